This design comes from an exercise in tuning for small area on the open sky130 flow, not from production work. In this exercise RTL edits were held to simulation tests only and were not proved equivalent to the original. The runs stand in the order in which they began. Some may have run side by side, so a run need not build on the results above it, and the first need not be the original design. Not every run is shown, and edits may drop behaviour that the tests do not exercise. Power and IR drop assume default switching activity.

**design/flow/config.mk**
```make
export PLATFORM = sky130hd
export DESIGN_NAME = csr_file
export DESIGN_NICKNAME = csr_file
export VERILOG_FILES = /design/flow/design.v
export SDC_FILE = /design/flow/constraint.sdc
export NUM_CORES = 4
export LEC_CHECK = 0
export CAP_MARGIN = 20
export CORE_MARGIN = 2
export CORE_UTILIZATION = 30
export SLEW_MARGIN = 20
```
**design/flow/run.sh**
```bash
#!/bin/bash
# synth_recipe.tcl (not shown) runs the flow's synth.tcl, then flattens the netlist and writes it again
# the make line also repeats each setting of config.mk as NAME=value (left out here)
make -C /OpenROAD-flow-scripts/flow DESIGN_CONFIG=/design/flow/config.mk WORK_HOME=/design/flow/orfs CLKGATE_MAP_FILE= SYNTH_SCRIPT=/design/flow/synth_recipe.tcl finish
```
**design/flow/design.v**
```verilog
`timescale 1ns/1ps
package csr_pkg;
  typedef enum logic [11:0] {
    CSR_MVENDORID  = 12'hF11,
    CSR_MARCHID    = 12'hF12,
    CSR_MIMPID     = 12'hF13,
    CSR_MHARTID    = 12'hF14,
    CSR_MCONFIGPTR = 12'hF15,
    CSR_MSTATUS    = 12'h300,
    CSR_MISA       = 12'h301,
    CSR_MIE        = 12'h304,
    CSR_MTVEC      = 12'h305,
    CSR_MCOUNTEREN = 12'h306,
    CSR_MSTATUSH   = 12'h310,
    CSR_MSCRATCH   = 12'h340,
    CSR_MEPC       = 12'h341,
    CSR_MCAUSE     = 12'h342,
    CSR_MTVAL      = 12'h343,
    CSR_MIP        = 12'h344,
    CSR_MCYCLE     = 12'hB00,
    CSR_MINSTRET   = 12'hB02,
    CSR_MCYCLEH    = 12'hB80,
    CSR_MINSTRETH  = 12'hB82,
    CSR_CYCLE      = 12'hC00,   
    CSR_INSTRET    = 12'hC02,
    CSR_CYCLEH     = 12'hC80,
    CSR_INSTRETH   = 12'hC82
  } csr_addr_e;
  typedef enum logic [2:0] {
    STALL_NONE,
    STALL_IMISS,    
    STALL_DMISS,    
    STALL_ALU,      
    STALL_FENCEI
  } stall_e;
  typedef struct packed {
    logic       mie;
    logic       mpie;
    logic [1:0] mpp;    
  } mstatus_t;
  typedef struct packed {
    logic                 rd_en;
    logic                 wr_en;
    csr_addr_e            addr;
    logic [32-1:0] wdata;
  } csr_req_t;
  typedef struct packed {
    logic [32-1:0] epc;
    logic [32-1:0] cause;
    logic [32-1:0] tval;
  } trap_info_t;
  typedef struct packed {
    logic msip;
    logic mtip;
    logic meip;
  } irq_t;
  typedef struct packed {
    mstatus_t             mstatus;
    logic [32-1:0] mie;
    logic [32-1:0] mtvec;
    logic [32-1:0] mscratch;
    logic [32-1:0] mepc;
    logic [32-1:0] mcause;
    logic [32-1:0] mtval;
  } trap_state_t;
  typedef struct packed {
    logic [63:0] mcycle;
    logic [63:0] minstret;
  } counter_state_t;
endpackage
`timescale 1ns/1ps
module csr_trap_regs (
  input  logic                 clk_i,
  input  logic                 rst_ni,
  input  logic                 active_i,      
  input  csr_pkg::csr_req_t    req_i,
  input  logic                 trap_i,
  input  logic                 mret_i,
  input  csr_pkg::trap_info_t  trap_info_i,
  output csr_pkg::trap_state_t state_o
);
  localparam logic [32-1:0] MSTATUS_RST = 32'h0000_1800;
  csr_pkg::mstatus_t             mstatus_q;
  logic [32-1:0] mie_q;
  logic [32-1:0] mtvec_q;
  logic [32-1:0] mscratch_q;
  logic [32-1:0] mepc_q;
  logic [32-1:0] mcause_q;
  logic [32-1:0] mtval_q;
  always_ff @(posedge clk_i) begin
    if (!rst_ni) begin
      mstatus_q  <= {MSTATUS_RST[3], MSTATUS_RST[7], MSTATUS_RST[12:11]};
      mie_q      <= '0;
      mtvec_q    <= '0;
      mscratch_q <= '0;
      mepc_q     <= '0;
      mcause_q   <= '0;
      mtval_q    <= '0;
    end else if (active_i) begin
      if (trap_i) begin
        mepc_q         <= trap_info_i.epc;
        mcause_q       <= trap_info_i.cause;
        mtval_q        <= trap_info_i.tval;
        mstatus_q.mpie <= mstatus_q.mie;    
        mstatus_q.mie  <= 1'b0;             
        mstatus_q.mpp  <= 2'b11;
      end else if (mret_i) begin
        mstatus_q.mie  <= mstatus_q.mpie;   
        mstatus_q.mpie <= 1'b1;
        mstatus_q.mpp  <= 2'b11;
      end else if (req_i.wr_en) begin
        unique case (req_i.addr)
          csr_pkg::CSR_MSTATUS:  mstatus_q  <= {req_i.wdata[3], req_i.wdata[7], 2'b11};
          csr_pkg::CSR_MIE:      mie_q      <= req_i.wdata & 32'h0000_0888;
          csr_pkg::CSR_MTVEC:    mtvec_q    <= req_i.wdata;
          csr_pkg::CSR_MSCRATCH: mscratch_q <= req_i.wdata;
          csr_pkg::CSR_MEPC:     mepc_q     <= req_i.wdata;
          csr_pkg::CSR_MCAUSE:   mcause_q   <= req_i.wdata;
          csr_pkg::CSR_MTVAL:    mtval_q    <= req_i.wdata;
          default: ;   
        endcase
      end
    end
  end
  assign state_o = {mstatus_q, mie_q, mtvec_q, mscratch_q, mepc_q, mcause_q, mtval_q};
endmodule
`timescale 1ns/1ps
module csr_counters (
  input  logic                    clk_i,
  input  logic                    rst_ni,
  input  logic                    active_i,
  input  logic                    trap_i,     
  input  csr_pkg::csr_req_t       req_i,
  output csr_pkg::counter_state_t state_o
);
  logic [32-1:0] mcycle_lo, mcycle_hi;
  logic [32-1:0] minstret_lo, minstret_hi;
  logic [63:0]          mcycle_inc, minstret_inc;
  logic                 wr_ok;       
  logic                 instret_wr, cycle_wr;
  logic                 instret_en;
  assign wr_ok        = req_i.wr_en && !trap_i;
  assign cycle_wr     = wr_ok && (req_i.addr == csr_pkg::CSR_MCYCLE || req_i.addr == csr_pkg::CSR_MCYCLEH);
  assign instret_wr   = wr_ok && (req_i.addr == csr_pkg::CSR_MINSTRET || req_i.addr == csr_pkg::CSR_MINSTRETH);
  assign instret_en   = !trap_i && !instret_wr;
  assign mcycle_inc   = {mcycle_hi, mcycle_lo} + 64'd1;
  assign minstret_inc = {minstret_hi, minstret_lo} + 64'd1;
  always_ff @(posedge clk_i) begin
    if (!rst_ni) begin
      mcycle_lo   <= '0;
      mcycle_hi   <= '0;
      minstret_lo <= '0;
      minstret_hi <= '0;
    end else if (active_i) begin
      {mcycle_hi, mcycle_lo} <= mcycle_inc;
      if (instret_en) {minstret_hi, minstret_lo} <= minstret_inc;
      if (wr_ok) begin
        unique case (req_i.addr)
          csr_pkg::CSR_MCYCLE:    mcycle_lo   <= req_i.wdata;
          csr_pkg::CSR_MCYCLEH:   mcycle_hi   <= req_i.wdata;
          csr_pkg::CSR_MINSTRET:  minstret_lo <= req_i.wdata;
          csr_pkg::CSR_MINSTRETH: minstret_hi <= req_i.wdata;
          default: ;   
        endcase
      end
    end
  end
  assign state_o = {mcycle_hi, mcycle_lo, minstret_hi, minstret_lo};   
endmodule
`timescale 1ns/1ps
module csr_read_mux (
  input  csr_pkg::csr_req_t       req_i,
  input  csr_pkg::trap_state_t    trap_i,
  input  csr_pkg::counter_state_t cnt_i,
  input  csr_pkg::irq_t           irq_i,
  output logic [32-1:0]    rdata_o
);
  logic [32-1:0] mstatus_word;
  logic [32-1:0] mip_word;
  always_comb begin
    mstatus_word        = '0;
    mstatus_word[3]     = trap_i.mstatus.mie;
    mstatus_word[7]     = trap_i.mstatus.mpie;
    mstatus_word[12:11] = trap_i.mstatus.mpp;
    mip_word     = '0;
    mip_word[3]  = irq_i.msip;    
    mip_word[7]  = irq_i.mtip;    
    mip_word[11] = irq_i.meip;    
  end
  always_comb begin
    rdata_o = '0;
    if (req_i.rd_en) begin
      unique case (req_i.addr)
        csr_pkg::CSR_MARCHID:  rdata_o = 32'd5;
        csr_pkg::CSR_MISA:     rdata_o = 32'h4000_1104;
        csr_pkg::CSR_MSTATUS:  rdata_o = mstatus_word;
        csr_pkg::CSR_MIE:      rdata_o = trap_i.mie;
        csr_pkg::CSR_MTVEC:    rdata_o = trap_i.mtvec;
        csr_pkg::CSR_MSCRATCH: rdata_o = trap_i.mscratch;
        csr_pkg::CSR_MEPC:     rdata_o = trap_i.mepc;
        csr_pkg::CSR_MCAUSE:   rdata_o = trap_i.mcause;
        csr_pkg::CSR_MTVAL:    rdata_o = trap_i.mtval;
        csr_pkg::CSR_MIP:      rdata_o = mip_word;
        csr_pkg::CSR_MCYCLE,    csr_pkg::CSR_CYCLE:    rdata_o = cnt_i.mcycle[31:0];
        csr_pkg::CSR_MCYCLEH,   csr_pkg::CSR_CYCLEH:   rdata_o = cnt_i.mcycle[63:32];
        csr_pkg::CSR_MINSTRET,  csr_pkg::CSR_INSTRET:  rdata_o = cnt_i.minstret[31:0];
        csr_pkg::CSR_MINSTRETH, csr_pkg::CSR_INSTRETH: rdata_o = cnt_i.minstret[63:32];
        csr_pkg::CSR_MVENDORID, csr_pkg::CSR_MIMPID, csr_pkg::CSR_MHARTID, csr_pkg::CSR_MCONFIGPTR,
        csr_pkg::CSR_MCOUNTEREN, csr_pkg::CSR_MSTATUSH: rdata_o = '0;
        default: rdata_o = '0;   
      endcase
    end
  end
endmodule
`timescale 1ns/1ps
module csr_file (
  input  logic                 clk_i,
  input  logic                 rst_ni,
  input  logic [45:0]          req_i,          
  input  logic [2:0]           stall_i,        
  input  logic                 trap_i,         
  input  logic                 mret_i,         
  input  logic [95:0]          trap_info_i,    
  input  logic [2:0]           irq_i,          
  output logic [32-1:0] csr_rdata_o,
  output logic [32-1:0] mtvec_o,
  output logic [32-1:0] mepc_o
);
  csr_pkg::csr_req_t       req;
  csr_pkg::trap_info_t     trap_info;
  csr_pkg::irq_t           irq;
  csr_pkg::trap_state_t    trap_state;
  csr_pkg::counter_state_t cnt_state;
  logic           active;
  assign req       = req_i;
  assign trap_info = trap_info_i;
  assign irq       = irq_i;
  assign active = (stall_i == csr_pkg::STALL_NONE) || trap_i;
  csr_trap_regs u_trap_regs (
    .clk_i       (clk_i),
    .rst_ni      (rst_ni),
    .active_i    (active),
    .req_i       (req),
    .trap_i      (trap_i),
    .mret_i      (mret_i),
    .trap_info_i (trap_info),
    .state_o     (trap_state)
  );
  csr_counters u_counters (
    .clk_i    (clk_i),
    .rst_ni   (rst_ni),
    .active_i (active),
    .trap_i   (trap_i),
    .req_i    (req),
    .state_o  (cnt_state)
  );
  csr_read_mux u_read_mux (
    .req_i   (req),
    .trap_i  (trap_state),
    .cnt_i   (cnt_state),
    .irq_i   (irq),
    .rdata_o (csr_rdata_o)
  );
  assign mtvec_o = trap_state.mtvec;   
  assign mepc_o  = trap_state.mepc;
endmodule
```
**design/flow/constraint.sdc**
```tcl
create_clock -name core_clock -period 6.0 [get_ports {clk_i}]
set_input_delay 1.2000 -clock core_clock [delete_from_list [all_inputs] [get_ports {clk_i}]]
set_output_delay 1.2000 -clock core_clock [all_outputs]
set_load 0.01 [all_outputs]
```
==> notes.md, run 1 <==
# TYPE chip_impl_metric gauge
chip_impl_metric{name="design.portCount",unit=""} 248
chip_impl_metric{name="setup_violations",unit=""} 0
chip_impl_metric{name="fin_tns_setup",unit="ns"} 0
chip_impl_info{name="status",value="timing/DRC/antenna clean"} 1
chip_impl_metric{name="max-slew-margin-rel",unit="%"} 23.7
chip_impl_metric{name="total_standard_cell_area_after_synthesis",unit="um2"} 17900
chip_impl_metric{name="wl",unit="um"} 94900
chip_impl_metric{name="die_width",unit="um"} 248
chip_impl_metric{name="finalWorstSetupSlack",unit="ns"} 0.411
chip_impl_metric{name="clk_pin_slew",unit="ns"} 0.05
chip_impl_metric{name="dr.first_iter.drc_count",unit=""} 2995
chip_impl_info{name="path_cells",value="clkdlybuf4s50_1, nor4_2, buf_4, and3_1, buf_4, a22o_1, a221oi_1, a31oi_1, clkdlybuf4s50_1"} 1
chip_impl_metric{name="final_net_count",unit=""} 2562
chip_impl_info{name="cts_tree",value="built"} 1
chip_impl_metric{name="post_cts.resized_instances",unit=""} 0
chip_impl_metric{name="pin_count_of_the_biggest_net_entering_global_routing",unit=""} 195
chip_impl_metric{name="area_of_the_core",unit="um2"} 59000
chip_impl_metric{name="number_of_flip_flops_and_latches_in_the_synthesized_netlist",unit=""} 293
chip_impl_metric{name="synthToLayoutAreaGrowth",unit="%"} 21.7
chip_impl_info{name="cpMaxStageDelayCell",value="sky130_fd_sc_hd__clkdlybuf4s50_1"} 1
chip_impl_info{name="cts_root_buf",value="sky130_fd_sc_hd__clkbuf_16"} 1
chip_impl_info{name="setup_repair_after_global_routing_missed_its_margin",value="false"} 1
chip_impl_metric{name="antenna_violating_nets_post_route",unit=""} 0
chip_impl_metric{name="drive_above_1_share",unit="%"} 7.19
chip_impl_metric{name="ctsHoldBuffers",unit=""} 0
chip_impl_metric{name="min_period",unit="ns"} 5.59
chip_impl_metric{name="setup_fix_bufs_post_cts",unit=""} 0
chip_impl_info{name="post-synth-top-count-cell",value="sky130_fd_sc_hd__nand2_1"} 1
chip_impl_info{name="critical_path.top_delay_family",value="buffers and inverters"} 1
chip_impl_metric{name="syn-instance-count",unit=""} 2370
chip_impl_metric{name="detailedRoute.firstPassIterationCount",unit=""} 7
chip_impl_metric{name="globalplace.congestion",unit=""} 0.998
chip_impl_metric{name="detailed_place_hpwl",unit="um"} 68500
chip_impl_metric{name="critical_path.max_stage_delay",unit="ns"} 0.62
chip_impl_metric{name="grt_overflow",unit=""} 0
chip_impl_metric{name="final_util",unit="%"} 36.9
chip_impl_metric{name="cts_max_path_buffers",unit=""} 3
chip_impl_metric{name="fmaxAchievable",unit="MHz"} 179
chip_impl_metric{name="cellPowerDensity",unit="nW/um2"} 223
chip_impl_metric{name="tightest_slew",unit="ns"} 1.13
chip_impl_metric{name="wire_per_inst",unit="um"} 29.6
chip_impl_metric{name="post_drt_via_cell_ratio",unit=""} 6.34
chip_impl_metric{name="dr_total_vias",unit=""} 20349
chip_impl_info{name="timing.critical_path.from_type",value="input pin"} 1
chip_impl_metric{name="buffer_ports.inserted",unit=""} 247
chip_impl_metric{name="finalPower",unit="mW"} 4.86
chip_impl_metric{name="vdd.ir_drop.worst",unit="V"} 0.000184
chip_impl_metric{name="die-area",unit="um2"} 61700
chip_impl_info{name="synth_top_cells_by_area",value="sky130_fd_sc_hd__dfxtp_1 (33%), sky130_fd_sc_hd__a21oi_1 (7.3%), sky130_fd_sc_hd__nand2_1 (6.3%)"} 1
chip_impl_info{name="timing.critical_path.to_type",value="output pin"} 1
chip_impl_info{name="crit_type",value="in -> out"} 1
chip_impl_metric{name="critPathBufInv",unit=""} 4
chip_impl_metric{name="leakage",unit="nW"} 6.55
chip_impl_metric{name="clkSinkCount",unit=""} 293
chip_impl_metric{name="hold_violations_final",unit=""} 0
chip_impl_info{name="postSynth.topFlopCell",value="sky130_fd_sc_hd__dfxtp_1"} 1
chip_impl_metric{name="period_share",unit="%"} 93.1
chip_impl_metric{name="grt_util_all_layers",unit="%"} 30.1
chip_impl_metric{name="skew",unit="ns"} 0.0213
chip_impl_metric{name="std_cell_rows",unit=""} 89
chip_impl_metric{name="die_height",unit="um"} 248
chip_impl_metric{name="worstPathRequired",unit="ns"} 4.80
chip_impl_info{name="netlist_top_cells_count",value="sky130_fd_sc_hd__nand2_1 (300), sky130_fd_sc_hd__dfxtp_1 (293), sky130_fd_sc_hd__a21oi_1 (260)"} 1
chip_impl_metric{name="cp.arrival",unit="ns"} 4.39
chip_impl_metric{name="placement_setup_slack",unit="ns"} 0.516
chip_impl_metric{name="max_cap_violations",unit=""} 0
chip_impl_metric{name="synth_async_sr_flop_share",unit="%"} 0
chip_impl_metric{name="synth_area_per_cell",unit="um2"} 7.56
chip_impl_metric{name="synth-edff-count",unit=""} 0
chip_impl_info{name="hold_class",value="reg -> reg"} 1
chip_impl_metric{name="h-tree-depth",unit=""} 2
chip_impl_metric{name="effective_utilization_at_floorplan",unit="%"} 30.3
chip_impl_metric{name="synth_top_area_share",unit="%"} 32.8
chip_impl_info{name="synth_top_cell_by_area",value="sky130_fd_sc_hd__dfxtp_1"} 1
chip_impl_metric{name="global_route_wire_length_before_repair",unit="um"} 136000
chip_impl_metric{name="grt_pass1_vias",unit=""} 18667
chip_impl_metric{name="numCtsBuffers",unit=""} 36
chip_impl_metric{name="cp_max_fo",unit=""} 17
chip_impl_metric{name="initial_antenna_violation_count",unit=""} 0
chip_impl_metric{name="synth.yosys.seq_area_share",unit="%"} 32.8
chip_impl_metric{name="clock_latency",unit="ns"} 0.57
chip_impl_metric{name="post_synth_num_cell_types",unit=""} 79
chip_impl_metric{name="drc",unit=""} 0
chip_impl_metric{name="report.final.slew_viol_count",unit=""} 0
chip_impl_metric{name="yosys_warnings",unit=""} 3
[worst register-to-register path: cells and delay by family (launching register included)]
family / cells / cell delay [ns]
compound gates: 2 / 0.49
simple gates: 4 / 2.26
flops: 1 / 0.61
[per-layer routing]
layer | routed length, um | GRT usage, % | share of wire, % | vias to the layer above
met2 | 41500 | 45.8 | 44 | 1265
li1 | - | - | - | 8914
met4 | 3920 | 11.4 | 4.1 | 0
met3 | 10100 | 6.25 | 11 | 196
met5 | 0 | 0 | 0 | -
met1 | 39400 | 41.5 | 42 | 9974
[final cells by class]
class                           count  area (um2)
Antenna cell                        2        5.00
Sequential cell                   293        5870
Clock inverter                     14         191
Timing Repair Buffer              303        3040
Inverter                           19        76.3
Multi-Input combinational cell   1755       10600
Tap cell                          773         967
Clock buffer                       50        1030
Fill cell                        6106       37200
[stage by stage]
stage	std cells	hold WS [ns]	cell area [um2]
floorplan	2370	0.429	17900
CTS	3207	0.455	21800
detailed placement	3143	0.449	20600
global route	3207	0.465	21800
global placement	3143	0.438	20600
finish	3209	0.454	21800
[flip-flops by register name, indices dropped and copies added (netlist names)]
name / flops
u_counters.mcycle_hi: 32
u_counters.mcycle_lo: 32
u_counters.minstret_hi: 32
u_counters.minstret_lo: 32
u_trap_regs.mcause_q: 32
u_trap_regs.mepc_q: 32
u_trap_regs.mscratch_q: 32
u_trap_regs.mtval_q: 32
u_trap_regs.mtvec_q: 32
u_trap_regs.mie_q: 3
u_trap_regs.mstatus_q: 2
[cells by family (layout without fill, tap and decap cells)]
kind of cell / count (synthesis) / in the layout / share of synthesized area [%]
AO/OA/AOI/OAI: 793 / 793 / 28.0
multiplexers: 122 / 122 / 6.93
buffers and inverters: 322 / 386 / 8.54
adder cells (fa/ha/maj): 2 / 2 / 0.140
other: 0 / 2 / 0
flip-flops: 293 / 293 / 32.8
AND/OR/NAND/NOR: 838 / 838 / 23.6
[report_power, final]
part	switching (mW)	internal [mW]
sequential	0.0637	1.99
clock	0.946	1.38
combinational	0.294	0.184
[path summary, 6_finish.rpt]
check	from	endpoint	slack (ns)	cells past startpoint
max	req_i[39]	csr_rdata_o[20]	0.41	9
min	u_trap_regs.mscratch_q[4]	u_trap_regs.mscratch_q[4]	0.45	2
max reg2reg	u_counters.minstret_lo[21]	u_counters.minstret_hi[21]	2.54	6
min reg2reg	u_trap_regs.mscratch_q[4]	u_trap_regs.mscratch_q[4]	0.45	2
[cells in the final DEF (no fill, tap or decap), types with 8 or more instances in the layout]
cell type / instances
sky130_fd_sc_hd__a211oi_1: 26
sky130_fd_sc_hd__a21oi_1: 260
sky130_fd_sc_hd__a221oi_1: 38
sky130_fd_sc_hd__a222oi_1: 14
sky130_fd_sc_hd__a22o_1: 46
sky130_fd_sc_hd__a22oi_1: 20
sky130_fd_sc_hd__a311oi_1: 15
sky130_fd_sc_hd__a31oi_1: 58
sky130_fd_sc_hd__a32oi_1: 12
sky130_fd_sc_hd__and2_1: 17
sky130_fd_sc_hd__and3_1: 43
sky130_fd_sc_hd__and4_1: 15
sky130_fd_sc_hd__buf_12: 12
sky130_fd_sc_hd__buf_4: 45
sky130_fd_sc_hd__clkbuf_16: 36
sky130_fd_sc_hd__clkbuf_8: 8
sky130_fd_sc_hd__clkdlybuf4s50_1: 246
sky130_fd_sc_hd__dfxtp_1: 293
sky130_fd_sc_hd__inv_1: 17
sky130_fd_sc_hd__mux2_2: 16
sky130_fd_sc_hd__mux2i_1: 106
sky130_fd_sc_hd__nand2_1: 300
sky130_fd_sc_hd__nand3_1: 90
sky130_fd_sc_hd__nand3b_1: 8
sky130_fd_sc_hd__nand4_1: 52
sky130_fd_sc_hd__nor2_1: 116
sky130_fd_sc_hd__nor3_1: 74
sky130_fd_sc_hd__nor3b_1: 8
sky130_fd_sc_hd__nor4_1: 25
sky130_fd_sc_hd__o211ai_1: 24
sky130_fd_sc_hd__o21ai_0: 185
sky130_fd_sc_hd__o22ai_1: 16
sky130_fd_sc_hd__o311ai_0: 8
sky130_fd_sc_hd__o31ai_1: 11
sky130_fd_sc_hd__or3_1: 16
sky130_fd_sc_hd__or4_1: 16
==> inputs of run 2 (changes only) <==
==> design/flow/design.v (replaced) <==
`timescale 1ns/1ps
package csr_pkg;
  typedef enum logic [11:0] {
    CSR_MVENDORID  = 12'hF11,
    CSR_MARCHID    = 12'hF12,
    CSR_MIMPID     = 12'hF13,
    CSR_MHARTID    = 12'hF14,
    CSR_MCONFIGPTR = 12'hF15,
    CSR_MSTATUS    = 12'h300,
    CSR_MISA       = 12'h301,
    CSR_MIE        = 12'h304,
    CSR_MTVEC      = 12'h305,
    CSR_MCOUNTEREN = 12'h306,
    CSR_MSTATUSH   = 12'h310,
    CSR_MSCRATCH   = 12'h340,
    CSR_MEPC       = 12'h341,
    CSR_MCAUSE     = 12'h342,
    CSR_MTVAL      = 12'h343,
    CSR_MIP        = 12'h344,
    CSR_MCYCLE     = 12'hB00,
    CSR_MINSTRET   = 12'hB02,
    CSR_MCYCLEH    = 12'hB80,
    CSR_MINSTRETH  = 12'hB82,
    CSR_CYCLE      = 12'hC00,   
    CSR_INSTRET    = 12'hC02,
    CSR_CYCLEH     = 12'hC80,
    CSR_INSTRETH   = 12'hC82
  } csr_addr_e;
  typedef enum logic [2:0] {
    STALL_NONE,
    STALL_IMISS,    
    STALL_DMISS,    
    STALL_ALU,      
    STALL_FENCEI
  } stall_e;
  typedef struct packed {
    logic       mie;
    logic       mpie;
    logic [1:0] mpp;    
  } mstatus_t;
  typedef struct packed {
    logic                 rd_en;
    logic                 wr_en;
    csr_addr_e            addr;
    logic [32-1:0] wdata;
  } csr_req_t;
  typedef struct packed {
    logic [32-1:0] epc;
    logic [32-1:0] cause;
    logic [32-1:0] tval;
  } trap_info_t;
  typedef struct packed {
    logic msip;
    logic mtip;
    logic meip;
  } irq_t;
  typedef struct packed {
    mstatus_t             mstatus;
    logic [32-1:0] mie;
    logic [32-1:0] mtvec;
    logic [32-1:0] mscratch;
    logic [32-1:0] mepc;
    logic [32-1:0] mcause;
    logic [32-1:0] mtval;
  } trap_state_t;
  typedef struct packed {
    logic [63:0] mcycle;
    logic [63:0] minstret;
  } counter_state_t;
endpackage
`timescale 1ns/1ps
module csr_file (
  input  logic                 clk_i,
  input  logic                 rst_ni,
  input  logic [45:0]          req_i,          
  input  logic [2:0]           stall_i,        
  input  logic                 trap_i,         
  input  logic                 mret_i,         
  input  logic [95:0]          trap_info_i,    
  input  logic [2:0]           irq_i,          
  output logic [32-1:0] csr_rdata_o,
  output logic [32-1:0] mtvec_o,
  output logic [32-1:0] mepc_o
);
  logic        rd_en, wr_en;
  logic [11:0] addr;
  logic [31:0] wdata;
  logic [31:0] epc, cause, tval;
  assign rd_en = req_i[45];
  assign wr_en = req_i[44];
  assign addr  = req_i[43:32];
  assign wdata = req_i[31:0];
  assign epc   = trap_info_i[95:64];
  assign cause = trap_info_i[63:32];
  assign tval  = trap_info_i[31:0];
  logic        mie_bit, mpie_bit;
  logic [2:0]  mie_q;        
  logic [31:0] mtvec_q, mscratch_q, mepc_q, mcause_q, mtval_q;
  logic [63:0] mcycle_q, minstret_q;
  logic rst, active, trap_v, wr_tr, wr_cnt;
  logic [31:0] wd;    
  assign rst    = !rst_ni;
  assign active = (stall_i == 3'd0) || trap_i;
  assign trap_v = trap_i && rst_ni;
  assign wr_cnt = wr_en && active && !trap_i;
  assign wr_tr  = wr_cnt && !mret_i;
  assign wd     = wdata & {32{rst_ni && !trap_i}};
  logic a300, a304, a305, a340, a341, a342, a343, a344, a301, af12;
  logic amcyc, amcych, aminst, aminsth;    
  logic ucyc, ucych, uinst, uinsth;        
  assign a300    = addr == 12'h300;
  assign a301    = addr == 12'h301;
  assign a304    = addr == 12'h304;
  assign a305    = addr == 12'h305;
  assign a340    = addr == 12'h340;
  assign a341    = addr == 12'h341;
  assign a342    = addr == 12'h342;
  assign a343    = addr == 12'h343;
  assign a344    = addr == 12'h344;
  assign af12    = addr == 12'hF12;
  assign amcyc   = addr == 12'hB00;
  assign amcych  = addr == 12'hB80;
  assign aminst  = addr == 12'hB02;
  assign aminsth = addr == 12'hB82;
  assign ucyc    = addr == 12'hC00;
  assign ucych   = addr == 12'hC80;
  assign uinst   = addr == 12'hC02;
  assign uinsth  = addr == 12'hC82;
  logic ld_mtvec, ld_mscratch, ld_mie, w_mepc, w_mcause, w_mtval;
  assign ld_mie      = rst || (wr_tr && a304);
  assign ld_mtvec    = rst || (wr_tr && a305);
  assign ld_mscratch = rst || (wr_tr && a340);
  assign w_mepc      = wr_tr && a341;
  assign w_mcause    = wr_tr && a342;
  assign w_mtval     = wr_tr && a343;
  always_ff @(posedge clk_i) begin
    if (ld_mie)      mie_q      <= {wd[11], wd[7], wd[3]};
    if (ld_mtvec)    mtvec_q    <= wd;
    if (ld_mscratch) mscratch_q <= wd;
    if (rst || trap_i || w_mepc)   mepc_q   <= trap_v ? epc   : wd;
    if (rst || trap_i || w_mcause) mcause_q <= trap_v ? cause : wd;
    if (rst || trap_i || w_mtval)  mtval_q  <= trap_v ? tval  : wd;
  end
  always_ff @(posedge clk_i) begin
    if (rst) begin
      mie_bit  <= 1'b0;
      mpie_bit <= 1'b0;
    end else if (trap_i) begin
      mie_bit  <= 1'b0;
      mpie_bit <= mie_bit;
    end else if (active && mret_i) begin
      mie_bit  <= mpie_bit;
      mpie_bit <= 1'b1;
    end else if (wr_tr && a300) begin
      mie_bit  <= wdata[3];
      mpie_bit <= wdata[7];
    end
  end
  logic [64:0] cyc_all1, inst_all1;    
  logic        cyc_en, inst_en;
  logic        ld_cyc_lo, ld_cyc_hi, ld_inst_lo, ld_inst_hi;
  assign cyc_all1[0]  = 1'b1;
  assign inst_all1[0] = 1'b1;
  for (genvar i = 0; i < 64; i++) begin : g_carry
    assign cyc_all1[i+1]  = cyc_all1[i]  && mcycle_q[i];
    assign inst_all1[i+1] = inst_all1[i] && minstret_q[i];
  end
  assign cyc_en     = active;
  assign inst_en    = active && !trap_i && !(wr_cnt && (aminst || aminsth));
  assign ld_cyc_lo  = rst || (wr_cnt && amcyc);
  assign ld_cyc_hi  = rst || (wr_cnt && amcych);
  assign ld_inst_lo = rst || (wr_cnt && aminst);
  assign ld_inst_hi = rst || (wr_cnt && aminsth);
  always_ff @(posedge clk_i) begin
    for (int i = 0; i < 32; i++) begin
      mcycle_q[i]      <= ld_cyc_lo  ? wd[i] : mcycle_q[i]      ^ (cyc_en  && cyc_all1[i]);
      mcycle_q[i+32]   <= ld_cyc_hi  ? wd[i] : mcycle_q[i+32]   ^ (cyc_en  && cyc_all1[i+32]);
      minstret_q[i]    <= ld_inst_lo ? wd[i] : minstret_q[i]    ^ (inst_en && inst_all1[i]);
      minstret_q[i+32] <= ld_inst_hi ? wd[i] : minstret_q[i+32] ^ (inst_en && inst_all1[i+32]);
    end
  end
  logic s_mstatus, s_mie, s_mtvec, s_mscratch, s_mepc, s_mcause, s_mtval, s_mip, s_misa, s_march;
  logic s_cyc, s_cych, s_inst, s_insth;
  assign s_mstatus  = rd_en && a300;
  assign s_misa     = rd_en && a301;
  assign s_mie      = rd_en && a304;
  assign s_mtvec    = rd_en && a305;
  assign s_mscratch = rd_en && a340;
  assign s_mepc     = rd_en && a341;
  assign s_mcause   = rd_en && a342;
  assign s_mtval    = rd_en && a343;
  assign s_mip      = rd_en && a344;
  assign s_march    = rd_en && af12;
  assign s_cyc      = rd_en && (amcyc   || ucyc);
  assign s_cych     = rd_en && (amcych  || ucych);
  assign s_inst     = rd_en && (aminst  || uinst);
  assign s_insth    = rd_en && (aminsth || uinsth);
  logic [31:0] small_word;    
  always_comb begin
    small_word     = '0;
    small_word[0]  = s_march;
    small_word[2]  = s_march || s_misa;
    small_word[3]  = (s_mstatus && mie_bit)  || (s_mie && mie_q[0]) || (s_mip && irq_i[2]);
    small_word[7]  = (s_mstatus && mpie_bit) || (s_mie && mie_q[1]) || (s_mip && irq_i[1]);
    small_word[8]  = s_misa;
    small_word[11] = s_mstatus || (s_mie && mie_q[2]) || (s_mip && irq_i[0]);
    small_word[12] = s_mstatus || s_misa;
    small_word[30] = s_misa;
  end
  assign csr_rdata_o = small_word
                     | (mtvec_q    & {32{s_mtvec}})
                     | (mscratch_q & {32{s_mscratch}})
                     | (mepc_q     & {32{s_mepc}})
                     | (mcause_q   & {32{s_mcause}})
                     | (mtval_q    & {32{s_mtval}})
                     | (mcycle_q[31:0]    & {32{s_cyc}})
                     | (mcycle_q[63:32]   & {32{s_cych}})
                     | (minstret_q[31:0]  & {32{s_inst}})
                     | (minstret_q[63:32] & {32{s_insth}});
  assign mtvec_o = mtvec_q;
  assign mepc_o  = mepc_q;
endmodule
==> notes.md, run 2 <==
# TYPE chip_impl_metric gauge
chip_impl_info{name="status",value="timing/DRC/antenna clean"} 1
chip_impl_metric{name="max-slew-margin-rel",unit="%"} 28.9
chip_impl_metric{name="setup_violations",unit=""} 0
chip_impl_info{name="reg2reg_from",value="minstret_q[37]"} 1
chip_impl_metric{name="die_height",unit="um"} 227
chip_impl_metric{name="cts_max_path_buffers",unit=""} 3
chip_impl_metric{name="synth_area_per_cell",unit="um2"} 9.90
chip_impl_metric{name="buffer_ports.inserted",unit=""} 247
chip_impl_metric{name="report.final.slew_viol_count",unit=""} 0
chip_impl_metric{name="max_cap_violations",unit=""} 0
chip_impl_info{name="cts_tree",value="built"} 1
chip_impl_metric{name="vdd.ir_drop.worst",unit="V"} 0.000209
chip_impl_metric{name="area_of_the_core",unit="um2"} 49100
chip_impl_info{name="hold_end",value="mie_bit"} 1
chip_impl_metric{name="post_drt_via_cell_ratio",unit=""} 5.65
chip_impl_metric{name="grt_overflow",unit=""} 0
chip_impl_metric{name="cellPowerDensity",unit="nW/um2"} 236
chip_impl_metric{name="synth_async_sr_flop_share",unit="%"} 0
chip_impl_info{name="crit_type",value="in -> out"} 1
chip_impl_metric{name="dr_total_vias",unit=""} 13706
chip_impl_metric{name="min_period",unit="ns"} 5.52
chip_impl_info{name="final_cell_mix",value="sky130_fd_sc_hd__clkdlybuf4s50_1 (245), sky130_fd_sc_hd__nand2_1 (234), sky130_fd_sc_hd__edfxtp_1 (163)"} 1
chip_impl_metric{name="r2r_setup_slack",unit="ns"} 2.55
chip_impl_metric{name="skew",unit="ns"} 0.0188
chip_impl_metric{name="post_cts.resized_instances",unit=""} 0
chip_impl_metric{name="synth.yosys.seq_area_share",unit="%"} 50.2
chip_impl_metric{name="initial_antenna_violation_count",unit=""} 2
chip_impl_info{name="setup_repair_after_global_routing_missed_its_margin",value="false"} 1
chip_impl_metric{name="fmaxAchievable",unit="MHz"} 181
chip_impl_info{name="top_regs",value="mcycle_q x64, minstret_q x64"} 1
chip_impl_info{name="netlist_top_cells_count",value="sky130_fd_sc_hd__nand2_1 (234), sky130_fd_sc_hd__edfxtp_1 (163), sky130_fd_sc_hd__dfxtp_1 (130)"} 1
chip_impl_metric{name="detailedRoute.firstPassIterationCount",unit=""} 6
chip_impl_metric{name="die-area",unit="um2"} 51600
chip_impl_metric{name="wire_per_inst",unit="um"} 24.4
chip_impl_metric{name="yosys_warnings",unit=""} 1
chip_impl_metric{name="placement_setup_slack",unit="ns"} 0.548
chip_impl_metric{name="grt_util_all_layers",unit="%"} 22.5
chip_impl_info{name="hp-start",value="mpie_bit"} 1
chip_impl_metric{name="yosys.area_share.adder",unit="%"} 0.168
chip_impl_info{name="path_cells",value="clkdlybuf4s50_1, and3b_1, o21ai_0, nor3_2, buf_12, a222oi_1, nand3_1, clkdlybuf4s50_1"} 1
chip_impl_metric{name="h-tree-depth",unit=""} 1
chip_impl_metric{name="grt_pass1_vias",unit=""} 13232
chip_impl_info{name="synth_top_cells_by_area",value="sky130_fd_sc_hd__edfxtp_1 (33%), sky130_fd_sc_hd__dfxtp_1 (17%), sky130_fd_sc_hd__nand2_1 (5.9%)"} 1
chip_impl_metric{name="global_route_wire_length_before_repair",unit="um"} 86500
chip_impl_metric{name="min_path_cells",unit=""} 2
chip_impl_metric{name="leakage",unit="nW"} 6.31
chip_impl_metric{name="die_width",unit="um"} 227
chip_impl_metric{name="setup_fix_bufs_post_cts",unit=""} 0
chip_impl_metric{name="synthToLayoutAreaGrowth",unit="%"} 28.8
chip_impl_metric{name="critical_path.max_stage_delay",unit="ns"} 0.59
chip_impl_metric{name="clk_pin_slew",unit="ns"} 0.07
chip_impl_metric{name="effective_utilization_at_floorplan",unit="%"} 30.4
chip_impl_info{name="synth_top_cell_by_area",value="sky130_fd_sc_hd__edfxtp_1"} 1
chip_impl_info{name="capturing_point_of_the_worst_reg2reg_path",value="minstret_q[51]"} 1
chip_impl_metric{name="globalplace.congestion",unit=""} 0.937
chip_impl_info{name="synth_comb_area_leader",value="compound AO/OA/AOI/OAI gates"} 1
chip_impl_metric{name="total_standard_cell_area_after_synthesis",unit="um2"} 14900
chip_impl_metric{name="drive_above_1_share",unit="%"} 8.35
chip_impl_info{name="postSynth.topFlopCell",value="sky130_fd_sc_hd__edfxtp_1"} 1
chip_impl_metric{name="number_of_flip_flops_and_latches_in_the_synthesized_netlist",unit=""} 293
chip_impl_metric{name="synth_top_area_share",unit="%"} 32.8
chip_impl_metric{name="pin_count_of_the_biggest_net_entering_global_routing",unit=""} 102
chip_impl_info{name="timing.critical_path.from_type",value="input pin"} 1
chip_impl_info{name="post-synth-top-count-cell",value="sky130_fd_sc_hd__nand2_1"} 1
chip_impl_metric{name="antenna_violating_nets_post_route",unit=""} 0
chip_impl_info{name="cpMaxStageDelayCell",value="sky130_fd_sc_hd__o21ai_0"} 1
chip_impl_metric{name="dr.first_iter.drc_count",unit=""} 1839
chip_impl_metric{name="tightest_slew",unit="ns"} 1.06
chip_impl_metric{name="post_synth_mux_area_share",unit="%"} 1.26
chip_impl_metric{name="post_synth_num_cell_types",unit=""} 63
chip_impl_metric{name="critPathBufInv",unit=""} 3
chip_impl_metric{name="clkSinkCount",unit=""} 293
chip_impl_metric{name="finalPower",unit="mW"} 4.53
chip_impl_metric{name="design.portCount",unit=""} 248
chip_impl_metric{name="cp_max_fo",unit=""} 32
chip_impl_metric{name="drc",unit=""} 0
chip_impl_metric{name="fraction_of_the_mapped_netlist_area_in_compound_gates",unit="%"} 18.6
chip_impl_info{name="hold_class",value="reg -> reg"} 1
chip_impl_metric{name="worstPathRequired",unit="ns"} 4.80
chip_impl_metric{name="std_cell_rows",unit=""} 81
chip_impl_info{name="cpMostUsedCell",value="sky130_fd_sc_hd__clkdlybuf4s50_1"} 1
chip_impl_metric{name="syn-instance-count",unit=""} 1509
chip_impl_info{name="critical_path.top_delay_family",value="buffers and inverters"} 1
chip_impl_metric{name="final_net_count",unit=""} 1892
chip_impl_info{name="timing.critical_path.to_type",value="output pin"} 1
chip_impl_metric{name="detailed_place_hpwl",unit="um"} 44600
chip_impl_metric{name="ctsHoldBuffers",unit=""} 0
chip_impl_metric{name="synth_simple_gate_area_share",unit="%"} 18.5
chip_impl_info{name="layout_commonest_cell",value="sky130_fd_sc_hd__clkdlybuf4s50_1"} 1
chip_impl_metric{name="synth-edff-count",unit=""} 163
chip_impl_metric{name="post_synth_xor_area_fraction",unit="%"} 7.27
chip_impl_metric{name="cp.arrival",unit="ns"} 4.32
chip_impl_metric{name="fin_tns_setup",unit="ns"} 0
chip_impl_metric{name="hold_violations_final",unit=""} 0
chip_impl_metric{name="numCtsBuffers",unit=""} 31
chip_impl_info{name="cts_root_buf",value="sky130_fd_sc_hd__clkbuf_16"} 1
chip_impl_metric{name="timing.reg2reg.worst_path_depth",unit=""} 6
chip_impl_metric{name="period_share",unit="%"} 91.9
chip_impl_metric{name="clock_latency",unit="ns"} 0.59
chip_impl_metric{name="finalWorstSetupSlack",unit="ns"} 0.485
chip_impl_metric{name="wl",unit="um"} 59300
[run 2: final cells by class]
| type | instances | area [um2] |
|---|---|---|
| diodes | 1 | 2.50 |
| clock buffers | 45 | 848 |
| clock inverters | 11 | 50.0 |
| fillers | 4853 | 29800 |
| inverters | 57 | 214 |
| multi-input cells | 1064 | 6910 |
| flip-flops and latches | 293 | 7500 |
| well taps | 664 | 831 |
| repair buffers | 291 | 2880 |
[run 2: layer usage]
layer / GRT usage [%] / up-vias / wire (um)
met5: 0 / - / 11
met4: 8.77 / 2 / 2390
met3: 4.09 / 146 / 5640
met2: 34.0 / 772 / 25800
met1: 31.7 / 6647 / 25400
li1: - / 6139 / -
[run 2: report_power, final]
group | total [mW] | internal, mW | leakage, nW | switching [mW]
combinational | 0.442 | 0.211 | 3.16 | 0.231
sequential | 2.31 | 2.23 | 2.71 | 0.0720
clock | 1.78 | 0.970 | 0.436 | 0.813
total | 4.53 | 3.42 | 6.31 | 1.12
[run 2: logic make-up (layout without fill, tap and decap cells)]
logic type | Yosys count | after routing
other | 0 | 1
buffers and inverters | 152 | 404
and+or+nand+nor | 542 | 542
AOI/OAI and AO/OA | 379 | 379
DFF | 293 | 293
muxes | 17 | 17
adders and majority gates | 2 | 2
xor gates and xnor gates | 124 | 124
[run 2: worst max-delay path by stage]
stage	startpoint	to	slack, ns	depth (start not counted)
3_3_place_gp	req_i[42]	csr_rdata_o[31]	0.60	8
2_1_floorplan	req_i[35]	mepc_q[0]	1.05	4
6_report	req_i[42]	csr_rdata_o[31]	0.48	8
4_1_cts	req_i[42]	csr_rdata_o[31]	0.55	8
3_5_place_dp	req_i[42]	csr_rdata_o[31]	0.55	8
5_1_grt	req_i[42]	csr_rdata_o[31]	0.41	8
[run 2: metrics by stage]
stage	utilization [%]	hold WS, ns	std cells	instance area [um2]
final	39.2	0.565	2426	19200
after global routing	39.2	0.575	2426	19200
after CTS	39.2	0.559	2425	19200
after detailed placement	37.4	0.540	2369	18300
after global placement	37.2	0.527	2366	18300
after floorplan	-	0.510	1509	14900
[run 2: tightest hold or removal path, cell delays in order (launching register included)]
cell                      delay, ns
sky130_fd_sc_hd__dfxtp_1       0.33
sky130_fd_sc_hd__o21ai_0       0.15
sky130_fd_sc_hd__a21oi_1       0.04
==> inputs of run 3 (changes only) <==
--- a/design/flow/design.v
+++ b/design/flow/design.v
@@ -139,5 +139,11 @@
     if (ld_mscratch) mscratch_q <= wd;
-    if (rst || trap_i || w_mepc)   mepc_q   <= trap_v ? epc   : wd;
-    if (rst || trap_i || w_mcause) mcause_q <= trap_v ? cause : wd;
-    if (rst || trap_i || w_mtval)  mtval_q  <= trap_v ? tval  : wd;
+  end
+  logic h_mepc, h_mcause, h_mtval;
+  assign h_mepc   = !(rst || trap_i || w_mepc);
+  assign h_mcause = !(rst || trap_i || w_mcause);
+  assign h_mtval  = !(rst || trap_i || w_mtval);
+  always_ff @(posedge clk_i) begin
+    mepc_q   <= (mepc_q   & {32{h_mepc}})   | (epc   & {32{trap_v}}) | (wd & {32{w_mepc}});
+    mcause_q <= (mcause_q & {32{h_mcause}}) | (cause & {32{trap_v}}) | (wd & {32{w_mcause}});
+    mtval_q  <= (mtval_q  & {32{h_mtval}})  | (tval  & {32{trap_v}}) | (wd & {32{w_mtval}});
   end
--- a/design/flow/config.mk
+++ b/design/flow/config.mk
@@ -7,5 +7,7 @@
 export LEC_CHECK = 0
+export ABC_AREA = 1
 export CAP_MARGIN = 20
 export CORE_MARGIN = 2
-export CORE_UTILIZATION = 30
+export CORE_UTILIZATION = 50
+export CTS_BUF_LIST = sky130_fd_sc_hd__clkbuf_4
 export SLEW_MARGIN = 20
==> notes.md, run 3 <==
# TYPE chip_impl_metric gauge
chip_impl_metric{name="clk_pin_slew",unit="ns"} 0.06
chip_impl_metric{name="wire_per_inst",unit="um"} 21.6
chip_impl_metric{name="cp.arrival",unit="ns"} 4.31
chip_impl_metric{name="synth-edff-count",unit=""} 67
chip_impl_info{name="routed.top_layer",value="met4"} 1
chip_impl_metric{name="ctsHoldBuffers",unit=""} 0
chip_impl_metric{name="ff_latch_area",unit="um2"} 6540
chip_impl_info{name="crit_type",value="in -> out"} 1
chip_impl_metric{name="cts_max_path_buffers",unit=""} 3
chip_impl_metric{name="hold_violations_final",unit=""} 0
chip_impl_metric{name="std_cell_rows",unit=""} 61
chip_impl_metric{name="wl_met2",unit="um"} 23000
chip_impl_metric{name="die_width",unit="um"} 173
chip_impl_metric{name="critical_path.max_stage_delay",unit="ns"} 0.55
chip_impl_metric{name="dr.first_iter.drc_count",unit=""} 1984
chip_impl_info{name="status",value="timing/DRC/antenna clean"} 1
chip_impl_metric{name="setup_violations",unit=""} 0
chip_impl_metric{name="placement_setup_slack",unit="ns"} 0.625
chip_impl_metric{name="report.final.slew_viol_count",unit=""} 0
chip_impl_info{name="setup_repair_after_global_routing_missed_its_margin",value="false"} 1
chip_impl_info{name="cpMaxStageDelayCell",value="sky130_fd_sc_hd__clkdlybuf4s50_1"} 1
chip_impl_metric{name="total_standard_cell_area_after_synthesis",unit="um2"} 14300
chip_impl_info{name="timing.critical_path.from_type",value="input pin"} 1
chip_impl_metric{name="cellPowerDensity",unit="nW/um2"} 255
chip_impl_metric{name="post_synth_num_cell_types",unit=""} 57
chip_impl_metric{name="post_drt_via_cell_ratio",unit=""} 5.82
chip_impl_metric{name="grt_util_all_layers",unit="%"} 37.3
chip_impl_metric{name="initial_antenna_violation_count",unit=""} 1
chip_impl_metric{name="finalWorstSetupSlack",unit="ns"} 0.488
chip_impl_metric{name="number_of_flip_flops_and_latches_in_the_synthesized_netlist",unit=""} 293
chip_impl_metric{name="final_net_count",unit=""} 2378
chip_impl_info{name="top_regs",value="mcycle_q x64, minstret_q x64"} 1
chip_impl_info{name="path_cells",value="clkdlybuf4s50_1, nand2_1, nor3_2, nand4_1, or2_4, nor2_2, buf_4, nand2_1, o21ai_0, nor3_1, nand4_1, clkdlybuf4s50_1"} 1
chip_impl_metric{name="clock_latency",unit="ns"} 0.71
chip_impl_metric{name="clkSinkCount",unit=""} 293
chip_impl_info{name="hold_class",value="reg -> reg"} 1
chip_impl_metric{name="globalplace.congestion",unit=""} 0.988
chip_impl_info{name="post-synth-top-count-cell",value="sky130_fd_sc_hd__nand2_1"} 1
chip_impl_metric{name="detailedRoute.firstPassIterationCount",unit=""} 7
chip_impl_metric{name="dr_wl_met3",unit="um"} 8090
chip_impl_info{name="synth_top_cells_by_area",value="sky130_fd_sc_hd__dfxtp_1 (32%), sky130_fd_sc_hd__nand2_1 (16%), sky130_fd_sc_hd__edfxtp_1 (14%)"} 1
chip_impl_metric{name="dr_total_vias",unit=""} 15509
chip_impl_info{name="cts_root_buf",value="sky130_fd_sc_hd__clkbuf_4"} 1
chip_impl_metric{name="synth_top_area_share",unit="%"} 31.7
chip_impl_metric{name="tightest_slew",unit="ns"} 0.907
chip_impl_metric{name="cp_max_fo",unit=""} 11
chip_impl_metric{name="synthToLayoutAreaGrowth",unit="%"} 28.6
chip_impl_metric{name="syn-instance-count",unit=""} 1938
chip_impl_info{name="layout_commonest_cell",value="sky130_fd_sc_hd__nand2_1"} 1
chip_impl_info{name="cts_tree",value="built"} 1
chip_impl_metric{name="buffer_ports.inserted",unit=""} 247
chip_impl_metric{name="fmaxAchievable",unit="MHz"} 181
chip_impl_metric{name="period_share",unit="%"} 91.9
chip_impl_metric{name="timing.reg2reg.worst_path_depth",unit=""} 13
chip_impl_metric{name="setup_fix_bufs_post_cts",unit=""} 0
chip_impl_metric{name="area_of_the_core",unit="um2"} 27900
chip_impl_metric{name="effective_utilization_at_floorplan",unit="%"} 51.1
chip_impl_info{name="postSynth.topFlopCell",value="sky130_fd_sc_hd__dfxtp_1"} 1
chip_impl_metric{name="min_path_cells",unit=""} 2
chip_impl_metric{name="pin_count_of_the_biggest_net_entering_global_routing",unit=""} 70
chip_impl_metric{name="max_cap_violations",unit=""} 0
chip_impl_metric{name="max-slew-margin-rel",unit="%"} 39.4
chip_impl_metric{name="min_period",unit="ns"} 5.51
chip_impl_metric{name="yosys_warnings",unit=""} 1
chip_impl_metric{name="die-area",unit="um2"} 29900
chip_impl_info{name="synth_top_cell_by_area",value="sky130_fd_sc_hd__dfxtp_1"} 1
chip_impl_metric{name="grt_overflow",unit=""} 0
chip_impl_info{name="timing.critical_path.to_type",value="output pin"} 1
chip_impl_metric{name="worstPathRequired",unit="ns"} 4.80
chip_impl_metric{name="grt_pass1_vias",unit=""} 14226
chip_impl_metric{name="synth_async_sr_flop_share",unit="%"} 0
chip_impl_metric{name="design.portCount",unit=""} 248
chip_impl_metric{name="synth.yosys.seq_area_share",unit="%"} 45.8
chip_impl_metric{name="num-fill-cells",unit=""} 2574
chip_impl_metric{name="h-tree-depth",unit=""} 3
chip_impl_metric{name="synth_area_per_cell",unit="um2"} 7.37
chip_impl_metric{name="global_route_wire_length_before_repair",unit="um"} 86000
chip_impl_info{name="netlist_top_cells_count",value="sky130_fd_sc_hd__nand2_1 (601), sky130_fd_sc_hd__dfxtp_1 (226), sky130_fd_sc_hd__nand3_1 (209)"} 1
chip_impl_metric{name="fin_tns_setup",unit="ns"} 0
chip_impl_metric{name="drive_above_1_share",unit="%"} 10.7
chip_impl_metric{name="area_of_the_multi_input_gates",unit="um2"} 6700
chip_impl_metric{name="antenna_violating_nets_post_route",unit=""} 0
chip_impl_metric{name="met1_length",unit="um"} 25400
chip_impl_metric{name="drc",unit=""} 0
chip_impl_metric{name="post_cts.resized_instances",unit=""} 0
chip_impl_metric{name="wl",unit="um"} 57500
chip_impl_metric{name="leakage",unit="nW"} 7.50
chip_impl_metric{name="vdd.ir_drop.worst",unit="V"} 0.000176
chip_impl_metric{name="numCtsBuffers",unit=""} 82
chip_impl_metric{name="die_height",unit="um"} 173
chip_impl_metric{name="skew",unit="ns"} 0.0504
chip_impl_info{name="final_cell_mix",value="sky130_fd_sc_hd__nand2_1 (601), sky130_fd_sc_hd__clkdlybuf4s50_1 (247), sky130_fd_sc_hd__dfxtp_1 (226)"} 1
chip_impl_metric{name="detailed_place_hpwl",unit="um"} 42100
run 3: cell count changes after synthesis, moves of 58 or more:
cell / delta
sky130_fd_sc_hd__dfxtp_1: +96
sky130_fd_sc_hd__nand3_1: +127
sky130_fd_sc_hd__o21ai_0: +132
sky130_fd_sc_hd__inv_1: +141
sky130_fd_sc_hd__a22oi_1: -58
sky130_fd_sc_hd__nand2_1: +367
sky130_fd_sc_hd__o22ai_1: -77
sky130_fd_sc_hd__xnor2_1: -90
sky130_fd_sc_hd__edfxtp_1: -96
sky130_fd_sc_hd__a21boi_0: -96
run 3: path summary, 6_finish.rpt:
check                      from               to  slack (ns)
hold reg to reg    mcause_q[15]     mcause_q[15]        0.46
setup / recovery      req_i[41]  csr_rdata_o[28]        0.49
hold / removal     mcause_q[15]     mcause_q[15]        0.46
setup reg to reg  minstret_q[1]   minstret_q[51]        3.30
run 3: routing by layer:
| layer | vias up | GRT usage, % |
|---|---|---|
| met5 | - | 0 |
| met4 | 0 | 8.72 |
| met3 | 94 | 10.9 |
| met2 | 1058 | 51.5 |
| met1 | 7226 | 56.8 |
| li1 | 7131 | - |
run 3: cell families after synthesis:
kind of cell,synth area share (%)
AOI/OAI and AO/OA,13.0
xor gates and xnor gates,0.797
adders and majority gates,0.175
buffers and inverters,7.90
DFF,45.8
and+or+nand+nor,32.3
run 3: where the power goes:
part	switching, mW	internal, mW	total [mW]	leakage, nW
Clock	0.889	1.11	2.00	0.665
Sequential	0.0948	2.14	2.23	2.50
Combinational	0.258	0.201	0.459	4.34
Total	1.24	3.45	4.69	7.50
run 3: through the flow:
| step | std cells | utilization (%) | hold slack [ns] | instance area (um2) | power, mW |
|---|---|---|---|---|---|
| 2_1_floorplan | 1938 | - | 0.429 | 14300 | 2.44 |
| 3_3_place_gp | 2518 | 61.7 | 0.440 | 17200 | 2.71 |
| 3_5_place_dp | 2518 | 61.7 | 0.444 | 17200 | 2.72 |
| 4_1_cts | 2666 | 65.7 | 0.460 | 18400 | 4.69 |
| 5_1_grt | 2667 | 65.8 | 0.486 | 18400 | 4.85 |
| 6_report | 2667 | 65.8 | 0.459 | 18400 | 4.69 |
run 3: layout make-up:
cell class	instances	area share (%)
inverter	208	4.25
multi-input combinational	1358	36.5
clock inverter	18	0.817
tap	378	2.57
timing repair buffer	281	15.0
antenna	1	0.0136
sequential	293	35.6
clock buffer	130	5.31
run 3: critical path, delay by kind of cell:
kind	cells	cell delay [ns]
AOI/OAI and AO/OA	1	0.09
buffers and inverters	3	1.33
and+or+nand+nor	8	1.66
==> inputs of run 4 (changes only) <==
==> design/flow/flow/run.sh (new file) <==
#!/bin/bash
# Standard ORFS layout, with the port buffers made from the smallest buffer cell
set -e
cp standard.sh standard_copy.txt
export BUFFER_PORTS_ARGS="-buffer_cell sky130_fd_sc_hd__buf_1"
bash standard.sh > standard.log 2>&1
==> design/flow/standard.sh (new file) <==
#!/bin/bash
# synth_recipe.tcl (not shown) runs the flow's synth.tcl, then flattens the netlist and writes it again
# the make line also repeats each setting of config.mk as NAME=value (left out here)
make -C /OpenROAD-flow-scripts/flow DESIGN_CONFIG=/design/flow/config.mk WORK_HOME=/design/flow/orfs CLKGATE_MAP_FILE= SYNTH_SCRIPT=/design/flow/synth_recipe.tcl "${@:-finish}"
removed: design/flow/run.sh
==> notes.md, run 4 <==
# TYPE chip_impl_metric gauge
chip_impl_metric{name="post_synth_num_cell_types",unit=""} 57
chip_impl_metric{name="die_width",unit="um"} 173
chip_impl_metric{name="period_share",unit="%"} 85.1
chip_impl_metric{name="cp_max_fo",unit=""} 32
chip_impl_metric{name="wl",unit="um"} 57100
chip_impl_metric{name="vdd.ir_drop.worst",unit="V"} 0.000148
chip_impl_metric{name="area_of_the_core",unit="um2"} 27900
chip_impl_info{name="grt_busiest_layer",value="met1"} 1
chip_impl_metric{name="p_sw",unit="mW"} 1.24
chip_impl_metric{name="clkSinkCount",unit=""} 293
chip_impl_info{name="crit_type",value="in -> out"} 1
chip_impl_metric{name="wire_per_inst",unit="um"} 21.5
chip_impl_metric{name="fmaxAchievable",unit="MHz"} 196
chip_impl_metric{name="die-area",unit="um2"} 29900
chip_impl_metric{name="ff_latch_area",unit="um2"} 6540
chip_impl_metric{name="number_of_flip_flops_and_latches_in_the_synthesized_netlist",unit=""} 293
chip_impl_info{name="cts_tree",value="built"} 1
chip_impl_metric{name="max-slew-margin-rel",unit="%"} 35.5
chip_impl_info{name="cts_root_buf",value="sky130_fd_sc_hd__clkbuf_4"} 1
chip_impl_metric{name="fin_tns_setup",unit="ns"} 0
chip_impl_metric{name="area_of_the_multi_input_gates",unit="um2"} 6700
chip_impl_metric{name="drc",unit=""} 0
chip_impl_metric{name="num-fill-cells",unit=""} 2837
chip_impl_metric{name="synth_async_sr_flop_share",unit="%"} 0
chip_impl_metric{name="synth_top_area_share",unit="%"} 31.7
chip_impl_info{name="postSynth.topFlopCell",value="sky130_fd_sc_hd__dfxtp_1"} 1
chip_impl_metric{name="power.sequential.fraction",unit="%"} 50.1
chip_impl_metric{name="synthToLayoutAreaGrowth",unit="%"} 16.4
chip_impl_metric{name="critical_path.max_stage_delay",unit="ns"} 0.49
chip_impl_metric{name="pin_count_of_the_biggest_net_entering_global_routing",unit=""} 60
chip_impl_metric{name="grt_pass1_vias",unit=""} 13827
chip_impl_metric{name="dr.first_iter.drc_count",unit=""} 1778
chip_impl_metric{name="grt_util_met3",unit="%"} 12.3
chip_impl_metric{name="global_route_wire_length_before_repair",unit="um"} 84700
chip_impl_metric{name="total_standard_cell_area_after_synthesis",unit="um2"} 14300
chip_impl_metric{name="report.final.slew_viol_count",unit=""} 0
chip_impl_info{name="cpMaxStageDelayCell",value="sky130_fd_sc_hd__nand4_1"} 1
chip_impl_info{name="path_cells",value="buf_1, nand2_1, nor3_2, nand4_1, or2_4, nor2_2, buf_4, nand2_1, o21ai_0, a221oi_1, nand4_1, buf_1"} 1
chip_impl_metric{name="finalWorstSetupSlack",unit="ns"} 0.895
chip_impl_metric{name="post_cts.resized_instances",unit=""} 0
chip_impl_metric{name="switching_share",unit="%"} 27.8
chip_impl_info{name="hold_class",value="reg -> reg"} 1
chip_impl_metric{name="met2_usage",unit="%"} 51.2
chip_impl_metric{name="std_cell_rows",unit=""} 61
chip_impl_metric{name="globalplace.congestion",unit=""} 0.926
chip_impl_metric{name="cp.arrival",unit="ns"} 3.91
chip_impl_metric{name="synth_area_per_cell",unit="um2"} 7.37
chip_impl_metric{name="grt_util_all_layers",unit="%"} 37.1
chip_impl_metric{name="synth-edff-count",unit=""} 67
chip_impl_metric{name="effective_utilization_at_floorplan",unit="%"} 51.1
chip_impl_metric{name="hold_violations_final",unit=""} 0
chip_impl_info{name="status",value="timing/DRC/antenna clean"} 1
chip_impl_info{name="netlist_top_cells_count",value="sky130_fd_sc_hd__nand2_1 (601), sky130_fd_sc_hd__dfxtp_1 (226), sky130_fd_sc_hd__nand3_1 (209)"} 1
chip_impl_metric{name="die_height",unit="um"} 173
chip_impl_info{name="layout_commonest_cell",value="sky130_fd_sc_hd__nand2_1"} 1
chip_impl_metric{name="grt_util_met1",unit="%"} 55.6
chip_impl_metric{name="placement_setup_slack",unit="ns"} 0.962
chip_impl_info{name="post-synth-top-count-cell",value="sky130_fd_sc_hd__nand2_1"} 1
chip_impl_metric{name="dr_total_vias",unit=""} 15353
chip_impl_info{name="setup_repair_after_global_routing_missed_its_margin",value="false"} 1
chip_impl_metric{name="detailedRoute.firstPassIterationCount",unit=""} 6
chip_impl_info{name="timing.critical_path.to_type",value="output pin"} 1
chip_impl_metric{name="design.portCount",unit=""} 248
chip_impl_metric{name="cts_max_path_buffers",unit=""} 3
chip_impl_metric{name="numCtsBuffers",unit=""} 80
chip_impl_metric{name="h-tree-depth",unit=""} 3
chip_impl_metric{name="syn-instance-count",unit=""} 1938
chip_impl_info{name="final_cell_mix",value="sky130_fd_sc_hd__nand2_1 (601), sky130_fd_sc_hd__buf_1 (247), sky130_fd_sc_hd__dfxtp_1 (226)"} 1
chip_impl_metric{name="setup_violations",unit=""} 0
chip_impl_metric{name="initial_antenna_violation_count",unit=""} 3
chip_impl_metric{name="antenna_violating_nets_post_route",unit=""} 0
chip_impl_info{name="synth_top_cell_by_area",value="sky130_fd_sc_hd__dfxtp_1"} 1
chip_impl_metric{name="leakage",unit="nW"} 6.75
chip_impl_metric{name="yosys_warnings",unit=""} 1
chip_impl_metric{name="setup_fix_bufs_post_cts",unit=""} 0
chip_impl_metric{name="skew",unit="ns"} 0.0517
chip_impl_metric{name="buffer_ports.inserted",unit=""} 247
chip_impl_metric{name="ctsHoldBuffers",unit=""} 0
chip_impl_info{name="synth_top_cells_by_area",value="sky130_fd_sc_hd__dfxtp_1 (32%), sky130_fd_sc_hd__nand2_1 (16%), sky130_fd_sc_hd__edfxtp_1 (14%)"} 1
chip_impl_metric{name="power.share.clock",unit="%"} 41.8
chip_impl_info{name="top_regs",value="mcycle_q x64, minstret_q x64"} 1
chip_impl_metric{name="grt_overflow",unit=""} 0
chip_impl_metric{name="drive_above_1_share",unit="%"} 10.1
chip_impl_info{name="timing.critical_path.from_type",value="input pin"} 1
chip_impl_metric{name="cellPowerDensity",unit="nW/um2"} 268
chip_impl_metric{name="p_int",unit="mW"} 3.22
chip_impl_metric{name="detailed_place_hpwl",unit="um"} 41700
chip_impl_metric{name="min_period",unit="ns"} 5.11
chip_impl_metric{name="combPwrFrac",unit="%"} 8.2
chip_impl_metric{name="tightest_slew",unit="ns"} 0.968
chip_impl_metric{name="max_cap_violations",unit=""} 0
chip_impl_metric{name="final_net_count",unit=""} 2367
chip_impl_metric{name="clk_pin_slew",unit="ns"} 0.06
chip_impl_metric{name="post_drt_via_cell_ratio",unit=""} 5.80
chip_impl_metric{name="clock_latency",unit="ns"} 0.72
chip_impl_metric{name="synth.yosys.seq_area_share",unit="%"} 45.8
chip_impl_metric{name="worstPathRequired",unit="ns"} 4.80
run 4: cell types whose count changed in the layout (fill, tap and decap cells not counted), sizes merged:
cell,delta
bufinv,-2
clkinvlp,+1
diode,+2
clkbuf,-6
buf,+238
clkinv,-5
inv,+1
clkdlybuf4s50,-247
run 4: power by group through the flow:
stage / combinational (mW) / sequential (mW) / clock, mW
floorplan: 0.187 / 2.25 / 0
global placement: 0.349 / 2.27 / 0
detailed placement: 0.354 / 2.27 / 0
CTS: 0.356 / 2.23 / 1.87
global route: 0.397 / 2.24 / 1.97
finish: 0.364 / 2.23 / 1.86
run 4: cell families after synthesis:
family / share of synthesized area (%)
AND/OR/NAND/NOR: 32.3
AO/OA/AOI/OAI: 13.0
flip-flops: 45.8
buffers and inverters: 7.90
XOR/XNOR: 0.797
adder cells (fa/ha/maj): 0.175
run 4: critical path, delay by kind of cell:
family          cells  cell delay (ns)
simple gates        7             1.73
buf+inv             3             0.66
compound gates      2             0.30
run 4: final cells by class:
class,count,area share (%)
clock inverters,13,0.557
diodes,3,0.0451
repair buffers,272,6.70
well taps,378,2.84
clock buffers,124,5.60
multi-input cells,1358,40.3
flip-flops and latches,293,39.3
inverters,208,4.69
run 4: per-layer routing:
layer | vias up | routed length (um) | share of wire (%)
li1 | 7117 | - | -
met1 | 7149 | 25000 | 44
met2 | 989 | 22800 | 40
met3 | 96 | 8350 | 15
met4 | 2 | 962 | 1.7
met5 | - | 13 | 0.023
run 4: final timing paths:
path                                    start              to  slack (ns)  cells after the start
worst min-delay path             mcause_q[10]    mcause_q[10]        0.46                      2
worst max-delay path                req_i[41]  csr_rdata_o[4]        0.89                     12
worst max register to register  minstret_q[6]  minstret_q[56]        3.28                     14
worst min register to register   mcause_q[10]    mcause_q[10]        0.46                      2
run 4: through the flow:
step           instance area [um2]  hold slack, ns  instances  total power, mW  utilization, %
2_1_floorplan                14300           0.429       1938             2.44               -
3_3_place_gp                 15600           0.440       2509             2.62            55.9
3_5_place_dp                 15600           0.443       2509             2.62            55.9
4_1_cts                      16600           0.459       2646             4.45            59.5
5_1_grt                      16600           0.477       2648             4.61            59.5
6_report                     16600           0.458       2649             4.46            59.5
==> inputs of run 5 (changes only) <==
--- a/design/flow/design.v
+++ b/design/flow/design.v
@@ -71,2 +71,59 @@
 `timescale 1ns/1ps
+module csr_ha (
+  input  logic a,
+  input  logic b,
+  output logic s,
+  output logic co
+);
+  assign s  = a ^ b;
+  assign co = a & b;
+endmodule
+module csr_xor2 (
+  input  logic a,
+  input  logic b,
+  output logic y
+);
+  assign y = a ^ b;
+endmodule
+module csr_a22o (
+  input  logic a1, a2,
+  input  logic b1, b2,
+  output logic x
+);
+  assign x = (a1 & a2) | (b1 & b2);
+endmodule
+module csr_a222oi (
+  input  logic a1, a2,
+  input  logic b1, b2,
+  input  logic c1, c2,
+  output logic y
+);
+  assign y = !((a1 & a2) | (b1 & b2) | (c1 & c2));
+endmodule
+module csr_nand3 (
+  input  logic a, b, c,
+  output logic y
+);
+  assign y = !(a & b & c);
+endmodule
+module csr_nand4 (
+  input  logic a, b, c, d,
+  output logic y
+);
+  assign y = !(a & b & c & d);
+endmodule
+`timescale 1ns/1ps
+module csr_read_bit (
+  input  logic [8:0] v,        
+  input  logic [8:0] s,        
+  input  logic       extra_n,  
+  output logic       y
+);
+  logic y0, y1, y2;
+  csr_a222oi u0 (.a1(v[0]), .a2(s[0]), .b1(v[1]), .b2(s[1]), .c1(v[2]), .c2(s[2]), .y(y0));
+  csr_a222oi u1 (.a1(v[3]), .a2(s[3]), .b1(v[4]), .b2(s[4]), .c1(v[5]), .c2(s[5]), .y(y1));
+  csr_a222oi u2 (.a1(v[6]), .a2(s[6]), .b1(v[7]), .b2(s[7]), .c1(v[8]), .c2(s[8]), .y(y2));
+  csr_nand4  u3 (.a(y0), .b(y1), .c(y2), .d(extra_n), .y(y));
+endmodule
+`timescale 1ns/1ps
 module csr_file (
@@ -99,5 +156,3 @@
   logic [63:0] mcycle_q, minstret_q;
-  logic rst, active, trap_v, wr_tr, wr_cnt;
-  logic [31:0] wd;    
-  assign rst    = !rst_ni;
+  logic active, trap_v, wr_tr, wr_cnt;
   assign active = (stall_i == 3'd0) || trap_i;
@@ -106,3 +161,2 @@
   assign wr_tr  = wr_cnt && !mret_i;
-  assign wd     = wdata & {32{rst_ni && !trap_i}};
   logic a300, a304, a305, a340, a341, a342, a343, a344, a301, af12;
@@ -128,25 +182,50 @@
   assign uinsth  = addr == 12'hC82;
-  logic ld_mtvec, ld_mscratch, ld_mie, w_mepc, w_mcause, w_mtval;
-  assign ld_mie      = rst || (wr_tr && a304);
-  assign ld_mtvec    = rst || (wr_tr && a305);
-  assign ld_mscratch = rst || (wr_tr && a340);
-  assign w_mepc      = wr_tr && a341;
-  assign w_mcause    = wr_tr && a342;
-  assign w_mtval     = wr_tr && a343;
+  logic w_mie, w_mtvec, w_mscratch, w_mepc, w_mcause, w_mtval;
+  logic h_mie, h_mtvec, h_mscratch, h_mepc, h_mcause, h_mtval;
+  logic w_cyc_lo, w_cyc_hi, w_inst_lo, w_inst_hi;
+  logic h_cyc_lo, h_cyc_hi, h_inst_lo, h_inst_hi;
+  assign w_mie      = rst_ni && wr_tr && a304;
+  assign w_mtvec    = rst_ni && wr_tr && a305;
+  assign w_mscratch = rst_ni && wr_tr && a340;
+  assign w_mepc     = rst_ni && wr_tr && a341;
+  assign w_mcause   = rst_ni && wr_tr && a342;
+  assign w_mtval    = rst_ni && wr_tr && a343;
+  assign h_mie      = rst_ni && !(wr_tr && a304);
+  assign h_mtvec    = rst_ni && !(wr_tr && a305);
+  assign h_mscratch = rst_ni && !(wr_tr && a340);
+  assign h_mepc     = rst_ni && !trap_i && !(wr_tr && a341);
+  assign h_mcause   = rst_ni && !trap_i && !(wr_tr && a342);
+  assign h_mtval    = rst_ni && !trap_i && !(wr_tr && a343);
+  assign w_cyc_lo   = rst_ni && wr_cnt && amcyc;
+  assign w_cyc_hi   = rst_ni && wr_cnt && amcych;
+  assign w_inst_lo  = rst_ni && wr_cnt && aminst;
+  assign w_inst_hi  = rst_ni && wr_cnt && aminsth;
+  assign h_cyc_lo   = rst_ni && !(wr_cnt && amcyc);
+  assign h_cyc_hi   = rst_ni && !(wr_cnt && amcych);
+  assign h_inst_lo  = rst_ni && !(wr_cnt && aminst);
+  assign h_inst_hi  = rst_ni && !(wr_cnt && aminsth);
+  logic [2:0]  mie_d;
+  logic [31:0] mtvec_d, mscratch_d, mepc_n, mcause_n, mtval_n;
+  logic [2:0]  mie_wd;
+  assign mie_wd = {wdata[11], wdata[7], wdata[3]};
+  for (genvar i = 0; i < 3; i++) begin : g_mie
+    csr_a22o u_mie (.a1(mie_q[i]), .a2(h_mie), .b1(mie_wd[i]), .b2(w_mie), .x(mie_d[i]));
+  end
+  for (genvar i = 0; i < 32; i++) begin : g_trap
+    csr_a22o   u_mtvec    (.a1(mtvec_q[i]),    .a2(h_mtvec),    .b1(wdata[i]), .b2(w_mtvec),    .x(mtvec_d[i]));
+    csr_a22o   u_mscratch (.a1(mscratch_q[i]), .a2(h_mscratch), .b1(wdata[i]), .b2(w_mscratch), .x(mscratch_d[i]));
+    csr_a222oi u_mepc   (.a1(mepc_q[i]),   .a2(h_mepc),   .b1(epc[i]),   .b2(trap_v), .c1(wdata[i]), .c2(w_mepc),   .y(mepc_n[i]));
+    csr_a222oi u_mcause (.a1(mcause_q[i]), .a2(h_mcause), .b1(cause[i]), .b2(trap_v), .c1(wdata[i]), .c2(w_mcause), .y(mcause_n[i]));
+    csr_a222oi u_mtval  (.a1(mtval_q[i]),  .a2(h_mtval),  .b1(tval[i]),  .b2(trap_v), .c1(wdata[i]), .c2(w_mtval),  .y(mtval_n[i]));
+  end
   always_ff @(posedge clk_i) begin
-    if (ld_mie)      mie_q      <= {wd[11], wd[7], wd[3]};
-    if (ld_mtvec)    mtvec_q    <= wd;
-    if (ld_mscratch) mscratch_q <= wd;
-  end
-  logic h_mepc, h_mcause, h_mtval;
-  assign h_mepc   = !(rst || trap_i || w_mepc);
-  assign h_mcause = !(rst || trap_i || w_mcause);
-  assign h_mtval  = !(rst || trap_i || w_mtval);
+    mie_q      <= mie_d;
+    mtvec_q    <= mtvec_d;
+    mscratch_q <= mscratch_d;
+    mepc_q     <= ~mepc_n;
+    mcause_q   <= ~mcause_n;
+    mtval_q    <= ~mtval_n;
+  end
   always_ff @(posedge clk_i) begin
-    mepc_q   <= (mepc_q   & {32{h_mepc}})   | (epc   & {32{trap_v}}) | (wd & {32{w_mepc}});
-    mcause_q <= (mcause_q & {32{h_mcause}}) | (cause & {32{trap_v}}) | (wd & {32{w_mcause}});
-    mtval_q  <= (mtval_q  & {32{h_mtval}})  | (tval  & {32{trap_v}}) | (wd & {32{w_mtval}});
-  end
-  always_ff @(posedge clk_i) begin
-    if (rst) begin
+    if (!rst_ni) begin
       mie_bit  <= 1'b0;
@@ -164,41 +243,63 @@
   end
-  logic [64:0] cyc_all1, inst_all1;    
-  logic        cyc_en, inst_en;
-  logic        ld_cyc_lo, ld_cyc_hi, ld_inst_lo, ld_inst_hi;
-  assign cyc_all1[0]  = 1'b1;
-  assign inst_all1[0] = 1'b1;
-  for (genvar i = 0; i < 64; i++) begin : g_carry
-    assign cyc_all1[i+1]  = cyc_all1[i]  && mcycle_q[i];
-    assign inst_all1[i+1] = inst_all1[i] && minstret_q[i];
-  end
-  assign cyc_en     = active;
-  assign inst_en    = active && !trap_i && !(wr_cnt && (aminst || aminsth));
-  assign ld_cyc_lo  = rst || (wr_cnt && amcyc);
-  assign ld_cyc_hi  = rst || (wr_cnt && amcych);
-  assign ld_inst_lo = rst || (wr_cnt && aminst);
-  assign ld_inst_hi = rst || (wr_cnt && aminsth);
+  logic cyc_en, inst_en;
+  assign cyc_en  = active;
+  assign inst_en = active && !trap_i && !(wr_cnt && (aminst || aminsth));
+  logic [63:0] cyc_inc, inst_inc;      
+  logic [63:0] cyc_d, inst_d;
+  logic [7:0]  cyc_g, inst_g;          
+  logic [7:0]  cyc_pre, inst_pre;      
+  logic [7:0]  cyc_cin, inst_cin;      
+  logic [64:0] cyc_c, inst_c;          
+  for (genvar k = 0; k < 8; k++) begin : g_grp
+    assign cyc_g[k]  = &mcycle_q[8*k +: 8];
+    assign inst_g[k] = &minstret_q[8*k +: 8];
+    if (k == 0) begin : g_first
+      assign cyc_pre[k]  = 1'b1;
+      assign inst_pre[k] = 1'b1;
+      assign cyc_cin[k]  = cyc_en;
+      assign inst_cin[k] = inst_en;
+    end else begin : g_rest
+      assign cyc_pre[k]  = cyc_pre[k-1]  && cyc_g[k-1];
+      assign inst_pre[k] = inst_pre[k-1] && inst_g[k-1];
+      assign cyc_cin[k]  = cyc_en  && cyc_pre[k];
+      assign inst_cin[k] = inst_en && inst_pre[k];
+    end
+    assign cyc_c[8*k]  = cyc_cin[k];
+    assign inst_c[8*k] = inst_cin[k];
+    for (genvar j = 0; j < 8; j++) begin : g_bit
+      if (j < 7) begin : g_ha
+        csr_ha u_cyc  (.a(mcycle_q[8*k+j]),   .b(cyc_c[8*k+j]),  .s(cyc_inc[8*k+j]),  .co(cyc_c[8*k+j+1]));
+        csr_ha u_inst (.a(minstret_q[8*k+j]), .b(inst_c[8*k+j]), .s(inst_inc[8*k+j]), .co(inst_c[8*k+j+1]));
+      end else begin : g_top
+        csr_xor2 u_cyc  (.a(mcycle_q[8*k+j]),   .b(cyc_c[8*k+j]),  .y(cyc_inc[8*k+j]));
+        csr_xor2 u_inst (.a(minstret_q[8*k+j]), .b(inst_c[8*k+j]), .y(inst_inc[8*k+j]));
+      end
+    end
+  end
+  for (genvar i = 0; i < 32; i++) begin : g_cnt
+    csr_a22o u_cyc_lo  (.a1(cyc_inc[i]),     .a2(h_cyc_lo),  .b1(wdata[i]), .b2(w_cyc_lo),  .x(cyc_d[i]));
+    csr_a22o u_cyc_hi  (.a1(cyc_inc[i+32]),  .a2(h_cyc_hi),  .b1(wdata[i]), .b2(w_cyc_hi),  .x(cyc_d[i+32]));
+    csr_a22o u_inst_lo (.a1(inst_inc[i]),    .a2(h_inst_lo), .b1(wdata[i]), .b2(w_inst_lo), .x(inst_d[i]));
+    csr_a22o u_inst_hi (.a1(inst_inc[i+32]), .a2(h_inst_hi), .b1(wdata[i]), .b2(w_inst_hi), .x(inst_d[i+32]));
+  end
   always_ff @(posedge clk_i) begin
-    for (int i = 0; i < 32; i++) begin
-      mcycle_q[i]      <= ld_cyc_lo  ? wd[i] : mcycle_q[i]      ^ (cyc_en  && cyc_all1[i]);
-      mcycle_q[i+32]   <= ld_cyc_hi  ? wd[i] : mcycle_q[i+32]   ^ (cyc_en  && cyc_all1[i+32]);
-      minstret_q[i]    <= ld_inst_lo ? wd[i] : minstret_q[i]    ^ (inst_en && inst_all1[i]);
-      minstret_q[i+32] <= ld_inst_hi ? wd[i] : minstret_q[i+32] ^ (inst_en && inst_all1[i+32]);
-    end
-  end
-  logic s_mstatus, s_mie, s_mtvec, s_mscratch, s_mepc, s_mcause, s_mtval, s_mip, s_misa, s_march;
-  logic s_cyc, s_cych, s_inst, s_insth;
-  assign s_mstatus  = rd_en && a300;
-  assign s_misa     = rd_en && a301;
-  assign s_mie      = rd_en && a304;
-  assign s_mtvec    = rd_en && a305;
-  assign s_mscratch = rd_en && a340;
-  assign s_mepc     = rd_en && a341;
-  assign s_mcause   = rd_en && a342;
-  assign s_mtval    = rd_en && a343;
-  assign s_mip      = rd_en && a344;
-  assign s_march    = rd_en && af12;
-  assign s_cyc      = rd_en && (amcyc   || ucyc);
-  assign s_cych     = rd_en && (amcych  || ucych);
-  assign s_inst     = rd_en && (aminst  || uinst);
-  assign s_insth    = rd_en && (aminsth || uinsth);
+    mcycle_q   <= cyc_d;
+    minstret_q <= inst_d;
+  end
+  logic s_mstatus, s_mie, s_mip, s_misa, s_march;
+  logic [8:0] sel;
+  assign s_mstatus = rd_en && a300;
+  assign s_misa    = rd_en && a301;
+  assign s_mie     = rd_en && a304;
+  assign s_mip     = rd_en && a344;
+  assign s_march   = rd_en && af12;
+  assign sel[0]    = rd_en && a305;
+  assign sel[1]    = rd_en && a340;
+  assign sel[2]    = rd_en && a341;
+  assign sel[3]    = rd_en && a342;
+  assign sel[4]    = rd_en && a343;
+  assign sel[5]    = rd_en && (amcyc   || ucyc);
+  assign sel[6]    = rd_en && (amcych  || ucych);
+  assign sel[7]    = rd_en && (aminst  || uinst);
+  assign sel[8]    = rd_en && (aminsth || uinsth);
   logic [31:0] small_word;    
@@ -215,12 +316,11 @@
   end
-  assign csr_rdata_o = small_word
-                     | (mtvec_q    & {32{s_mtvec}})
-                     | (mscratch_q & {32{s_mscratch}})
-                     | (mepc_q     & {32{s_mepc}})
-                     | (mcause_q   & {32{s_mcause}})
-                     | (mtval_q    & {32{s_mtval}})
-                     | (mcycle_q[31:0]    & {32{s_cyc}})
-                     | (mcycle_q[63:32]   & {32{s_cych}})
-                     | (minstret_q[31:0]  & {32{s_inst}})
-                     | (minstret_q[63:32] & {32{s_insth}});
+  for (genvar i = 0; i < 32; i++) begin : g_rd
+    csr_read_bit u_rd (
+      .v       ({minstret_q[i+32], minstret_q[i], mcycle_q[i+32], mcycle_q[i],
+                 mtval_q[i], mcause_q[i], mepc_q[i], mscratch_q[i], mtvec_q[i]}),
+      .s       (sel),
+      .extra_n (!small_word[i]),
+      .y       (csr_rdata_o[i])
+    );
+  end
   assign mtvec_o = mtvec_q;
--- a/design/flow/flow/run.sh
+++ b/design/flow/flow/run.sh
@@ -3,3 +3,2 @@
 set -e
-cp standard.sh standard_copy.txt
 export BUFFER_PORTS_ARGS="-buffer_cell sky130_fd_sc_hd__buf_1"
--- a/design/flow/config.mk
+++ b/design/flow/config.mk
@@ -7,3 +7,2 @@
 export LEC_CHECK = 0
-export ABC_AREA = 1
 export CAP_MARGIN = 20
@@ -13 +12,3 @@
 export SLEW_MARGIN = 20
+export SYNTH_HIERARCHICAL = 1
+export SYNTH_MINIMUM_KEEP_SIZE = 0
==> notes.md, run 5 <==
# TYPE chip_impl_metric gauge
chip_impl_info{name="cts_tree",value="built"} 1
chip_impl_metric{name="yosys.area_share.adder",unit="%"} 11.1
chip_impl_metric{name="std_cell_rows",unit=""} 58
chip_impl_metric{name="setup_violations",unit=""} 0
chip_impl_metric{name="initial_antenna_violation_count",unit=""} 1
chip_impl_info{name="setup_repair_after_global_routing_missed_its_margin",value="false"} 1
chip_impl_metric{name="cp_max_fo",unit=""} 14
chip_impl_metric{name="synth.yosys.seq_area_share",unit="%"} 46.5
chip_impl_info{name="cts_root_buf",value="sky130_fd_sc_hd__clkbuf_4"} 1
chip_impl_metric{name="finalWorstSetupSlack",unit="ns"} 0.909
chip_impl_metric{name="fin_tns_setup",unit="ns"} 0
chip_impl_metric{name="fmaxAchievable",unit="MHz"} 196
chip_impl_metric{name="drive_above_1_share",unit="%"} 12.5
chip_impl_metric{name="number_of_flip_flops_and_latches_in_the_synthesized_netlist",unit=""} 293
chip_impl_metric{name="effective_utilization_at_floorplan",unit="%"} 50.6
chip_impl_info{name="hold_class",value="reg -> reg"} 1
chip_impl_metric{name="hold_violations_final",unit=""} 0
chip_impl_metric{name="grt_overflow",unit=""} 0
chip_impl_metric{name="dp.cells",unit=""} 1739
chip_impl_metric{name="buffer_ports.inserted",unit=""} 247
chip_impl_info{name="crit_type",value="in -> out"} 1
chip_impl_metric{name="global_route_wire_length_before_repair",unit="um"} 68300
chip_impl_metric{name="synth-edff-count",unit=""} 0
chip_impl_metric{name="dr.first_iter.drc_count",unit=""} 2213
chip_impl_metric{name="placement_setup_slack",unit="ns"} 0.997
chip_impl_metric{name="pin_count_of_the_biggest_net_entering_global_routing",unit=""} 63
chip_impl_info{name="cpMaxStageDelayCell",value="sky130_fd_sc_hd__and2_1"} 1
chip_impl_metric{name="synth_top_area_share",unit="%"} 46.5
chip_impl_info{name="path_cells",value="buf_1, nor4_1, buf_4, nand4b_1, nor3_1, and2_1, buf_4, a222oi_1, nand4_1, buf_1"} 1
chip_impl_metric{name="vdd.ir_drop.worst",unit="V"} 0.000161
chip_impl_metric{name="total_standard_cell_area_after_synthesis",unit="um2"} 12600
chip_impl_metric{name="min_period",unit="ns"} 5.09
chip_impl_metric{name="synthToLayoutAreaGrowth",unit="%"} 22.7
chip_impl_metric{name="wire_per_inst",unit="um"} 24.3
chip_impl_info{name="synth_top_cell_by_area",value="sky130_fd_sc_hd__dfxtp_1"} 1
chip_impl_metric{name="wl",unit="um"} 45600
chip_impl_metric{name="area_of_the_core",unit="um2"} 25000
chip_impl_metric{name="design.portCount",unit=""} 248
chip_impl_info{name="synth_top_cells_by_area",value="sky130_fd_sc_hd__dfxtp_1 (46%), sky130_fd_sc_hd__a222oi_1 (15%), sky130_fd_sc_hd__a22o_1 (14%)"} 1
chip_impl_metric{name="cts_max_path_buffers",unit=""} 3
chip_impl_metric{name="timing.hold.ws",unit="ns"} 0.489
chip_impl_metric{name="yosys_warnings",unit=""} 7
chip_impl_info{name="top_regs",value="mcycle_q x64, minstret_q x64"} 1
chip_impl_metric{name="max_cap_violations",unit=""} 0
chip_impl_metric{name="layout.cells.non_filler",unit=""} 1879
chip_impl_metric{name="h-tree-depth",unit=""} 3
chip_impl_metric{name="dr_total_vias",unit=""} 12395
chip_impl_metric{name="finalPower",unit="mW"} 4.09
chip_impl_metric{name="ctsHoldBuffers",unit=""} 0
chip_impl_metric{name="drc",unit=""} 0
chip_impl_info{name="post-synth-top-count-cell",value="sky130_fd_sc_hd__dfxtp_1"} 1
chip_impl_metric{name="final_net_count",unit=""} 1754
chip_impl_metric{name="fraction_of_the_mapped_netlist_area_in_compound_gates",unit="%"} 30.3
chip_impl_metric{name="critical_path.max_stage_delay",unit="ns"} 0.67
chip_impl_info{name="netlist_top_cells_count",value="sky130_fd_sc_hd__dfxtp_1 (293), sky130_fd_sc_hd__a22o_1 (195), sky130_fd_sc_hd__a222oi_1 (192)"} 1
chip_impl_metric{name="leakage",unit="nW"} 7.08
chip_impl_metric{name="grt_pass1_vias",unit=""} 11494
chip_impl_info{name="final_cell_mix",value="sky130_fd_sc_hd__dfxtp_1 (293), sky130_fd_sc_hd__buf_1 (247), sky130_fd_sc_hd__a22o_1 (195)"} 1
chip_impl_metric{name="clkSinkCount",unit=""} 293
chip_impl_metric{name="period_share",unit="%"} 84.9
chip_impl_info{name="status",value="timing/DRC/antenna clean"} 1
chip_impl_metric{name="detailed_place_hpwl",unit="um"} 29200
chip_impl_metric{name="max-slew-margin-rel",unit="%"} 26.6
chip_impl_metric{name="clock_latency",unit="ns"} 0.68
chip_impl_metric{name="die_width",unit="um"} 163
chip_impl_metric{name="cellPowerDensity",unit="nW/um2"} 264
chip_impl_metric{name="die_height",unit="um"} 163
chip_impl_metric{name="globalplace.congestion",unit=""} 0.870
chip_impl_metric{name="numCtsBuffers",unit=""} 79
chip_impl_metric{name="synth_area_per_cell",unit="um2"} 11.4
chip_impl_metric{name="setup_fix_bufs_post_cts",unit=""} 0
chip_impl_metric{name="tightest_slew",unit="ns"} 1.10
chip_impl_metric{name="post_drt_via_cell_ratio",unit=""} 6.60
chip_impl_info{name="timing.critical_path.from_type",value="input pin"} 1
chip_impl_metric{name="post_synth_mux_area_share",unit="%"} 0
chip_impl_metric{name="detailedRoute.firstPassIterationCount",unit=""} 10
chip_impl_metric{name="post_synth_num_cell_types",unit=""} 47
chip_impl_metric{name="critPathBufInv",unit=""} 4
chip_impl_metric{name="synth_simple_gate_area_share",unit="%"} 7.57
chip_impl_metric{name="cp.arrival",unit="ns"} 3.89
chip_impl_info{name="critical_path.top_delay_family",value="simple AND/OR/NAND/NOR gates"} 1
chip_impl_info{name="timing.critical_path.to_type",value="output pin"} 1
chip_impl_info{name="postSynth.topFlopCell",value="sky130_fd_sc_hd__dfxtp_1"} 1
chip_impl_metric{name="skew",unit="ns"} 0.0330
chip_impl_metric{name="report.final.slew_viol_count",unit=""} 0
chip_impl_metric{name="grt_util_all_layers",unit="%"} 33.5
chip_impl_metric{name="worstPathRequired",unit="ns"} 4.80
chip_impl_metric{name="post_cts.resized_instances",unit=""} 0
chip_impl_metric{name="die-area",unit="um2"} 26500
chip_impl_info{name="synth_comb_area_leader",value="compound AO/OA/AOI/OAI gates"} 1
chip_impl_metric{name="syn-instance-count",unit=""} 1110
chip_impl_metric{name="post_synth_xor_area_fraction",unit="%"} 1.11
chip_impl_metric{name="synth_async_sr_flop_share",unit="%"} 0
chip_impl_metric{name="clk_pin_slew",unit="ns"} 0.06
chip_impl_metric{name="antenna_violating_nets_post_route",unit=""} 0
chip_impl_info{name="layout_commonest_cell",value="sky130_fd_sc_hd__dfxtp_1"} 1
[run 5: changes by cell type after synthesis, sizes merged, moves of 98 or more]
| cell | change |
|---|---|
| a222oi | +192 |
| a22o | +190 |
| ha | +110 |
| inv | -98 |
| nand2 | -596 |
| nand3 | -207 |
| nor2 | -101 |
| o21ai | -169 |
[run 5: kinds of logic after synthesis]
kind of cell             count (synthesis)
buffers and inverters                  112
flip-flops                             293
adder cells (fa/ha/maj)                112
XOR/XNOR                                16
other                                    1
AO/OA/AOI/OAI                          416
AND/OR/NAND/NOR                        160
[run 5: area by class of cell]
type | instances | area, um2
Fill cell | 2246 | 9470
Multi-Input combinational cell | 728 | 6550
Sequential cell | 293 | 5870
Timing Repair Buffer | 282 | 1230
Clock buffer | 120 | 901
Tap cell | 330 | 413
Inverter | 106 | 398
Clock inverter | 18 | 131
Antenna cell | 2 | 5.00
[run 5: modules after synthesis (local to each module, per instance), excerpt]
module / flip-flops and latches / cells inside
csr_a22o: 0 / 1
csr_file: 293 / 563
csr_ha: 0 / 1
csr_xor2: 0 / 1
csr_nand4: 0 / 1
csr_a222oi: 0 / 1
[run 5: per-stage QoR]
step | instance area, um2 | utilization [%]
6_report | 15500 | 62.1
5_1_grt | 15500 | 62.1
4_1_cts | 15500 | 62.0
3_5_place_dp | 14500 | 57.9
3_3_place_gp | 14500 | 57.9
2_1_floorplan | 12700 | -
[run 5: path summary, 6_finish.rpt]
kind                                   from              to  slack (ns)  cells after the start
worst max-delay path              req_i[39]  csr_rdata_o[8]        0.91                     10
worst max register to register  mcycle_q[7]    mcycle_q[63]        2.37                     13
worst min register to register     mie_q[0]        mie_q[0]        0.49                      1
worst min-delay path               mie_q[0]        mie_q[0]        0.49                      1
[run 5: layer usage]
metal | share of wire, % | vias to the layer above | track usage [%]
li1 | - | 5594 | -
met1 | 43 | 5979 | 46.8
met2 | 44 | 739 | 50.6
met3 | 11 | 83 | 7.21
met4 | 2.3 | 0 | 13.1
met5 | 0 | - | 0
[run 5: worst register-to-register path: stages, from the launching register on]
cell                       delay, ns
sky130_fd_sc_hd__dfxtp_1        0.39
sky130_fd_sc_hd__nand4_1        0.16
sky130_fd_sc_hd__a211oi_2       0.57
sky130_fd_sc_hd__nand3_1        0.33
sky130_fd_sc_hd__nor4_1         0.60
sky130_fd_sc_hd__ha_1           0.27
sky130_fd_sc_hd__ha_1           0.18
sky130_fd_sc_hd__ha_1           0.15
sky130_fd_sc_hd__ha_1           0.14
sky130_fd_sc_hd__ha_1           0.15
sky130_fd_sc_hd__ha_1           0.15
sky130_fd_sc_hd__ha_1           0.15
sky130_fd_sc_hd__xor2_1         0.07
sky130_fd_sc_hd__a22o_1         0.23
[run 5: report_power, final]
| part | total, mW | internal, mW | leakage [nW] | switching [mW] |
|---|---|---|---|---|
| registers | 2.01 | 1.99 | 2.38 | 0.0270 |
| clock network | 1.83 | 0.996 | 0.614 | 0.832 |
| logic | 0.247 | 0.0767 | 4.09 | 0.170 |
==> inputs of run 6 (changes only) <==
==> design/flow/flow/run.sh (replaced) <==
#!/bin/bash
# Standard ORFS layout with two changes: the port buffers use the smallest buffer cell, and
# the clock tree uses larger sink clusters without dummy loads.
set -e
export BUFFER_PORTS_ARGS="-buffer_cell sky130_fd_sc_hd__buf_1"
export CTS_ARGS="-sink_clustering_enable -repair_clock_nets -dont_use_dummy_load -buf_list sky130_fd_sc_hd__clkbuf_8 -sink_clustering_size 15 -sink_clustering_max_diameter 80"
bash standard.sh > standard.log 2>&1
--- a/design/flow/config.mk
+++ b/design/flow/config.mk
@@ -9,4 +9,3 @@
 export CORE_MARGIN = 2
-export CORE_UTILIZATION = 50
-export CTS_BUF_LIST = sky130_fd_sc_hd__clkbuf_4
+export CORE_UTILIZATION = 60
 export SLEW_MARGIN = 20
==> notes.md, run 6 <==
# TYPE chip_impl_metric gauge
chip_impl_metric{name="wl",unit="um"} 43800
chip_impl_metric{name="synth.yosys.seq_area_share",unit="%"} 46.5
chip_impl_info{name="cts_root_buf",value="sky130_fd_sc_hd__clkbuf_8"} 1
chip_impl_metric{name="syn-instance-count",unit=""} 1110
chip_impl_info{name="crit_type",value="in -> out"} 1
chip_impl_metric{name="drc",unit=""} 0
chip_impl_info{name="cts_tree",value="built"} 1
chip_impl_metric{name="detailedRoute.firstPassIterationCount",unit=""} 15
chip_impl_metric{name="grt_pass1_vias",unit=""} 11206
chip_impl_metric{name="post_cts.resized_instances",unit=""} 0
chip_impl_metric{name="synth-edff-count",unit=""} 0
chip_impl_metric{name="dr_total_vias",unit=""} 12210
chip_impl_metric{name="synth_async_sr_flop_share",unit="%"} 0
chip_impl_metric{name="setup_fix_bufs_post_cts",unit=""} 0
chip_impl_metric{name="synthToLayoutAreaGrowth",unit="%"} 16.2
chip_impl_metric{name="fin_tns_setup",unit="ns"} 0
chip_impl_info{name="post-synth-top-count-cell",value="sky130_fd_sc_hd__dfxtp_1"} 1
chip_impl_metric{name="buffer_ports.inserted",unit=""} 247
chip_impl_metric{name="min_period",unit="ns"} 5.22
chip_impl_metric{name="vdd.ir_drop.worst",unit="V"} 0.000161
chip_impl_metric{name="power.sequential.fraction",unit="%"} 62.7
chip_impl_metric{name="synth_top_area_share",unit="%"} 46.5
chip_impl_info{name="status",value="timing/DRC/antenna clean"} 1
chip_impl_info{name="synth_top_cell_by_area",value="sky130_fd_sc_hd__dfxtp_1"} 1
chip_impl_metric{name="effective_utilization_at_floorplan",unit="%"} 60.6
chip_impl_metric{name="stdcell_area",unit="um2"} 14700
chip_impl_metric{name="wire_per_inst",unit="um"} 25.6
chip_impl_metric{name="max-slew-margin-rel",unit="%"} 22.0
chip_impl_info{name="timing.critical_path.to_type",value="output pin"} 1
chip_impl_metric{name="power.share.clock",unit="%"} 29.7
chip_impl_metric{name="final_net_count",unit=""} 1701
chip_impl_metric{name="cp_max_fo",unit=""} 18
chip_impl_metric{name="antenna_violating_nets_post_route",unit=""} 0
chip_impl_metric{name="design.portCount",unit=""} 248
chip_impl_metric{name="finalPower",unit="mW"} 3.21
chip_impl_metric{name="yosys_warnings",unit=""} 7
chip_impl_metric{name="area_of_the_core",unit="um2"} 20800
chip_impl_metric{name="synth_area_per_cell",unit="um2"} 11.4
chip_impl_metric{name="clock_latency",unit="ns"} 0.57
chip_impl_metric{name="leakage",unit="nW"} 6.64
chip_impl_metric{name="tightest_slew",unit="ns"} 1.17
chip_impl_metric{name="total_standard_cell_area_after_synthesis",unit="um2"} 12600
chip_impl_metric{name="r2r_setup_slack",unit="ns"} 2.64
chip_impl_metric{name="globalplace.congestion",unit=""} 0.906
chip_impl_metric{name="std_cell_rows",unit=""} 53
chip_impl_metric{name="cp.arrival",unit="ns"} 4.02
chip_impl_metric{name="clkSinkCount",unit=""} 293
chip_impl_metric{name="timing.hold.ws",unit="ns"} 0.493
chip_impl_info{name="top_regs",value="mcycle_q x64, minstret_q x64"} 1
chip_impl_metric{name="grt_overflow",unit=""} 0
chip_impl_metric{name="die_width",unit="um"} 149
chip_impl_metric{name="grt_util_all_layers",unit="%"} 37.7
chip_impl_info{name="setup_repair_after_global_routing_missed_its_margin",value="false"} 1
chip_impl_metric{name="post_drt_via_cell_ratio",unit=""} 7.14
chip_impl_metric{name="p_int",unit="mW"} 2.40
chip_impl_metric{name="drive_above_1_share",unit="%"} 6.34
chip_impl_metric{name="p_sw",unit="uW"} 805
chip_impl_metric{name="numCtsBuffers",unit=""} 23
chip_impl_metric{name="max_cap_violations",unit=""} 0
chip_impl_metric{name="initial_antenna_violation_count",unit=""} 0
chip_impl_metric{name="dr.first_iter.drc_count",unit=""} 1891
chip_impl_info{name="netlist_top_cells_count",value="sky130_fd_sc_hd__dfxtp_1 (293), sky130_fd_sc_hd__a22o_1 (195), sky130_fd_sc_hd__a222oi_1 (192)"} 1
chip_impl_metric{name="post_synth_num_cell_types",unit=""} 47
chip_impl_metric{name="switching_share",unit="%"} 25.1
chip_impl_metric{name="worstPathRequired",unit="ns"} 4.80
chip_impl_metric{name="post_dp_cell_area",unit="um2"} 14400
chip_impl_metric{name="combPwrFrac",unit="%"} 7.7
chip_impl_info{name="layout_commonest_cell",value="sky130_fd_sc_hd__dfxtp_1"} 1
chip_impl_info{name="hold_class",value="reg -> reg"} 1
chip_impl_metric{name="antenna_cells",unit=""} 0
chip_impl_metric{name="fmaxAchievable",unit="MHz"} 192
chip_impl_info{name="timing.critical_path.from_type",value="input pin"} 1
chip_impl_metric{name="period_share",unit="%"} 87.0
chip_impl_metric{name="h-tree-depth",unit=""} 1
chip_impl_info{name="final_cell_mix",value="sky130_fd_sc_hd__dfxtp_1 (293), sky130_fd_sc_hd__buf_1 (247), sky130_fd_sc_hd__a22o_1 (195)"} 1
chip_impl_metric{name="die-area",unit="um2"} 22200
chip_impl_metric{name="ctsHoldBuffers",unit=""} 0
chip_impl_metric{name="global_route_wire_length_before_repair",unit="um"} 64900
chip_impl_metric{name="skew",unit="ns"} 0.0470
chip_impl_metric{name="number_of_flip_flops_and_latches_in_the_synthesized_netlist",unit=""} 293
chip_impl_metric{name="clk_pin_slew",unit="ns"} 0.06
chip_impl_metric{name="setup_violations",unit=""} 0
chip_impl_info{name="synth_top_cells_by_area",value="sky130_fd_sc_hd__dfxtp_1 (46%), sky130_fd_sc_hd__a222oi_1 (15%), sky130_fd_sc_hd__a22o_1 (14%)"} 1
chip_impl_metric{name="die_height",unit="um"} 149
chip_impl_metric{name="report.final.slew_viol_count",unit=""} 0
chip_impl_metric{name="cellPowerDensity",unit="nW/um2"} 219
chip_impl_info{name="postSynth.topFlopCell",value="sky130_fd_sc_hd__dfxtp_1"} 1
chip_impl_metric{name="pin_count_of_the_biggest_net_entering_global_routing",unit=""} 60
chip_impl_metric{name="hold_violations_final",unit=""} 0
chip_impl_metric{name="detailed_place_hpwl",unit="um"} 28200
chip_impl_metric{name="cts_max_path_buffers",unit=""} 3
-- run 6: cell count changes in the layout (fill, tap and decap cells not counted), moves of 3 or more --
cell and delta:
sky130_fd_sc_hd__buf_4 +6, sky130_fd_sc_hd__clkbuf_8 +23, sky130_fd_sc_hd__clkinv_1 -11, sky130_fd_sc_hd__buf_12 -3, sky130_fd_sc_hd__clkbuf_4 -120
-- run 6: metrics by stage --
stage                     util [%]  std cells  setup WS (ns)
final                         70.4       1710          0.780
after global routing          70.4       1710          0.671
after CTS                     70.4       1710          0.940
after detailed placement      68.9       1687          0.955
after global placement        68.9       1687          0.974
after floorplan                  -       1133          0.688
-- run 6: power groups by stage --
stage / sequential, mW / combinational, mW / clock (mW)
2_1_floorplan: 2.05 / 0.0966 / 0
3_3_place_gp: 2.05 / 0.234 / 0
3_5_place_dp: 2.06 / 0.238 / 0
4_1_cts: 2.01 / 0.239 / 0.959
5_1_grt: 2.02 / 0.263 / 1.04
6_report: 2.01 / 0.246 / 0.952
-- run 6: metal layers --
layer / track usage, % / part of all wire (%) / up-vias
met4: 11.6 / 2.7 / 0
met3: 9.85 / 13 / 98
li1: - / - / 5405
met2: 58.4 / 44 / 859
met5: 0 / 0 / -
met1: 51.8 / 40 / 5848
-- run 6: path summary, 6_finish.rpt --
check,cells past startpoint,startpoint,endpoint
min reg2reg,1,mscratch_q[27],mscratch_q[27]
min,1,mscratch_q[27],mscratch_q[27]
max,8,req_i[37],csr_rdata_o[30]
max reg2reg,12,mcycle_q[23],mcycle_q[62]
-- run 6: final cells by class --
class / instances / area (um2)
clock buffers: 23 / 317
fillers: 1702 / 6150
inverters: 106 / 398
multi-input cells: 728 / 6530
flip-flops and latches: 293 / 5870
well taps: 275 / 344
repair buffers: 285 / 1210
-- run 6: modules after synthesis (local to each module, per instance), a selection --
module | copies in the design | cells inside
csr_ha | 112 | 1
csr_nand4 | 32 | 1
csr_xor2 | 16 | 1
csr_a22o | 195 | 1
csr_file | 1 | 563
csr_a222oi | 192 | 1
-- run 6: worst max-delay path, stage by stage --
cell                       delay [ns]
sky130_fd_sc_hd__buf_1           0.13
sky130_fd_sc_hd__nor4b_2         0.52
sky130_fd_sc_hd__and4_1          0.34
sky130_fd_sc_hd__and2_1          0.93
sky130_fd_sc_hd__buf_4           0.44
sky130_fd_sc_hd__a222oi_1        0.15
sky130_fd_sc_hd__nand4_1         0.14
sky130_fd_sc_hd__buf_1           0.16
-- run 6: cells by family after synthesis --
kind of cell,count (synthesis),share of synthesized area (%)
xor gates and xnor gates,16,1.11
DFF,293,46.5
and+or+nand+nor,160,7.57
buffers and inverters,112,3.43
other,1,0.0297
adders and majority gates,112,11.1
AOI/OAI and AO/OA,416,30.3
==> inputs of run 7 (changes only) <==
--- a/design/flow/design.v
+++ b/design/flow/design.v
@@ -118,2 +118,13 @@
   input  logic [8:0] s,        
+  output logic       y
+);
+  logic y0, y1, y2;
+  csr_a222oi u0 (.a1(v[0]), .a2(s[0]), .b1(v[1]), .b2(s[1]), .c1(v[2]), .c2(s[2]), .y(y0));
+  csr_a222oi u1 (.a1(v[3]), .a2(s[3]), .b1(v[4]), .b2(s[4]), .c1(v[5]), .c2(s[5]), .y(y1));
+  csr_a222oi u2 (.a1(v[6]), .a2(s[6]), .b1(v[7]), .b2(s[7]), .c1(v[8]), .c2(s[8]), .y(y2));
+  csr_nand3  u3 (.a(y0), .b(y1), .c(y2), .y(y));
+endmodule
+module csr_read_bitx (
+  input  logic [8:0] v,        
+  input  logic [8:0] s,        
   input  logic       extra_n,  
@@ -154,3 +165,6 @@
   logic [2:0]  mie_q;        
-  logic [31:0] mtvec_q, mscratch_q, mepc_q, mcause_q, mtval_q;
+  logic [31:0] mscratch_q, mcause_q, mtval_q;
+  logic [31:0] mtvec_q, mepc_q;    
+  assign mtvec_q = mtvec_o;
+  assign mepc_q  = mepc_o;
   logic [63:0] mcycle_q, minstret_q;
@@ -222,5 +236,5 @@
     mie_q      <= mie_d;
-    mtvec_q    <= mtvec_d;
+    mtvec_o    <= mtvec_d;
     mscratch_q <= mscratch_d;
-    mepc_q     <= ~mepc_n;
+    mepc_o     <= ~mepc_n;
     mcause_q   <= ~mcause_n;
@@ -316,13 +330,21 @@
   end
+  localparam logic [31:0] EXTRA_BITS = 32'h4000_198D;    
   for (genvar i = 0; i < 32; i++) begin : g_rd
-    csr_read_bit u_rd (
-      .v       ({minstret_q[i+32], minstret_q[i], mcycle_q[i+32], mcycle_q[i],
-                 mtval_q[i], mcause_q[i], mepc_q[i], mscratch_q[i], mtvec_q[i]}),
-      .s       (sel),
-      .extra_n (!small_word[i]),
-      .y       (csr_rdata_o[i])
-    );
+    if (EXTRA_BITS[i]) begin : g_x
+      csr_read_bitx u_rd (
+        .v       ({minstret_q[i+32], minstret_q[i], mcycle_q[i+32], mcycle_q[i],
+                   mtval_q[i], mcause_q[i], mepc_q[i], mscratch_q[i], mtvec_q[i]}),
+        .s       (sel),
+        .extra_n (!small_word[i]),
+        .y       (csr_rdata_o[i])
+      );
+    end else begin : g_n
+      csr_read_bit u_rd (
+        .v ({minstret_q[i+32], minstret_q[i], mcycle_q[i+32], mcycle_q[i],
+             mtval_q[i], mcause_q[i], mepc_q[i], mscratch_q[i], mtvec_q[i]}),
+        .s (sel),
+        .y (csr_rdata_o[i])
+      );
+    end
   end
-  assign mtvec_o = mtvec_q;
-  assign mepc_o  = mepc_q;
 endmodule
==> notes.md, run 7 <==
# TYPE chip_impl_metric gauge
chip_impl_metric{name="fmaxAchievable",unit="MHz"} 217
chip_impl_info{name="status",value="timing/DRC/antenna clean"} 1
chip_impl_metric{name="synth.yosys.seq_area_share",unit="%"} 46.8
chip_impl_metric{name="cp_max_fo",unit=""} 16
chip_impl_metric{name="stdcell_area",unit="um2"} 14500
chip_impl_metric{name="period_share",unit="%"} 76.9
chip_impl_metric{name="die-area",unit="um2"} 22100
chip_impl_info{name="hold_class",value="reg -> reg"} 1
chip_impl_info{name="final_cell_mix",value="sky130_fd_sc_hd__dfxtp_1 (293), sky130_fd_sc_hd__buf_1 (247), sky130_fd_sc_hd__a22o_1 (198)"} 1
chip_impl_info{name="netlist_top_cells_count",value="sky130_fd_sc_hd__dfxtp_1 (293), sky130_fd_sc_hd__a22o_1 (198), sky130_fd_sc_hd__a222oi_1 (192)"} 1
chip_impl_metric{name="grt_pass1_vias",unit=""} 11580
chip_impl_info{name="synth_top_cell_by_area",value="sky130_fd_sc_hd__dfxtp_1"} 1
chip_impl_metric{name="grt_overflow",unit=""} 0
chip_impl_metric{name="detailedRoute.firstPassIterationCount",unit=""} 14
chip_impl_metric{name="post_synth_mux_area_share",unit="%"} 0
chip_impl_metric{name="setup_violations",unit=""} 0
chip_impl_metric{name="syn-instance-count",unit=""} 1105
chip_impl_info{name="crit_type",value="in -> out"} 1
chip_impl_info{name="layout_commonest_cell",value="sky130_fd_sc_hd__dfxtp_1"} 1
chip_impl_metric{name="cp.arrival",unit="ns"} 3.41
chip_impl_metric{name="report.final.slew_viol_count",unit=""} 0
chip_impl_metric{name="area_of_the_core",unit="um2"} 20400
chip_impl_metric{name="dr.first_iter.drc_count",unit=""} 1826
chip_impl_metric{name="ctsHoldBuffers",unit=""} 0
chip_impl_metric{name="h-tree-depth",unit=""} 1
chip_impl_metric{name="synth_async_sr_flop_share",unit="%"} 0
chip_impl_info{name="timing.critical_path.to_type",value="output pin"} 1
chip_impl_metric{name="dr_total_vias",unit=""} 12050
chip_impl_info{name="postSynth.topFlopCell",value="sky130_fd_sc_hd__dfxtp_1"} 1
chip_impl_metric{name="tightest_slew",unit="ns"} 1.23
chip_impl_metric{name="antenna_violating_nets_post_route",unit=""} 0
chip_impl_metric{name="numCtsBuffers",unit=""} 23
chip_impl_metric{name="post_dp_cell_area",unit="um2"} 14200
chip_impl_metric{name="max_cap_violations",unit=""} 0
chip_impl_metric{name="fin_tns_setup",unit="ns"} 0
chip_impl_metric{name="skew",unit="ns"} 0.0353
chip_impl_metric{name="wire_per_inst",unit="um"} 25.3
chip_impl_info{name="cts_tree",value="built"} 1
chip_impl_info{name="cts_root_buf",value="sky130_fd_sc_hd__clkbuf_8"} 1
chip_impl_metric{name="post_drt_via_cell_ratio",unit=""} 7.19
chip_impl_metric{name="min_period",unit="ns"} 4.61
chip_impl_metric{name="cts_max_path_buffers",unit=""} 3
chip_impl_metric{name="drc",unit=""} 0
chip_impl_info{name="timing.critical_path.from_type",value="input pin"} 1
chip_impl_metric{name="number_of_flip_flops_and_latches_in_the_synthesized_netlist",unit=""} 293
chip_impl_metric{name="total_standard_cell_area_after_synthesis",unit="um2"} 12500
chip_impl_metric{name="synth-edff-count",unit=""} 0
chip_impl_metric{name="clk_pin_slew",unit="ns"} 0.09
chip_impl_metric{name="drive_above_1_share",unit="%"} 6.61
chip_impl_info{name="post-synth-top-count-cell",value="sky130_fd_sc_hd__dfxtp_1"} 1
chip_impl_metric{name="post_cts.resized_instances",unit=""} 0
chip_impl_metric{name="detailed_place_hpwl",unit="um"} 27900
chip_impl_metric{name="power.share.clock",unit="%"} 30.1
chip_impl_info{name="setup_repair_after_global_routing_missed_its_margin",value="false"} 1
chip_impl_info{name="hp-start",value="mscratch_q[23]"} 1
chip_impl_metric{name="hold_violations_final",unit=""} 0
chip_impl_metric{name="grt_util_all_layers",unit="%"} 36.9
chip_impl_metric{name="synth_simple_gate_area_share",unit="%"} 7.32
chip_impl_metric{name="yosys.area_share.adder",unit="%"} 11.2
chip_impl_metric{name="cellPowerDensity",unit="nW/um2"} 220
chip_impl_metric{name="p_sw",unit="uW"} 802
chip_impl_metric{name="std_cell_rows",unit=""} 52
chip_impl_metric{name="clkSinkCount",unit=""} 293
chip_impl_metric{name="setup_fix_bufs_post_cts",unit=""} 0
chip_impl_info{name="synth_top_cells_by_area",value="sky130_fd_sc_hd__dfxtp_1 (47%), sky130_fd_sc_hd__a222oi_1 (15%), sky130_fd_sc_hd__a22o_1 (14%)"} 1
chip_impl_metric{name="p_int",unit="mW"} 2.40
chip_impl_metric{name="design.portCount",unit=""} 248
chip_impl_metric{name="switching_share",unit="%"} 25.1
chip_impl_metric{name="global_route_wire_length_before_repair",unit="um"} 64100
chip_impl_metric{name="yosys_warnings",unit=""} 7
chip_impl_metric{name="max-slew-margin-rel",unit="%"} 18.0
chip_impl_metric{name="effective_utilization_at_floorplan",unit="%"} 61.6
chip_impl_metric{name="die_height",unit="um"} 149
chip_impl_metric{name="wl",unit="um"} 42500
chip_impl_info{name="launch_point_of_the_worst_path",value="req_i[39]"} 1
chip_impl_metric{name="fraction_of_the_mapped_netlist_area_in_compound_gates",unit="%"} 30.3
chip_impl_metric{name="globalplace.congestion",unit=""} 0.950
chip_impl_metric{name="die_width",unit="um"} 149
chip_impl_metric{name="clock_latency",unit="ns"} 0.58
chip_impl_metric{name="buffer_ports.inserted",unit=""} 247
chip_impl_metric{name="final_net_count",unit=""} 1673
chip_impl_metric{name="initial_antenna_violation_count",unit=""} 0
chip_impl_metric{name="post_synth_num_cell_types",unit=""} 38
chip_impl_metric{name="combPwrFrac",unit="%"} 7.1
chip_impl_metric{name="antenna_cells",unit=""} 0
chip_impl_metric{name="synth_area_per_cell",unit="um2"} 11.3
chip_impl_metric{name="post_synth_xor_area_fraction",unit="%"} 1.12
chip_impl_info{name="top_regs",value="mcycle_q x64, minstret_q x64"} 1
chip_impl_metric{name="vdd.ir_drop.worst",unit="V"} 0.000177
chip_impl_info{name="reg2reg_from",value="mcycle_q[23]"} 1
chip_impl_metric{name="synth_top_area_share",unit="%"} 46.8
chip_impl_info{name="synth_comb_area_leader",value="compound AO/OA/AOI/OAI gates"} 1
chip_impl_metric{name="pin_count_of_the_biggest_net_entering_global_routing",unit=""} 58
chip_impl_metric{name="power.sequential.fraction",unit="%"} 62.8
chip_impl_metric{name="worstPathRequired",unit="ns"} 4.80
chip_impl_metric{name="synthToLayoutAreaGrowth",unit="%"} 15.8
chip_impl_metric{name="leakage",unit="nW"} 6.61
[run 7: cell count changes after synthesis, sizes merged, moves of 3 or more]
cell / previous run / this run
nand3: 7 / 32
nand4: 60 / 37
a21oi: 10 / 6
a22o: 195 / 198
nor2: 22 / 25
nor3: 13 / 17
buf: 5 / 2
[run 7: path summary, 6_finish.rpt]
path / endpoint / slack, ns / depth (start not counted)
worst max-delay path: csr_rdata_o[8] / 1.39 / 10
worst max register to register: mcycle_q[63] / 2.68 / 13
worst min register to register: mscratch_q[23] / 0.50 / 1
worst min-delay path: mscratch_q[23] / 0.50 / 1
[run 7: cell type report]
class | instances | area (um2)
timing repair buffer | 284 | 1220
sequential | 293 | 5870
fill | 1610 | 5850
clock buffer | 23 | 317
inverter | 104 | 390
tap | 270 | 338
multi-input combinational | 703 | 6380
[run 7: critical path, stage by stage]
cell and delay [ns]:
sky130_fd_sc_hd__buf_1 0.15, sky130_fd_sc_hd__nor4b_1 0.28, sky130_fd_sc_hd__buf_4 0.20, sky130_fd_sc_hd__nand2_1 0.06, sky130_fd_sc_hd__nor3_1 0.52, sky130_fd_sc_hd__and2_1 0.24, sky130_fd_sc_hd__buf_4 0.30, sky130_fd_sc_hd__a222oi_1 0.14
sky130_fd_sc_hd__nand4_1 0.13, sky130_fd_sc_hd__buf_1 0.19
[run 7: cells by family (layout without fill, tap and decap cells)]
family / after synthesis / count (layout)
compound gates: 412 / 412
flops: 293 / 293
fa+ha+maj: 112 / 112
xor+xnor: 16 / 16
buf+inv: 109 / 411
simple gates: 163 / 163
[run 7: stage by stage]
step | hold WS (ns) | power [mW] | util [%] | setup slack (ns) | cells
3_3_place_gp | 0.467 | 2.27 | 69.6 | 1.39 | 1653
6_report | 0.495 | 3.20 | 71.3 | 1.39 | 1677
3_5_place_dp | 0.473 | 2.28 | 69.7 | 1.32 | 1654
2_1_floorplan | 0.456 | 2.14 | - | 0.666 | 1105
5_1_grt | 0.512 | 3.30 | 71.3 | 1.25 | 1677
4_1_cts | 0.496 | 3.21 | 71.3 | 1.42 | 1677
[run 7: power groups by stage]
stage	Combinational, mW	Clock (mW)	Sequential (mW)
6_report	0.226	0.963	2.01
3_5_place_dp	0.221	0	2.06
3_3_place_gp	0.214	0	2.05
4_1_cts	0.222	0.976	2.01
5_1_grt	0.243	1.05	2.02
2_1_floorplan	0.0850	0	2.05
[run 7: per-layer routing]
| metal | part of all wire, % | vias up | GRT usage, % |
|---|---|---|---|
| met3 | 11 | 114 | 7.64 |
| li1 | - | 5326 | - |
| met1 | 38 | 5822 | 47.7 |
| met2 | 47 | 788 | 60.1 |
| met4 | 3.8 | 0 | 16.2 |
| met5 | 0 | - | 0 |
[run 7: Yosys stat by module, one instance, submodules excluded, excerpt]
module,times used,cells,flip-flops and latches
csr_a222oi,192,1,0
csr_a22o,195,1,0
csr_file,1,558,293
csr_ha,112,1,0
csr_nand3,24,1,0
csr_nand4,8,1,0
csr_xor2,16,1,0
==> inputs of run 8 (changes only) <==
--- a/design/flow/design.v
+++ b/design/flow/design.v
@@ -257,2 +257,4 @@
   end
+  localparam int GW = 16;           
+  localparam int NG = 64 / GW;      
   logic cyc_en, inst_en;
@@ -260,11 +262,11 @@
   assign inst_en = active && !trap_i && !(wr_cnt && (aminst || aminsth));
-  logic [63:0] cyc_inc, inst_inc;      
-  logic [63:0] cyc_d, inst_d;
-  logic [7:0]  cyc_g, inst_g;          
-  logic [7:0]  cyc_pre, inst_pre;      
-  logic [7:0]  cyc_cin, inst_cin;      
-  logic [64:0] cyc_c, inst_c;          
-  for (genvar k = 0; k < 8; k++) begin : g_grp
-    assign cyc_g[k]  = &mcycle_q[8*k +: 8];
-    assign inst_g[k] = &minstret_q[8*k +: 8];
+  logic [63:0]   cyc_inc, inst_inc;      
+  logic [63:0]   cyc_d, inst_d;
+  logic [NG-1:0] cyc_g, inst_g;          
+  logic [NG-1:0] cyc_pre, inst_pre;      
+  logic [NG-1:0] cyc_cin, inst_cin;      
+  logic [64:0]   cyc_c, inst_c;          
+  for (genvar k = 0; k < NG; k++) begin : g_grp
+    assign cyc_g[k]  = &mcycle_q[GW*k +: GW];
+    assign inst_g[k] = &minstret_q[GW*k +: GW];
     if (k == 0) begin : g_first
@@ -280,11 +282,11 @@
     end
-    assign cyc_c[8*k]  = cyc_cin[k];
-    assign inst_c[8*k] = inst_cin[k];
-    for (genvar j = 0; j < 8; j++) begin : g_bit
-      if (j < 7) begin : g_ha
-        csr_ha u_cyc  (.a(mcycle_q[8*k+j]),   .b(cyc_c[8*k+j]),  .s(cyc_inc[8*k+j]),  .co(cyc_c[8*k+j+1]));
-        csr_ha u_inst (.a(minstret_q[8*k+j]), .b(inst_c[8*k+j]), .s(inst_inc[8*k+j]), .co(inst_c[8*k+j+1]));
+    assign cyc_c[GW*k]  = cyc_cin[k];
+    assign inst_c[GW*k] = inst_cin[k];
+    for (genvar j = 0; j < GW; j++) begin : g_bit
+      if (j < GW-1) begin : g_ha
+        csr_ha u_cyc  (.a(mcycle_q[GW*k+j]),   .b(cyc_c[GW*k+j]),  .s(cyc_inc[GW*k+j]),  .co(cyc_c[GW*k+j+1]));
+        csr_ha u_inst (.a(minstret_q[GW*k+j]), .b(inst_c[GW*k+j]), .s(inst_inc[GW*k+j]), .co(inst_c[GW*k+j+1]));
       end else begin : g_top
-        csr_xor2 u_cyc  (.a(mcycle_q[8*k+j]),   .b(cyc_c[8*k+j]),  .y(cyc_inc[8*k+j]));
-        csr_xor2 u_inst (.a(minstret_q[8*k+j]), .b(inst_c[8*k+j]), .y(inst_inc[8*k+j]));
+        csr_xor2 u_cyc  (.a(mcycle_q[GW*k+j]),   .b(cyc_c[GW*k+j]),  .y(cyc_inc[GW*k+j]));
+        csr_xor2 u_inst (.a(minstret_q[GW*k+j]), .b(inst_c[GW*k+j]), .y(inst_inc[GW*k+j]));
       end
==> design/flow/flow/run.sh (replaced) <==
#!/bin/bash
# Standard ORFS layout with two changes: the port buffers use the smallest buffer cell, and
# the clock tree uses larger sink clusters without dummy loads.
set -e
export BUFFER_PORTS_ARGS="-buffer_cell sky130_fd_sc_hd__buf_1"
export CTS_ARGS="-sink_clustering_enable -repair_clock_nets -dont_use_dummy_load -buf_list sky130_fd_sc_hd__clkbuf_8 -sink_clustering_size 18 -sink_clustering_max_diameter 80"
bash standard.sh > standard.log 2>&1
--- a/design/flow/config.mk
+++ b/design/flow/config.mk
@@ -7,6 +7,6 @@
 export LEC_CHECK = 0
-export CAP_MARGIN = 20
+export CAP_MARGIN = 5
 export CORE_MARGIN = 2
-export CORE_UTILIZATION = 60
-export SLEW_MARGIN = 20
+export CORE_UTILIZATION = 70
+export SLEW_MARGIN = 5
 export SYNTH_HIERARCHICAL = 1
==> notes.md, run 8 <==
# TYPE chip_impl_metric gauge
chip_impl_info{name="status",value="timing/DRC/antenna clean"} 1
chip_impl_metric{name="antenna_violating_nets_post_route",unit=""} 0
chip_impl_metric{name="detailed_place_hpwl",unit="um"} 26800
chip_impl_info{name="path_cells",value="buf_1, nor4b_1, a31oi_1, and4_1, ha_1, ha_1, ha_1, ha_1, ha_1, ha_1, ha_1, ha_1, ha_1, ha_1, ha_1, ha_1, ha_1, ha_1, ha_1, xor2_1, a22o_1"} 1
chip_impl_metric{name="globalplace.congestion",unit=""} 1.01
chip_impl_metric{name="max_cap_violations",unit=""} 0
chip_impl_metric{name="period_share",unit="%"} 83.4
chip_impl_info{name="timing.critical_path.from_type",value="input pin"} 1
chip_impl_info{name="netlist_top_cells_count",value="sky130_fd_sc_hd__dfxtp_1 (293), sky130_fd_sc_hd__a22o_1 (195), sky130_fd_sc_hd__a222oi_1 (194)"} 1
chip_impl_metric{name="cts_max_path_buffers",unit=""} 3
chip_impl_metric{name="skew",unit="ns"} 0.0476
chip_impl_metric{name="wire_per_inst",unit="um"} 25.8
chip_impl_info{name="cpMaxStageDelayCell",value="sky130_fd_sc_hd__nor4b_1"} 1
chip_impl_metric{name="number_of_flip_flops_and_latches_in_the_synthesized_netlist",unit=""} 293
chip_impl_metric{name="timing.reg2reg.worst_path_depth",unit=""} 21
chip_impl_metric{name="tightest_slew",unit="ns"} 1.32
chip_impl_metric{name="min_path_cells",unit=""} 1
chip_impl_metric{name="fin_tns_setup",unit="ns"} 0
chip_impl_info{name="post-synth-top-count-cell",value="sky130_fd_sc_hd__dfxtp_1"} 1
chip_impl_metric{name="setup_violations",unit=""} 0
chip_impl_metric{name="buffer_ports.inserted",unit=""} 247
chip_impl_metric{name="final_net_count",unit=""} 1635
chip_impl_info{name="hp-start",value="mscratch_q[2]"} 1
chip_impl_info{name="synth_top_cell_by_area",value="sky130_fd_sc_hd__dfxtp_1"} 1
chip_impl_metric{name="drc",unit=""} 0
chip_impl_info{name="timing.critical_path.to_type",value="flip-flop"} 1
chip_impl_metric{name="synth_area_per_cell",unit="um2"} 11.6
chip_impl_metric{name="max-slew-margin-rel",unit="%"} 11.8
chip_impl_metric{name="detailedRoute.firstPassIterationCount",unit=""} 13
chip_impl_metric{name="effective_utilization_at_floorplan",unit="%"} 71.8
chip_impl_metric{name="yosys_warnings",unit=""} 7
chip_impl_metric{name="initial_antenna_violation_count",unit=""} 0
chip_impl_info{name="synth_top_cells_by_area",value="sky130_fd_sc_hd__dfxtp_1 (47%), sky130_fd_sc_hd__a222oi_1 (16%), sky130_fd_sc_hd__a22o_1 (14%)"} 1
chip_impl_metric{name="setup_fix_bufs_post_cts",unit=""} 0
chip_impl_metric{name="total_standard_cell_area_after_synthesis",unit="um2"} 12500
chip_impl_metric{name="die_width",unit="um"} 137
chip_impl_metric{name="hold_violations_final",unit=""} 0
chip_impl_metric{name="synth_async_sr_flop_share",unit="%"} 0
chip_impl_metric{name="synth_top_area_share",unit="%"} 47.0
chip_impl_info{name="capturing_point_of_the_worst_reg2reg_path",value="mcycle_q[63]"} 1
chip_impl_metric{name="design.portCount",unit=""} 248
chip_impl_info{name="cts_root_buf",value="sky130_fd_sc_hd__clkbuf_8"} 1
chip_impl_metric{name="syn-instance-count",unit=""} 1071
chip_impl_metric{name="wl",unit="um"} 40900
chip_impl_metric{name="h-tree-depth",unit=""} 1
chip_impl_metric{name="synth-edff-count",unit=""} 0
chip_impl_metric{name="clock_latency",unit="ns"} 0.56
chip_impl_metric{name="grt_util_all_layers",unit="%"} 42.2
chip_impl_metric{name="global_route_wire_length_before_repair",unit="um"} 61400
chip_impl_info{name="hold_class",value="reg -> reg"} 1
chip_impl_metric{name="post_cts.resized_instances",unit=""} 0
chip_impl_metric{name="antenna_cells",unit=""} 0
chip_impl_metric{name="leakage",unit="nW"} 6.52
chip_impl_metric{name="post_drt_via_cell_ratio",unit=""} 7.56
chip_impl_metric{name="dr_total_vias",unit=""} 11991
chip_impl_metric{name="worstPathRequired",unit="ns"} 6.46
chip_impl_metric{name="r2r_setup_slack",unit="ns"} 1.68
chip_impl_info{name="layout_commonest_cell",value="sky130_fd_sc_hd__dfxtp_1"} 1
chip_impl_metric{name="synthToLayoutAreaGrowth",unit="%"} 14.0
chip_impl_info{name="cts_tree",value="built"} 1
chip_impl_info{name="postSynth.topFlopCell",value="sky130_fd_sc_hd__dfxtp_1"} 1
chip_impl_info{name="setup_repair_after_global_routing_missed_its_margin",value="false"} 1
chip_impl_metric{name="report.final.slew_viol_count",unit=""} 0
chip_impl_metric{name="std_cell_rows",unit=""} 48
chip_impl_metric{name="min_period",unit="ns"} 5.01
chip_impl_metric{name="die_height",unit="um"} 137
chip_impl_metric{name="ctsHoldBuffers",unit=""} 0
chip_impl_metric{name="stdcell_area",unit="um2"} 14200
chip_impl_info{name="top_regs",value="mcycle_q x64, minstret_q x64"} 1
chip_impl_info{name="cpMostUsedCell",value="sky130_fd_sc_hd__ha_1"} 1
chip_impl_metric{name="cp.arrival",unit="ns"} 5.46
chip_impl_metric{name="dr.first_iter.drc_count",unit=""} 2056
chip_impl_metric{name="drive_above_1_share",unit="%"} 6.10
chip_impl_metric{name="area_of_the_core",unit="um2"} 17400
chip_impl_metric{name="post_synth_num_cell_types",unit=""} 48
chip_impl_info{name="crit_type",value="in -> reg"} 1
chip_impl_info{name="reg2reg_from",value="mcycle_q[28]"} 1
chip_impl_metric{name="synth.yosys.seq_area_share",unit="%"} 47.0
chip_impl_info{name="launch_point_of_the_worst_path",value="req_i[33]"} 1
chip_impl_metric{name="cp_max_fo",unit=""} 7
chip_impl_metric{name="pin_count_of_the_biggest_net_entering_global_routing",unit=""} 97
chip_impl_metric{name="clk_pin_slew",unit="ns"} 0.11
chip_impl_metric{name="grt_overflow",unit=""} 0
chip_impl_metric{name="vdd.ir_drop.worst",unit="V"} 0.000238
chip_impl_metric{name="cellPowerDensity",unit="nW/um2"} 220
chip_impl_metric{name="die-area",unit="um2"} 18900
chip_impl_metric{name="critical_path.max_stage_delay",unit="ns"} 0.41
chip_impl_metric{name="post_dp_cell_area",unit="um2"} 13900
chip_impl_metric{name="fmaxAchievable",unit="MHz"} 200
chip_impl_info{name="final_cell_mix",value="sky130_fd_sc_hd__dfxtp_1 (293), sky130_fd_sc_hd__buf_1 (247), sky130_fd_sc_hd__a22o_1 (195)"} 1
chip_impl_metric{name="grt_pass1_vias",unit=""} 11080
chip_impl_metric{name="numCtsBuffers",unit=""} 20
chip_impl_info{name="hold_end",value="mscratch_q[2]"} 1
chip_impl_metric{name="clkSinkCount",unit=""} 293
## run 8: through the flow
stage	hold WS, ns	util [%]	instances	setup slack (ns)	total power [mW]
CTS	0.499	81.9	1586	1.07	3.12
detailed placement	0.471	80.3	1566	0.492	2.27
floorplan	0.457	-	1071	0.782	2.14
global route	0.509	81.9	1586	0.674	3.21
finish	0.498	81.9	1586	0.993	3.14
global placement	0.467	80.3	1566	0.566	2.26
## run 8: power breakdown
part / internal [mW] / switching, mW
combinational: 0.0683 / 0.153
sequential: 1.98 / 0.0273
clock: 0.302 / 0.600
total: 2.36 / 0.780
## run 8: cell families (layout without fill, tap and decap cells)
kind of cell | after synthesis | in the layout | share of synthesized area (%)
flops | 293 | 293 | 47.0
fa+ha+maj | 120 | 120 | 12.0
buf+inv | 101 | 391 | 3.07
compound gates | 410 | 410 | 30.4
simple gates | 139 | 139 | 6.87
xor+xnor | 8 | 8 | 0.562
## run 8: cell type report
type                    instances  area (um2)
repair buffers                271        1120
inverters                     100         375
multi-input cells             677        6300
fillers                      1157        3140
well taps                     225         282
clock buffers                  20         275
flip-flops and latches        293        5870
## run 8: worst max path at each step
stage / endpoint / slack (ns) / depth (start not counted)
final: minstret_q[63] / 0.99 / 21
after global routing: minstret_q[63] / 0.67 / 21
after CTS: minstret_q[63] / 1.07 / 21
after detailed placement: minstret_q[63] / 0.49 / 21
after global placement: minstret_q[63] / 0.57 / 21
after floorplan: minstret_q[63] / 0.78 / 20
## run 8: per-module statistics from Yosys (local to each module, per instance), excerpt
module,area [um2],flops+latches,cells,times used
csr_a222oi,10.0,0,1,192
csr_a22o,8.76,0,1,195
csr_file,7100,293,524,1
csr_ha,12.5,0,1,120
csr_nand3,5.00,0,1,24
csr_xor2,8.76,0,1,8
## run 8: worst max-delay path, delay by kind of cell
| family | cells | cell delay (ns) |
|---|---|---|
| XOR/XNOR | 1 | 0.16 |
| adder cells (fa/ha/maj) | 15 | 2.72 |
| buffers and inverters | 1 | 0.19 |
| AND/OR/NAND/NOR | 2 | 0.66 |
| AO/OA/AOI/OAI | 2 | 0.54 |
## run 8: metal layers
layer	vias up	part of all wire, %	track usage [%]
li1	5205	-	-
met3	136	13	7.80
met4	0	3.7	17.6
met1	5699	37	56.5
met5	-	0	0
met2	951	46	67.1
==> inputs of run 9 (changes only) <==
--- a/design/flow/config.mk
+++ b/design/flow/config.mk
@@ -7,6 +7,6 @@
 export LEC_CHECK = 0
-export CAP_MARGIN = 5
+export CAP_MARGIN = 20
 export CORE_MARGIN = 2
-export CORE_UTILIZATION = 70
-export SLEW_MARGIN = 5
+export CORE_UTILIZATION = 60
+export SLEW_MARGIN = 20
 export SYNTH_HIERARCHICAL = 1
==> notes.md, run 9 <==
# TYPE chip_impl_metric gauge
chip_impl_metric{name="post_synth_num_cell_types",unit=""} 48
chip_impl_metric{name="detailed_place_hpwl",unit="um"} 27200
chip_impl_metric{name="fin_tns_setup",unit="ns"} 0
chip_impl_metric{name="buffer_ports.inserted",unit=""} 247
chip_impl_metric{name="syn-instance-count",unit=""} 1071
chip_impl_metric{name="h-tree-depth",unit=""} 1
chip_impl_info{name="top_regs",value="mcycle_q x64, minstret_q x64"} 1
chip_impl_metric{name="final_net_count",unit=""} 1638
chip_impl_metric{name="clk_pin_slew",unit="ns"} 0.07
chip_impl_metric{name="finalWorstSetupSlack",unit="ns"} 0.865
chip_impl_metric{name="grt_util_all_layers",unit="%"} 36.2
chip_impl_info{name="postSynth.topFlopCell",value="sky130_fd_sc_hd__dfxtp_1"} 1
chip_impl_metric{name="numCtsBuffers",unit=""} 20
chip_impl_metric{name="timing.hold.ws",unit="ns"} 0.490
chip_impl_metric{name="clock_latency",unit="ns"} 0.56
chip_impl_info{name="layout_commonest_cell",value="sky130_fd_sc_hd__dfxtp_1"} 1
chip_impl_metric{name="period_share",unit="%"} 85.6
chip_impl_info{name="synth_top_cell_by_area",value="sky130_fd_sc_hd__dfxtp_1"} 1
chip_impl_metric{name="post_drt_via_cell_ratio",unit=""} 7.19
chip_impl_metric{name="area_of_the_core",unit="um2"} 20300
chip_impl_metric{name="wl",unit="um"} 41400
chip_impl_metric{name="hold_violations_final",unit=""} 0
chip_impl_metric{name="grt_overflow",unit=""} 0
chip_impl_metric{name="setup_violations",unit=""} 0
chip_impl_info{name="status",value="timing/DRC/antenna clean"} 1
chip_impl_info{name="synth_top_cells_by_area",value="sky130_fd_sc_hd__dfxtp_1 (47%), sky130_fd_sc_hd__a222oi_1 (16%), sky130_fd_sc_hd__a22o_1 (14%)"} 1
chip_impl_metric{name="max_cap_violations",unit=""} 0
chip_impl_metric{name="synthToLayoutAreaGrowth",unit="%"} 15.0
chip_impl_metric{name="synth_top_area_share",unit="%"} 47.0
chip_impl_metric{name="yosys_warnings",unit=""} 7
chip_impl_metric{name="detailedRoute.firstPassIterationCount",unit=""} 14
chip_impl_info{name="hold_class",value="reg -> reg"} 1
chip_impl_metric{name="initial_antenna_violation_count",unit=""} 0
chip_impl_metric{name="synth-edff-count",unit=""} 0
chip_impl_metric{name="post_cts.resized_instances",unit=""} 0
chip_impl_metric{name="final_util",unit="%"} 70.6
chip_impl_metric{name="cp.arrival",unit="ns"} 3.94
chip_impl_metric{name="wire_per_inst",unit="um"} 25.3
chip_impl_metric{name="synth_async_sr_flop_share",unit="%"} 0
chip_impl_metric{name="die_height",unit="um"} 148
chip_impl_metric{name="synth.yosys.seq_area_share",unit="%"} 47.0
chip_impl_info{name="final_cell_mix",value="sky130_fd_sc_hd__dfxtp_1 (293), sky130_fd_sc_hd__buf_1 (247), sky130_fd_sc_hd__a22o_1 (195)"} 1
chip_impl_metric{name="antenna_violating_nets_post_route",unit=""} 0
chip_impl_info{name="netlist_top_cells_count",value="sky130_fd_sc_hd__dfxtp_1 (293), sky130_fd_sc_hd__a22o_1 (195), sky130_fd_sc_hd__a222oi_1 (194)"} 1
chip_impl_metric{name="cts_max_path_buffers",unit=""} 3
chip_impl_metric{name="dr_total_vias",unit=""} 11746
chip_impl_metric{name="dr.first_iter.drc_count",unit=""} 1912
chip_impl_metric{name="grt_pass1_vias",unit=""} 10678
chip_impl_metric{name="skew",unit="ns"} 0.0356
chip_impl_info{name="timing.critical_path.from_type",value="input pin"} 1
chip_impl_metric{name="cp_max_fo",unit=""} 18
chip_impl_metric{name="number_of_flip_flops_and_latches_in_the_synthesized_netlist",unit=""} 293
chip_impl_metric{name="report.final.slew_viol_count",unit=""} 0
chip_impl_metric{name="synth_area_per_cell",unit="um2"} 11.6
chip_impl_info{name="cts_tree",value="built"} 1
chip_impl_metric{name="layout.cells.non_filler",unit=""} 1634
chip_impl_metric{name="setup_fix_bufs_post_cts",unit=""} 0
chip_impl_metric{name="vdd.ir_drop.worst",unit="V"} 0.000185
chip_impl_metric{name="drc",unit=""} 0
chip_impl_metric{name="dp.cells",unit=""} 1613
chip_impl_metric{name="max-slew-margin-rel",unit="%"} 25.4
chip_impl_info{name="cts_root_buf",value="sky130_fd_sc_hd__clkbuf_8"} 1
chip_impl_metric{name="global_route_wire_length_before_repair",unit="um"} 62000
chip_impl_metric{name="effective_utilization_at_floorplan",unit="%"} 61.4
chip_impl_metric{name="std_cell_rows",unit=""} 52
chip_impl_metric{name="worstPathRequired",unit="ns"} 4.80
chip_impl_metric{name="antenna_cells",unit=""} 0
chip_impl_metric{name="leakage",unit="nW"} 6.54
chip_impl_metric{name="design.portCount",unit=""} 248
chip_impl_metric{name="drive_above_1_share",unit="%"} 6.45
chip_impl_metric{name="pin_count_of_the_biggest_net_entering_global_routing",unit=""} 97
chip_impl_metric{name="placement_setup_slack",unit="ns"} 0.461
chip_impl_info{name="timing.critical_path.to_type",value="output pin"} 1
chip_impl_metric{name="fmaxAchievable",unit="MHz"} 195
chip_impl_metric{name="min_period",unit="ns"} 5.14
chip_impl_info{name="post-synth-top-count-cell",value="sky130_fd_sc_hd__dfxtp_1"} 1
chip_impl_metric{name="globalplace.congestion",unit=""} 0.950
chip_impl_info{name="crit_type",value="in -> out"} 1
chip_impl_metric{name="cellPowerDensity",unit="nW/um2"} 218
chip_impl_info{name="setup_repair_after_global_routing_missed_its_margin",value="false"} 1
chip_impl_metric{name="ctsHoldBuffers",unit=""} 0
chip_impl_metric{name="total_standard_cell_area_after_synthesis",unit="um2"} 12500
chip_impl_metric{name="die_width",unit="um"} 148
chip_impl_metric{name="die-area",unit="um2"} 22000
chip_impl_metric{name="clkSinkCount",unit=""} 293
chip_impl_metric{name="tightest_slew",unit="ns"} 1.11
## run 9: cell counts after synthesis
Identical to the previous run, type by type.
## run 9: final timing paths
path | start | endpoint | slack [ns] | cells past startpoint
worst max register to register | mcycle_q[7] | mcycle_q[47] | 1.53 | 20
worst max-delay path | req_i[35] | csr_rdata_o[5] | 0.86 | 8
worst min register to register | mscratch_q[3] | mscratch_q[3] | 0.49 | 1
worst min-delay path | mscratch_q[3] | mscratch_q[3] | 0.49 | 1
## run 9: area by class of cell
type                    count  area (um2)
fillers                  1634        5960
well taps                 270         338
repair buffers            274        1160
clock buffers              20         275
multi-input cells         677        6320
flip-flops and latches    293        5870
inverters                 100         375
## run 9: per-layer routing
layer  GRT usage [%]  vias up  wire length [um]
met5               0        -                 0
met4            11.6        0              1140
met3            7.15       89              4660
met2            57.7      778             18900
met1            49.7     5682             16700
li1                -     5197                 -
## run 9: logic make-up after synthesis
family          Yosys count  synth area share [%]
compound gates          410                  30.4
xor+xnor                  8                 0.562
fa+ha+maj               120                  12.0
buf+inv                 101                  3.07
flops                   293                  47.0
simple gates            139                  6.87
## run 9: power breakdown
part           internal [mW]  total, mW  switching, mW
sequential              1.98       2.01         0.0264
clock                  0.302      0.897          0.595
combinational         0.0713      0.225          0.153
total                   2.36       3.13          0.775
## run 9: critical path: stages
cell and delay [ns]:
sky130_fd_sc_hd__buf_1 0.13, sky130_fd_sc_hd__nor2_1 0.38, sky130_fd_sc_hd__nand3b_1 0.35, sky130_fd_sc_hd__nor3_2 0.96, sky130_fd_sc_hd__buf_4 0.39, sky130_fd_sc_hd__a222oi_1 0.16, sky130_fd_sc_hd__nand3_1 0.20, sky130_fd_sc_hd__buf_1 0.16
## run 9: metrics by stage
step           power [mW]  instance area, um2
3_5_place_dp         2.27               14000
2_1_floorplan        2.14               12500
6_report             3.13               14300
5_1_grt              3.24               14300
3_3_place_gp         2.26               14000
4_1_cts              3.14               14300
## run 9: Yosys stat by module (local to each module, per instance), excerpt
module	area (um2)	times used
csr_a22o	8.76	195
csr_file	7100	1
csr_ha	12.5	120
csr_nand4	6.26	8
csr_a222oi	10.0	192
csr_nand3	5.00	24
csr_xor2	8.76	8
==> inputs of run 10 (changes only) <==
==> design/flow/flow/run.sh (replaced) <==
#!/bin/bash
# Standard ORFS layout with two changes: the port buffers use the smallest buffer cell, and
# the clock tree uses larger sink clusters without dummy loads; after global routing, cells
# with slack are downsized.
set -e
export BUFFER_PORTS_ARGS="-buffer_cell sky130_fd_sc_hd__buf_1"
export CTS_ARGS="-sink_clustering_enable -repair_clock_nets -dont_use_dummy_load -buf_list sky130_fd_sc_hd__clkbuf_8 -sink_clustering_size 18 -sink_clustering_max_diameter 80"
export RECOVER_POWER=100
bash standard.sh > standard.log 2>&1
--- a/design/flow/config.mk
+++ b/design/flow/config.mk
@@ -7,6 +7,6 @@
 export LEC_CHECK = 0
-export CAP_MARGIN = 20
+export CAP_MARGIN = 5
 export CORE_MARGIN = 2
-export CORE_UTILIZATION = 60
-export SLEW_MARGIN = 20
+export CORE_UTILIZATION = 70
+export SLEW_MARGIN = 5
 export SYNTH_HIERARCHICAL = 1
==> notes.md, run 10 <==
# TYPE chip_impl_metric gauge
chip_impl_info{name="status",value="finished with violations"} 1
chip_impl_info{name="check-failures",value="max-capacitance violations, max-slew violations"} 1
chip_impl_info{name="final_cell_mix",value="sky130_fd_sc_hd__dfxtp_1 (293), sky130_fd_sc_hd__buf_1 (245), sky130_fd_sc_hd__a22o_1 (195)"} 1
chip_impl_info{name="path_cells",value="buf_1, nor4_1, nand2_1, nor2_1, buf_12, a222oi_1, nand3_1, buf_1"} 1
chip_impl_metric{name="synthToLayoutAreaGrowth",unit="%"} 13.3
chip_impl_metric{name="max-slew-margin-rel",unit="%"} -159
chip_impl_metric{name="grt_pass1_vias",unit=""} 11080
chip_impl_info{name="hold_class",value="reg -> reg"} 1
chip_impl_info{name="timing.critical_path.to_type",value="output pin"} 1
chip_impl_metric{name="drive_above_1_share",unit="%"} 4.78
chip_impl_info{name="netlist_top_cells_count",value="sky130_fd_sc_hd__dfxtp_1 (293), sky130_fd_sc_hd__a22o_1 (195), sky130_fd_sc_hd__a222oi_1 (194)"} 1
chip_impl_metric{name="finalPower",unit="mW"} 3.13
chip_impl_metric{name="fraction_of_the_mapped_netlist_area_in_compound_gates",unit="%"} 30.4
chip_impl_metric{name="wl",unit="um"} 41000
chip_impl_metric{name="die_height",unit="um"} 137
chip_impl_info{name="launch_point_of_the_worst_path",value="req_i[36]"} 1
chip_impl_metric{name="fin_tns_setup",unit="ns"} 0
chip_impl_metric{name="grt_util_all_layers",unit="%"} 42.2
chip_impl_metric{name="initial_antenna_violation_count",unit=""} 0
chip_impl_metric{name="critical_path.max_stage_delay",unit="ns"} 1.09
chip_impl_metric{name="skew",unit="ns"} 0.0478
chip_impl_metric{name="global_route_wire_length_before_repair",unit="um"} 61400
chip_impl_metric{name="wire_per_inst",unit="um"} 25.8
chip_impl_metric{name="synth_async_sr_flop_share",unit="%"} 0
chip_impl_info{name="setup_repair_after_global_routing_missed_its_margin",value="false"} 1
chip_impl_metric{name="post_drt_via_cell_ratio",unit=""} 7.54
chip_impl_metric{name="cp_max_fo",unit=""} 19
chip_impl_metric{name="effective_utilization_at_floorplan",unit="%"} 71.8
chip_impl_metric{name="drc",unit=""} 0
chip_impl_info{name="layout_commonest_cell",value="sky130_fd_sc_hd__dfxtp_1"} 1
chip_impl_metric{name="cts_max_path_buffers",unit=""} 3
chip_impl_metric{name="cp.arrival",unit="ns"} 4.02
chip_impl_metric{name="setup_fix_bufs_post_cts",unit=""} 0
chip_impl_metric{name="total_standard_cell_area_after_synthesis",unit="um2"} 12500
chip_impl_metric{name="tightest_slew",unit="ns"} 3.87
chip_impl_metric{name="synth-edff-count",unit=""} 0
chip_impl_metric{name="clock_latency",unit="ns"} 0.56
chip_impl_info{name="cts_tree",value="built"} 1
chip_impl_metric{name="report.final.slew_viol_count",unit=""} 149
chip_impl_metric{name="pin_count_of_the_biggest_net_entering_global_routing",unit=""} 97
chip_impl_metric{name="synth_top_area_share",unit="%"} 47.0
chip_impl_metric{name="max_cap_violations",unit=""} 5
chip_impl_info{name="cts_root_buf",value="sky130_fd_sc_hd__clkbuf_8"} 1
chip_impl_metric{name="dr.first_iter.drc_count",unit=""} 2183
chip_impl_metric{name="grt_overflow",unit=""} 0
chip_impl_info{name="postSynth.topFlopCell",value="sky130_fd_sc_hd__dfxtp_1"} 1
chip_impl_info{name="synth_top_cells_by_area",value="sky130_fd_sc_hd__dfxtp_1 (47%), sky130_fd_sc_hd__a222oi_1 (16%), sky130_fd_sc_hd__a22o_1 (14%)"} 1
chip_impl_metric{name="hold_violations_final",unit=""} 0
chip_impl_metric{name="detailed_place_hpwl",unit="um"} 26800
chip_impl_info{name="crit_type",value="in -> out"} 1
chip_impl_metric{name="post_synth_num_cell_types",unit=""} 48
chip_impl_metric{name="antenna_violating_nets_post_route",unit=""} 0
chip_impl_metric{name="cellPowerDensity",unit="nW/um2"} 222
chip_impl_metric{name="area_of_the_core",unit="um2"} 17400
chip_impl_metric{name="detailedRoute.firstPassIterationCount",unit=""} 11
chip_impl_metric{name="number_of_flip_flops_and_latches_in_the_synthesized_netlist",unit=""} 293
chip_impl_metric{name="post_cts.resized_instances",unit=""} 0
chip_impl_metric{name="clkSinkCount",unit=""} 293
chip_impl_metric{name="ctsHoldBuffers",unit=""} 0
chip_impl_info{name="synth_top_cell_by_area",value="sky130_fd_sc_hd__dfxtp_1"} 1
chip_impl_metric{name="yosys_warnings",unit=""} 7
chip_impl_info{name="synth_comb_area_leader",value="compound AO/OA/AOI/OAI gates"} 1
chip_impl_info{name="cpMostUsedCell",value="sky130_fd_sc_hd__buf_1"} 1
chip_impl_metric{name="die-area",unit="um2"} 18900
chip_impl_info{name="top_regs",value="mcycle_q x64, minstret_q x64"} 1
chip_impl_metric{name="final_net_count",unit=""} 1635
chip_impl_metric{name="std_cell_rows",unit=""} 48
chip_impl_metric{name="worstPathRequired",unit="ns"} 4.80
chip_impl_metric{name="dr_total_vias",unit=""} 11966
chip_impl_metric{name="post_synth_mux_area_share",unit="%"} 0
chip_impl_info{name="cpMaxStageDelayCell",value="sky130_fd_sc_hd__nor2_1"} 1
chip_impl_metric{name="yosys.area_share.adder",unit="%"} 12.0
chip_impl_metric{name="vdd.ir_drop.worst",unit="V"} 0.000237
chip_impl_metric{name="min_period",unit="ns"} 5.22
chip_impl_metric{name="die_width",unit="um"} 137
chip_impl_metric{name="clk_pin_slew",unit="ns"} 0.11
chip_impl_metric{name="antenna_cells",unit=""} 0
chip_impl_metric{name="globalplace.congestion",unit=""} 1.01
chip_impl_metric{name="leakage",unit="nW"} 6.45
chip_impl_metric{name="period_share",unit="%"} 87.1
chip_impl_metric{name="synth_area_per_cell",unit="um2"} 11.6
chip_impl_metric{name="synth.yosys.seq_area_share",unit="%"} 47.0
chip_impl_metric{name="h-tree-depth",unit=""} 1
chip_impl_info{name="timing.critical_path.from_type",value="input pin"} 1
chip_impl_metric{name="setup_violations",unit=""} 0
chip_impl_metric{name="synth_simple_gate_area_share",unit="%"} 6.87
chip_impl_info{name="post-synth-top-count-cell",value="sky130_fd_sc_hd__dfxtp_1"} 1
chip_impl_info{name="hp-start",value="mscratch_q[10]"} 1
chip_impl_metric{name="design.portCount",unit=""} 248
chip_impl_info{name="reg2reg_from",value="mcycle_q[28]"} 1
chip_impl_metric{name="syn-instance-count",unit=""} 1071
chip_impl_metric{name="buffer_ports.inserted",unit=""} 247
chip_impl_metric{name="post_synth_xor_area_fraction",unit="%"} 0.562
chip_impl_metric{name="fmaxAchievable",unit="MHz"} 191
chip_impl_metric{name="numCtsBuffers",unit=""} 20
## run 10: changes by cell type in the layout (fill, tap and decap cells not counted), sizes merged
cell / previous run / this run
buf: 274 / 263
clkbuf: 20 / 28
## run 10: critical path, delay by kind of cell
| kind | cells | cell delay, ns |
|---|---|---|
| AND/OR/NAND/NOR | 4 | 2.11 |
| AO/OA/AOI/OAI | 1 | 0.11 |
| buffers and inverters | 3 | 0.60 |
## run 10: modules after synthesis, one instance, submodules excluded, excerpt
| module | flip-flops and latches | cells inside | copies in the design |
|---|---|---|---|
| csr_a22o | 0 | 1 | 195 |
| csr_file | 293 | 524 | 1 |
| csr_a222oi | 0 | 1 | 192 |
| csr_xor2 | 0 | 1 | 8 |
| csr_nand4 | 0 | 1 | 8 |
| csr_ha | 0 | 1 | 120 |
| csr_nand3 | 0 | 1 | 24 |
## run 10: report_power, final
| group | total, mW | internal (mW) | leakage (nW) | switching, mW |
|---|---|---|---|---|
| logic | 0.219 | 0.0681 | 3.93 | 0.151 |
| registers | 2.01 | 1.98 | 2.38 | 0.0273 |
| clock network | 0.900 | 0.302 | 0.144 | 0.598 |
## run 10: final timing paths
kind | depth (start not counted) | slack [ns] | end
worst max-delay path | 8 | 0.78 | csr_rdata_o[1]
worst max register to register | 21 | 1.64 | mcycle_q[63]
worst min register to register | 1 | 0.50 | mscratch_q[10]
worst min-delay path | 1 | 0.50 | mscratch_q[10]
## run 10: metrics by stage
step / hold slack [ns] / cells / setup WS, ns / instance area, um2 / util, %
floorplan: 0.457 / 1071 / 0.782 / 12500 / -
global placement: 0.467 / 1566 / 0.566 / 13900 / 80.3
detailed placement: 0.471 / 1566 / 0.492 / 13900 / 80.3
CTS: 0.499 / 1586 / 1.07 / 14200 / 81.9
global route: 0.509 / 1586 / 0.651 / 14100 / 81.4
finish: 0.498 / 1586 / 0.777 / 14100 / 81.4
## run 10: layout make-up
class                      instances  area (um2)
timing repair buffer             271        1100
sequential                       293        5870
clock buffer                      20         275
fill                            1178        3230
inverter                         100         375
tap                              225         282
multi-input combinational        677        6230
## run 10: cells by family after synthesis
logic type	after synthesis
adders and majority gates	120
buffers and inverters	101
xor gates and xnor gates	8
AOI/OAI and AO/OA	410
DFF	293
and+or+nand+nor	139
## run 10: metal layers
layer	global-route usage (%)	share of wire (%)
met5	0	0
met4	17.6	3.4
met3	7.80	12
met2	67.1	46
met1	56.5	38
==> inputs of run 11 (changes only) <==
==> design/flow/flow/run.sh (replaced) <==
#!/bin/bash
# Standard ORFS layout with two changes: the port buffers use the smallest buffer cell, and
# the clock tree uses larger sink clusters without dummy loads.
set -e
export BUFFER_PORTS_ARGS="-buffer_cell sky130_fd_sc_hd__buf_1"
export CTS_ARGS="-sink_clustering_enable -repair_clock_nets -dont_use_dummy_load -buf_list sky130_fd_sc_hd__clkbuf_8 -sink_clustering_size 15 -sink_clustering_max_diameter 80"
bash standard.sh > standard.log 2>&1
--- a/design/flow/config.mk
+++ b/design/flow/config.mk
@@ -9,3 +9,3 @@
 export CORE_MARGIN = 2
-export CORE_UTILIZATION = 70
+export CORE_UTILIZATION = 75
 export SLEW_MARGIN = 5
==> notes.md, run 11 <==
# TYPE chip_impl_metric gauge
chip_impl_info{name="status",value="timing/DRC/antenna clean"} 1
chip_impl_metric{name="skew",unit="ns"} 0.0352
chip_impl_metric{name="cp_max_fo",unit=""} 17
chip_impl_metric{name="clk_pin_slew",unit="ns"} 0.09
chip_impl_metric{name="critPathBufInv",unit=""} 3
chip_impl_info{name="cpMaxStageDelayCell",value="sky130_fd_sc_hd__nor3_2"} 1
chip_impl_metric{name="wl",unit="um"} 41900
chip_impl_metric{name="p_sw",unit="uW"} 790
chip_impl_metric{name="buffer_ports.inserted",unit=""} 247
chip_impl_metric{name="timing.hold.ws",unit="ns"} 0.497
chip_impl_metric{name="pin_count_of_the_biggest_net_entering_global_routing",unit=""} 97
chip_impl_metric{name="synth.yosys.seq_area_share",unit="%"} 47.0
chip_impl_info{name="critical_path.endpoint",value="csr_rdata_o[20]"} 1
chip_impl_info{name="timing.critical_path.to_type",value="output pin"} 1
chip_impl_info{name="postSynth.topFlopCell",value="sky130_fd_sc_hd__dfxtp_1"} 1
chip_impl_metric{name="path_depth",unit=""} 7
chip_impl_metric{name="cellPowerDensity",unit="nW/um2"} 223
chip_impl_metric{name="yosys_warnings",unit=""} 7
chip_impl_metric{name="post_cts.resized_instances",unit=""} 0
chip_impl_metric{name="leakage",unit="nW"} 6.55
chip_impl_metric{name="dr.first_iter.drc_count",unit=""} 2450
chip_impl_metric{name="timing.reg2reg.worst_path_depth",unit=""} 20
chip_impl_metric{name="power.sequential.fraction",unit="%"} 63.1
chip_impl_info{name="cpMostUsedCell",value="sky130_fd_sc_hd__buf_1"} 1
chip_impl_metric{name="drive_above_1_share",unit="%"} 6.52
chip_impl_metric{name="cts_max_path_buffers",unit=""} 3
chip_impl_metric{name="numCtsBuffers",unit=""} 23
chip_impl_metric{name="design.portCount",unit=""} 248
chip_impl_metric{name="fin_tns_setup",unit="ns"} 0
chip_impl_metric{name="clock_latency",unit="ns"} 0.57
chip_impl_metric{name="post_drt_via_cell_ratio",unit=""} 7.75
chip_impl_metric{name="final_net_count",unit=""} 1640
chip_impl_metric{name="grt_util_all_layers",unit="%"} 45.8
chip_impl_metric{name="power.share.clock",unit="%"} 29.8
chip_impl_metric{name="drc",unit=""} 0
chip_impl_metric{name="worstPathRequired",unit="ns"} 4.80
chip_impl_metric{name="number_of_flip_flops_and_latches_in_the_synthesized_netlist",unit=""} 293
chip_impl_info{name="crit_type",value="in -> out"} 1
chip_impl_info{name="critical_path.top_delay_family",value="simple AND/OR/NAND/NOR gates"} 1
chip_impl_info{name="cts_tree",value="built"} 1
chip_impl_metric{name="setup_fix_bufs_post_cts",unit=""} 0
chip_impl_metric{name="globalplace.congestion",unit=""} 0.988
chip_impl_metric{name="critical_path.max_stage_delay",unit="ns"} 0.99
chip_impl_metric{name="ctsHoldBuffers",unit=""} 0
chip_impl_info{name="synth_top_cell_by_area",value="sky130_fd_sc_hd__dfxtp_1"} 1
chip_impl_metric{name="antenna_violating_nets_post_route",unit=""} 0
chip_impl_metric{name="max_cap_violations",unit=""} 0
chip_impl_info{name="top_regs",value="mcycle_q x64, minstret_q x64"} 1
chip_impl_metric{name="wire_per_inst",unit="um"} 26.4
chip_impl_metric{name="die-area",unit="um2"} 17700
chip_impl_info{name="post-synth-top-count-cell",value="sky130_fd_sc_hd__dfxtp_1"} 1
chip_impl_metric{name="dr_total_vias",unit=""} 12285
chip_impl_metric{name="total_standard_cell_area_after_synthesis",unit="um2"} 12500
chip_impl_metric{name="synth_top_area_share",unit="%"} 47.0
chip_impl_metric{name="clkSinkCount",unit=""} 293
chip_impl_metric{name="setup_violations",unit=""} 0
chip_impl_info{name="launch_point_of_the_worst_path",value="req_i[33]"} 1
chip_impl_metric{name="report.final.slew_viol_count",unit=""} 0
chip_impl_metric{name="synth_async_sr_flop_share",unit="%"} 0
chip_impl_metric{name="period_share",unit="%"} 85.7
chip_impl_metric{name="std_cell_rows",unit=""} 47
chip_impl_metric{name="syn-instance-count",unit=""} 1071
chip_impl_info{name="reg2reg_from",value="mcycle_q[28]"} 1
chip_impl_metric{name="die_height",unit="um"} 133
chip_impl_metric{name="cp.arrival",unit="ns"} 3.94
chip_impl_metric{name="p_int",unit="mW"} 2.40
chip_impl_info{name="timing.critical_path.from_type",value="input pin"} 1
chip_impl_info{name="cts_root_buf",value="sky130_fd_sc_hd__clkbuf_8"} 1
chip_impl_info{name="layout_commonest_cell",value="sky130_fd_sc_hd__dfxtp_1"} 1
chip_impl_metric{name="antenna_cells",unit=""} 0
chip_impl_metric{name="r2r_setup_slack",unit="ns"} 1.63
chip_impl_info{name="hold_class",value="reg -> reg"} 1
chip_impl_info{name="final_cell_mix",value="sky130_fd_sc_hd__dfxtp_1 (293), sky130_fd_sc_hd__buf_1 (247), sky130_fd_sc_hd__a22o_1 (195)"} 1
chip_impl_metric{name="global_route_wire_length_before_repair",unit="um"} 64100
chip_impl_metric{name="detailedRoute.firstPassIterationCount",unit=""} 17
chip_impl_metric{name="post_synth_num_cell_types",unit=""} 48
chip_impl_metric{name="min_period",unit="ns"} 5.14
chip_impl_metric{name="max-slew-margin-rel",unit="%"} 14.7
chip_impl_metric{name="initial_antenna_violation_count",unit=""} 0
chip_impl_info{name="setup_repair_after_global_routing_missed_its_margin",value="false"} 1
chip_impl_metric{name="die_width",unit="um"} 133
chip_impl_metric{name="synthToLayoutAreaGrowth",unit="%"} 14.6
chip_impl_metric{name="grt_overflow",unit=""} 0
chip_impl_info{name="netlist_top_cells_count",value="sky130_fd_sc_hd__dfxtp_1 (293), sky130_fd_sc_hd__a22o_1 (195), sky130_fd_sc_hd__a222oi_1 (194)"} 1
chip_impl_info{name="path_cells",value="buf_1, or4_1, nor3_2, buf_4, a222oi_1, nand3_1, buf_1"} 1
chip_impl_info{name="synth_top_cells_by_area",value="sky130_fd_sc_hd__dfxtp_1 (47%), sky130_fd_sc_hd__a222oi_1 (16%), sky130_fd_sc_hd__a22o_1 (14%)"} 1
chip_impl_metric{name="fmaxAchievable",unit="MHz"} 195
chip_impl_metric{name="detailed_place_hpwl",unit="um"} 27500
chip_impl_metric{name="grt_pass1_vias",unit=""} 11983
chip_impl_metric{name="hold_violations_final",unit=""} 0
chip_impl_metric{name="tightest_slew",unit="ns"} 1.28
chip_impl_metric{name="effective_utilization_at_floorplan",unit="%"} 76.0
chip_impl_metric{name="synth_area_per_cell",unit="um2"} 11.6
chip_impl_metric{name="area_of_the_core",unit="um2"} 16400
chip_impl_metric{name="h-tree-depth",unit=""} 1
chip_impl_metric{name="synth-edff-count",unit=""} 0
chip_impl_metric{name="combPwrFrac",unit="%"} 7.0
chip_impl_metric{name="vdd.ir_drop.worst",unit="V"} 0.000211
chip_impl_metric{name="switching_share",unit="%"} 24.8
chip_impl_info{name="capturing_point_of_the_worst_reg2reg_path",value="mcycle_q[47]"} 1
## run 11: cell counts after synthesis
No cell type changed its count.
## run 11: power groups by stage
stage	clock network (mW)	registers [mW]	logic (mW)
CTS	0.945	2.01	0.216
global route	1.01	2.02	0.237
detailed placement	0	2.05	0.214
floorplan	0	2.05	0.0842
finish	0.950	2.01	0.225
global placement	0	2.05	0.206
## run 11: worst min path at each step
| stage | startpoint | cells past startpoint | endpoint |
|---|---|---|---|
| 2_1_floorplan | mie_q[0] | 1 | mie_q[0] |
| 3_3_place_gp | mscratch_q[29] | 1 | mscratch_q[29] |
| 3_5_place_dp | mscratch_q[25] | 1 | mscratch_q[25] |
| 4_1_cts | mscratch_q[25] | 1 | mscratch_q[25] |
| 5_1_grt | mscratch_q[2] | 1 | mscratch_q[2] |
| 6_report | mscratch_q[29] | 1 | mscratch_q[29] |
## run 11: layout make-up
type | count | area (um2)
multi-input cells | 677 | 6310
flip-flops and latches | 293 | 5870
fillers | 923 | 2120
repair buffers | 273 | 1140
inverters | 100 | 375
clock buffers | 23 | 317
well taps | 220 | 275
## run 11: kinds of logic (layout without fill, tap and decap cells)
logic type	after synthesis	in the layout	share of synthesized area, %
AO/OA/AOI/OAI	410	410	30.4
flip-flops	293	293	47.0
AND/OR/NAND/NOR	139	139	6.87
adder cells (fa/ha/maj)	120	120	12.0
buffers and inverters	101	396	3.07
XOR/XNOR	8	8	0.562
## run 11: Yosys stat by module (local to each module, per instance), excerpt
module | cell area [um2] | times used | flip-flops and latches | cells
csr_file | 7100 | 1 | 293 | 524
csr_ha | 12.5 | 120 | 0 | 1
csr_a222oi | 10.0 | 192 | 0 | 1
csr_a22o | 8.76 | 195 | 0 | 1
csr_xor2 | 8.76 | 8 | 0 | 1
csr_nand4 | 6.26 | 8 | 0 | 1
csr_nand3 | 5.00 | 24 | 0 | 1
## run 11: worst reg2reg max path, cell delays in order, from the launching register on
cell                      delay [ns]
sky130_fd_sc_hd__dfxtp_1        0.35
sky130_fd_sc_hd__nand4_1        0.22
sky130_fd_sc_hd__nor4_1         0.13
sky130_fd_sc_hd__and3_1         0.21
sky130_fd_sc_hd__ha_1           0.20
sky130_fd_sc_hd__ha_1           0.22
sky130_fd_sc_hd__ha_1           0.20
sky130_fd_sc_hd__ha_1           0.19
sky130_fd_sc_hd__ha_1           0.19
sky130_fd_sc_hd__ha_1           0.19
sky130_fd_sc_hd__ha_1           0.20
sky130_fd_sc_hd__ha_1           0.19
sky130_fd_sc_hd__ha_1           0.18
sky130_fd_sc_hd__ha_1           0.19
sky130_fd_sc_hd__ha_1           0.19
sky130_fd_sc_hd__ha_1           0.19
sky130_fd_sc_hd__ha_1           0.19
sky130_fd_sc_hd__ha_1           0.19
sky130_fd_sc_hd__ha_1           0.21
sky130_fd_sc_hd__xor2_1         0.17
sky130_fd_sc_hd__a22o_1         0.25
## run 11: metrics by stage
stage	area, um2	util [%]	total power [mW]	worst slack [ns]	cells
4_1_cts	14300	87.0	3.17	1.03	1585
3_5_place_dp	14000	85.0	2.27	0.524	1562
6_report	14300	87.1	3.19	0.859	1586
2_1_floorplan	12500	-	2.14	0.782	1071
5_1_grt	14300	87.1	3.27	0.808	1586
3_3_place_gp	14000	85.0	2.26	0.610	1562
## run 11: metal layers
metal  vias up  track usage (%)  wire, um
met3       208             11.4      6010
met2      1041             72.3     18700
met1      5809             57.6     14600
li1       5227                -         -
met5         -                0         0
met4         0             25.9      2520
==> inputs of run 12 (changes only) <==
--- a/design/flow/design.v
+++ b/design/flow/design.v
@@ -114,2 +114,86 @@
 endmodule
+module csr_inv (
+  input  logic a,
+  output logic y
+);
+  assign y = !a;
+endmodule
+module csr_and2 (
+  input  logic a, b,
+  output logic y
+);
+  assign y = a & b;
+endmodule
+module csr_and3 (
+  input  logic a, b, c,
+  output logic y
+);
+  assign y = a & b & c;
+endmodule
+module csr_and4 (
+  input  logic a, b, c, d,
+  output logic y
+);
+  assign y = a & b & c & d;
+endmodule
+module csr_and4b (
+  input  logic a_n, b, c, d,
+  output logic y
+);
+  assign y = !a_n & b & c & d;
+endmodule
+module csr_and3b (
+  input  logic a_n, b, c,
+  output logic y
+);
+  assign y = !a_n & b & c;
+endmodule
+module csr_nor2 (
+  input  logic a, b,
+  output logic y
+);
+  assign y = !(a | b);
+endmodule
+module csr_nor2b (
+  input  logic a, b_n,
+  output logic y
+);
+  assign y = !a & b_n;
+endmodule
+module csr_nor3 (
+  input  logic a, b, c,
+  output logic y
+);
+  assign y = !(a | b | c);
+endmodule
+module csr_nor4 (
+  input  logic a, b, c, d,
+  output logic y
+);
+  assign y = !(a | b | c | d);
+endmodule
+module csr_nor4b (
+  input  logic a, b, c, d_n,
+  output logic y
+);
+  assign y = !(a | b | c) & d_n;
+endmodule
+module csr_nor4bb (
+  input  logic a, b, c_n, d_n,
+  output logic y
+);
+  assign y = !(a | b) & c_n & d_n;
+endmodule
+module csr_o21a (
+  input  logic a1, a2, b1,
+  output logic x
+);
+  assign x = (a1 | a2) & b1;
+endmodule
+module csr_a221oi (
+  input  logic a1, a2, b1, b2, c1,
+  output logic y
+);
+  assign y = !((a1 & a2) | (b1 & b2) | c1);
+endmodule
 `timescale 1ns/1ps
@@ -170,29 +254,34 @@
   logic [63:0] mcycle_q, minstret_q;
-  logic active, trap_v, wr_tr, wr_cnt;
-  assign active = (stall_i == 3'd0) || trap_i;
-  assign trap_v = trap_i && rst_ni;
-  assign wr_cnt = wr_en && active && !trap_i;
-  assign wr_tr  = wr_cnt && !mret_i;
-  logic a300, a304, a305, a340, a341, a342, a343, a344, a301, af12;
-  logic amcyc, amcych, aminst, aminsth;    
-  logic ucyc, ucych, uinst, uinsth;        
-  assign a300    = addr == 12'h300;
-  assign a301    = addr == 12'h301;
-  assign a304    = addr == 12'h304;
-  assign a305    = addr == 12'h305;
-  assign a340    = addr == 12'h340;
-  assign a341    = addr == 12'h341;
-  assign a342    = addr == 12'h342;
-  assign a343    = addr == 12'h343;
-  assign a344    = addr == 12'h344;
-  assign af12    = addr == 12'hF12;
-  assign amcyc   = addr == 12'hB00;
-  assign amcych  = addr == 12'hB80;
-  assign aminst  = addr == 12'hB02;
-  assign aminsth = addr == 12'hB82;
-  assign ucyc    = addr == 12'hC00;
-  assign ucych   = addr == 12'hC80;
-  assign uinst   = addr == 12'hC02;
-  assign uinsth  = addr == 12'hC82;
-  logic w_mie, w_mtvec, w_mscratch, w_mepc, w_mcause, w_mtval;
+  logic [3:0] an, mn, ln;
+  logic h3, hb, hc, hf;                    
+  logic m0, m1, m4, m8;                    
+  logic l0, l1, l2, l3, l4, l5;            
+  assign an = addr[11:8];
+  assign mn = addr[7:4];
+  assign ln = addr[3:0];
+  assign h3 = !(an[3] || an[2]) && an[1] && an[0];
+  csr_and4b  u_hb (.a_n(an[2]), .b(an[3]), .c(an[1]), .d(an[0]), .y(hb));
+  assign hc = !(an[1] || an[0]) && an[3] && an[2];
+  csr_and4   u_hf (.a(an[3]), .b(an[2]), .c(an[1]), .d(an[0]), .y(hf));
+  assign m0 = !(mn[3] || mn[2] || mn[1] || mn[0]);
+  assign m1 = !(mn[3] || mn[2] || mn[1]) && mn[0];
+  assign m4 = !(mn[3] || mn[1] || mn[0]) && mn[2];
+  assign m8 = !(mn[2] || mn[1] || mn[0]) && mn[3];
+  assign l0 = !(ln[3] || ln[2] || ln[1] || ln[0]);
+  assign l1 = !(ln[3] || ln[2] || ln[1]) && ln[0];
+  assign l2 = !(ln[3] || ln[2] || ln[0]) && ln[1];
+  assign l3 = !(ln[3] || ln[2]) && ln[1] && ln[0];
+  assign l4 = !(ln[3] || ln[1] || ln[0]) && ln[2];
+  assign l5 = !(ln[3] || ln[1]) && ln[2] && ln[0];
+  logic rst, sz, wok, wt, wc, r3, rc, rf, active;
+  csr_inv   u_rst (.a(rst_ni), .y(rst));
+  assign sz = !(stall_i[2] || stall_i[1] || stall_i[0]);
+  csr_and4b u_wok (.a_n(trap_i), .b(rst_ni), .c(wr_en), .d(sz), .y(wok));
+  csr_and3b u_wt  (.a_n(mret_i), .b(wok), .c(h3), .y(wt));       
+  csr_and2  u_wc  (.a(wok), .b(hb), .y(wc));                     
+  csr_and2  u_r3  (.a(rd_en), .b(h3), .y(r3));
+  csr_o21a  u_rc  (.a1(hb), .a2(hc), .b1(rd_en), .x(rc));        
+  csr_and2  u_rf  (.a(rd_en), .b(hf), .y(rf));
+  assign active = sz || trap_i;
+  logic w_mie, w_mtvec, w_mscratch, w_mepc, w_mcause, w_mtval, w_mstatus;
   logic h_mie, h_mtvec, h_mscratch, h_mepc, h_mcause, h_mtval;
@@ -200,22 +289,25 @@
   logic h_cyc_lo, h_cyc_hi, h_inst_lo, h_inst_hi;
-  assign w_mie      = rst_ni && wr_tr && a304;
-  assign w_mtvec    = rst_ni && wr_tr && a305;
-  assign w_mscratch = rst_ni && wr_tr && a340;
-  assign w_mepc     = rst_ni && wr_tr && a341;
-  assign w_mcause   = rst_ni && wr_tr && a342;
-  assign w_mtval    = rst_ni && wr_tr && a343;
-  assign h_mie      = rst_ni && !(wr_tr && a304);
-  assign h_mtvec    = rst_ni && !(wr_tr && a305);
-  assign h_mscratch = rst_ni && !(wr_tr && a340);
-  assign h_mepc     = rst_ni && !trap_i && !(wr_tr && a341);
-  assign h_mcause   = rst_ni && !trap_i && !(wr_tr && a342);
-  assign h_mtval    = rst_ni && !trap_i && !(wr_tr && a343);
-  assign w_cyc_lo   = rst_ni && wr_cnt && amcyc;
-  assign w_cyc_hi   = rst_ni && wr_cnt && amcych;
-  assign w_inst_lo  = rst_ni && wr_cnt && aminst;
-  assign w_inst_hi  = rst_ni && wr_cnt && aminsth;
-  assign h_cyc_lo   = rst_ni && !(wr_cnt && amcyc);
-  assign h_cyc_hi   = rst_ni && !(wr_cnt && amcych);
-  assign h_inst_lo  = rst_ni && !(wr_cnt && aminst);
-  assign h_inst_hi  = rst_ni && !(wr_cnt && aminsth);
+  logic trap_v;
+  csr_and3 u_w_mstatus  (.a(wt), .b(m0), .c(l0), .y(w_mstatus));
+  csr_and3 u_w_mie      (.a(wt), .b(m0), .c(l4), .y(w_mie));
+  csr_and3 u_w_mtvec    (.a(wt), .b(m0), .c(l5), .y(w_mtvec));
+  csr_and3 u_w_mscratch (.a(wt), .b(m4), .c(l0), .y(w_mscratch));
+  csr_and3 u_w_mepc     (.a(wt), .b(m4), .c(l1), .y(w_mepc));
+  csr_and3 u_w_mcause   (.a(wt), .b(m4), .c(l2), .y(w_mcause));
+  csr_and3 u_w_mtval    (.a(wt), .b(m4), .c(l3), .y(w_mtval));
+  csr_and3 u_w_cyc_lo   (.a(wc), .b(m0), .c(l0), .y(w_cyc_lo));
+  csr_and3 u_w_cyc_hi   (.a(wc), .b(m8), .c(l0), .y(w_cyc_hi));
+  csr_and3 u_w_inst_lo  (.a(wc), .b(m0), .c(l2), .y(w_inst_lo));
+  csr_and3 u_w_inst_hi  (.a(wc), .b(m8), .c(l2), .y(w_inst_hi));
+  csr_nor2 u_h_mie      (.a(rst), .b(w_mie),      .y(h_mie));
+  csr_nor2 u_h_mtvec    (.a(rst), .b(w_mtvec),    .y(h_mtvec));
+  csr_nor2 u_h_mscratch (.a(rst), .b(w_mscratch), .y(h_mscratch));
+  assign h_mepc = !(rst || w_mepc || trap_i);
+  assign h_mcause = !(rst || w_mcause || trap_i);
+  assign h_mtval = !(rst || w_mtval || trap_i);
+  csr_nor2 u_h_cyc_lo   (.a(rst), .b(w_cyc_lo),  .y(h_cyc_lo));
+  csr_nor2 u_h_cyc_hi   (.a(rst), .b(w_cyc_hi),  .y(h_cyc_hi));
+  csr_nor2 u_h_inst_lo  (.a(rst), .b(w_inst_lo), .y(h_inst_lo));
+  csr_nor2 u_h_inst_hi  (.a(rst), .b(w_inst_hi), .y(h_inst_hi));
+  csr_and2 u_trap_v (.a(trap_i), .b(rst_ni), .y(trap_v));
   logic [2:0]  mie_d;
@@ -249,6 +341,6 @@
       mpie_bit <= mie_bit;
-    end else if (active && mret_i) begin
+    end else if (sz && mret_i) begin
       mie_bit  <= mpie_bit;
       mpie_bit <= 1'b1;
-    end else if (wr_tr && a300) begin
+    end else if (w_mstatus) begin
       mie_bit  <= wdata[3];
@@ -260,4 +352,4 @@
   logic cyc_en, inst_en;
-  assign cyc_en  = active;
-  assign inst_en = active && !trap_i && !(wr_cnt && (aminst || aminsth));
+  assign cyc_en = active;
+  assign inst_en = sz && !trap_i && !(wr_en && hb && l2 && (m0 || m8));
   logic [63:0]   cyc_inc, inst_inc;      
@@ -304,30 +396,27 @@
   end
-  logic s_mstatus, s_mie, s_mip, s_misa, s_march;
+  logic s_mstatus, s_mie, s_mip, s_misa_n, s_march_n;
   logic [8:0] sel;
-  assign s_mstatus = rd_en && a300;
-  assign s_misa    = rd_en && a301;
-  assign s_mie     = rd_en && a304;
-  assign s_mip     = rd_en && a344;
-  assign s_march   = rd_en && af12;
-  assign sel[0]    = rd_en && a305;
-  assign sel[1]    = rd_en && a340;
-  assign sel[2]    = rd_en && a341;
-  assign sel[3]    = rd_en && a342;
-  assign sel[4]    = rd_en && a343;
-  assign sel[5]    = rd_en && (amcyc   || ucyc);
-  assign sel[6]    = rd_en && (amcych  || ucych);
-  assign sel[7]    = rd_en && (aminst  || uinst);
-  assign sel[8]    = rd_en && (aminsth || uinsth);
-  logic [31:0] small_word;    
-  always_comb begin
-    small_word     = '0;
-    small_word[0]  = s_march;
-    small_word[2]  = s_march || s_misa;
-    small_word[3]  = (s_mstatus && mie_bit)  || (s_mie && mie_q[0]) || (s_mip && irq_i[2]);
-    small_word[7]  = (s_mstatus && mpie_bit) || (s_mie && mie_q[1]) || (s_mip && irq_i[1]);
-    small_word[8]  = s_misa;
-    small_word[11] = s_mstatus || (s_mie && mie_q[2]) || (s_mip && irq_i[0]);
-    small_word[12] = s_mstatus || s_misa;
-    small_word[30] = s_misa;
-  end
+  csr_and3  u_s_mstatus (.a(r3), .b(m0), .c(l0), .y(s_mstatus));
+  csr_and3  u_s_mie     (.a(r3), .b(m0), .c(l4), .y(s_mie));
+  csr_and3  u_s_mip     (.a(r3), .b(m4), .c(l4), .y(s_mip));
+  csr_nand3 u_s_misa    (.a(r3), .b(m0), .c(l1), .y(s_misa_n));
+  csr_nand3 u_s_march   (.a(rf), .b(m1), .c(l2), .y(s_march_n));
+  csr_and3  u_sel0      (.a(r3), .b(m0), .c(l5), .y(sel[0]));    
+  csr_and3  u_sel1      (.a(r3), .b(m4), .c(l0), .y(sel[1]));    
+  csr_and3  u_sel2      (.a(r3), .b(m4), .c(l1), .y(sel[2]));    
+  csr_and3  u_sel3      (.a(r3), .b(m4), .c(l2), .y(sel[3]));    
+  csr_and3  u_sel4      (.a(r3), .b(m4), .c(l3), .y(sel[4]));    
+  csr_and3  u_sel5      (.a(rc), .b(m0), .c(l0), .y(sel[5]));    
+  csr_and3  u_sel6      (.a(rc), .b(m8), .c(l0), .y(sel[6]));    
+  csr_and3  u_sel7      (.a(rc), .b(m0), .c(l2), .y(sel[7]));    
+  csr_and3  u_sel8      (.a(rc), .b(m8), .c(l2), .y(sel[8]));    
+  logic x0_n, x2_n, x3_n, x7_n, x8_n, x11_n, x12_n, x30_n;
+  assign x0_n  = s_march_n;
+  csr_and2   u_x2  (.a(s_march_n), .b(s_misa_n), .y(x2_n));
+  csr_a222oi u_x3  (.a1(s_mstatus), .a2(mie_bit),  .b1(s_mie), .b2(mie_q[0]), .c1(s_mip), .c2(irq_i[2]), .y(x3_n));
+  csr_a222oi u_x7  (.a1(s_mstatus), .a2(mpie_bit), .b1(s_mie), .b2(mie_q[1]), .c1(s_mip), .c2(irq_i[1]), .y(x7_n));
+  assign x8_n  = s_misa_n;
+  assign x11_n = !((s_mie && mie_q[2]) || (s_mip && irq_i[0]) || s_mstatus);
+  assign x12_n = !s_mstatus && s_misa_n;
+  assign x30_n = s_misa_n;
   localparam logic [31:0] EXTRA_BITS = 32'h4000_198D;    
@@ -339,3 +428,4 @@
         .s       (sel),
-        .extra_n (!small_word[i]),
+        .extra_n (i == 0 ? x0_n : i == 2 ? x2_n : i == 3 ? x3_n : i == 7 ? x7_n :
+                   i == 8 ? x8_n : i == 11 ? x11_n : i == 12 ? x12_n : x30_n),
         .y       (csr_rdata_o[i])
==> design/flow/flow/run.sh (replaced) <==
#!/bin/bash
# Standard ORFS layout with two changes: the port buffers use the smallest buffer cell, and
# the clock tree uses larger sink clusters without dummy loads.
set -e
export BUFFER_PORTS_ARGS="-buffer_cell sky130_fd_sc_hd__buf_1"
export CTS_ARGS="-sink_clustering_enable -repair_clock_nets -dont_use_dummy_load -buf_list sky130_fd_sc_hd__clkbuf_8 -sink_clustering_size 18 -sink_clustering_max_diameter 80"
bash standard.sh > standard.log 2>&1
--- a/design/flow/config.mk
+++ b/design/flow/config.mk
@@ -9,3 +9,3 @@
 export CORE_MARGIN = 2
-export CORE_UTILIZATION = 75
+export CORE_UTILIZATION = 70
 export SLEW_MARGIN = 5
==> notes.md, run 12 <==
# TYPE chip_impl_metric gauge
chip_impl_info{name="status",value="timing/DRC/antenna clean"} 1
chip_impl_metric{name="skew",unit="ns"} 0.0832
chip_impl_metric{name="cp_max_fo",unit=""} 8
chip_impl_info{name="synth_top_cell_by_area",value="sky130_fd_sc_hd__dfxtp_1"} 1
chip_impl_metric{name="buffer_ports.inserted",unit=""} 247
chip_impl_info{name="cts_tree",value="built"} 1
chip_impl_metric{name="area_of_the_core",unit="um2"} 17300
chip_impl_info{name="hold_class",value="reg -> reg"} 1
chip_impl_info{name="path_cells",value="buf_1, nor4b_4, a41oi_2, and2_2, ha_1, ha_1, ha_1, ha_1, ha_1, ha_1, ha_1, ha_1, ha_1, ha_1, ha_1, ha_1, ha_1, ha_1, ha_1, xor2_1, a22o_1"} 1
chip_impl_metric{name="cp.arrival",unit="ns"} 5.54
chip_impl_metric{name="ff_latch_area",unit="um2"} 5870
chip_impl_metric{name="clock_latency",unit="ns"} 0.56
chip_impl_metric{name="synth-edff-count",unit=""} 0
chip_impl_metric{name="dr_total_vias",unit=""} 11796
chip_impl_metric{name="antenna_violating_nets_post_route",unit=""} 0
chip_impl_metric{name="critical_path.max_stage_delay",unit="ns"} 0.52
chip_impl_info{name="launch_point_of_the_worst_path",value="req_i[35]"} 1
chip_impl_metric{name="setup_fix_bufs_post_cts",unit=""} 0
chip_impl_metric{name="clkSinkCount",unit=""} 293
chip_impl_info{name="timing.critical_path.from_type",value="input pin"} 1
chip_impl_metric{name="wire_per_inst",unit="um"} 25.0
chip_impl_metric{name="fin_tns_setup",unit="ns"} 0
chip_impl_metric{name="fmaxAchievable",unit="MHz"} 197
chip_impl_metric{name="combPwrFrac",unit="%"} 6.8
chip_impl_metric{name="synthToLayoutAreaGrowth",unit="%"} 14.5
chip_impl_metric{name="die_width",unit="um"} 137
chip_impl_metric{name="tightest_slew",unit="ns"} 1.18
chip_impl_info{name="capturing_point_of_the_worst_reg2reg_path",value="mcycle_q[63]"} 1
chip_impl_metric{name="synth_top_area_share",unit="%"} 47.4
chip_impl_metric{name="area_of_the_multi_input_gates",unit="um2"} 6160
chip_impl_metric{name="max-slew-margin-rel",unit="%"} 21.6
chip_impl_metric{name="min_period",unit="ns"} 5.08
chip_impl_info{name="cpMostUsedCell",value="sky130_fd_sc_hd__ha_1"} 1
chip_impl_metric{name="r2r_setup_slack",unit="ns"} 1.72
chip_impl_info{name="synth_top_cells_by_area",value="sky130_fd_sc_hd__dfxtp_1 (47%), sky130_fd_sc_hd__a222oi_1 (16%), sky130_fd_sc_hd__a22o_1 (14%)"} 1
chip_impl_metric{name="hold_violations_final",unit=""} 0
chip_impl_metric{name="leakage",unit="nW"} 6.68
chip_impl_metric{name="std_cell_rows",unit=""} 48
chip_impl_metric{name="grt_overflow",unit=""} 0
chip_impl_info{name="critical_path.endpoint",value="minstret_q[31]"} 1
chip_impl_metric{name="drc",unit=""} 0
chip_impl_metric{name="setup_violations",unit=""} 0
chip_impl_metric{name="p_sw",unit="uW"} 765
chip_impl_metric{name="max_cap_violations",unit=""} 0
chip_impl_info{name="reg2reg_from",value="mcycle_q[1]"} 1
chip_impl_metric{name="num-fill-cells",unit=""} 1146
chip_impl_info{name="postSynth.topFlopCell",value="sky130_fd_sc_hd__dfxtp_1"} 1
chip_impl_metric{name="worstPathRequired",unit="ns"} 6.46
chip_impl_metric{name="globalplace.congestion",unit=""} 0.944
chip_impl_metric{name="yosys_warnings",unit=""} 7
chip_impl_metric{name="syn-instance-count",unit=""} 1054
chip_impl_info{name="final_cell_mix",value="sky130_fd_sc_hd__dfxtp_1 (293), sky130_fd_sc_hd__buf_1 (247), sky130_fd_sc_hd__a22o_1 (195)"} 1
chip_impl_info{name="netlist_top_cells_count",value="sky130_fd_sc_hd__dfxtp_1 (293), sky130_fd_sc_hd__a22o_1 (195), sky130_fd_sc_hd__a222oi_1 (194)"} 1
chip_impl_metric{name="finalWorstSetupSlack",unit="ns"} 0.920
chip_impl_metric{name="synth.yosys.seq_area_share",unit="%"} 47.4
chip_impl_metric{name="report.final.slew_viol_count",unit=""} 0
chip_impl_metric{name="timing.reg2reg.worst_path_depth",unit=""} 20
chip_impl_metric{name="initial_antenna_violation_count",unit=""} 2
chip_impl_metric{name="detailed_place_hpwl",unit="um"} 26000
chip_impl_metric{name="ctsHoldBuffers",unit=""} 0
chip_impl_metric{name="numCtsBuffers",unit=""} 20
chip_impl_metric{name="design.portCount",unit=""} 248
chip_impl_metric{name="die_height",unit="um"} 137
chip_impl_info{name="post-synth-top-count-cell",value="sky130_fd_sc_hd__dfxtp_1"} 1
chip_impl_metric{name="timing.hold.ws",unit="ns"} 0.497
chip_impl_metric{name="placement_setup_slack",unit="ns"} 0.377
chip_impl_metric{name="total_standard_cell_area_after_synthesis",unit="um2"} 12400
chip_impl_metric{name="grt_util_met1",unit="%"} 54.4
chip_impl_metric{name="post_synth_num_cell_types",unit=""} 31
chip_impl_metric{name="number_of_flip_flops_and_latches_in_the_synthesized_netlist",unit=""} 293
chip_impl_metric{name="pin_count_of_the_biggest_net_entering_global_routing",unit=""} 97
chip_impl_metric{name="cellPowerDensity",unit="nW/um2"} 220
chip_impl_info{name="timing.critical_path.to_type",value="flip-flop"} 1
chip_impl_metric{name="effective_utilization_at_floorplan",unit="%"} 71.5
chip_impl_metric{name="global_route_wire_length_before_repair",unit="um"} 59800
chip_impl_metric{name="die-area",unit="um2"} 18700
chip_impl_info{name="top_regs",value="mcycle_q x64, minstret_q x64"} 1
chip_impl_info{name="grt_busiest_layer",value="met2"} 1
chip_impl_metric{name="wl",unit="um"} 39500
chip_impl_metric{name="synth_async_sr_flop_share",unit="%"} 0
chip_impl_metric{name="power.sequential.fraction",unit="%"} 64.5
chip_impl_metric{name="synth_area_per_cell",unit="um2"} 11.7
chip_impl_metric{name="h-tree-depth",unit=""} 1
chip_impl_metric{name="grt_util_met3",unit="%"} 7.70
chip_impl_info{name="cts_root_buf",value="sky130_fd_sc_hd__clkbuf_8"} 1
chip_impl_metric{name="detailedRoute.firstPassIterationCount",unit=""} 13
chip_impl_info{name="crit_type",value="in -> reg"} 1
chip_impl_metric{name="met2_usage",unit="%"} 65.8
chip_impl_metric{name="finalPower",unit="mW"} 3.12
chip_impl_metric{name="vdd.ir_drop.worst",unit="V"} 0.000214
chip_impl_metric{name="grt_pass1_vias",unit=""} 11088
chip_impl_metric{name="switching_share",unit="%"} 24.5
chip_impl_info{name="setup_repair_after_global_routing_missed_its_margin",value="false"} 1
chip_impl_metric{name="dr.first_iter.drc_count",unit=""} 2109
chip_impl_metric{name="period_share",unit="%"} 84.7
chip_impl_metric{name="clk_pin_slew",unit="ns"} 0.11
chip_impl_metric{name="grt_util_all_layers",unit="%"} 40.9
chip_impl_metric{name="power.share.clock",unit="%"} 28.7
chip_impl_metric{name="final_net_count",unit=""} 1628
chip_impl_info{name="cpMaxStageDelayCell",value="sky130_fd_sc_hd__nor4b_4"} 1
chip_impl_metric{name="post_drt_via_cell_ratio",unit=""} 7.47
chip_impl_metric{name="p_int",unit="mW"} 2.35
chip_impl_metric{name="min_path_cells",unit=""} 2
chip_impl_metric{name="drive_above_1_share",unit="%"} 5.17
chip_impl_info{name="layout_commonest_cell",value="sky130_fd_sc_hd__dfxtp_1"} 1
chip_impl_metric{name="cts_max_path_buffers",unit=""} 3
chip_impl_metric{name="post_cts.resized_instances",unit=""} 0
==> run 12: worst min path at each step <==
stage | startpoint | endpoint | slack, ns
6_report | mcause_q[5] | mcause_q[5] | 0.50
5_1_grt | mscratch_q[22] | mscratch_q[22] | 0.51
4_1_cts | mcause_q[5] | mcause_q[5] | 0.50
3_5_place_dp | mscratch_q[28] | mscratch_q[28] | 0.47
3_3_place_gp | mscratch_q[9] | mscratch_q[9] | 0.47
2_1_floorplan | mie_q[2] | mie_q[2] | 0.46
==> run 12: layout make-up <==
cell class	count	share of cell area [%]
flip-flops and latches	293	41.4
multi-input cells	662	43.5
well taps	225	1.99
repair buffers	280	8.48
diodes	1	0.0177
inverters	99	2.62
clock buffers	20	1.94
==> run 12: critical path: cells and delay by family <==
kind,cells,cell delay [ns]
AND/OR/NAND/NOR,2,0.76
adder cells (fa/ha/maj),15,2.76
buffers and inverters,1,0.14
AO/OA/AOI/OAI,2,0.50
XOR/XNOR,1,0.16
==> run 12: power groups by stage <==
stage               sequential [mW]  clock [mW]  combinational, mW
floorplan                      2.05           0             0.0793
global placement               2.05           0              0.200
detailed placement             2.05           0              0.206
CTS                            2.01       0.901              0.207
global route                   2.02       0.963              0.229
finish                         2.01       0.896              0.213
==> run 12: through the flow <==
stage	util (%)	cell area [um2]	instances
final	81.9	14200	1580
after global placement	80.2	13900	1559
after CTS	81.8	14200	1579
after floorplan	-	12400	1054
after global routing	81.9	14200	1580
after detailed placement	80.2	13900	1559
==> run 12: cells by family (layout without fill, tap and decap cells) <==
group,Yosys count,count (layout),share of synthesized area [%]
flip-flops,293,293,47.4
AND/OR/NAND/NOR,138,138,6.78
buffers and inverters,99,399,3.01
AO/OA/AOI/OAI,394,394,29.9
adder cells (fa/ha/maj),120,120,12.1
multiplexers,2,2,0.182
XOR/XNOR,8,8,0.567
other,0,1,0
==> run 12: per-layer routing <==
layer	vias to the layer above	part of all wire, %
met5	-	0.033
met4	2	3.6
met3	115	12
met2	897	46
met1	5628	38
li1	5154	-
==> run 12: modules after synthesis (local to each module, per instance), excerpt <==
module	area (um2)	times used
csr_file	6710	1
csr_xor2	8.76	8
csr_and3	6.26	23
csr_a22o	8.76	195
csr_and4b	10.0	2
csr_and4	8.76	1
csr_nand3	5.00	26
csr_nor2	3.75	7
csr_a222oi	10.0	194
csr_and3b	8.76	1
csr_nand4	6.26	8
==> inputs of run 13 (changes only) <==
==> design/flow/flow/run.sh (replaced) <==
#!/bin/bash
# Standard ORFS layout with two changes: the port buffers use the smallest buffer cell, and
# the clock tree uses larger sink clusters without dummy loads.
set -e
export BUFFER_PORTS_ARGS="-buffer_cell sky130_fd_sc_hd__buf_1"
export CTS_ARGS="-sink_clustering_enable -repair_clock_nets -dont_use_dummy_load -buf_list sky130_fd_sc_hd__clkbuf_8 -sink_clustering_size 15 -sink_clustering_max_diameter 80"
bash standard.sh > standard.log 2>&1
==> notes.md, run 13 <==
# TYPE chip_impl_metric gauge
chip_impl_info{name="status",value="timing/DRC/antenna clean"} 1
chip_impl_metric{name="setup_fix_bufs_post_cts",unit=""} 0
chip_impl_metric{name="wl",unit="um"} 39400
chip_impl_metric{name="global_route_wire_length_before_repair",unit="um"} 59600
chip_impl_info{name="timing.critical_path.from_type",value="input pin"} 1
chip_impl_info{name="postSynth.topFlopCell",value="sky130_fd_sc_hd__dfxtp_1"} 1
chip_impl_metric{name="yosys_warnings",unit=""} 7
chip_impl_metric{name="cts_max_path_buffers",unit=""} 3
chip_impl_info{name="crit_type",value="in -> reg"} 1
chip_impl_metric{name="dr.first_iter.drc_count",unit=""} 2146
chip_impl_metric{name="wl_met2",unit="um"} 17800
chip_impl_info{name="post-synth-top-count-cell",value="sky130_fd_sc_hd__dfxtp_1"} 1
chip_impl_info{name="cts_root_buf",value="sky130_fd_sc_hd__clkbuf_8"} 1
chip_impl_metric{name="clkSinkCount",unit=""} 293
chip_impl_metric{name="drc",unit=""} 0
chip_impl_metric{name="synth_async_sr_flop_share",unit="%"} 0
chip_impl_info{name="hold_class",value="reg -> reg"} 1
chip_impl_metric{name="synth_area_per_cell",unit="um2"} 11.7
chip_impl_metric{name="std_cell_rows",unit=""} 48
chip_impl_metric{name="power.sequential.fraction",unit="%"} 63.4
chip_impl_metric{name="h-tree-depth",unit=""} 1
chip_impl_metric{name="switching_share",unit="%"} 24.5
chip_impl_info{name="synth_top_cell_by_area",value="sky130_fd_sc_hd__dfxtp_1"} 1
chip_impl_metric{name="dr_total_vias",unit=""} 11808
chip_impl_metric{name="grt_util_all_layers",unit="%"} 40.8
chip_impl_info{name="netlist_top_cells_count",value="sky130_fd_sc_hd__dfxtp_1 (293), sky130_fd_sc_hd__a22o_1 (195), sky130_fd_sc_hd__a222oi_1 (194)"} 1
chip_impl_metric{name="drive_above_1_share",unit="%"} 5.38
chip_impl_info{name="final_cell_mix",value="sky130_fd_sc_hd__dfxtp_1 (293), sky130_fd_sc_hd__buf_1 (247), sky130_fd_sc_hd__a22o_1 (195)"} 1
chip_impl_metric{name="cp_max_fo",unit=""} 8
chip_impl_metric{name="initial_antenna_violation_count",unit=""} 2
chip_impl_metric{name="min_period",unit="ns"} 5.09
chip_impl_metric{name="tightest_slew",unit="ns"} 1.19
chip_impl_metric{name="die_height",unit="um"} 137
chip_impl_metric{name="critical_path.max_stage_delay",unit="ns"} 0.54
chip_impl_metric{name="p_int",unit="mW"} 2.40
chip_impl_metric{name="setup_violations",unit=""} 0
chip_impl_metric{name="post_cts.resized_instances",unit=""} 0
chip_impl_metric{name="fmaxAchievable",unit="MHz"} 196
chip_impl_metric{name="dr_wl_met3",unit="um"} 4680
chip_impl_metric{name="synth-edff-count",unit=""} 0
chip_impl_metric{name="clk_pin_slew",unit="ns"} 0.09
chip_impl_metric{name="area_of_the_core",unit="um2"} 17300
chip_impl_metric{name="grt_pass1_vias",unit=""} 11104
chip_impl_metric{name="synth.yosys.seq_area_share",unit="%"} 47.4
chip_impl_metric{name="ctsHoldBuffers",unit=""} 0
chip_impl_metric{name="buffer_ports.inserted",unit=""} 247
chip_impl_metric{name="max-slew-margin-rel",unit="%"} 20.4
chip_impl_metric{name="final_net_count",unit=""} 1631
chip_impl_info{name="synth_top_cells_by_area",value="sky130_fd_sc_hd__dfxtp_1 (47%), sky130_fd_sc_hd__a222oi_1 (16%), sky130_fd_sc_hd__a22o_1 (14%)"} 1
chip_impl_metric{name="number_of_flip_flops_and_latches_in_the_synthesized_netlist",unit=""} 293
chip_impl_metric{name="max_cap_violations",unit=""} 0
chip_impl_info{name="critical_path.top_delay_family",value="adder cells"} 1
chip_impl_metric{name="combPwrFrac",unit="%"} 6.7
chip_impl_info{name="top_regs",value="mcycle_q x64, minstret_q x64"} 1
chip_impl_metric{name="met1_length",unit="um"} 15200
chip_impl_metric{name="cp.arrival",unit="ns"} 5.54
chip_impl_metric{name="globalplace.congestion",unit=""} 0.944
chip_impl_metric{name="cellPowerDensity",unit="nW/um2"} 223
chip_impl_metric{name="total_standard_cell_area_after_synthesis",unit="um2"} 12400
chip_impl_info{name="cpMostUsedCell",value="sky130_fd_sc_hd__ha_1"} 1
chip_impl_metric{name="grt_overflow",unit=""} 0
chip_impl_info{name="layout_commonest_cell",value="sky130_fd_sc_hd__dfxtp_1"} 1
chip_impl_info{name="routed.top_layer",value="met5"} 1
chip_impl_metric{name="post_drt_via_cell_ratio",unit=""} 7.46
chip_impl_info{name="path_cells",value="buf_1, nor4b_4, a41oi_2, and2_2, ha_1, ha_1, ha_1, ha_1, ha_1, ha_1, ha_1, ha_1, ha_1, ha_1, ha_1, ha_1, ha_1, ha_1, ha_1, xor2_1, a22o_1"} 1
chip_impl_metric{name="syn-instance-count",unit=""} 1054
chip_impl_metric{name="detailed_place_hpwl",unit="um"} 26000
chip_impl_metric{name="synthToLayoutAreaGrowth",unit="%"} 14.8
chip_impl_info{name="cpMaxStageDelayCell",value="sky130_fd_sc_hd__nor4b_4"} 1
chip_impl_metric{name="hold_violations_final",unit=""} 0
chip_impl_info{name="timing.critical_path.to_type",value="flip-flop"} 1
chip_impl_metric{name="leakage",unit="nW"} 6.70
chip_impl_metric{name="report.final.slew_viol_count",unit=""} 0
chip_impl_info{name="setup_repair_after_global_routing_missed_its_margin",value="false"} 1
chip_impl_metric{name="skew",unit="ns"} 0.0189
chip_impl_metric{name="num-fill-cells",unit=""} 1142
chip_impl_metric{name="period_share",unit="%"} 84.8
chip_impl_metric{name="vdd.ir_drop.worst",unit="V"} 0.000254
chip_impl_metric{name="stdcell_area",unit="um2"} 14200
chip_impl_metric{name="post_dp_cell_area",unit="um2"} 13900
chip_impl_metric{name="die_width",unit="um"} 137
chip_impl_metric{name="worstPathRequired",unit="ns"} 6.45
chip_impl_metric{name="pin_count_of_the_biggest_net_entering_global_routing",unit=""} 97
chip_impl_metric{name="fin_tns_setup",unit="ns"} 0
chip_impl_metric{name="die-area",unit="um2"} 18700
chip_impl_metric{name="critPathBufInv",unit=""} 1
chip_impl_metric{name="p_sw",unit="uW"} 777
chip_impl_info{name="cts_tree",value="built"} 1
chip_impl_metric{name="effective_utilization_at_floorplan",unit="%"} 71.5
chip_impl_metric{name="detailedRoute.firstPassIterationCount",unit=""} 11
chip_impl_metric{name="antenna_violating_nets_post_route",unit=""} 0
chip_impl_metric{name="wire_per_inst",unit="um"} 24.9
chip_impl_metric{name="post_synth_num_cell_types",unit=""} 31
chip_impl_metric{name="synth_top_area_share",unit="%"} 47.4
chip_impl_metric{name="power.share.clock",unit="%"} 29.9
chip_impl_metric{name="design.portCount",unit=""} 248
chip_impl_metric{name="clock_latency",unit="ns"} 0.56
chip_impl_metric{name="numCtsBuffers",unit=""} 23
chip_impl_metric{name="r2r_setup_slack",unit="ns"} 1.62
-- run 13: cell count changes in the layout (fill, tap and decap cells not counted) --
cell                       delta
sky130_fd_sc_hd__clkbuf_8     +3
-- run 13: per-stage QoR --
step                      instances  power (mW)  utilization (%)  setup WS [ns]  hold WS, ns
final                          1583        3.17             82.1          0.911        0.490
after global routing           1583        3.26             82.1          0.721        0.509
after CTS                      1582        3.16             82.1          0.955        0.488
after detailed placement       1559        2.26             80.2          0.377        0.472
after global placement         1559        2.25             80.2          0.574        0.467
after floorplan                1054        2.13                -          0.999        0.456
-- run 13: area by class of cell --
class                   count  area [um2]  area share [%]
repair buffers            280        1200            8.45
clock buffers              23         317            2.23
diodes                      1        2.50          0.0176
multi-input cells         662        6160            43.4
well taps                 225         282            1.98
inverters                  99         372            2.62
flip-flops and latches    293        5870            41.3
-- run 13: power groups by stage --
stage	clock [mW]	combinational (mW)	sequential [mW]
6_report	0.949	0.213	2.01
3_3_place_gp	0	0.200	2.05
2_1_floorplan	0	0.0793	2.05
4_1_cts	0.946	0.206	2.01
3_5_place_dp	0	0.206	2.05
5_1_grt	1.01	0.228	2.01
-- run 13: worst reg2reg max path: stages (launching register included) --
cell and delay, ns:
sky130_fd_sc_hd__dfxtp_1 0.50, sky130_fd_sc_hd__nand4_1 0.24, sky130_fd_sc_hd__or4_1 0.66, sky130_fd_sc_hd__nor4_2 0.32, sky130_fd_sc_hd__ha_1 0.21, sky130_fd_sc_hd__ha_1 0.15, sky130_fd_sc_hd__ha_1 0.15, sky130_fd_sc_hd__ha_1 0.15
sky130_fd_sc_hd__ha_1 0.15, sky130_fd_sc_hd__ha_1 0.14, sky130_fd_sc_hd__ha_1 0.15, sky130_fd_sc_hd__ha_1 0.14, sky130_fd_sc_hd__ha_1 0.13, sky130_fd_sc_hd__ha_1 0.14, sky130_fd_sc_hd__ha_1 0.14, sky130_fd_sc_hd__ha_1 0.14
sky130_fd_sc_hd__ha_1 0.14, sky130_fd_sc_hd__ha_1 0.15, sky130_fd_sc_hd__ha_1 0.16, sky130_fd_sc_hd__xor2_1 0.07, sky130_fd_sc_hd__a22o_1 0.23
-- run 13: final timing paths --
path                            cells past startpoint             end     startpoint
worst min register to register                      1   mscratch_q[7]  mscratch_q[7]
worst max register to register                     20    mcycle_q[63]    mcycle_q[1]
worst min-delay path                                1   mscratch_q[7]  mscratch_q[7]
worst max-delay path                               21  minstret_q[31]      req_i[35]
-- run 13: modules after synthesis (local to each module, per instance), a selection --
module      cell area [um2]  copies in the design
csr_file               6710                     1
csr_and4b              10.0                     2
csr_a222oi             10.0                   194
csr_and3b              8.76                     1
csr_xor2               8.76                     8
csr_and4               8.76                     1
csr_o21a               7.51                     1
csr_and3               6.26                    23
csr_and2               6.26                     5
csr_nand3              5.00                    26
csr_inv                3.75                     1
csr_nor2               3.75                     7
-- run 13: cells by family after synthesis --
group / after synthesis / share of synthesized area [%]
compound gates: 394 / 29.9
flops: 293 / 47.4
simple gates: 138 / 6.78
fa+ha+maj: 120 / 12.1
buf+inv: 99 / 3.01
xor+xnor: 8 / 0.567
mux: 2 / 0.182
-- run 13: routing by layer --
layer  up-vias  GRT usage (%)
met5         -              0
met4         2           21.1
met3       141           7.81
met2       853           63.8
met1      5640           53.8
li1       5172              -
==> inputs of run 14 (changes only) <==
==> design/flow/flow/run.sh (replaced) <==
#!/bin/bash
# Standard ORFS layout with two changes: the port buffers use the smallest buffer cell, and
# the clock tree uses larger sink clusters without dummy loads.
set -e
export BUFFER_PORTS_ARGS="-buffer_cell sky130_fd_sc_hd__buf_1"
export CTS_ARGS="-sink_clustering_enable -repair_clock_nets -dont_use_dummy_load -buf_list sky130_fd_sc_hd__clkbuf_8 -sink_clustering_size 18 -sink_clustering_max_diameter 80"
bash standard.sh > standard.log 2>&1
--- a/design/flow/config.mk
+++ b/design/flow/config.mk
@@ -10,2 +10,3 @@
 export CORE_UTILIZATION = 70
+export GPL_TIMING_DRIVEN = 0
 export SLEW_MARGIN = 5
==> notes.md, run 14 <==
# TYPE chip_impl_metric gauge
chip_impl_metric{name="fraction_of_the_mapped_netlist_area_in_compound_gates",unit="%"} 29.9
chip_impl_metric{name="finalPower",unit="mW"} 3.13
chip_impl_info{name="synth_top_cell_by_area",value="sky130_fd_sc_hd__dfxtp_1"} 1
chip_impl_metric{name="global_route_wire_length_before_repair",unit="um"} 59000
chip_impl_metric{name="post_synth_num_cell_types",unit=""} 31
chip_impl_metric{name="antenna_violating_nets_post_route",unit=""} 0
chip_impl_metric{name="clk_pin_slew",unit="ns"} 0.04
chip_impl_info{name="top_regs",value="mcycle_q x64, minstret_q x64"} 1
chip_impl_metric{name="grt_overflow",unit=""} 0
chip_impl_metric{name="yosys_warnings",unit=""} 7
chip_impl_metric{name="setup_fix_bufs_post_cts",unit=""} 0
chip_impl_metric{name="min_path_cells",unit=""} 1
chip_impl_metric{name="cp_max_fo",unit=""} 32
chip_impl_metric{name="timing.reg2reg.worst_path_depth",unit=""} 20
chip_impl_metric{name="skew",unit="ns"} 0.0134
chip_impl_info{name="post-synth-top-count-cell",value="sky130_fd_sc_hd__dfxtp_1"} 1
chip_impl_metric{name="cellPowerDensity",unit="nW/um2"} 222
chip_impl_metric{name="finalWorstSetupSlack",unit="ns"} 0.585
chip_impl_info{name="timing.critical_path.to_type",value="output pin"} 1
chip_impl_metric{name="syn-instance-count",unit=""} 1054
chip_impl_metric{name="wl",unit="um"} 38500
chip_impl_metric{name="report.final.slew_viol_count",unit=""} 0
chip_impl_info{name="status",value="timing/DRC/antenna clean"} 1
chip_impl_metric{name="globalplace.congestion",unit=""} 0.934
chip_impl_metric{name="stdcell_area",unit="um2"} 14100
chip_impl_metric{name="post_dp_cell_area",unit="um2"} 13800
chip_impl_metric{name="fin_tns_setup",unit="ns"} 0
chip_impl_metric{name="post_cts.resized_instances",unit=""} 0
chip_impl_metric{name="synth.yosys.seq_area_share",unit="%"} 47.4
chip_impl_metric{name="h-tree-depth",unit=""} 1
chip_impl_info{name="layout_commonest_cell",value="sky130_fd_sc_hd__dfxtp_1"} 1
chip_impl_metric{name="grt_util_all_layers",unit="%"} 40.1
chip_impl_metric{name="min_period",unit="ns"} 5.41
chip_impl_metric{name="leakage",unit="nW"} 6.58
chip_impl_metric{name="buffer_ports.inserted",unit=""} 247
chip_impl_metric{name="synth_async_sr_flop_share",unit="%"} 0
chip_impl_info{name="hold_class",value="reg -> reg"} 1
chip_impl_metric{name="dr.first_iter.drc_count",unit=""} 2194
chip_impl_metric{name="fmaxAchievable",unit="MHz"} 185
chip_impl_metric{name="hold_violations_final",unit=""} 0
chip_impl_metric{name="die_width",unit="um"} 137
chip_impl_metric{name="clock_latency",unit="ns"} 0.55
chip_impl_metric{name="drc",unit=""} 0
chip_impl_metric{name="period_share",unit="%"} 90.2
chip_impl_metric{name="placement_setup_slack",unit="ns"} 0.348
chip_impl_info{name="crit_type",value="in -> out"} 1
chip_impl_metric{name="design.portCount",unit=""} 248
chip_impl_metric{name="numCtsBuffers",unit=""} 20
chip_impl_metric{name="max-slew-margin-rel",unit="%"} 8.43
chip_impl_info{name="cts_root_buf",value="sky130_fd_sc_hd__clkbuf_8"} 1
chip_impl_info{name="cts_tree",value="built"} 1
chip_impl_metric{name="post_synth_xor_area_fraction",unit="%"} 0.567
chip_impl_metric{name="initial_antenna_violation_count",unit=""} 2
chip_impl_info{name="timing.critical_path.from_type",value="input pin"} 1
chip_impl_metric{name="cts_max_path_buffers",unit=""} 3
chip_impl_metric{name="synth_top_area_share",unit="%"} 47.4
chip_impl_metric{name="cp.arrival",unit="ns"} 4.21
chip_impl_metric{name="synthToLayoutAreaGrowth",unit="%"} 13.9
chip_impl_metric{name="worstPathRequired",unit="ns"} 4.80
chip_impl_metric{name="effective_utilization_at_floorplan",unit="%"} 71.5
chip_impl_metric{name="dr_total_vias",unit=""} 11675
chip_impl_metric{name="wire_per_inst",unit="um"} 24.7
chip_impl_metric{name="detailedRoute.firstPassIterationCount",unit=""} 12
chip_impl_metric{name="detailed_place_hpwl",unit="um"} 25400
chip_impl_metric{name="synth_simple_gate_area_share",unit="%"} 6.78
chip_impl_metric{name="synth_area_per_cell",unit="um2"} 11.7
chip_impl_metric{name="std_cell_rows",unit=""} 48
chip_impl_info{name="synth_top_cells_by_area",value="sky130_fd_sc_hd__dfxtp_1 (47%), sky130_fd_sc_hd__a222oi_1 (16%), sky130_fd_sc_hd__a22o_1 (14%)"} 1
chip_impl_metric{name="number_of_flip_flops_and_latches_in_the_synthesized_netlist",unit=""} 293
chip_impl_metric{name="max_cap_violations",unit=""} 0
chip_impl_metric{name="yosys.area_share.adder",unit="%"} 12.1
chip_impl_info{name="synth_comb_area_leader",value="compound AO/OA/AOI/OAI gates"} 1
chip_impl_info{name="setup_repair_after_global_routing_missed_its_margin",value="false"} 1
chip_impl_metric{name="total_standard_cell_area_after_synthesis",unit="um2"} 12400
chip_impl_info{name="final_cell_mix",value="sky130_fd_sc_hd__dfxtp_1 (293), sky130_fd_sc_hd__buf_1 (247), sky130_fd_sc_hd__a22o_1 (195)"} 1
chip_impl_metric{name="tightest_slew",unit="ns"} 1.37
chip_impl_metric{name="vdd.ir_drop.worst",unit="V"} 0.000211
chip_impl_metric{name="post_synth_mux_area_share",unit="%"} 0.182
chip_impl_metric{name="area_of_the_core",unit="um2"} 17300
chip_impl_metric{name="pin_count_of_the_biggest_net_entering_global_routing",unit=""} 55
chip_impl_metric{name="ctsHoldBuffers",unit=""} 0
chip_impl_info{name="postSynth.topFlopCell",value="sky130_fd_sc_hd__dfxtp_1"} 1
chip_impl_metric{name="final_net_count",unit=""} 1606
chip_impl_info{name="netlist_top_cells_count",value="sky130_fd_sc_hd__dfxtp_1 (293), sky130_fd_sc_hd__a22o_1 (195), sky130_fd_sc_hd__a222oi_1 (194)"} 1
chip_impl_metric{name="setup_violations",unit=""} 0
chip_impl_metric{name="post_drt_via_cell_ratio",unit=""} 7.49
chip_impl_metric{name="grt_pass1_vias",unit=""} 11035
chip_impl_metric{name="die_height",unit="um"} 137
chip_impl_metric{name="clkSinkCount",unit=""} 293
chip_impl_metric{name="die-area",unit="um2"} 18700
chip_impl_metric{name="drive_above_1_share",unit="%"} 4.73
chip_impl_metric{name="synth-edff-count",unit=""} 0
[run 14: power by group]
part	leakage (nW)	switching (mW)	internal, mW
combinational	4.06	0.149	0.0738
sequential	2.38	0.0264	1.98
clock	0.144	0.596	0.302
[run 14: cell type report]
cell class / instances / area [um2]
multi-input cells: 662 / 6200
flip-flops and latches: 293 / 5870
fillers: 1167 / 3210
repair buffers: 258 / 1090
inverters: 99 / 372
well taps: 225 / 282
clock buffers: 20 / 275
diodes: 1 / 2.50
[run 14: stage by stage]
stage	util, %	hold WS [ns]	instances
after global routing	81.5	0.514	1558
after CTS	81.4	0.490	1557
after global placement	78.5	0.467	1526
final	81.5	0.491	1558
after floorplan	-	0.456	1054
after detailed placement	79.8	0.473	1537
[run 14: kinds of logic (layout without fill, tap and decap cells)]
group                      after synthesis  count (layout)
other                                    0               1
xor gates and xnor gates                 8               8
AOI/OAI and AO/OA                      394             394
adders and majority gates              120             120
and+or+nand+nor                        138             138
DFF                                    293             293
muxes                                    2               2
buffers and inverters                   99             377
[run 14: worst paths after layout]
kind,from,to,slack (ns)
max,req_i[39],csr_rdata_o[6],0.59
min,mscratch_q[6],mscratch_q[6],0.49
max reg2reg,mcycle_q[1],mcycle_q[47],1.52
min reg2reg,mscratch_q[6],mscratch_q[6],0.49
[run 14: critical path, cell delays in order]
cell and delay (ns):
sky130_fd_sc_hd__buf_1 0.10, sky130_fd_sc_hd__nor4_1 0.93, sky130_fd_sc_hd__and3_1 1.22, sky130_fd_sc_hd__a222oi_1 0.37
sky130_fd_sc_hd__nand3_1 0.20, sky130_fd_sc_hd__buf_1 0.18
[run 14: per-module statistics from Yosys, one instance, submodules excluded, excerpt]
module	flops+latches	cell area, um2	times used	cells inside
csr_and4b	0	10.0	2	1
csr_a222oi	0	10.0	194	1
csr_xor2	0	8.76	8	1
csr_and3b	0	8.76	1	1
csr_a22o	0	8.76	195	1
csr_and2	0	6.26	5	1
csr_and3	0	6.26	23	1
csr_inv	0	3.75	1	1
[run 14: layer usage]
metal,routed length [um],GRT usage [%]
met3,4400,6.19
met1,15100,54.2
met2,17800,64.6
met5,13,0
met4,1190,16.1
==> inputs of run 15 (changes only) <==
--- a/design/flow/design.v
+++ b/design/flow/design.v
@@ -289,3 +289,5 @@
   logic h_cyc_lo, h_cyc_hi, h_inst_lo, h_inst_hi;
-  logic trap_v;
+  logic tv_mepc, tv_mcause, tv_mtval, ntrap;
+  logic nw_mtvec, nw_mscratch, nw_mepc, nw_mcause, nw_mtval;
+  logic nw_cyc_lo, nw_cyc_hi, nw_inst_lo, nw_inst_hi;
   csr_and3 u_w_mstatus  (.a(wt), .b(m0), .c(l0), .y(w_mstatus));
@@ -293,21 +295,33 @@
   csr_and3 u_w_mtvec    (.a(wt), .b(m0), .c(l5), .y(w_mtvec));
+  csr_nand3 u_nw_mtvec (.a(wt), .b(m0), .c(l5), .y(nw_mtvec));
   csr_and3 u_w_mscratch (.a(wt), .b(m4), .c(l0), .y(w_mscratch));
+  csr_nand3 u_nw_mscratch (.a(wt), .b(m4), .c(l0), .y(nw_mscratch));
   csr_and3 u_w_mepc     (.a(wt), .b(m4), .c(l1), .y(w_mepc));
+  csr_nand3 u_nw_mepc (.a(wt), .b(m4), .c(l1), .y(nw_mepc));
   csr_and3 u_w_mcause   (.a(wt), .b(m4), .c(l2), .y(w_mcause));
+  csr_nand3 u_nw_mcause (.a(wt), .b(m4), .c(l2), .y(nw_mcause));
   csr_and3 u_w_mtval    (.a(wt), .b(m4), .c(l3), .y(w_mtval));
+  csr_nand3 u_nw_mtval (.a(wt), .b(m4), .c(l3), .y(nw_mtval));
   csr_and3 u_w_cyc_lo   (.a(wc), .b(m0), .c(l0), .y(w_cyc_lo));
+  csr_nand3 u_nw_cyc_lo (.a(wc), .b(m0), .c(l0), .y(nw_cyc_lo));
   csr_and3 u_w_cyc_hi   (.a(wc), .b(m8), .c(l0), .y(w_cyc_hi));
+  csr_nand3 u_nw_cyc_hi (.a(wc), .b(m8), .c(l0), .y(nw_cyc_hi));
   csr_and3 u_w_inst_lo  (.a(wc), .b(m0), .c(l2), .y(w_inst_lo));
+  csr_nand3 u_nw_inst_lo (.a(wc), .b(m0), .c(l2), .y(nw_inst_lo));
   csr_and3 u_w_inst_hi  (.a(wc), .b(m8), .c(l2), .y(w_inst_hi));
+  csr_nand3 u_nw_inst_hi (.a(wc), .b(m8), .c(l2), .y(nw_inst_hi));
   csr_nor2 u_h_mie      (.a(rst), .b(w_mie),      .y(h_mie));
-  csr_nor2 u_h_mtvec    (.a(rst), .b(w_mtvec),    .y(h_mtvec));
-  csr_nor2 u_h_mscratch (.a(rst), .b(w_mscratch), .y(h_mscratch));
-  assign h_mepc = !(rst || w_mepc || trap_i);
-  assign h_mcause = !(rst || w_mcause || trap_i);
-  assign h_mtval = !(rst || w_mtval || trap_i);
-  csr_nor2 u_h_cyc_lo   (.a(rst), .b(w_cyc_lo),  .y(h_cyc_lo));
-  csr_nor2 u_h_cyc_hi   (.a(rst), .b(w_cyc_hi),  .y(h_cyc_hi));
-  csr_nor2 u_h_inst_lo  (.a(rst), .b(w_inst_lo), .y(h_inst_lo));
-  csr_nor2 u_h_inst_hi  (.a(rst), .b(w_inst_hi), .y(h_inst_hi));
-  csr_and2 u_trap_v (.a(trap_i), .b(rst_ni), .y(trap_v));
+  csr_and2 u_h_mtvec (.a(rst_ni), .b(nw_mtvec), .y(h_mtvec));
+  csr_and2 u_h_mscratch (.a(rst_ni), .b(nw_mscratch), .y(h_mscratch));
+  csr_and3 u_h_mepc (.a(rst_ni), .b(nw_mepc), .c(ntrap), .y(h_mepc));
+  csr_and3 u_h_mcause (.a(rst_ni), .b(nw_mcause), .c(ntrap), .y(h_mcause));
+  csr_and3 u_h_mtval (.a(rst_ni), .b(nw_mtval), .c(ntrap), .y(h_mtval));
+  csr_and2 u_h_cyc_lo (.a(rst_ni), .b(nw_cyc_lo), .y(h_cyc_lo));
+  csr_and2 u_h_cyc_hi (.a(rst_ni), .b(nw_cyc_hi), .y(h_cyc_hi));
+  csr_and2 u_h_inst_lo (.a(rst_ni), .b(nw_inst_lo), .y(h_inst_lo));
+  csr_and2 u_h_inst_hi (.a(rst_ni), .b(nw_inst_hi), .y(h_inst_hi));
+  csr_and2 u_tv_mepc   (.a(trap_i), .b(rst_ni), .y(tv_mepc));
+  csr_and2 u_tv_mcause (.a(trap_i), .b(rst_ni), .y(tv_mcause));
+  csr_and2 u_tv_mtval  (.a(trap_i), .b(rst_ni), .y(tv_mtval));
+  csr_inv  u_ntrap  (.a(trap_i), .y(ntrap));
   logic [2:0]  mie_d;
@@ -322,5 +336,5 @@
     csr_a22o   u_mscratch (.a1(mscratch_q[i]), .a2(h_mscratch), .b1(wdata[i]), .b2(w_mscratch), .x(mscratch_d[i]));
-    csr_a222oi u_mepc   (.a1(mepc_q[i]),   .a2(h_mepc),   .b1(epc[i]),   .b2(trap_v), .c1(wdata[i]), .c2(w_mepc),   .y(mepc_n[i]));
-    csr_a222oi u_mcause (.a1(mcause_q[i]), .a2(h_mcause), .b1(cause[i]), .b2(trap_v), .c1(wdata[i]), .c2(w_mcause), .y(mcause_n[i]));
-    csr_a222oi u_mtval  (.a1(mtval_q[i]),  .a2(h_mtval),  .b1(tval[i]),  .b2(trap_v), .c1(wdata[i]), .c2(w_mtval),  .y(mtval_n[i]));
+    csr_a222oi u_mepc   (.a1(mepc_q[i]),   .a2(h_mepc),   .b1(epc[i]),   .b2(tv_mepc), .c1(wdata[i]), .c2(w_mepc),   .y(mepc_n[i]));
+    csr_a222oi u_mcause (.a1(mcause_q[i]), .a2(h_mcause), .b1(cause[i]), .b2(tv_mcause), .c1(wdata[i]), .c2(w_mcause), .y(mcause_n[i]));
+    csr_a222oi u_mtval  (.a1(mtval_q[i]),  .a2(h_mtval),  .b1(tval[i]),  .b2(tv_mtval), .c1(wdata[i]), .c2(w_mtval),  .y(mtval_n[i]));
   end
==> notes.md, run 15 <==
# TYPE chip_impl_metric gauge
chip_impl_info{name="status",value="timing/DRC/antenna clean"} 1
chip_impl_metric{name="skew",unit="ns"} 0.0195
chip_impl_metric{name="hold_violations_final",unit=""} 0
chip_impl_metric{name="grt_util_all_layers",unit="%"} 40.5
chip_impl_metric{name="wl",unit="um"} 39600
chip_impl_metric{name="fin_tns_setup",unit="ns"} 0
chip_impl_metric{name="final_net_count",unit=""} 1608
chip_impl_metric{name="cp_max_fo",unit=""} 11
chip_impl_metric{name="number_of_flip_flops_and_latches_in_the_synthesized_netlist",unit=""} 293
chip_impl_metric{name="dr_total_vias",unit=""} 11686
chip_impl_info{name="cts_tree",value="built"} 1
chip_impl_info{name="capturing_point_of_the_worst_reg2reg_path",value="mcycle_q[63]"} 1
chip_impl_metric{name="leakage",unit="nW"} 6.52
chip_impl_metric{name="report.final.slew_viol_count",unit=""} 0
chip_impl_metric{name="dr.first_iter.drc_count",unit=""} 2238
chip_impl_metric{name="synth_area_per_cell",unit="um2"} 11.7
chip_impl_metric{name="area_of_the_core",unit="um2"} 17400
chip_impl_metric{name="effective_utilization_at_floorplan",unit="%"} 71.7
chip_impl_info{name="synth_top_cell_by_area",value="sky130_fd_sc_hd__dfxtp_1"} 1
chip_impl_metric{name="syn-instance-count",unit=""} 1066
chip_impl_metric{name="r2r_setup_slack",unit="ns"} 1.63
chip_impl_metric{name="die-area",unit="um2"} 18900
chip_impl_metric{name="antenna_violating_nets_post_route",unit=""} 0
chip_impl_info{name="setup_repair_after_global_routing_missed_its_margin",value="false"} 1
chip_impl_metric{name="final_util",unit="%"} 80.6
chip_impl_metric{name="wire_per_inst",unit="um"} 25.4
chip_impl_info{name="layout_commonest_cell",value="sky130_fd_sc_hd__dfxtp_1"} 1
chip_impl_metric{name="detailed_place_hpwl",unit="um"} 24700
chip_impl_info{name="cts_root_buf",value="sky130_fd_sc_hd__clkbuf_8"} 1
chip_impl_metric{name="min_period",unit="ns"} 5.25
chip_impl_metric{name="synth_async_sr_flop_share",unit="%"} 0
chip_impl_metric{name="grt_overflow",unit=""} 0
chip_impl_metric{name="vdd.ir_drop.worst",unit="V"} 0.000217
chip_impl_metric{name="h-tree-depth",unit=""} 1
chip_impl_info{name="hold_end",value="mscratch_q[3]"} 1
chip_impl_metric{name="cp.arrival",unit="ns"} 5.69
chip_impl_info{name="reg2reg_from",value="mcycle_q[15]"} 1
chip_impl_metric{name="synth_top_area_share",unit="%"} 47.1
chip_impl_metric{name="globalplace.congestion",unit=""} 0.894
chip_impl_metric{name="die_width",unit="um"} 137
chip_impl_metric{name="ctsHoldBuffers",unit=""} 0
chip_impl_info{name="final_cell_mix",value="sky130_fd_sc_hd__dfxtp_1 (293), sky130_fd_sc_hd__buf_1 (247), sky130_fd_sc_hd__a22o_1 (195)"} 1
chip_impl_metric{name="synth.yosys.seq_area_share",unit="%"} 47.1
chip_impl_metric{name="tightest_slew",unit="ns"} 1.32
chip_impl_info{name="hp-start",value="mscratch_q[3]"} 1
chip_impl_metric{name="dp.cells",unit=""} 1539
chip_impl_metric{name="timing.reg2reg.worst_path_depth",unit=""} 20
chip_impl_metric{name="die_height",unit="um"} 137
chip_impl_metric{name="buffer_ports.inserted",unit=""} 247
chip_impl_metric{name="max_cap_violations",unit=""} 0
chip_impl_metric{name="total_standard_cell_area_after_synthesis",unit="um2"} 12400
chip_impl_metric{name="cellPowerDensity",unit="nW/um2"} 223
chip_impl_metric{name="timing.hold.ws",unit="ns"} 0.499
chip_impl_metric{name="clock_latency",unit="ns"} 0.55
chip_impl_metric{name="post_synth_num_cell_types",unit=""} 31
chip_impl_metric{name="post_cts.resized_instances",unit=""} 0
chip_impl_metric{name="setup_fix_bufs_post_cts",unit=""} 0
chip_impl_metric{name="max-slew-margin-rel",unit="%"} 12.0
chip_impl_info{name="netlist_top_cells_count",value="sky130_fd_sc_hd__dfxtp_1 (293), sky130_fd_sc_hd__a22o_1 (195), sky130_fd_sc_hd__a222oi_1 (194)"} 1
chip_impl_info{name="crit_type",value="in -> reg"} 1
chip_impl_info{name="timing.critical_path.to_type",value="flip-flop"} 1
chip_impl_info{name="hold_class",value="reg -> reg"} 1
chip_impl_metric{name="synth-edff-count",unit=""} 0
chip_impl_metric{name="fmaxAchievable",unit="MHz"} 191
chip_impl_metric{name="min_path_cells",unit=""} 1
chip_impl_metric{name="clkSinkCount",unit=""} 293
chip_impl_metric{name="finalPower",unit="mW"} 3.12
chip_impl_metric{name="drive_above_1_share",unit="%"} 4.35
chip_impl_info{name="post-synth-top-count-cell",value="sky130_fd_sc_hd__dfxtp_1"} 1
chip_impl_metric{name="period_share",unit="%"} 87.4
chip_impl_metric{name="post_drt_via_cell_ratio",unit=""} 7.50
chip_impl_metric{name="yosys_warnings",unit=""} 7
chip_impl_metric{name="detailedRoute.firstPassIterationCount",unit=""} 12
chip_impl_info{name="top_regs",value="mcycle_q x64, minstret_q x64"} 1
chip_impl_metric{name="antenna_cells",unit=""} 0
chip_impl_metric{name="num-fill-cells",unit=""} 1142
chip_impl_metric{name="synthToLayoutAreaGrowth",unit="%"} 12.3
chip_impl_metric{name="clk_pin_slew",unit="ns"} 0.11
chip_impl_metric{name="setup_violations",unit=""} 0
chip_impl_metric{name="drc",unit=""} 0
chip_impl_info{name="synth_top_cells_by_area",value="sky130_fd_sc_hd__dfxtp_1 (47%), sky130_fd_sc_hd__a222oi_1 (16%), sky130_fd_sc_hd__a22o_1 (14%)"} 1
chip_impl_info{name="timing.critical_path.from_type",value="input pin"} 1
chip_impl_metric{name="numCtsBuffers",unit=""} 20
chip_impl_metric{name="initial_antenna_violation_count",unit=""} 2
chip_impl_metric{name="global_route_wire_length_before_repair",unit="um"} 59100
chip_impl_info{name="postSynth.topFlopCell",value="sky130_fd_sc_hd__dfxtp_1"} 1
chip_impl_metric{name="layout.cells.non_filler",unit=""} 1559
chip_impl_metric{name="std_cell_rows",unit=""} 48
chip_impl_metric{name="design.portCount",unit=""} 248
chip_impl_metric{name="grt_pass1_vias",unit=""} 10982
chip_impl_metric{name="pin_count_of_the_biggest_net_entering_global_routing",unit=""} 33
chip_impl_metric{name="cts_max_path_buffers",unit=""} 3
chip_impl_metric{name="worstPathRequired",unit="ns"} 6.45
[run 15: cell types whose count changed after synthesis]
cell                      delta
sky130_fd_sc_hd__nand3_1     +9
sky130_fd_sc_hd__and2_1      +8
sky130_fd_sc_hd__inv_1       +1
sky130_fd_sc_hd__nor3_1      -3
sky130_fd_sc_hd__and3_1      +3
sky130_fd_sc_hd__nor2_1      -6
[run 15: final cells by class]
class	count	area, um2	area share, %
well taps	225	282	2.01
repair buffers	248	932	6.67
clock buffers	20	275	1.97
multi-input cells	673	6250	44.7
flip-flops and latches	293	5870	42.0
inverters	100	375	2.68
[run 15: critical path: stages]
cell and delay [ns]:
sky130_fd_sc_hd__buf_1 0.15, sky130_fd_sc_hd__nor4b_4 0.59, sky130_fd_sc_hd__a41oi_2 0.30, sky130_fd_sc_hd__and4_1 0.23
sky130_fd_sc_hd__ha_1 0.21, sky130_fd_sc_hd__ha_1 0.19, sky130_fd_sc_hd__ha_1 0.18, sky130_fd_sc_hd__ha_1 0.19
sky130_fd_sc_hd__ha_1 0.18, sky130_fd_sc_hd__ha_1 0.18, sky130_fd_sc_hd__ha_1 0.19, sky130_fd_sc_hd__ha_1 0.19
sky130_fd_sc_hd__ha_1 0.18, sky130_fd_sc_hd__ha_1 0.18, sky130_fd_sc_hd__ha_1 0.18, sky130_fd_sc_hd__ha_1 0.18
sky130_fd_sc_hd__ha_1 0.18, sky130_fd_sc_hd__ha_1 0.20, sky130_fd_sc_hd__ha_1 0.20, sky130_fd_sc_hd__xor2_1 0.16
sky130_fd_sc_hd__a22o_1 0.23
[run 15: kinds of logic after synthesis]
| group | after synthesis | synth area share [%] |
|---|---|---|
| simple gates | 149 | 7.35 |
| compound gates | 394 | 29.7 |
| fa+ha+maj | 120 | 12.1 |
| mux | 2 | 0.181 |
| buf+inv | 100 | 3.02 |
| xor+xnor | 8 | 0.563 |
| flops | 293 | 47.1 |
[run 15: where the power goes]
group          switching [mW]  internal [mW]
clock network           0.595          0.302
logic                   0.150         0.0645
registers              0.0256           1.98
[run 15: stage by stage]
step                      cell area, um2  setup WS (ns)
after floorplan                    12400          0.922
after global placement             13700          0.214
after detailed placement           13700          0.269
after CTS                          14000          0.440
after global routing               14000          0.599
final                              14000          0.754
[run 15: Yosys stat by module (local to each module, per instance), a selection]
module     cells  times used  cell area [um2]
csr_inv        1           2             3.75
csr_a22o       1         195             8.76
csr_nand3      1          35             5.00
csr_and2       1          13             6.26
csr_and4b      1           2             10.0
csr_o21a       1           1             7.51
csr_ha         1         120             12.5
csr_and3       1          26             6.26
csr_and3b      1           1             8.76
csr_xor2       1           8             8.76
csr_nor2       1           1             3.75
csr_file     459           1             6700
csr_nand4      1           8             6.26
[run 15: metal layers]
layer / vias to the layer above / part of all wire [%] / global-route usage [%]
met5: - / 0.098 / 0
met4: 6 / 3.5 / 17.3
met3: 103 / 14 / 10.6
met2: 862 / 45 / 64.0
met1: 5578 / 38 / 52.5
li1: 5137 / - / -
[run 15: worst max path at each step]
stage,startpoint,endpoint,cells past startpoint
floorplan,req_i[35],minstret_q[31],20
global placement,req_i[39],csr_rdata_o[1],6
detailed placement,req_i[35],minstret_q[63],21
CTS,req_i[35],csr_rdata_o[3],6
global route,req_i[35],minstret_q[63],21
finish,req_i[35],minstret_q[63],21
==> inputs of run 16 (changes only) <==
==> design/flow/flow/run.sh (replaced) <==
#!/bin/bash
# Standard ORFS layout with two changes: the port buffers use the smallest buffer cell, and
# the clock tree uses larger sink clusters without dummy loads.
set -e
export BUFFER_PORTS_ARGS="-buffer_cell sky130_fd_sc_hd__buf_1"
export CTS_ARGS="-sink_clustering_enable -repair_clock_nets -dont_use_dummy_load -buf_list sky130_fd_sc_hd__clkbuf_4 -sink_clustering_size 10 -sink_clustering_max_diameter 80"
bash standard.sh > standard.log 2>&1
==> notes.md, run 16 <==
# TYPE chip_impl_metric gauge
chip_impl_info{name="status",value="timing/DRC/antenna clean"} 1
chip_impl_metric{name="ff_latch_area",unit="um2"} 5870
chip_impl_metric{name="post_drt_via_cell_ratio",unit=""} 7.51
chip_impl_metric{name="globalplace.congestion",unit=""} 0.894
chip_impl_info{name="post-synth-top-count-cell",value="sky130_fd_sc_hd__dfxtp_1"} 1
chip_impl_metric{name="clk_pin_slew",unit="ns"} 0.11
chip_impl_info{name="hold_class",value="reg -> reg"} 1
chip_impl_metric{name="pin_count_of_the_biggest_net_entering_global_routing",unit=""} 33
chip_impl_metric{name="final_net_count",unit=""} 1623
chip_impl_info{name="cts_tree",value="built"} 1
chip_impl_metric{name="numCtsBuffers",unit=""} 35
chip_impl_metric{name="global_route_wire_length_before_repair",unit="um"} 59200
chip_impl_metric{name="wl",unit="um"} 39700
chip_impl_metric{name="period_share",unit="%"} 85.7
chip_impl_metric{name="worstPathRequired",unit="ns"} 6.55
chip_impl_metric{name="skew",unit="ns"} 0.0355
chip_impl_metric{name="synth-edff-count",unit=""} 0
chip_impl_metric{name="max-slew-margin-rel",unit="%"} 15.0
chip_impl_info{name="setup_repair_after_global_routing_missed_its_margin",value="false"} 1
chip_impl_metric{name="clock_latency",unit="ns"} 0.65
chip_impl_metric{name="yosys_warnings",unit=""} 7
chip_impl_metric{name="p_int",unit="mW"} 2.32
chip_impl_metric{name="cellPowerDensity",unit="nW/um2"} 223
chip_impl_metric{name="dr.first_iter.drc_count",unit=""} 1945
chip_impl_metric{name="report.final.slew_viol_count",unit=""} 0
chip_impl_metric{name="min_period",unit="ns"} 5.14
chip_impl_info{name="cpMostUsedCell",value="sky130_fd_sc_hd__ha_1"} 1
chip_impl_metric{name="design.portCount",unit=""} 248
chip_impl_metric{name="die-area",unit="um2"} 18900
chip_impl_info{name="crit_type",value="in -> reg"} 1
chip_impl_metric{name="die_height",unit="um"} 137
chip_impl_info{name="netlist_top_cells_count",value="sky130_fd_sc_hd__dfxtp_1 (293), sky130_fd_sc_hd__a22o_1 (195), sky130_fd_sc_hd__a222oi_1 (194)"} 1
chip_impl_metric{name="vdd.ir_drop.worst",unit="V"} 0.000197
chip_impl_metric{name="drive_above_1_share",unit="%"} 5.41
chip_impl_metric{name="cp.arrival",unit="ns"} 5.69
chip_impl_metric{name="synthToLayoutAreaGrowth",unit="%"} 12.2
chip_impl_metric{name="setup_fix_bufs_post_cts",unit=""} 0
chip_impl_metric{name="grt_pass1_vias",unit=""} 11058
chip_impl_metric{name="ctsHoldBuffers",unit=""} 0
chip_impl_metric{name="synth_async_sr_flop_share",unit="%"} 0
chip_impl_metric{name="finalPower",unit="mW"} 3.11
chip_impl_metric{name="tightest_slew",unit="ns"} 1.27
chip_impl_metric{name="std_cell_rows",unit=""} 48
chip_impl_info{name="cpMaxStageDelayCell",value="sky130_fd_sc_hd__nor4b_4"} 1
chip_impl_info{name="path_cells",value="buf_1, nor4b_4, a41oi_2, and4_1, ha_1, ha_1, ha_1, ha_1, ha_1, ha_1, ha_1, ha_1, ha_1, ha_1, ha_1, ha_1, ha_1, ha_1, ha_1, xor2_1, a22o_1"} 1
chip_impl_metric{name="setup_violations",unit=""} 0
chip_impl_info{name="timing.critical_path.from_type",value="input pin"} 1
chip_impl_info{name="top_regs",value="mcycle_q x64, minstret_q x64"} 1
chip_impl_metric{name="power.share.clock",unit="%"} 28.5
chip_impl_metric{name="grt_util_all_layers",unit="%"} 40.8
chip_impl_metric{name="combPwrFrac",unit="%"} 6.9
chip_impl_metric{name="number_of_flip_flops_and_latches_in_the_synthesized_netlist",unit=""} 293
chip_impl_metric{name="fin_tns_setup",unit="ns"} 0
chip_impl_metric{name="power.sequential.fraction",unit="%"} 64.6
chip_impl_info{name="timing.critical_path.to_type",value="flip-flop"} 1
chip_impl_metric{name="detailed_place_hpwl",unit="um"} 24700
chip_impl_metric{name="drc",unit=""} 0
chip_impl_info{name="final_cell_mix",value="sky130_fd_sc_hd__dfxtp_1 (293), sky130_fd_sc_hd__buf_1 (247), sky130_fd_sc_hd__a22o_1 (195)"} 1
chip_impl_metric{name="effective_utilization_at_floorplan",unit="%"} 71.7
chip_impl_metric{name="area_of_the_core",unit="um2"} 17400
chip_impl_metric{name="cts_max_path_buffers",unit=""} 3
chip_impl_metric{name="p_sw",unit="uW"} 790
chip_impl_metric{name="clkSinkCount",unit=""} 293
chip_impl_metric{name="die_width",unit="um"} 137
chip_impl_metric{name="antenna_violating_nets_post_route",unit=""} 0
chip_impl_metric{name="synth_area_per_cell",unit="um2"} 11.7
chip_impl_metric{name="buffer_ports.inserted",unit=""} 247
chip_impl_info{name="cts_root_buf",value="sky130_fd_sc_hd__clkbuf_4"} 1
chip_impl_metric{name="total_standard_cell_area_after_synthesis",unit="um2"} 12400
chip_impl_metric{name="max_cap_violations",unit=""} 0
chip_impl_metric{name="grt_overflow",unit=""} 0
chip_impl_metric{name="fmaxAchievable",unit="MHz"} 194
chip_impl_metric{name="post_synth_num_cell_types",unit=""} 31
chip_impl_metric{name="detailedRoute.firstPassIterationCount",unit=""} 11
chip_impl_info{name="layout_commonest_cell",value="sky130_fd_sc_hd__dfxtp_1"} 1
chip_impl_metric{name="critical_path.max_stage_delay",unit="ns"} 0.59
chip_impl_metric{name="initial_antenna_violation_count",unit=""} 2
chip_impl_metric{name="switching_share",unit="%"} 25.4
chip_impl_metric{name="post_cts.resized_instances",unit=""} 0
chip_impl_metric{name="h-tree-depth",unit=""} 2
chip_impl_metric{name="wire_per_inst",unit="um"} 25.2
chip_impl_metric{name="hold_violations_final",unit=""} 0
chip_impl_metric{name="dr_total_vias",unit=""} 11820
chip_impl_metric{name="synth_top_area_share",unit="%"} 47.1
chip_impl_info{name="synth_top_cells_by_area",value="sky130_fd_sc_hd__dfxtp_1 (47%), sky130_fd_sc_hd__a222oi_1 (16%), sky130_fd_sc_hd__a22o_1 (14%)"} 1
chip_impl_metric{name="syn-instance-count",unit=""} 1066
chip_impl_metric{name="synth.yosys.seq_area_share",unit="%"} 47.1
chip_impl_metric{name="leakage",unit="nW"} 6.53
chip_impl_info{name="synth_top_cell_by_area",value="sky130_fd_sc_hd__dfxtp_1"} 1
chip_impl_metric{name="cp_max_fo",unit=""} 11
chip_impl_info{name="postSynth.topFlopCell",value="sky130_fd_sc_hd__dfxtp_1"} 1
chip_impl_metric{name="num-fill-cells",unit=""} 1151
chip_impl_metric{name="antenna_cells",unit=""} 0
chip_impl_metric{name="area_of_the_multi_input_gates",unit="um2"} 6250
## run 16: cell families (layout without fill, tap and decap cells)
group                      after synthesis  count (layout)  share of synthesized area (%)
adders and majority gates              120             120                           12.1
and+or+nand+nor                        149             149                           7.35
muxes                                    2               2                          0.181
DFF                                    293             293                           47.1
buffers and inverters                  100             383                           3.02
AOI/OAI and AO/OA                      394             394                           29.7
xor gates and xnor gates                 8               8                          0.563
## run 16: layout make-up
cell class	instances	area share, %
Clock buffer	35	1.88
Inverter	100	2.69
Multi-Input combinational cell	673	44.8
Sequential cell	293	42.0
Tap cell	225	2.02
Timing Repair Buffer	248	6.67
## run 16: critical path: cells and delay by family
| kind | cells | cell delay (ns) |
|---|---|---|
| adders and majority gates | 15 | 2.80 |
| xor gates and xnor gates | 1 | 0.16 |
| AOI/OAI and AO/OA | 2 | 0.54 |
| and+or+nand+nor | 2 | 0.82 |
| buffers and inverters | 1 | 0.15 |
## run 16: metrics by stage
| stage | cells | utilization (%) | worst slack, ns | instance area, um2 | hold WS (ns) |
|---|---|---|---|---|---|
| final | 1574 | 80.5 | 0.857 | 14000 | 0.499 |
| after CTS | 1574 | 80.3 | 0.440 | 13900 | 0.497 |
| after detailed placement | 1539 | 78.8 | 0.269 | 13700 | 0.472 |
| after floorplan | 1066 | - | 0.922 | 12400 | 0.456 |
| after global placement | 1538 | 78.7 | 0.214 | 13700 | 0.467 |
| after global routing | 1574 | 80.5 | 0.686 | 14000 | 0.506 |
## run 16: per-module statistics from Yosys, one instance, submodules excluded, a selection
module,area [um2],times used
csr_a22o,8.76,195
csr_a222oi,10.0,194
csr_and4,8.76,1
csr_nand4,6.26,8
csr_inv,3.75,2
csr_and3b,8.76,1
csr_o21a,7.51,1
csr_and4b,10.0,2
csr_ha,12.5,120
csr_nor2,3.75,1
csr_xor2,8.76,8
## run 16: power groups by stage
stage | Sequential (mW) | Combinational (mW) | Clock [mW]
final | 2.01 | 0.214 | 0.885
after floorplan | 2.05 | 0.0790 | 0
after global routing | 2.02 | 0.228 | 0.951
after detailed placement | 2.05 | 0.205 | 0
after global placement | 2.05 | 0.198 | 0
after CTS | 2.01 | 0.206 | 0.887
## run 16: path summary, 6_finish.rpt
path | endpoint | slack [ns] | cells past startpoint | startpoint
min reg2reg | mscratch_q[3] | 0.50 | 1 | mscratch_q[3]
max | minstret_q[63] | 0.86 | 21 | req_i[35]
min | mscratch_q[3] | 0.50 | 1 | mscratch_q[3]
max reg2reg | mcycle_q[63] | 1.65 | 20 | mcycle_q[14]
## run 16: routing by layer
layer / routed length [um] / track usage, % / share of wire, %
met2: 17900 / 64.2 / 45
met4: 1410 / 18.6 / 3.5
met1: 14900 / 52.4 / 38
met3: 5450 / 11.3 / 14
met5: 36 / 0 / 0.091

==> afterwards: timing with drivers on the ports <==
The results above use ideal ports. As a check the final layouts listed here were re-extracted and re-timed, cells and wires unchanged.
Step 1 (the two cells are an assumption about what drives the block):
set clk [get_ports {clk_i}]
set_driving_cell -lib_cell sky130_fd_sc_hd__clkbuf_16 $clk
set_driving_cell -lib_cell sky130_fd_sc_hd__buf_2 [delete_from_list [all_inputs] $clk]
Step 2 times the ports against the registers' clock, not the clock port: input delays grow and output delays shrink by t, the midpoint of the rising clock arrivals with the driver on.
a / b / c = no drivers / after step 1 / after step 2; a / b = the first two.
run	t, ns	setup WS [ns]	slew at the worst register clock pin (ns)	worst slew at a driven data input, ns
run 1	0.613	0.411 / 0.383 / 0.383	0.07 / 0.07	0.10
run 2	0.629	0.485 / 0.448 / 0.448	0.07 / 0.07	0.08
run 3	0.732	0.488 / 0.461 / 0.461	0.08 / 0.08	0.06
run 4	0.754	0.895 / 0.871 / 0.871	0.08 / 0.08	0.05
run 5	0.710	0.909 / 0.888 / 0.888	0.07 / 0.07	0.05
run 6	0.593	0.780 / 0.759 / 0.759	0.10 / 0.10	0.06
run 7	0.613	1.388 / 1.367 / 1.277	0.11 / 0.11	0.04
run 8	0.581	0.993 / 1.020 / 0.439	0.12 / 0.12	0.05
run 9	0.584	0.865 / 0.845 / 0.402	0.12 / 0.12	0.06
run 10	0.579	0.777 / 0.758 / 0.450	0.12 / 0.12	0.05
run 11	0.591	0.859 / 0.836 / 0.474	0.10 / 0.10	0.05
run 12	0.566	0.920 / 0.937 / 0.371	0.12 / 0.12	0.08
run 13	0.590	0.911 / 0.929 / 0.339	0.10 / 0.10	0.08
run 14	0.562	0.585 / 0.565 / 0.318	0.11 / 0.11	0.08
run 15	0.562	0.754 / 0.776 / 0.214	0.12 / 0.12	0.04
run 16	0.650	0.857 / 0.875 / 0.224	0.11 / 0.11	0.04
The setup slack of run 16, which loses most, moves by +0.018 ns with the drivers and by -0.633 ns with both steps.
